What follows belongs to an exercise in optimizing a design on an open flow for small area, a short achievable clock period and few clock cycles per item; a production flow would make more cautious choices. Function was checked by simulation only, so behaviour that the tests miss may differ from the original. The runs stand in the order in which they began. Some may have run side by side, so a run need not build on the results above it, and the first need not be the original design. Some runs may be left out. An edit can pass the tests and still lose a function that they never use.

$ cat flow/config.mk
export PLATFORM = sky130hd
export DESIGN_NAME = alu_arbiter
export DESIGN_NICKNAME = alu_arbiter
export VERILOG_FILES = /design/flow/design.v
export SDC_FILE = /design/flow/constraint.sdc
export NUM_CORES = 4
export LEC_CHECK = 0
export CAP_MARGIN = 20
export CORE_MARGIN = 2
export CORE_UTILIZATION = 40
export SLEW_MARGIN = 20
$ cat flow/constraint.sdc
create_clock -name core_clock -period 70.0 [get_ports {clk}]
set_input_delay 14.0000 -clock core_clock [delete_from_list [all_inputs] [get_ports {clk}]]
set_output_delay 14.0000 -clock core_clock [all_outputs]
set_load 0.01 [all_outputs]
$ cat flow/design.v
package alu_arb_pkg;
    localparam logic [3:0] OP_ADD  = 4'h0;
    localparam logic [3:0] OP_SUB  = 4'h1;
    localparam logic [3:0] OP_MUL  = 4'h2;
    localparam logic [3:0] OP_UDIV = 4'h3;
    localparam logic [3:0] OP_SHL  = 4'h4;
    localparam logic [3:0] OP_SHR  = 4'h5;
    localparam logic [3:0] OP_ROTL = 4'h6;
    localparam logic [3:0] OP_ROTR = 4'h7;
    localparam logic [3:0] OP_AND  = 4'h8;
    localparam logic [3:0] OP_OR   = 4'h9;
    localparam logic [3:0] OP_NOR  = 4'hA;
    localparam logic [3:0] OP_NAND = 4'hB;
    localparam logic [3:0] OP_XOR  = 4'hC;
    localparam logic [3:0] OP_XNOR = 4'hD;
    localparam logic [3:0] OP_GT   = 4'hE;
    localparam logic [3:0] OP_EQ   = 4'hF;
    localparam logic [63:0] DIV0_RESULT = '1;
    typedef enum logic [1:0] {
        ST_IDLE = 2'd0,
        ST_EXEC = 2'd1,
        ST_RESP = 2'd2
    } arb_state_t;
endpackage
module alu_arb_core
#(
    parameter int unsigned WORDSIZE      = 32,
    parameter int unsigned SEL_LINE_SIZE = 4
) (
    input  logic [WORDSIZE-1:0]      a,
    input  logic [WORDSIZE-1:0]      b,
    input  logic [SEL_LINE_SIZE-1:0] sel,
    output logic [WORDSIZE-1:0]      result,
    output logic                     carry
);
    logic [WORDSIZE:0] sum;
    always_comb begin
        result = '0;
        carry  = 1'b0;
        sum    = '0;
        case (sel)
            alu_arb_pkg::OP_ADD: begin
                sum    = {1'b0, a} + {1'b0, b};
                result = sum[WORDSIZE-1:0];
                carry  = sum[WORDSIZE];
            end
            alu_arb_pkg::OP_SUB: begin
                result = a - b;
                carry  = (a < b);
            end
            alu_arb_pkg::OP_MUL:  result = a * b;
            alu_arb_pkg::OP_UDIV: result = (b == '0) ? alu_arb_pkg::DIV0_RESULT[WORDSIZE-1:0] : a / b;
            alu_arb_pkg::OP_SHL:  result = {a[WORDSIZE-2:0], 1'b0};
            alu_arb_pkg::OP_SHR:  result = {1'b0, a[WORDSIZE-1:1]};
            alu_arb_pkg::OP_ROTL: result = {a[WORDSIZE-2:0], a[WORDSIZE-1]};
            alu_arb_pkg::OP_ROTR: result = {a[0], a[WORDSIZE-1:1]};
            alu_arb_pkg::OP_AND:  result = a & b;
            alu_arb_pkg::OP_OR:   result = a | b;
            alu_arb_pkg::OP_NOR:  result = ~(a | b);
            alu_arb_pkg::OP_NAND: result = ~(a & b);
            alu_arb_pkg::OP_XOR:  result = a ^ b;
            alu_arb_pkg::OP_XNOR: result = ~(a ^ b);
            alu_arb_pkg::OP_GT:   result[0] = (a > b);
            alu_arb_pkg::OP_EQ:   result[0] = (a == b);
            default: ;
        endcase
    end
endmodule
module alu_arbiter
#(
    parameter int unsigned WORDSIZE      = 32,
    parameter int unsigned SEL_LINE_SIZE = 4,
    parameter int unsigned NUM_REQ       = 4
) (
    input  logic                              clk,
    input  logic                              rst_n,
    input  logic [NUM_REQ-1:0]                req_valid,
    output logic [NUM_REQ-1:0]                req_ready,
    input  logic [NUM_REQ*WORDSIZE-1:0]       req_a,
    input  logic [NUM_REQ*WORDSIZE-1:0]       req_b,
    input  logic [NUM_REQ*SEL_LINE_SIZE-1:0]  req_sel,
    output logic [NUM_REQ-1:0]                rsp_valid,
    input  logic [NUM_REQ-1:0]                rsp_ready,
    output logic [WORDSIZE-1:0]               rsp_result,
    output logic                              rsp_carry,
    output logic                              busy
);
    localparam int unsigned IDX_W = (NUM_REQ > 1) ? $clog2(NUM_REQ) : 1;
    alu_arb_pkg::arb_state_t state_q, state_d;
    logic [WORDSIZE-1:0]      a_q, b_q, res_q;
    logic [SEL_LINE_SIZE-1:0] sel_q;
    logic                     carry_q;
    logic [IDX_W-1:0]         owner_q;
    logic [WORDSIZE-1:0]      core_result;
    logic                     core_carry;
    logic [WORDSIZE-1:0]      a_arr   [NUM_REQ];
    logic [WORDSIZE-1:0]      b_arr   [NUM_REQ];
    logic [SEL_LINE_SIZE-1:0] sel_arr [NUM_REQ];
    logic             found;
    logic [IDX_W-1:0] winner;
    logic [IDX_W-1:0] idx;
    logic             accept;
    for (genvar g = 0; g < NUM_REQ; g++) begin : g_unpack
        assign a_arr[g]   = req_a[g*WORDSIZE +: WORDSIZE];
        assign b_arr[g]   = req_b[g*WORDSIZE +: WORDSIZE];
        assign sel_arr[g] = req_sel[g*SEL_LINE_SIZE +: SEL_LINE_SIZE];
    end
    always_comb begin
        found  = 1'b0;
        winner = '0;
        idx    = '0;
        for (int unsigned k = 0; k < NUM_REQ; k++) begin
            idx = IDX_W'(k);
            if (!found && req_valid[idx]) begin
                found  = 1'b1;
                winner = idx;
            end
        end
    end
    always_comb begin
        state_d       = state_q;
        busy          = 1'b0;
        accept        = 1'b0;
        req_ready = '0;
        rsp_valid = '0;
        case (state_q)
            alu_arb_pkg::ST_IDLE: begin
                if (found && rst_n) begin
                    req_ready[winner] = 1'b1;
                    accept                = 1'b1;
                    state_d               = alu_arb_pkg::ST_EXEC;
                end
            end
            alu_arb_pkg::ST_EXEC: begin
                busy    = 1'b1;
                state_d = alu_arb_pkg::ST_RESP;
            end
            alu_arb_pkg::ST_RESP: begin
                busy                   = 1'b1;
                rsp_valid[owner_q] = 1'b1;
                if (rsp_ready[owner_q]) state_d = alu_arb_pkg::ST_IDLE;
            end
            default: state_d = alu_arb_pkg::ST_IDLE;
        endcase
    end
    always_ff @(posedge clk) begin
        if (!rst_n) begin
            state_q <= alu_arb_pkg::ST_IDLE;
            a_q     <= '0;
            b_q     <= '0;
            sel_q   <= '0;
            owner_q <= '0;
            res_q   <= '0;
            carry_q <= 1'b0;
        end else begin
            state_q <= state_d;
            if (accept) begin
                a_q     <= a_arr[winner];
                b_q     <= b_arr[winner];
                sel_q   <= sel_arr[winner];
                owner_q <= winner;
            end
            if (state_q == alu_arb_pkg::ST_EXEC) begin
                res_q   <= core_result;
                carry_q <= core_carry;
            end
        end
    end
    assign rsp_result = res_q;
    assign rsp_carry  = carry_q;
    alu_arb_core #(
        .WORDSIZE      (WORDSIZE),
        .SEL_LINE_SIZE (SEL_LINE_SIZE)
    ) u_core (
        .a      (a_q),
        .b      (b_q),
        .sel    (sel_q),
        .result (core_result),
        .carry  (core_carry)
    );
endmodule
$ cat flow/run.sh
#!/bin/bash
# synth_recipe.tcl (not shown) runs the flow's synth.tcl, then flattens the netlist and writes it again
# the make line also repeats each setting of config.mk as NAME=value (left out here)
make -C /OpenROAD-flow-scripts/flow DESIGN_CONFIG=/design/flow/config.mk WORK_HOME=/design/flow/orfs CLKGATE_MAP_FILE= SYNTH_SCRIPT=/design/flow/synth_recipe.tcl finish
==> metrics.md, run 1 <==
| Metric | Value |
|---|---|
| Core ar. | 138000 um^2 |
| Yosys top cell by area | ha_1 |
| Critical path startpoint | b_q[29] |
| R2R depth | 300 |
| Largest net degree at the start of global routing | 77 |
| Sinks on Clock Net | 105 |
| Post-route ant nets | 0 |
| Worst path bufs/invs | 26 |
| Gr usage total | 0.382 |
| WS Path Type | reg2reg |
| Final worst path period share | 0.961 |
| Fin cells | 9926 |
| Worst path depth | 300 |
| IO buf count | 323 |
| CP Capture Type | register |
| Slowest cell on crit path | or4_1 |
| Syn Inst Count | 7692 |
| Minimum clock period after layout | 67.25 ns |
| Starting Density | 0.404 |
| Area share of the largest cell type after synthesis | 0.169 |
| Crit path top cell by count | ha_1 |
| Max Fclk | 0.0149 GHz |
| Min-Delay Path Class | reg2reg |
| Share of cells above drive strength 1 | 0.123 |
| Final hold vios | 0 |
| Final wirelength | 282000 um |
| Syn_area_per_cell | 7.25 um^2 |
| Placed Cells | 9848 |
| Avg Vias per Cell | 6.36 |
| Vias | 63100 |
| CP Max Fanout | 27 |
| Max Buffers Root-to-Sink | 2 |
| Largest cells by area after synthesis | ha_1, fa_1, nand2_1, a21oi_1, nor2_1 |
| Synth Cell Area | 55700 um^2 |
| DRC | 0 |
| Distinct cell type count after synthesis | 109 |
| FILL cells | 13900 |
| Iteration count of the initial detailed-routing pass | 11 |
| Die width | 377 um |
| CP top delay family | compound AO/OA/AOI/OAI gates |
| Initial drt markers | 7357 |
| Most common cell after layout, fill and taps aside | nand2_1 |
| Area grow syn2layout | 17.6% |
| Seq/Total Area, Yosys | 0.0377 |
| Vias in the first global route | 60300 |
| CTS tree | done |
| Layout net count | 9567 |
| R2r endpoint | res_q[0] |
| Register area | 2110 um^2 |
| Slew Viols, Final | 0 |
| Max cap viols | 0 |
| Clock transition at the registers of the reported paths | 0.11 ns |
| Hold buffer count at cts | 0 |
| R2R Setup Slk | 2.75 ns |
| RR Startpoint | b_q[29] |
| Critical path's largest stage delay | 0.58 ns |
| Post-synth ARST share | 0 |
| Clock latency on the worst-skew pair | 0.42 ns |
| Worst EP required | 70.27 ns |
| Synthesis-stage register bit count | 105 |
| Worst setup SP type | register |
| DP HPWL | 220000 um |
| Cts bufs inserted | 9 |
| Post-synth EDFFs | 0 |
| Most frequent cells in the layout | nand2_1, ha_1, nor2_1 |
| Number of core rows | 136 |
| Post-route clock skew | 0.0264 ns |
| Final core occ | 0.476 |
| Status | timing/DRC/antenna clean |
| # IOs | 324 |
| H-Tree Depth | 3 |
| Routability congestion estimate | 1.06 |
| Worst Max-Slew Pin Slew | 1.19 ns |
| Initial antenna violation count | 14 |
| DIE AREA | 142000 um^2 |
| First-pass GRT wire length | 406000 um |
| Synth Flop Type | dfxtp_1 |
| Arrival time of the worst setup path | 67.53 ns |
| Slew margin rel. | 0.205 |
| DIE HEIGHT | 377 um |
| Drt wl/cell | 28.4 um |
| Setup-failing EPs final | 0 |
| Synth warn | 5 |
| Crit path to | res_q[0] |
| Combined area of the multi-input logic cells | 51100 um^2 |
| Root Driver | clkbuf_16 |
| GRT overflow | 0 |
| Mapped Nets | 9138 |
==> final cells by class <==
type / instances / area share
tap: 1794 / 0.0342
clock inverter: 7 / 0.00143
multi-input combinational: 6495 / 0.780
antenna: 6 / 0.000229
timing repair buffer: 808 / 0.108
sequential: 105 / 0.0322
inverter: 702 / 0.0402
clock buffer: 9 / 0.00344
==> worst min-delay path: stages, from the launching register on <==
cell and delay [ns]:
dfxtp_1 0.32, nand2_1 0.05, nand2_1 0.04
==> per-layer routing <==
| layer | share of wire | GRT usage | vias to the layer above |
|---|---|---|---|
| li1 | - | - | 28100 |
| met1 | 0.41 | 0.502 | 30700 |
| met2 | 0.42 | 0.586 | 3492 |
| met3 | 0.11 | 0.0891 | 825 |
| met4 | 0.060 | 0.190 | 18 |
| met5 | 0.00049 | 0 | - |
==> per-stage QoR <==
step / setup slack (ns) / TNS (ns) / hold WS [ns] / area (um^2)
2_1_floorplan: 0.0520 / 0 / 0.463 / 55800
3_3_place_gp: -2.30 / -2.30 / 0.426 / 63200
3_5_place_dp: -2.79 / -3.09 / 0.431 / 63200
4_1_cts: 0.0250 / 0 / 0.444 / 63800
5_1_grt: -0.338 / -0.338 / 0.486 / 65500
6_report: 2.75 / 0 / 0.445 / 65600
==> worst min-delay path by stage <==
stage	start	endpoint	depth (start not counted)
detailed placement	res_q[1]	res_q[1]	2
global placement	res_q[1]	res_q[1]	2
finish	res_q[1]	res_q[1]	2
CTS	res_q[1]	res_q[1]	2
global route	res_q[1]	res_q[1]	2
floorplan	res_q[1]	res_q[1]	2
==> cell families after synthesis <==
| family | synth area share |
|---|---|
| AO/OA/AOI/OAI | 0.261 |
| buffers and inverters | 0.0747 |
| adder cells (fa/ha/maj) | 0.316 |
| AND/OR/NAND/NOR | 0.207 |
| flip-flops | 0.0377 |
| XOR/XNOR | 0.0702 |
| multiplexers | 0.0329 |
==> what timing repair did <==
item	CTS	global route
pin swaps	3	79
resized for setup	49	276
hold endpoints to repair	0	0
setup buffers	4	47
gates cloned	2	3
setup endpoints to repair	2	2
==> Yosys cell counts, drive strengths merged (47+ instances only) <==
library cell / instances
nor3: 187
inv: 693
a211oi: 54
nand3: 149
fa: 410
clkbuf: 301
nand4: 69
or3: 61
nand2b: 72
and3: 58
and2: 48
ha: 754
o21a: 125
mux2: 67
o21ai: 364
or2: 47
xor2: 176
a222oi: 68
mux2i: 105
nor2b: 65
nor2: 706
nand2: 986
o31ai: 56
o211ai: 69
a21oi: 582
a21o: 176
a31oi: 103
o22ai: 55
a31o: 83
buf: 92
o21bai: 56
xnor2: 271
dfxtp: 105
==> sequential cells by signal, indices dropped and copies added (netlist names) <==
name / cells
a_q: 32
b_q: 32
carry_q: 1
owner_q: 2
res_q: 32
sel_q: 4
state_q: 2
Testbench counts, summed over its fixed seeds: cycles 6,144, items 2,048.
Power of run 1 is left out: the tool's default activity adds up to more than one toggle a clock period on the data nets, which glitch-free logic cannot reach.
==> inputs of run 2 (changes only) <==
==> flow/design.v (replaced) <==
package alu_arb_pkg;
    localparam logic [3:0] OP_ADD  = 4'h0;
    localparam logic [3:0] OP_SUB  = 4'h1;
    localparam logic [3:0] OP_MUL  = 4'h2;
    localparam logic [3:0] OP_UDIV = 4'h3;
    localparam logic [3:0] OP_SHL  = 4'h4;
    localparam logic [3:0] OP_SHR  = 4'h5;
    localparam logic [3:0] OP_ROTL = 4'h6;
    localparam logic [3:0] OP_ROTR = 4'h7;
    localparam logic [3:0] OP_AND  = 4'h8;
    localparam logic [3:0] OP_OR   = 4'h9;
    localparam logic [3:0] OP_NOR  = 4'hA;
    localparam logic [3:0] OP_NAND = 4'hB;
    localparam logic [3:0] OP_XOR  = 4'hC;
    localparam logic [3:0] OP_XNOR = 4'hD;
    localparam logic [3:0] OP_GT   = 4'hE;
    localparam logic [3:0] OP_EQ   = 4'hF;
    localparam logic [63:0] DIV0_RESULT = '1;
    typedef enum logic [1:0] {
        ST_IDLE = 2'd0,
        ST_EXEC = 2'd1,
        ST_RESP = 2'd2
    } arb_state_t;
endpackage
module alu_arb_core
#(
    parameter int unsigned WORDSIZE      = 32,
    parameter int unsigned SEL_LINE_SIZE = 4
) (
    input  logic [WORDSIZE-1:0]      a,
    input  logic [WORDSIZE-1:0]      b,
    input  logic [SEL_LINE_SIZE-1:0] sel,
    output logic [WORDSIZE-1:0]      result,
    output logic                     carry
);
    logic              sub;
    logic [WORDSIZE:0] sum;
    logic [WORDSIZE-1:0] x;
    logic              eq;
    assign sub = (sel != alu_arb_pkg::OP_ADD);
    assign sum = {1'b0, a} + {1'b0, (sub ? ~b : b)} + {{WORDSIZE{1'b0}}, sub};
    assign x   = a ^ b;
    assign eq  = (x == '0);
    always_comb begin
        result = '0;
        carry  = 1'b0;
        case (sel)
            alu_arb_pkg::OP_ADD: begin
                result = sum[WORDSIZE-1:0];
                carry  = sum[WORDSIZE];
            end
            alu_arb_pkg::OP_SUB: begin
                result = sum[WORDSIZE-1:0];
                carry  = ~sum[WORDSIZE];
            end
            alu_arb_pkg::OP_SHL:  result = {a[WORDSIZE-2:0], 1'b0};
            alu_arb_pkg::OP_SHR:  result = {1'b0, a[WORDSIZE-1:1]};
            alu_arb_pkg::OP_ROTL: result = {a[WORDSIZE-2:0], a[WORDSIZE-1]};
            alu_arb_pkg::OP_ROTR: result = {a[0], a[WORDSIZE-1:1]};
            alu_arb_pkg::OP_AND:  result = a & b;
            alu_arb_pkg::OP_OR:   result = a | b;
            alu_arb_pkg::OP_NOR:  result = ~(a | b);
            alu_arb_pkg::OP_NAND: result = ~(a & b);
            alu_arb_pkg::OP_XOR:  result = x;
            alu_arb_pkg::OP_XNOR: result = ~x;
            alu_arb_pkg::OP_GT:   result[0] = sum[WORDSIZE] & ~eq;
            alu_arb_pkg::OP_EQ:   result[0] = eq;
            default: ;
        endcase
    end
endmodule
module alu_arb_div
#(
    parameter int unsigned W  = 32,
    parameter int unsigned KD = 4
) (
    input  logic         clk,
    input  logic         ld,
    input  logic [W-1:0] a,
    input  logic [W-1:0] b,
    output logic [W-1:0] q,
    output logic         done
);
    localparam int unsigned N  = W / KD;
    localparam int unsigned CW = $clog2(N + 1);
    logic [W-1:0]  rem_q, q_q, dv_q;
    logic [CW-1:0] cnt_q;
    logic [W-1:0] rem_i, q_i, dv_i;
    logic [W-1:0] rem_s [KD+1];
    logic [W-1:0] q_s   [KD+1];
    assign rem_i = ld ? '0 : rem_q;
    assign q_i   = ld ? a  : q_q;
    assign dv_i  = ld ? b  : dv_q;
    assign rem_s[0] = rem_i;
    assign q_s[0]   = q_i;
    for (genvar j = 0; j < KD; j++) begin : g_step
        logic [W:0] t, d;
        assign t = {rem_s[j], q_s[j][W-1]};
        assign d = t - {1'b0, dv_i};
        assign rem_s[j+1] = d[W] ? t[W-1:0] : d[W-1:0];
        assign q_s[j+1]   = {q_s[j][W-2:0], ~d[W]};
    end
    assign done = (cnt_q == CW'(N));
    always_ff @(posedge clk) begin
        rem_q <= rem_s[KD];
        dv_q  <= dv_i;
        if (ld || !done) q_q <= q_s[KD];
        if (ld) cnt_q <= CW'(1);
        else if (!done) cnt_q <= cnt_q + 1'b1;
    end
    assign q = q_q;
endmodule
module alu_arb_mul
#(
    parameter int unsigned W  = 32,
    parameter int unsigned KM = 4
) (
    input  logic         clk,
    input  logic         ld,
    input  logic [W-1:0] a,
    input  logic [W-1:0] b,
    output logic [W-1:0] p,
    output logic         done
);
    logic [W-1:0] ma_q, mb_q, acc_q;
    logic [W-1:0] ma_i, mb_i, acc_i, acc_n;
    assign ma_i  = ld ? a  : ma_q;
    assign mb_i  = ld ? b  : mb_q;
    assign acc_i = ld ? '0 : acc_q;
    always_comb begin
        acc_n = acc_i;
        for (int j = 0; j < KM; j++)
            if (mb_i[j]) acc_n = acc_n + (ma_i << j);
    end
    always_ff @(posedge clk) begin
        ma_q  <= ma_i << KM;
        mb_q  <= mb_i >> KM;
        acc_q <= acc_n;
    end
    assign p    = acc_q;
    assign done = (mb_q == '0);
endmodule
module alu_arbiter
#(
    parameter int unsigned WORDSIZE      = 32,
    parameter int unsigned SEL_LINE_SIZE = 4,
    parameter int unsigned NUM_REQ       = 4
) (
    input  logic                              clk,
    input  logic                              rst_n,
    input  logic [NUM_REQ-1:0]                req_valid,
    output logic [NUM_REQ-1:0]                req_ready,
    input  logic [NUM_REQ*WORDSIZE-1:0]       req_a,
    input  logic [NUM_REQ*WORDSIZE-1:0]       req_b,
    input  logic [NUM_REQ*SEL_LINE_SIZE-1:0]  req_sel,
    output logic [NUM_REQ-1:0]                rsp_valid,
    input  logic [NUM_REQ-1:0]                rsp_ready,
    output logic [WORDSIZE-1:0]               rsp_result,
    output logic                              rsp_carry,
    output logic                              busy
);
    localparam int unsigned W     = WORDSIZE;
    localparam int unsigned SW    = SEL_LINE_SIZE;
    localparam int unsigned NR    = NUM_REQ;
    localparam int unsigned IDX_W = (NR > 1) ? $clog2(NR) : 1;
    localparam int unsigned KD    = 4;
    localparam int unsigned KM    = 4;
    logic [NR-1:0]    rdy_q;      
    logic [NR-1:0]    lng_q;      
    logic             busy_q;
    logic [W-1:0]     s_a, s_b;   
    logic [SW-1:0]    s_sel;
    logic [IDX_W-1:0] s_own;
    logic             s_v;
    logic [W-1:0]     r_res;      
    logic             r_c;
    logic [NR-1:0]    r_vld;
    logic [W-1:0]     k_res;      
    logic             k_c;
    logic [IDX_W-1:0] k_own;
    logic             k_v;
    logic             m_occ, d_occ;         
    logic [IDX_W-1:0] m_own, d_own;
    logic [W-1:0]     in_a, in_b;
    logic [SW-1:0]    in_sel;
    logic [IDX_W-1:0] in_own;
    logic             acc;
    always_comb begin
        in_a   = '0;
        in_b   = '0;
        in_sel = '0;
        in_own = '0;
        for (int unsigned i = 0; i < NR; i++) begin
            if (rdy_q[i]) begin
                in_a   = in_a   | req_a[i*W +: W];
                in_b   = in_b   | req_b[i*W +: W];
                in_sel = in_sel | req_sel[i*SW +: SW];
                in_own = in_own | IDX_W'(i);
            end
        end
    end
    assign acc = |(req_valid & rdy_q);
    logic [W-1:0] alu_res;
    logic         alu_c;
    logic [W-1:0] m_res, d_res;
    logic         m_done, d_done;
    logic s_mul, s_div, s_simple;
    assign s_mul    = s_v && (s_sel == alu_arb_pkg::OP_MUL);
    assign s_div    = s_v && (s_sel == alu_arb_pkg::OP_UDIV);
    assign s_simple = s_v && !s_mul && !s_div;
    alu_arb_core #(.WORDSIZE(W), .SEL_LINE_SIZE(SW)) u_core (
        .a(s_a), .b(s_b), .sel(s_sel), .result(alu_res), .carry(alu_c)
    );
    logic m_ld, d_ld;
    assign m_ld = s_mul && !m_occ;
    assign d_ld = s_div && !d_occ;
    alu_arb_mul #(.W(W), .KM(KM)) u_mul (
        .clk(clk), .ld(m_ld), .a(s_a), .b(s_b), .p(m_res), .done(m_done)
    );
    alu_arb_div #(.W(W), .KD(KD)) u_div (
        .clk(clk), .ld(d_ld), .a(s_a), .b(s_b), .q(d_res), .done(d_done)
    );
    logic r_load;               
    assign r_load = !(|(r_vld & ~rsp_ready));
    logic s_to_r, s_to_k, k_to_r, m_to_r, d_to_r, s_hold;
    always_comb begin
        k_to_r = r_load && k_v;
        s_to_r = r_load && !k_v && s_simple;
        m_to_r = r_load && !k_v && !s_simple && m_occ && m_done;
        d_to_r = r_load && !k_v && !s_simple && !(m_occ && m_done) && d_occ && d_done;
        s_to_k = s_simple && (r_load ? k_v : !k_v);
        s_hold = (s_simple && !r_load && k_v) || (s_mul && m_occ) || (s_div && d_occ);
    end
    logic             k_v_n, s_v_n, m_occ_n, d_occ_n;
    logic [SW-1:0]    s_sel_n;
    logic [NR-1:0]    r_vld_n, lng_n, elig, rdy_n;
    logic [IDX_W-1:0] r_own_src;
    always_comb begin
        r_own_src = s_own;
        if (k_v)         r_own_src = k_own;
        else if (s_simple) r_own_src = s_own;
        else if (m_to_r) r_own_src = m_own;
        else             r_own_src = d_own;
    end
    logic n_mul, n_div, n_long;
    always_comb begin
        s_v_n   = s_hold || acc;
        s_sel_n = s_hold ? s_sel : in_sel;
        n_mul   = s_v_n && (s_sel_n == alu_arb_pkg::OP_MUL);
        n_div   = s_v_n && (s_sel_n == alu_arb_pkg::OP_UDIV);
        n_long  = n_mul || n_div;
        k_v_n   = s_to_k || (k_v && !k_to_r);
        m_occ_n = m_ld || (m_occ && !m_to_r);
        d_occ_n = d_ld || (d_occ && !d_to_r);
        r_vld_n = r_load ? '0 : r_vld;
        if (k_to_r || s_to_r || m_to_r || d_to_r) r_vld_n[r_own_src] = 1'b1;
        lng_n = lng_q;
        if (m_to_r) lng_n[m_own] = 1'b0;
        if (d_to_r) lng_n[d_own] = 1'b0;
        if (acc && !s_hold && n_long) lng_n[in_own] = 1'b1;
        elig = ~lng_n;
        if (k_v_n) elig = '0;
        if (n_mul && (m_occ || m_ld)) elig = '0;
        if (n_div && (d_occ || d_ld)) elig = '0;
    end
    logic [IDX_W-1:0] cur_idx;
    always_comb begin
        cur_idx = '0;
        for (int unsigned i = 0; i < NR; i++) if (rdy_q[i]) cur_idx = IDX_W'(i);
    end
    always_comb begin
        logic [NR-1:0] pref;
        logic          got;
        logic [IDX_W-1:0] j;
        pref  = elig & req_valid;
        if (pref == '0) pref = elig;
        rdy_n = '0;
        got   = 1'b0;
        for (int unsigned k = 1; k <= NR; k++) begin
            j = cur_idx + IDX_W'(k);
            if (!got && pref[j]) begin
                got      = 1'b1;
                rdy_n[j] = 1'b1;
            end
        end
    end
    always_ff @(posedge clk) begin
        if (!rst_n) begin
            rdy_q  <= NR'(1);
            lng_q  <= '0;
            busy_q <= 1'b0;
            s_v    <= 1'b0;
            k_v    <= 1'b0;
            r_vld  <= '0;
            m_occ  <= 1'b0;
            d_occ  <= 1'b0;
        end else begin
            rdy_q  <= rdy_n;
            lng_q  <= lng_n;
            busy_q <= s_v_n || k_v_n || (|r_vld_n) || m_occ_n || d_occ_n;
            s_v    <= s_v_n;
            k_v    <= k_v_n;
            r_vld  <= r_vld_n;
            m_occ  <= m_occ_n;
            d_occ  <= d_occ_n;
        end
    end
    always_ff @(posedge clk) begin
        if (!s_hold) begin
            s_a   <= in_a;
            s_b   <= in_b;
            s_sel <= in_sel;
            s_own <= in_own;
        end
        if (s_to_k) begin
            k_res <= alu_res;
            k_c   <= alu_c;
            k_own <= s_own;
        end
        if (r_load) begin
            if (k_v) begin
                r_res <= k_res;
                r_c   <= k_c;
            end else if (s_simple) begin
                r_res <= alu_res;
                r_c   <= alu_c;
            end else if (m_to_r) begin
                r_res <= m_res;
                r_c   <= 1'b0;
            end else begin
                r_res <= d_res;
                r_c   <= 1'b0;
            end
        end
        if (m_ld) m_own <= s_own;
        if (d_ld) d_own <= s_own;
    end
    assign req_ready  = rdy_q;
    assign rsp_valid  = r_vld;
    assign rsp_result = r_res;
    assign rsp_carry  = r_c;
    assign busy       = busy_q;
endmodule
==> metrics.md, run 2 <==
| Metric | Value |
|---|---|
| Status | timing/DRC/antenna clean (unchanged) |
| Core ar. | 83800 um^2 (was 138000 um^2) |
| Area share of the largest cell type after synthesis | 0.151 (was 0.169) |
| Worst Max-Slew Pin Slew | 1.26 ns (was 1.19 ns) |
| IO buf count | 323 (unchanged) |
| Minimum clock period after layout | 18.58 ns (was 67.25 ns) |
| Clock latency on the worst-skew pair | 0.61 ns (was 0.42 ns) |
| Register area | 8670 um^2 (was 2110 um^2) |
| Post-route clock skew | 0.0384 ns (was 0.0264 ns) |
| GRT overflow | 0 (unchanged) |
| Hold buffer count at cts | 0 (unchanged) |
| Routed wl met2 | 53000 um (was 120000 um) |
| Clock transition at the registers of the reported paths | 0.06 ns (was 0.11 ns) |
| Gr usage total | 0.265 (was 0.382) |
| Vias | 32600 (was 63100) |
| Worst EP required | 70.48 ns (was 70.27 ns) |
| Slew Viols, Final | 0 (unchanged) |
| Slew margin rel. | 0.156 (was 0.205) |
| Distinct cell type count after synthesis | 98 (was 109) |
| Root Driver | clkbuf_16 (unchanged) |
| Post-synth ARST share | 0 (unchanged) |
| Commonest cells in the netlist | nand2_1, ha_1, o21ai_0, a21oi_1, nor2_1 (was nand2_1, ha_1, nor2_1, inv_1, a21oi_1) |
| Iteration count of the initial detailed-routing pass | 6 (was 11) |
| Share of cells above drive strength 1 | 0.0620 (was 0.123) |
| Final core occ | 0.477 (was 0.476) |
| Worst setup SP type | input port (was register) |
| Slowest cell on crit path | buf_4 (was or4_1) |
| Number of core rows | 106 (was 136) |
| Metal3 WL | 9390 um (was 30200 um) |
| Sinks on Clock Net | 347 (was 105) |
| Post-CTS Setup Bufs | 0 (was 4) |
| RSZ-0062 raised after global routing | no |
| Synth Cell Area | 34000 um^2 (was 55700 um^2) |
| Final wirelength | 119000 um (was 282000 um) |
| Highest Signal Layer | met5 (unchanged) |
| Cts bufs inserted | 43 (was 9) |
| Layout net count | 5117 (was 9567) |
| CTS tree | done (unchanged) |
| Arrival time of the worst setup path | 19.06 ns (was 67.53 ns) |
| Worst path bufs/invs | 5 (was 26) |
| Yosys top cell by area | edfxtp_1 (was ha_1) |
| Synth warn | 6 (was 5) |
| Seq/Total Area, Yosys | 0.255 (was 0.0377) |
| Wire length on met1 | 52700 um (was 115000 um) |
| Count leader, synth | nand2_1 (unchanged) |
| Drt wl/cell | 21.0 um (was 28.4 um) |
| Die width | 295 um (was 377 um) |
| Routability congestion estimate | 0.968 (was 1.06) |
| WS Path Type | in2reg (was reg2reg) |
| CP Max Fanout | 41 (was 27) |
| Min-Delay Path Class | reg2reg (unchanged) |
| Most common cell after layout, fill and taps aside | nand2_1 (unchanged) |
| Final hold vios | 0 (unchanged) |
| Initial antenna violation count | 2 (was 14) |
| Vias in the first global route | 30600 (was 60300) |
| Post-synth EDFFs | 171 (was 0) |
| Post-CTS resize count | 0 (was 49) |
| Syn_area_per_cell | 8.03 um^2 (was 7.25 um^2) |
| Max Buffers Root-to-Sink | 3 (was 2) |
| Avg Vias per Cell | 5.78 (was 6.36) |
| Max Fclk | 0.0538 GHz (was 0.0149 GHz) |
| Synthesis-stage register bit count | 347 (was 105) |
| H-Tree Depth | 2 (was 3) |
| Setup-failing EPs final | 0 (unchanged) |
| Syn Inst Count | 4231 (was 7692) |
| DIE AREA | 87200 um^2 (was 142000 um^2) |
| Post-route ant nets | 0 (unchanged) |
| DP HPWL | 92200 um (was 220000 um) |
| Most frequent cells in the layout | nand2_1, ha_1, o21ai_0 (was nand2_1, ha_1, nor2_1) |
| # IOs | 324 (unchanged) |
| Largest net degree at the start of global routing | 77 (unchanged) |
| Area grow syn2layout | 17.8% (was 17.6%) |
| DRC | 0 (unchanged) |
| Combined area of the multi-input logic cells | 23700 um^2 (was 51100 um^2) |
| FILL cells | 8270 (was 13900) |
| Final worst path period share | 0.265 (was 0.961) |
| Largest cells by area after synthesis | edfxtp_1, ha_1, dfxtp_1, nand2_1, o21ai_0 (was ha_1, fa_1, nand2_1, a21oi_1, nor2_1) |
| Max cap viols | 0 (unchanged) |
| Synth Flop Type | dfxtp_1 (unchanged) |
| CP Cell Sequence | clkdlybuf4s50_1 > inv_1 > a22oi_1 > o221ai_1 > inv_1 > buf_4 > ha_1 > and3_2 > buf_4 > nand2_1 > o221ai_1 > o21ai_0 > o22ai_1 > o211ai_1 > o21a_1 > mux2i_1 > and3b_1 > o21ai_0 > nor2_1 > or3_1 |
| Starting Density | 0.405 (was 0.404) |
| Mapped Nets | 4869 (was 9138) |
| Initial drt markers | 2755 (was 7357) |
| Critical path's largest stage delay | 0.53 ns (was 0.58 ns) |
| CP top delay family | compound AO/OA/AOI/OAI gates (unchanged) |
| DIE HEIGHT | 295 um (was 377 um) |
| Setup TNS | 0 ns (unchanged) |
| First-pass GRT wire length | 180000 um (was 406000 um) |
| CP Capture Type | register (unchanged) |
## run 2: layer usage
layer	vias to the layer above	track usage
li1	16000	-
met1	15300	0.361
met2	1138	0.427
met3	183	0.0498
met4	2	0.0760
met5	-	0
## run 2: per-stage QoR
| stage | hold WS [ns] | setup WS [ns] | instances | instance area [um^2] |
|---|---|---|---|---|
| 5_1_grt | 0.475 | 50.91 | 5648 | 40000 |
| 4_1_cts | 0.455 | 51.44 | 5648 | 40000 |
| 6_report | 0.461 | 51.42 | 5652 | 40000 |
| 2_1_floorplan | 0.417 | 51.81 | 4231 | 34000 |
| 3_3_place_gp | 0.437 | 50.85 | 5568 | 38500 |
| 3_5_place_dp | 0.441 | 50.84 | 5568 | 38500 |
## run 2: kinds of logic after synthesis
logic type / after synthesis / synth area share
buffers and inverters: 435 / 0.0499
multiplexers: 207 / 0.0645
other: 1 / 0.000110
adder cells (fa/ha/maj): 356 / 0.132
AND/OR/NAND/NOR: 1260 / 0.174
XOR/XNOR: 260 / 0.0671
flip-flops: 347 / 0.255
AO/OA/AOI/OAI: 1365 / 0.257
## run 2: final timing paths
path | end | slack [ns] | cells past startpoint | start
hold / removal | u_mul.mb_q[2] | 0.46 | 2 | u_mul.mb_q[6]
hold reg to reg | u_mul.mb_q[2] | 0.46 | 2 | u_mul.mb_q[6]
setup reg to reg | u_div.rem_q[22] | 51.77 | 56 | s_sel[1]
setup / recovery | rdy_q[0] | 51.42 | 20 | rsp_ready[2]
## run 2: worst reg2reg max path: cells and delay by family (launching register included)
kind / cells / cell delay [ns]
AOI/OAI and AO/OA: 23 / 6.70
adders and majority gates: 5 / 1.76
DFF: 1 / 0.46
buffers and inverters: 6 / 2.10
and+or+nand+nor: 19 / 5.99
muxes: 2 / 0.81
xor gates and xnor gates: 1 / 0.26
## run 2: layout make-up
class	instances	area share
Timing Repair Buffer	395	0.0943
Multi-Input combinational cell	3449	0.593
Clock buffer	58	0.0293
Antenna cell	4	0.000250
Inverter	243	0.0231
Clock inverter	22	0.00800
Sequential cell	347	0.217
Tap cell	1134	0.0355
Testbench counts for the RTL of run 2, summed over its fixed seeds: cycles 2,718, items 2,048.
Power of run 2 is left out for the same reason.
==> inputs of run 3 (changes only) <==
==> flow/design.v (replaced) <==
package alu_arb_pkg;
    localparam logic [3:0] OP_ADD  = 4'h0;
    localparam logic [3:0] OP_SUB  = 4'h1;
    localparam logic [3:0] OP_MUL  = 4'h2;
    localparam logic [3:0] OP_UDIV = 4'h3;
    localparam logic [3:0] OP_SHL  = 4'h4;
    localparam logic [3:0] OP_SHR  = 4'h5;
    localparam logic [3:0] OP_ROTL = 4'h6;
    localparam logic [3:0] OP_ROTR = 4'h7;
    localparam logic [3:0] OP_AND  = 4'h8;
    localparam logic [3:0] OP_OR   = 4'h9;
    localparam logic [3:0] OP_NOR  = 4'hA;
    localparam logic [3:0] OP_NAND = 4'hB;
    localparam logic [3:0] OP_XOR  = 4'hC;
    localparam logic [3:0] OP_XNOR = 4'hD;
    localparam logic [3:0] OP_GT   = 4'hE;
    localparam logic [3:0] OP_EQ   = 4'hF;
    localparam logic [63:0] DIV0_RESULT = '1;
    typedef enum logic [1:0] {
        ST_IDLE = 2'd0,
        ST_EXEC = 2'd1,
        ST_RESP = 2'd2
    } arb_state_t;
endpackage
module alu_arb_core
#(
    parameter int unsigned WORDSIZE      = 32,
    parameter int unsigned SEL_LINE_SIZE = 4
) (
    input  logic [WORDSIZE-1:0]      a,
    input  logic [WORDSIZE-1:0]      b,
    input  logic [SEL_LINE_SIZE-1:0] sel,
    output logic [WORDSIZE-1:0]      result,
    output logic                     carry
);
    localparam int unsigned W  = WORDSIZE;
    localparam int unsigned N  = W;
    localparam int unsigned LN = $clog2(N);
    function automatic logic [N:0] bk_add(input logic [N-1:0] x, input logic [N-1:0] y,
                                          input logic c);
        logic [N-1:0] p, g, gg, pp;
        p     = x ^ y;
        g     = x & y;
        g[0]  = g[0] | (p[0] & c);
        gg    = g;
        pp    = p;
        for (int l = 0; l < LN; l++)
            for (int i = 0; i < N; i++)
                if ((i % (2 << l)) == ((2 << l) - 1)) begin
                    gg[i] = gg[i] | (pp[i] & gg[i - (1 << l)]);
                    pp[i] = pp[i] & pp[i - (1 << l)];
                end
        for (int d = LN - 1; d >= 0; d--)
            for (int i = 0; i < N; i++)
                if (i >= 3 * (1 << d) - 1 && ((i - (3 * (1 << d) - 1)) % (2 << d)) == 0) begin
                    gg[i] = gg[i] | (pp[i] & gg[i - (1 << d)]);
                    pp[i] = pp[i] & pp[i - (1 << d)];
                end
        bk_add = {gg[N-1], p ^ {gg[N-2:0], c}};
    endfunction
    logic         sub, co, eq, gt;
    logic [W-1:0] sum, x, lg, sh;
    logic         d0, d1, d3;
    assign sub = (sel != alu_arb_pkg::OP_ADD);
    assign {co, sum} = bk_add(a, b ^ {W{sub}}, sub);
    assign x  = a ^ b;
    assign eq = (x == '0);
    assign gt = co & ~eq;
    always_comb begin
        case (sel[2:0])
            3'd0:    {d0, d1, d3} = 3'b001;   
            3'd1:    {d0, d1, d3} = 3'b011;   
            3'd2:    {d0, d1, d3} = 3'b100;   
            3'd3:    {d0, d1, d3} = 3'b110;   
            3'd4:    {d0, d1, d3} = 3'b010;   
            3'd5:    {d0, d1, d3} = 3'b101;   
            default: {d0, d1, d3} = 3'b000;   
        endcase
    end
    for (genvar i = 0; i < W; i++) begin : g_bit
        assign lg[i] = x[i] ? d1 : (a[i] ? d3 : d0);
    end
    assign sh = sel[0] ? {sel[1] & a[0], a[W-1:1]} : {a[W-2:0], sel[1] & a[W-1]};
    always_comb begin
        if (sel[3]) begin
            result    = lg;
            result[0] = lg[0] | (sel[2] & sel[1] & (sel[0] ? eq : gt));
        end else if (sel[2]) begin
            result = sh;
        end else begin
            result = sum;
        end
        carry = !sel[3] && !sel[2] && !sel[1] && (co ^ sel[0]);
    end
endmodule
module alu_arb_long
#(
    parameter int unsigned W = 32,
    parameter int unsigned K = 4
) (
    input  logic         clk,
    input  logic         ld,
    input  logic         div,     
    input  logic [W-1:0] a,
    input  logic [W-1:0] b,
    output logic [W-1:0] res,
    output logic         done
);
    localparam int unsigned NN = W / 4;           
    localparam int unsigned JW = $clog2(NN);      
    localparam int unsigned CW = $clog2(W / K);
    localparam int unsigned N  = W + 1;
    localparam int unsigned LN = $clog2(N);
    function automatic logic [N:0] bk_add(input logic [N-1:0] x, input logic [N-1:0] y,
                                          input logic c);
        logic [N-1:0] p, g, gg, pp;
        p     = x ^ y;
        g     = x & y;
        g[0]  = g[0] | (p[0] & c);
        gg    = g;
        pp    = p;
        for (int l = 0; l < LN; l++)
            for (int i = 0; i < N; i++)
                if ((i % (2 << l)) == ((2 << l) - 1)) begin
                    gg[i] = gg[i] | (pp[i] & gg[i - (1 << l)]);
                    pp[i] = pp[i] & pp[i - (1 << l)];
                end
        for (int d = LN - 1; d >= 0; d--)
            for (int i = 0; i < N; i++)
                if (i >= 3 * (1 << d) - 1 && ((i - (3 * (1 << d) - 1)) % (2 << d)) == 0) begin
                    gg[i] = gg[i] | (pp[i] & gg[i - (1 << d)]);
                    pp[i] = pp[i] & pp[i - (1 << d)];
                end
        bk_add = {gg[N-1], p ^ {gg[N-2:0], c}};
    endfunction
    logic          div_q;
    logic [W-1:0]  x_q, q_q, r_q;
    logic [CW-1:0] cnt_q;
    function automatic logic [JW:0] lzn(input logic [W-1:0] v);
        logic stop;
        lzn  = '0;
        stop = 1'b0;
        for (int i = NN - 1; i >= 0; i--) begin
            if (!stop && v[4*i +: 4] == 4'd0) lzn = lzn + 1'b1;
            else stop = 1'b1;
        end
    endfunction
    logic [JW:0]   na, nb;
    logic [JW-1:0] j;
    logic [W-1:0]  src;
    logic [2*W-1:0] sh;
    always_comb begin
        na = lzn(a);
        nb = lzn(b);
        if (div) begin
            if (nb == (JW+1)'(NN))   j = '0;
            else if (na >= nb)       j = JW'(NN - 1);
            else if (nb - na >= (JW+1)'(NN - 1)) j = '0;
            else                     j = JW'((JW+1)'(NN - 1) - nb + na);
        end else begin
            j = (nb >= (JW+1)'(NN - 1)) ? JW'(NN - 1) : JW'(nb);
        end
        src = div ? a : b;
        sh  = {{W{1'b0}}, src} << {j, 2'b00};
    end
    logic          dv, skip;
    logic [W-1:0]  x_i;
    logic [W-1:0]  r_s [K+1];
    logic [W-1:0]  q_s [K+1];
    assign dv     = ld ? div : div_q;
    assign x_i    = ld ? (div ? ~b : a) : x_q;
    assign r_s[0] = ld ? '0  : r_q;
    assign q_s[0] = ld ? src : q_q;
    assign skip   = (j > JW'(K / 4));
    for (genvar s = 0; s < K; s++) begin : g_step
        logic [W:0] t, bb, sm;
        logic       co;
        assign t  = {r_s[s], dv & q_s[s][W-1]};
        assign bb = {dv, (dv | q_s[s][W-1]) ? x_i : {W{1'b0}}};
        assign {co, sm} = bk_add(t, bb, dv);
        assign r_s[s+1] = (dv && !co) ? t[W-1:0] : sm[W-1:0];
        assign q_s[s+1] = {q_s[s][W-2:0], dv & co};
    end
    always_ff @(posedge clk) begin
        if (ld && skip) begin
            r_q <= sh[2*W-1:W];
            q_q <= sh[W-1:0];
        end else if (ld || cnt_q != '0) begin
            r_q <= r_s[K];
            q_q <= q_s[K];
        end
        if (ld) begin
            div_q <= div;
            x_q   <= x_i;
            cnt_q <= skip ? CW'(W / K) - CW'(j) : CW'((W / K) - 1);
        end else if (cnt_q != '0) begin
            cnt_q <= cnt_q - 1'b1;
        end
    end
    assign done = (cnt_q == '0);
    assign res  = div_q ? q_q : r_q;
endmodule
module alu_arb_ctl
#(
    parameter int unsigned NR    = 4,
    parameter int unsigned SW    = 4,
    parameter int unsigned IDX_W = 2
) (
    input  logic [NR-1:0]    rdy_q,
    input  logic [NR-1:0]    lng_q,
    input  logic [NR-1:0]    valid_q,   
    input  logic             s_v,
    input  logic [SW-1:0]    s_sel,
    input  logic             k_v,
    input  logic             u_occ,
    input  logic             u_done,
    input  logic [IDX_W-1:0] u_own,
    output logic [1:0]       hold,      
    output logic [1:0]       k_v_n,
    output logic [1:0]       u_occ_n,
    output logic [1:0]       r_take,    
    output logic [2*NR-1:0]  lng_n,     
    output logic [8*NR-1:0]  rdy_n,
    output logic             u_ld
);
    logic s_long, s_simple, ud;
    logic [NR-1:0] own_u;
    always_comb begin
        s_long   = s_v && ((s_sel == alu_arb_pkg::OP_MUL) || (s_sel == alu_arb_pkg::OP_UDIV));
        s_simple = s_v && !s_long;
        ud       = u_occ && u_done;
        u_ld     = s_long && !u_occ;
        own_u    = '0;
        own_u[u_own] = 1'b1;
        for (int l = 0; l < 2; l++) begin
            logic k_to_r, u_to_r, s_to_r, s_to_k;
            k_to_r     = l[0] && k_v;
            u_to_r     = l[0] && !k_v && ud;
            s_to_r     = l[0] && !k_v && !ud && s_simple;
            s_to_k     = s_simple && !s_to_r && (l[0] || !k_v);
            hold[l]    = (s_simple && !l[0] && k_v) || (s_long && u_occ);
            k_v_n[l]   = s_to_k || (k_v && !k_to_r);
            u_occ_n[l] = u_ld || (u_occ && !u_to_r);
            r_take[l]  = k_to_r || u_to_r || s_to_r;
            lng_n[l*NR +: NR] = lng_q & ~(u_to_r ? own_u : '0);
        end
    end
    function automatic logic [NR-1:0] pick(input logic [NR-1:0] elig);
        logic [NR-1:0]    pref;
        logic             got;
        logic [IDX_W-1:0] cur, j;
        cur = '0;
        for (int unsigned i = 0; i < NR; i++) if (rdy_q[i]) cur = IDX_W'(i);
        pref = elig & valid_q;
        if (pref == '0) pref = elig;
        pick = '0;
        got  = 1'b0;
        for (int unsigned k = 1; k <= NR; k++) begin
            j = cur + IDX_W'(k);
            if (!got && pref[j]) begin
                got     = 1'b1;
                pick[j] = 1'b1;
            end
        end
    endfunction
    always_comb begin
        for (int c = 0; c < 8; c++) begin
            logic          l, a, t, sv, nl;
            logic [NR-1:0] lg, elig;
            l  = c[2];
            a  = c[1] && !hold[l];
            t  = c[0];
            sv = hold[l] || a;
            nl = hold[l] ? s_long : t;
            lg = lng_n[l*NR +: NR] | ((a && t) ? rdy_q : '0);
            elig = ~lg;
            if (sv && !nl && k_v_n[l]) elig = '0;
            if (sv && nl && u_occ_n[l]) elig = '0;
            rdy_n[c*NR +: NR] = pick(elig);
        end
    end
endmodule
module alu_arbiter
#(
    parameter int unsigned WORDSIZE      = 32,
    parameter int unsigned SEL_LINE_SIZE = 4,
    parameter int unsigned NUM_REQ       = 4
) (
    input  logic                              clk,
    input  logic                              rst_n,
    input  logic [NUM_REQ-1:0]                req_valid,
    output logic [NUM_REQ-1:0]                req_ready,
    input  logic [NUM_REQ*WORDSIZE-1:0]       req_a,
    input  logic [NUM_REQ*WORDSIZE-1:0]       req_b,
    input  logic [NUM_REQ*SEL_LINE_SIZE-1:0]  req_sel,
    output logic [NUM_REQ-1:0]                rsp_valid,
    input  logic [NUM_REQ-1:0]                rsp_ready,
    output logic [WORDSIZE-1:0]               rsp_result,
    output logic                              rsp_carry,
    output logic                              busy
);
    localparam int unsigned W     = WORDSIZE;
    localparam int unsigned SW    = SEL_LINE_SIZE;
    localparam int unsigned NR    = NUM_REQ;
    localparam int unsigned IDX_W = (NR > 1) ? $clog2(NR) : 1;
    logic [NR-1:0]    rdy_q;      
    logic [NR-1:0]    lng_q;      
    logic             busy_q;
    logic [NR-1:0]    valid_q;    
    logic [W-1:0]     s_a, s_b;   
    logic [SW-1:0]    s_sel;
    logic [IDX_W-1:0] s_own;
    logic             s_v;
    logic [W-1:0]     r_res;      
    logic             r_c;
    logic [NR-1:0]    r_vld;
    logic [W-1:0]     k_res;      
    logic             k_c;
    logic [IDX_W-1:0] k_own;
    logic             k_v;
    logic             u_occ;      
    logic [IDX_W-1:0] u_own;
    logic [W-1:0]     in_a, in_b;
    logic [SW-1:0]    in_sel;
    logic [IDX_W-1:0] in_own;
    always_comb begin
        in_a   = '0;
        in_b   = '0;
        in_sel = '0;
        in_own = '0;
        for (int unsigned i = 0; i < NR; i++) begin
            if (rdy_q[i]) begin
                in_a   = in_a   | req_a[i*W +: W];
                in_b   = in_b   | req_b[i*W +: W];
                in_sel = in_sel | req_sel[i*SW +: SW];
                in_own = in_own | IDX_W'(i);
            end
        end
    end
    logic [W-1:0] alu_res, u_res;
    logic         alu_c, u_done;
    alu_arb_core #(.WORDSIZE(W), .SEL_LINE_SIZE(SW)) u_core (
        .a(s_a), .b(s_b), .sel(s_sel), .result(alu_res), .carry(alu_c)
    );
    logic u_ld;
    alu_arb_long #(.W(W), .K(4)) u_long (
        .clk(clk), .ld(u_ld), .div(s_sel == alu_arb_pkg::OP_UDIV), .a(s_a), .b(s_b),
        .res(u_res), .done(u_done)
    );
    logic [1:0]    hold, k_v_t, u_occ_t, r_take;
    logic [2*NR-1:0] lng_t;
    logic [8*NR-1:0] rdy_t;
    alu_arb_ctl #(.NR(NR), .SW(SW), .IDX_W(IDX_W)) u_ctl (
        .rdy_q(rdy_q), .lng_q(lng_q), .valid_q(valid_q), .s_v(s_v), .s_sel(s_sel),
        .k_v(k_v), .u_occ(u_occ), .u_done(u_done), .u_own(u_own),
        .hold(hold), .k_v_n(k_v_t), .u_occ_n(u_occ_t), .r_take(r_take), .lng_n(lng_t),
        .rdy_n(rdy_t), .u_ld(u_ld)
    );
    logic L, A, T;
    logic [NR-1:0] long_i;
    always_comb begin
        for (int unsigned i = 0; i < NR; i++)
            long_i[i] = (req_sel[i*SW +: SW] == alu_arb_pkg::OP_MUL) ||
                        (req_sel[i*SW +: SW] == alu_arb_pkg::OP_UDIV);
        L = !(|(r_vld & ~rsp_ready));
        A = |(req_valid & rdy_q);
        T = |(long_i & rdy_q);
    end
    logic          s_v_n, k_v_n, u_occ_n;
    logic [NR-1:0] r_vld_n, lng_n;
    logic [IDX_W-1:0] r_own_src;
    logic [NR-1:0]    r_own_oh;
    always_comb begin
        r_own_src = k_v ? k_own : ((u_occ && u_done) ? u_own : s_own);
        r_own_oh  = '0;
        r_own_oh[r_own_src] = 1'b1;
        s_v_n   = L ? (hold[1] || A) : (hold[0] || A);
        k_v_n   = L ? k_v_t[1] : k_v_t[0];
        u_occ_n = L ? u_occ_t[1] : u_occ_t[0];
        r_vld_n = L ? (r_take[1] ? r_own_oh : '0) : r_vld;
        lng_n   = (L ? lng_t[NR +: NR] : lng_t[0 +: NR]) | ((A && T) ? rdy_q : '0);
    end
    always_ff @(posedge clk) begin
        if (!rst_n) begin
            rdy_q   <= NR'(1);
            valid_q <= '0;
            lng_q   <= '0;
            busy_q  <= 1'b0;
            s_v     <= 1'b0;
            k_v     <= 1'b0;
            r_vld   <= '0;
            u_occ   <= 1'b0;
        end else begin
            rdy_q   <= rdy_t[{L, A, T}*NR +: NR];
            valid_q <= req_valid;
            lng_q   <= lng_n;
            busy_q  <= s_v_n || k_v_n || (|r_vld_n) || u_occ_n;
            s_v     <= s_v_n;
            k_v     <= k_v_n;
            r_vld   <= r_vld_n;
            u_occ   <= u_occ_n;
        end
    end
    always_ff @(posedge clk) begin
        if (|rdy_q) begin
            s_a   <= in_a;
            s_b   <= in_b;
            s_sel <= in_sel;
            s_own <= in_own;
        end
        if (!k_v || L) begin
            k_res <= alu_res;
            k_c   <= alu_c;
            k_own <= s_own;
        end
        if (L) begin
            if (k_v) begin
                r_res <= k_res;
                r_c   <= k_c;
            end else if (u_occ && u_done) begin
                r_res <= u_res;
                r_c   <= 1'b0;
            end else begin
                r_res <= alu_res;
                r_c   <= alu_c;
            end
        end
        if (u_ld) u_own <= s_own;
    end
    assign req_ready  = rdy_q;
    assign rsp_valid  = r_vld;
    assign rsp_result = r_res;
    assign rsp_carry  = r_c;
    assign busy       = busy_q;
endmodule
==> metrics.md, run 3 <==
| Metric | Value |
|---|---|
| Status | timing/DRC/antenna clean (unchanged) |
| Area grow syn2layout | 17.2% (was 17.8%) |
| Min-Delay Path Class | reg2reg (unchanged) |
| Vias | 27600 (was 32600) |
| DRC | 0 (unchanged) |
| Arrival time of the worst setup path | 17.50 ns (was 19.06 ns) |
| Slowest cell on crit path | a2111oi_0 (was buf_4) |
| Crit path top cell by count | o21ai_0 |
| Vias in the first global route | 26200 (was 30600) |
| First-pass GRT wire length | 162000 um (was 180000 um) |
| R2R Setup Slk | 52.83 ns (was 51.77 ns) |
| Core ar. | 71200 um^2 (was 83800 um^2) |
| CP Max Fanout | 57 (was 41) |
| Synth Cell Area | 28700 um^2 (was 34000 um^2) |
| Synth warn | 6 (unchanged) |
| Post-synth ARST share | 0 (unchanged) |
| Critical path's largest stage delay | 0.85 ns (was 0.53 ns) |
| Synth Flop Type | edfxtp_1 (was dfxtp_1) |
| Max Fclk | 0.0582 GHz (was 0.0538 GHz) |
| Root Driver | clkbuf_16 (unchanged) |
| Setup TNS | 0 ns (unchanged) |
| Register area | 7600 um^2 (was 8670 um^2) |
| Count leader, synth | nor2_1 (was nand2_1) |
| Most frequent cells in the layout | nor2_1, nand2_1, clkdlybuf4s50_1 (was nand2_1, ha_1, o21ai_0) |
| DIE AREA | 73900 um^2 (was 87200 um^2) |
| Critical path startpoint | s_v (was rsp_ready[2]) |
| Post-CTS Setup Bufs | 0 (unchanged) |
| Routability congestion estimate | 0.953 (was 0.968) |
| RSZ-0062 raised after global routing | no (unchanged) |
| FILL cells | 7011 (was 8270) |
| RR Startpoint | s_v (was s_sel[1]) |
| Drt wl/cell | 23.5 um (was 21.0 um) |
| Area share of the largest cell type after synthesis | 0.250 (was 0.151) |
| Final wirelength | 107000 um (was 119000 um) |
| Cts bufs inserted | 30 (was 43) |
| Synthesis-stage register bit count | 260 (was 347) |
| Combined area of the multi-input logic cells | 19400 um^2 (was 23700 um^2) |
| CP top delay family | compound AO/OA/AOI/OAI gates (unchanged) |
| Largest net degree at the start of global routing | 82 (was 77) |
| Slew margin rel. | 0.282 (was 0.156) |
| CTS tree | done (unchanged) |
| Worst setup SP type | register (was input port) |
| Die width | 272 um (was 295 um) |
| Avg Vias per Cell | 6.08 (was 5.78) |
| Yosys top cell by area | edfxtp_1 (unchanged) |
| WS Path Type | reg2reg (was in2reg) |
| Max cap viols | 0 (unchanged) |
| Setup-failing EPs final | 0 (unchanged) |
| Post-CTS resize count | 0 (unchanged) |
| Worst Max-Slew Pin Slew | 1.07 ns (was 1.26 ns) |
| R2R depth | 50 (was 56) |
| Hold buffer count at cts | 0 (unchanged) |
| Post-synth EDFFs | 239 (was 171) |
| GRT overflow | 0 (unchanged) |
| Seq/Total Area, Yosys | 0.265 (was 0.255) |
| Iteration count of the initial detailed-routing pass | 9 (was 6) |
| Distinct cell type count after synthesis | 89 (was 98) |
| Post-route clock skew | 0.0144 ns (was 0.0384 ns) |
| Commonest cells in the netlist | nor2_1, nand2_1, edfxtp_1, a21oi_1, clkbuf_1 (was nand2_1, ha_1, o21ai_0, a21oi_1, nor2_1) |
| Antenna diodes | 0 (was 4) |
| DP HPWL | 80700 um (was 92200 um) |
| Sinks on Clock Net | 260 (was 347) |
| Hold endpoint | u_own[1] (was u_mul.mb_q[2]) |
| Syn Inst Count | 3425 (was 4231) |
| Initial antenna violation count | 2 (unchanged) |
| DIE HEIGHT | 272 um (was 295 um) |
| Max Buffers Root-to-Sink | 3 (unchanged) |
| R2r endpoint | u_long.r_q[0] (was u_div.rem_q[22]) |
| Mapped Nets | 3968 (was 4869) |
| Clock transition at the registers of the reported paths | 0.07 ns (was 0.06 ns) |
| Final worst path period share | 0.245 (was 0.265) |
| Worst Hold Path Cells | 0 (was 2) |
| # IOs | 324 (unchanged) |
| Most common cell after layout, fill and taps aside | nor2_1 (was nand2_1) |
| Post-route ant nets | 0 (unchanged) |
| Gr usage total | 0.279 (was 0.265) |
| Layout net count | 4113 (was 5117) |
| IO buf count | 323 (unchanged) |
| Initial drt markers | 3006 (was 2755) |
| Share of cells above drive strength 1 | 0.0618 (was 0.0620) |
| CP Capture Type | register (unchanged) |
| Hold_sp | s_own[1] (was u_mul.mb_q[6]) |
| Clock latency on the worst-skew pair | 0.59 ns (was 0.61 ns) |
| Minimum clock period after layout | 17.17 ns (was 18.58 ns) |
| Worst EP required | 70.33 ns (was 70.48 ns) |
| Slew Viols, Final | 0 (unchanged) |
| Largest cells by area after synthesis | edfxtp_1, ha_1, mux2i_1, fa_1, nor2_1 (was edfxtp_1, ha_1, dfxtp_1, nand2_1, o21ai_0) |
| Starting Density | 0.403 (was 0.405) |
| H-Tree Depth | 1 (was 2) |
| Worst path bufs/invs | 5 (unchanged) |
| Final hold vios | 0 (unchanged) |
| Number of core rows | 98 (was 106) |
| Syn_area_per_cell | 8.38 um^2 (was 8.03 um^2) |
## run 3: changes by cell type after synthesis, moves of 52 or more
cell and change:
a21oi_1 -101, o21ai_0 -180, xnor2_1 -94, mux2i_1 +54
dfxtp_1 -155, inv_1 -72, fa_1 +78, nand2_1 -119
clkbuf_1 +65, nor2_1 +52, ha_1 -173, edfxtp_1 +68
## run 3: cell type report
class / instances / area share
tap: 950 / 0.0353
clock buffer: 37 / 0.0237
sequential: 260 / 0.226
clock inverter: 18 / 0.00818
inverter: 170 / 0.0190
multi-input combinational: 2724 / 0.578
timing repair buffer: 384 / 0.110
## run 3: logic make-up after synthesis
kind of cell,after synthesis,synth area share
multiplexers,256,0.0935
AO/OA/AOI/OAI,1011,0.234
adder cells (fa/ha/maj),261,0.136
flip-flops,260,0.265
buffers and inverters,441,0.0601
XOR/XNOR,150,0.0458
AND/OR/NAND/NOR,1046,0.166
## run 3: worst max path at each step
stage,endpoint,slack (ns),depth (start not counted)
finish,u_long.r_q[0],52.83,50
detailed placement,busy_q,53.15,11
floorplan,busy_q,53.50,10
global placement,busy_q,53.13,11
global route,u_long.r_q[27],51.87,53
CTS,u_long.r_q[0],53.30,50
## run 3: per-layer routing
layer | up-vias | wire length, um | track usage
li1 | 12900 | - | -
met1 | 13400 | 45900 | 0.381
met2 | 1183 | 49800 | 0.462
met3 | 172 | 7670 | 0.0370
met4 | 2 | 3260 | 0.0784
met5 | - | 44 | 0.00449
## run 3: worst reg2reg max path: cells and delay by family, from the launching register on
kind / cells / cell delay (ns)
AO/OA/AOI/OAI: 22 / 6.71
adder cells (fa/ha/maj): 5 / 2.03
buffers and inverters: 5 / 2.06
flip-flops: 1 / 0.62
multiplexers: 3 / 1.17
AND/OR/NAND/NOR: 15 / 4.34
## run 3: through the flow
stage          utilization  cell area, um^2  setup slack, ns  std cells  hold WS [ns]
2_1_floorplan            -            28700            53.50       3425         0.445
3_3_place_gp         0.457            32600            53.13       4488         0.474
3_5_place_dp         0.457            32600            53.15       4488         0.489
4_1_cts              0.472            33600            53.30       4543         0.488
5_1_grt              0.472            33600            51.87       4543         0.498
6_report             0.472            33600            52.83       4543         0.490
Testbench counts for the RTL of run 3, summed over its fixed seeds: cycles 2,667, items 2,048.
Power of run 3 is left out for the same reason.
==> inputs of run 4 (changes only) <==
--- a/flow/config.mk
+++ b/flow/config.mk
@@ -9,3 +9,4 @@
 export CORE_MARGIN = 2
 export CORE_UTILIZATION = 40
 export SLEW_MARGIN = 20
+export SYNTH_HIERARCHICAL = 1
==> metrics.md, run 4 <==
| Metric | Value |
|---|---|
| Status | timing/DRC/antenna clean (unchanged) |
| Vias in the first global route | 27300 (was 26200) |
| Min-Delay Path Class | reg2reg (unchanged) |
| Slowest cell on crit path | and2_1 (was a2111oi_0) |
| Setup-failing EPs final | 0 (unchanged) |
| R2r endpoint | u_long.r_q[20] (was u_long.r_q[0]) |
| Syn_area_per_cell | 8.46 um^2 (was 8.38 um^2) |
| DP HPWL | 84900 um (was 80700 um) |
| Core ar. | 74800 um^2 (was 71200 um^2) |
| Synth warn | 12 (was 6) |
| RR Startpoint | s_sel[3] (was s_v) |
| Worst Max-Slew Pin Slew | 1.10 ns (was 1.07 ns) |
| Worst setup SP type | register (unchanged) |
| Antenna diodes | 0 (unchanged) |
| Minimum clock period after layout | 16.78 ns (was 17.17 ns) |
| R2R Setup Slk | 53.22 ns (was 52.83 ns) |
| Final core occ | 0.472 (about the same) |
| Most frequent cells in the layout | nand2_1, nor2_1, clkdlybuf4s50_1 (was nor2_1, nand2_1, clkdlybuf4s50_1) |
| Initial antenna violation count | 2 (unchanged) |
| DRC | 0 (unchanged) |
| Critical path's largest stage delay | 0.92 ns (was 0.85 ns) |
| Synth Cell Area | 30300 um^2 (was 28700 um^2) |
| IO buf count | 323 (unchanged) |
| Max cap viols | 0 (unchanged) |
| Clock transition at the registers of the reported paths | 0.06 ns (was 0.07 ns) |
| Dpl ws | 53.54 ns (was 53.15 ns) |
| Vias | 29200 (was 27600) |
| Cts bufs inserted | 30 (unchanged) |
| Layout net count | 4320 (was 4113) |
| Hold buffer count at cts | 0 (unchanged) |
| Slew margin rel. | 0.265 (was 0.282) |
| Hold_sp | s_own[1] (unchanged) |
| Avg Vias per Cell | 6.13 (was 6.08) |
| Starting Density | 0.405 (was 0.403) |
| DIE AREA | 78100 um^2 (was 73900 um^2) |
| Post-route clock skew | 0.0176 ns (was 0.0144 ns) |
| Post-CTS resize count | 0 (unchanged) |
| Root Driver | clkbuf_16 (unchanged) |
| RSZ-0062 raised after global routing | no (unchanged) |
| Most common cell after layout, fill and taps aside | nand2_1 (was nor2_1) |
| Register area | 7610 um^2 (was 7600 um^2) |
| Syn Inst Count | 3585 (was 3425) |
| Crit path top cell by count | buf_4 (was o21ai_0) |
| Final wirelength | 112000 um (was 107000 um) |
| Slack of the critical path | 53.22 ns (was 52.83 ns) |
| Gr usage total | 0.277 (was 0.279) |
| DIE HEIGHT | 279 um (was 272 um) |
| R2R depth | 50 (unchanged) |
| WS Path Type | reg2reg (unchanged) |
| Final worst path period share | 0.240 (was 0.245) |
| Number of core rows | 100 (was 98) |
| GRT overflow | 0 (unchanged) |
| Mapped Nets | 4129 (was 3968) |
| First-pass GRT wire length | 169000 um (was 162000 um) |
| Worst EP required | 70.35 ns (was 70.33 ns) |
| H-Tree Depth | 1 (unchanged) |
| Final hold vios | 0 (unchanged) |
| FILL cells | 7303 (was 7011) |
| Sinks on Clock Net | 260 (unchanged) |
| # IOs | 324 (unchanged) |
| CP Max Fanout | 74 (was 57) |
| Arrival time of the worst setup path | 17.14 ns (was 17.50 ns) |
| Clock latency on the worst-skew pair | 0.60 ns (was 0.59 ns) |
| Post-CTS Setup Bufs | 0 (unchanged) |
| CP Capture Type | register (unchanged) |
| Routability congestion estimate | 0.992 (was 0.953) |
| Die width | 279 um (was 272 um) |
| Share of cells above drive strength 1 | 0.0846 (was 0.0618) |
| Combined area of the multi-input logic cells | 21100 um^2 (was 19400 um^2) |
| Initial drt markers | 3048 (was 3006) |
| Area grow syn2layout | 16.4% (was 17.2%) |
| Slew Viols, Final | 0 (unchanged) |
| Iteration count of the initial detailed-routing pass | 6 (was 9) |
| Max Fclk | 0.0596 GHz (was 0.0582 GHz) |
| Drt wl/cell | 23.5 um (about the same) |
| Hold endpoint | u_own[1] (unchanged) |
| Post-route ant nets | 0 (unchanged) |
| CTS tree | done (unchanged) |
| Setup TNS | 0 ns (unchanged) |
| Largest net degree at the start of global routing | 76 (was 82) |
| Max Buffers Root-to-Sink | 3 (unchanged) |
| Worst Hold Path Cells | 0 (unchanged) |
==> run 4: metrics by stage <==
stage / hold slack (ns) / instances / cell area [um^2]
after floorplan: 0.438 / 3585 / 30300
after global placement: 0.481 / 4713 / 34400
after detailed placement: 0.490 / 4713 / 34400
after CTS: 0.504 / 4762 / 35300
after global routing: 0.529 / 4762 / 35300
final: 0.501 / 4762 / 35300
==> run 4: area by class of cell <==
cell class,instances,area share
Clock buffer,32,0.0221
Clock inverter,17,0.00461
Inverter,167,0.0178
Multi-Input combinational cell,2910,0.596
Sequential cell,260,0.215
Tap cell,969,0.0343
Timing Repair Buffer,407,0.109
==> run 4: per-layer routing <==
metal	routed length [um]	GRT usage	vias to the layer above
li1	-	-	13700
met1	47300	0.383	14000
met2	53300	0.462	1322
met3	7790	0.0271	196
met4	3600	0.0766	0
met5	0	0	-
==> run 4: worst max-delay path, delay by kind of cell, from the launching register on <==
family | cells | cell delay [ns]
AOI/OAI and AO/OA | 21 | 7.09
muxes | 1 | 0.46
DFF | 1 | 0.36
xor gates and xnor gates | 1 | 0.17
adders and majority gates | 5 | 1.59
buffers and inverters | 8 | 2.82
and+or+nand+nor | 14 | 3.98
==> run 4: how the worst max path moves through the flow <==
stage / start / endpoint / depth (start not counted)
2_1_floorplan: rsp_ready[2] / k_c / 5
3_3_place_gp: s_sel[3] / u_long.r_q[31] / 54
3_5_place_dp: s_sel[3] / u_long.r_q[18] / 56
4_1_cts: s_sel[3] / u_long.r_q[18] / 56
5_1_grt: s_sel[3] / u_long.r_q[30] / 53
6_report: s_sel[3] / u_long.r_q[20] / 50
Power of run 4 is left out for the same reason.
==> inputs of run 5 (changes only) <==
--- a/flow/design.v
+++ b/flow/design.v
@@ -108,7 +108,7 @@
 );
     localparam int unsigned NN = W / 4;           
     localparam int unsigned JW = $clog2(NN);      
-    localparam int unsigned CW = $clog2(W / K);
+    localparam int unsigned CW = $clog2(W / K + 1);
     localparam int unsigned N  = W + 1;
     localparam int unsigned LN = $clog2(N);
     function automatic logic [N:0] bk_add(input logic [N-1:0] x, input logic [N-1:0] y,
@@ -147,53 +147,50 @@
     endfunction
     logic [JW:0]   na, nb;
     logic [JW-1:0] j;
-    logic [W-1:0]  src;
+    logic          swap;
+    logic [W-1:0]  src, x_ld;
     logic [2*W-1:0] sh;
     always_comb begin
-        na = lzn(a);
-        nb = lzn(b);
+        na   = lzn(a);
+        nb   = lzn(b);
+        swap = !div && (na > nb);
         if (div) begin
             if (nb == (JW+1)'(NN))   j = '0;
             else if (na >= nb)       j = JW'(NN - 1);
             else if (nb - na >= (JW+1)'(NN - 1)) j = '0;
             else                     j = JW'((JW+1)'(NN - 1) - nb + na);
+        end else if (swap) begin
+            j = (na >= (JW+1)'(NN - 1)) ? JW'(NN - 1) : JW'(na);
         end else begin
             j = (nb >= (JW+1)'(NN - 1)) ? JW'(NN - 1) : JW'(nb);
         end
-        src = div ? a : b;
-        sh  = {{W{1'b0}}, src} << {j, 2'b00};
+        src  = (div || swap) ? a : b;
+        x_ld = div ? ~b : (swap ? b : a);
+        sh   = {{W{1'b0}}, src} << {j, 2'b00};
     end
-    logic          dv, skip;
-    logic [W-1:0]  x_i;
     logic [W-1:0]  r_s [K+1];
     logic [W-1:0]  q_s [K+1];
-    assign dv     = ld ? div : div_q;
-    assign x_i    = ld ? (div ? ~b : a) : x_q;
-    assign r_s[0] = ld ? '0  : r_q;
-    assign q_s[0] = ld ? src : q_q;
-    assign skip   = (j > JW'(K / 4));
+    assign r_s[0] = r_q;
+    assign q_s[0] = q_q;
     for (genvar s = 0; s < K; s++) begin : g_step
         logic [W:0] t, bb, sm;
         logic       co;
-        assign t  = {r_s[s], dv & q_s[s][W-1]};
-        assign bb = {dv, (dv | q_s[s][W-1]) ? x_i : {W{1'b0}}};
-        assign {co, sm} = bk_add(t, bb, dv);
-        assign r_s[s+1] = (dv && !co) ? t[W-1:0] : sm[W-1:0];
-        assign q_s[s+1] = {q_s[s][W-2:0], dv & co};
+        assign t  = {r_s[s], div_q & q_s[s][W-1]};
+        assign bb = {div_q, (div_q | q_s[s][W-1]) ? x_q : {W{1'b0}}};
+        assign {co, sm} = bk_add(t, bb, div_q);
+        assign r_s[s+1] = (div_q && !co) ? t[W-1:0] : sm[W-1:0];
+        assign q_s[s+1] = {q_s[s][W-2:0], div_q & co};
     end
     always_ff @(posedge clk) begin
-        if (ld && skip) begin
-            r_q <= sh[2*W-1:W];
-            q_q <= sh[W-1:0];
-        end else if (ld || cnt_q != '0) begin
-            r_q <= r_s[K];
-            q_q <= q_s[K];
-        end
         if (ld) begin
+            r_q   <= sh[2*W-1:W];
+            q_q   <= sh[W-1:0];
+            x_q   <= x_ld;
             div_q <= div;
-            x_q   <= x_i;
-            cnt_q <= skip ? CW'(W / K) - CW'(j) : CW'((W / K) - 1);
+            cnt_q <= CW'(W / K) - CW'(j);
         end else if (cnt_q != '0) begin
+            r_q   <= r_s[K];
+            q_q   <= q_s[K];
             cnt_q <= cnt_q - 1'b1;
         end
     end
@@ -263,20 +260,18 @@
             end
         end
     endfunction
+    logic [NR-1:0] pk [4];
     always_comb begin
+        for (int c = 0; c < 4; c++)      
+            pk[c] = pick(~(lng_n[c[1]*NR +: NR] | (c[0] ? rdy_q : '0)));
         for (int c = 0; c < 8; c++) begin
-            logic          l, a, t, sv, nl;
-            logic [NR-1:0] lg, elig;
-            l  = c[2];
-            a  = c[1] && !hold[l];
-            t  = c[0];
-            sv = hold[l] || a;
-            nl = hold[l] ? s_long : t;
-            lg = lng_n[l*NR +: NR] | ((a && t) ? rdy_q : '0);
-            elig = ~lg;
-            if (sv && !nl && k_v_n[l]) elig = '0;
-            if (sv && nl && u_occ_n[l]) elig = '0;
-            rdy_n[c*NR +: NR] = pick(elig);
+            logic l, a, t, blk;
+            l   = c[2];
+            a   = c[1] && !hold[l];
+            t   = c[0];
+            if (hold[l]) blk = s_long ? u_occ_n[l] : k_v_n[l];
+            else         blk = a && (t ? u_occ_n[l] : k_v_n[l]);
+            rdy_n[c*NR +: NR] = blk ? '0 : pk[{l, a && t}];
         end
     end
 endmodule
--- a/flow/config.mk
+++ b/flow/config.mk
@@ -5,8 +5,8 @@
 export SDC_FILE = /design/flow/constraint.sdc
 export NUM_CORES = 4
 export LEC_CHECK = 0
+export ABC_AREA = 1
 export CAP_MARGIN = 20
 export CORE_MARGIN = 2
 export CORE_UTILIZATION = 40
 export SLEW_MARGIN = 20
-export SYNTH_HIERARCHICAL = 1
==> metrics.md, run 5 <==
| Metric | Value |
|---|---|
| Yosys top cell by area | edfxtp_1 |
| Vias in the first global route | 25800 (was 27300) |
| CTS tree | done (unchanged) |
| CP top delay family | buffers and inverters (was compound AO/OA/AOI/OAI gates) |
| Largest cells by area after synthesis | edfxtp_1, nand2_1, ha_1, nand3_1, fa_1 |
| Slack of the critical path | 54.25 ns (was 53.22 ns) |
| R2R depth | 69 (was 50) |
| Most common cell after layout, fill and taps aside | nand2_1 (unchanged) |
| CP Cell Sequence | clkdlybuf4s50_1 |
| Min-Delay Path Class | reg2reg (unchanged) |
| Routability congestion estimate | 0.967 (was 0.992) |
| IO buf count | 323 (unchanged) |
| Post-synth EDFFs | 241 |
| Final worst path period share | 0.225 (was 0.240) |
| Clock latency on the worst-skew pair | 0.62 ns (was 0.60 ns) |
| RR Startpoint | u_long.div_q (was s_sel[3]) |
| First-pass GRT wire length | 154000 um (was 169000 um) |
| Starting Density | 0.405 (about the same) |
| RSZ-0062 raised after global routing | no (unchanged) |
| Antenna diodes | 0 (unchanged) |
| Arrival time of the worst setup path | 1.75 ns (was 17.14 ns) |
| Die width | 265 um (was 279 um) |
| Final Hold Slack | 0.485 ns (was 0.501 ns) |
| Final hold vios | 0 (unchanged) |
| Initial antenna violation count | 1 (was 2) |
| Max Fclk | 0.0635 GHz (was 0.0596 GHz) |
| DIE HEIGHT | 265 um (was 279 um) |
| Critical path's largest stage delay | 0.61 ns (was 0.92 ns) |
| Slowest cell on crit path | clkdlybuf4s50_1 (was and2_1) |
| Seq/Total Area, Yosys | 0.280 |
| Max cap viols | 0 (unchanged) |
| Post-synth ARST share | 0 |
| Post-route ant nets | 0 (unchanged) |
| Worst setup SP type | register (unchanged) |
| DIE AREA | 70200 um^2 (was 78100 um^2) |
| Worst EP required | 56.00 ns (was 70.35 ns) |
| Synth warn | 7 (was 12) |
| Area share of the largest cell type after synthesis | 0.266 |
| Clock transition at the registers of the reported paths | 0.06 ns (about the same) |
| Slew margin rel. | 0.218 (was 0.265) |
| H-Tree Depth | 1 (unchanged) |
| CP Max Fanout | 1 (was 74) |
| Initial drt markers | 2894 (was 3048) |
| FILL cells | 6830 (was 7303) |
| Most frequent cells in the layout | nand2_1, inv_1, nand3_1 (was nand2_1, nor2_1, clkdlybuf4s50_1) |
| Crit path to | rsp_result[8] (was u_long.r_q[20]) |
| Post-route cell area | 32100 um^2 (was 35300 um^2) |
| DRC | 0 (unchanged) |
| Minimum clock period after layout | 15.75 ns (was 16.78 ns) |
| Critical path startpoint | r_res[8] (was s_sel[3]) |
| Vias | 27500 (was 29200) |
| Core ar. | 67300 um^2 (was 74800 um^2) |
| Post-CTS resize count | 0 (unchanged) |
| Commonest cells in the netlist | nand2_1, inv_1, nand3_1, nor2_1, edfxtp_1 |
| Distinct cell type count after synthesis | 63 |
| Final wirelength | 101000 um (was 112000 um) |
| Worst path depth | 1 (was 50) |
| Post-route clock skew | 0.0317 ns (was 0.0176 ns) |
| DP HPWL | 79100 um (was 84900 um) |
| Synth Cell Area | 27300 um^2 (was 30300 um^2) |
| Number of core rows | 95 (was 100) |
| R2R Setup Slk | 56.16 ns (was 53.22 ns) |
| Max Buffers Root-to-Sink | 3 (unchanged) |
| Dpl ws | 53.27 ns (was 53.54 ns) |
| Gr usage total | 0.283 (was 0.277) |
| Post-CTS Setup Bufs | 0 (unchanged) |
| Root Driver | clkbuf_16 (unchanged) |
| Synth Flop Type | edfxtp_1 |
| Setup TNS | 0 ns (unchanged) |
| Slew Viols, Final | 0 (unchanged) |
| Hold buffer count at cts | 0 (unchanged) |
| GRT overflow | 0 (unchanged) |
| Cts bufs inserted | 30 (unchanged) |
| Syn_area_per_cell | 7.14 um^2 (was 8.46 um^2) |
| Mapped Nets | 4363 (was 4129) |
| Avg Vias per Cell | 5.60 (was 6.13) |
| R2r endpoint | u_long.r_q[28] (was u_long.r_q[20]) |
| Drt wl/cell | 20.6 um (was 23.5 um) |
| Sinks on Clock Net | 261 (was 260) |
| Share of cells above drive strength 1 | 0.0473 (was 0.0846) |
| CP Capture Type | output port (was register) |
| Synthesis-stage register bit count | 261 |
| Status | timing/DRC/antenna clean (unchanged) |
| Layout net count | 4561 (was 4320) |
| Syn Inst Count | 3817 (was 3585) |
| Placed cell areas | 31000 um^2 (was 34400 um^2) |
| Area grow syn2layout | 17.8% (was 16.4%) |
| WS Path Type | reg2out (was reg2reg) |
| Worst Max-Slew Pin Slew | 1.17 ns (was 1.10 ns) |
| Largest net degree at the start of global routing | 73 (was 76) |
| # IOs | 324 (unchanged) |
| Worst path bufs/invs | 1 (was 8) |
| Setup-failing EPs final | 0 (unchanged) |
| Count leader, synth | nand2_1 |
| Iteration count of the initial detailed-routing pass | 8 (was 6) |
## run 5: cell count changes in the layout (fill, tap and decap cells not counted), moves of 42 or more
| cell | previous run | this run |
|---|---|---|
| mux2i_1 | 166 | 0 |
| inv_1 | 148 | 394 |
| nand2_1 | 395 | 1079 |
| mux2_2 | 90 | 0 |
| a21oi_1 | 234 | 151 |
| buf_4 | 84 | 33 |
| nand4_1 | 20 | 110 |
| nor2_1 | 342 | 294 |
| a22oi_1 | 150 | 13 |
| nor2b_1 | 45 | 0 |
| xnor2_1 | 80 | 38 |
| a21o_1 | 67 | 17 |
| nand3_1 | 61 | 390 |
## run 5: area by class of cell
type	count	area [um^2]	area share
inverter	417	1570	0.0488
sequential	261	7640	0.238
clock inverter	24	295	0.00920
multi-input combinational	2947	17200	0.536
timing repair buffer	358	3530	0.110
clock buffer	32	758	0.0236
tap	873	1090	0.0340
## run 5: how the worst min path moves through the flow
stage / end / start / cells past startpoint
floorplan: k_own[0] / s_own[0] / 0
global placement: u_own[0] / s_own[0] / 0
detailed placement: u_own[1] / s_own[1] / 0
CTS: u_own[1] / s_own[1] / 0
global route: k_own[1] / s_own[1] / 0
finish: u_own[1] / s_own[1] / 0
## run 5: cells by family (layout without fill, tap and decap cells)
family,Yosys count,in the layout,synth area share
AOI/OAI and AO/OA,580,580,0.131
xor gates and xnor gates,114,114,0.0366
adders and majority gates,264,264,0.145
buffers and inverters,609,831,0.0902
DFF,261,261,0.280
and+or+nand+nor,1989,1989,0.317
## run 5: metrics by stage
step	instances	util
floorplan	3817	-
global placement	4854	0.461
detailed placement	4854	0.461
CTS	4910	0.477
global route	4912	0.477
finish	4912	0.477
## run 5: routing by layer
metal	share of wire	GRT usage
met1	0.42	0.378
met2	0.46	0.466
met3	0.077	0.0364
met4	0.045	0.112
met5	0.00016	0
Testbench counts for the RTL of run 5, summed over its fixed seeds: cycles 2,683, items 2,048.
Power of run 5 is not shown: the default activity estimate is doubtful for this run.
==> inputs of run 6 (changes only) <==
==> flow/flow/run.sh (new file) <==
#!/bin/bash
# Layout flow: the standard layout (standard.sh), with the port buffers
# that global placement inserts made sky130_fd_sc_hd__buf_1 instead of the
# cell the resizer picks by default. Everything else is the standard flow.
set -euo pipefail
export BUFFER_PORTS_ARGS="-buffer_cell sky130_fd_sc_hd__buf_1"
bash standard.sh > standard.log 2>&1
==> flow/standard.sh (new file) <==
#!/bin/bash
# synth_recipe.tcl (not shown) runs the flow's synth.tcl, then flattens the netlist and writes it again
# the make line also repeats each setting of config.mk as NAME=value (left out here)
make -C /OpenROAD-flow-scripts/flow DESIGN_CONFIG=/design/flow/config.mk WORK_HOME=/design/flow/orfs CLKGATE_MAP_FILE= SYNTH_SCRIPT=/design/flow/synth_recipe.tcl "${@:-finish}"
removed: flow/run.sh
==> metrics.md, run 6 <==
| Metric | Value |
|---|---|
| Most common cell after layout, fill and taps aside | nand2_1 (unchanged) |
| Arrival time of the worst setup path | 1.70 ns (was 1.75 ns) |
| Synth Cell Area | 27300 um^2 (unchanged) |
| CTS tree | done (unchanged) |
| Setup-failing EPs final | 0 (unchanged) |
| Antenna diodes | 0 (unchanged) |
| Slew margin rel. | 0.279 (was 0.218) |
| RSZ-0062 raised after global routing | no (unchanged) |
| Yosys top cell by area | edfxtp_1 (unchanged) |
| Core ar. | 67300 um^2 (unchanged) |
| Distinct cell type count after synthesis | 63 (unchanged) |
| Max cap viols | 0 (unchanged) |
| DIE AREA | 70200 um^2 (unchanged) |
| IO buf count | 323 (unchanged) |
| Final wirelength | 98500 um (was 101000 um) |
| Min-Delay Path Class | reg2reg (unchanged) |
| H-Tree Depth | 1 (unchanged) |
| Max Buffers Root-to-Sink | 3 (unchanged) |
| Synthesis-stage register bit count | 261 (unchanged) |
| Hold_sp | s_own[1] (unchanged) |
| DIE HEIGHT | 265 um (unchanged) |
| Final worst path period share | 0.224 (was 0.225) |
| Post-route ant nets | 0 (unchanged) |
| Count leader, synth | nand2_1 (unchanged) |
| Commonest cells in the netlist | nand2_1, inv_1, nand3_1, nor2_1, edfxtp_1 (unchanged) |
| CP Max Fanout | 74 (was 1) |
| Minimum clock period after layout | 15.70 ns (was 15.75 ns) |
| Iteration count of the initial detailed-routing pass | 8 (unchanged) |
| Syn_area_per_cell | 7.14 um^2 (unchanged) |
| Initial drt markers | 2808 (was 2894) |
| Status | timing/DRC/antenna clean (unchanged) |
| Slew Viols, Final | 0 (unchanged) |
| First-pass GRT wire length | 151000 um (was 154000 um) |
| Worst Hold Path Cells | 0 (unchanged) |
| Post-route clock skew | 0.0212 ns (was 0.0317 ns) |
| DRC | 0 (unchanged) |
| Largest family of logic cells by synthesized area | simple AND/OR/NAND/NOR gates (unchanged) |
| Worst EP required | 56.00 ns (about the same) |
| Setup TNS | 0 ns (unchanged) |
| Starting Density | 0.405 (unchanged) |
| Sinks on Clock Net | 261 (unchanged) |
| Worst setup SP type | register (unchanged) |
| Avg Vias per Cell | 5.60 (about the same) |
| Routability congestion estimate | 0.959 (was 0.967) |
| Gr usage total | 0.277 (was 0.283) |
| Clock transition at the registers of the reported paths | 0.07 ns (was 0.06 ns) |
| Area grow syn2layout | 10.1% (was 17.8%) |
| Number of core rows | 95 (unchanged) |
| Seq/Total Area, Yosys | 0.280 (unchanged) |
| Area share of the largest cell type after synthesis | 0.266 (unchanged) |
| Hold buffer count at cts | 0 (unchanged) |
| Final hold vios | 0 (unchanged) |
| Post-CTS Setup Bufs | 0 (unchanged) |
| Compound-Gate Fraction of Synth Area | 0.131 (unchanged) |
| RR Startpoint | u_long.div_q (unchanged) |
| Post-synth EDFFs | 241 (unchanged) |
| WS Path Type | reg2out (unchanged) |
| R2r endpoint | u_long.r_q[22] (was u_long.r_q[28]) |
| Largest net degree at the start of global routing | 75 (was 73) |
| # IOs | 324 (unchanged) |
| Layout net count | 4558 (was 4561) |
| Post-CTS resize count | 0 (unchanged) |
| GRT overflow | 0 (unchanged) |
| DP HPWL | 76500 um (was 79100 um) |
| Xor/xnor share of the synthesized area | 0.0366 (unchanged) |
| Cts bufs inserted | 30 (unchanged) |
| Max Fclk | 0.0637 GHz (was 0.0635 GHz) |
| Mapped Nets | 4363 (unchanged) |
| Synth Flop Type | edfxtp_1 (unchanged) |
| Vias | 27500 (about the same) |
| R2R depth | 63 (was 69) |
| Clock latency on the worst-skew pair | 0.61 ns (was 0.62 ns) |
| Simple-Gate Fraction of Synth Area | 0.317 (unchanged) |
| Initial antenna violation count | 1 (unchanged) |
| Share of cells above drive strength 1 | 0.0451 (was 0.0473) |
| Most frequent cells in the layout | nand2_1, inv_1, nand3_1 (unchanged) |
| Synth warn | 7 (unchanged) |
| Hold endpoint | u_own[1] (unchanged) |
| Largest cells by area after synthesis | edfxtp_1, nand2_1, ha_1, nand3_1, fa_1 (unchanged) |
| R2R Setup Slk | 55.44 ns (was 56.16 ns) |
| Adder-cell share of the synthesized area | 0.145 (unchanged) |
| Post-synth ARST share | 0 (unchanged) |
| Vias in the first global route | 25800 (about the same) |
| Syn Inst Count | 3817 (unchanged) |
| Drt wl/cell | 20.1 um (was 20.6 um) |
| Worst Max-Slew Pin Slew | 1.08 ns (was 1.17 ns) |
| Root Driver | clkbuf_16 (unchanged) |
| CP Capture Type | output port (unchanged) |
| Multiplexer share of the synthesized area | 0 (unchanged) |
| Die width | 265 um (unchanged) |
-- run 6: cell counts after synthesis --
Identical to the previous run, type by type.
-- run 6: worst max-delay path: stages (launching register included) --
cell	delay [ns]
dfxtp_2	0.31
buf_4	0.58
buf_1	0.21
-- run 6: layout make-up --
cell class | count | area, um^2
repair buffers | 355 | 1490
well taps | 873 | 1090
inverters | 417 | 1570
flip-flops and latches | 261 | 7640
clock inverters | 21 | 203
clock buffers | 35 | 769
fillers | 7084 | 37300
multi-input cells | 2947 | 17200
-- run 6: routing by layer --
metal  GRT usage  part of all wire  routed length (um)
met1       0.366              0.42               41100
met3      0.0313             0.072                7130
met4       0.128             0.052                5170
met2       0.456              0.46               45100
met5           0           0.00013                  13
-- run 6: per-stage QoR --
step	hold slack (ns)	instance area (um^2)	setup slack, ns	std cells	util
6_report	0.499	30000	54.30	4909	0.446
5_1_grt	0.516	30000	54.14	4909	0.446
4_1_cts	0.492	29900	54.25	4907	0.445
3_5_place_dp	0.480	29000	53.66	4851	0.431
3_3_place_gp	0.474	29000	53.65	4851	0.431
2_1_floorplan	0.445	27300	52.55	3817	-
-- run 6: worst max path at each step --
| stage | slack (ns) | from | cells after the start | end |
|---|---|---|---|---|
| after global routing | 54.14 | u_long.div_q | 61 | u_long.r_q[6] |
| final | 54.30 | rdy_q[0] | 2 | req_ready[0] |
| after global placement | 53.65 | rsp_ready[0] | 8 | busy_q |
| after floorplan | 52.55 | rsp_ready[0] | 4 | k_c |
| after detailed placement | 53.66 | rsp_ready[0] | 6 | k_res[14] |
| after CTS | 54.25 | rdy_q[0] | 2 | req_ready[0] |
-- run 6: cells by family after synthesis --
logic type / Yosys count
compound gates: 580
flops: 261
xor+xnor: 114
simple gates: 1989
fa+ha+maj: 264
buf+inv: 609
Power of run 6 is not shown: default switching activity piles up to over one toggle a cycle in this logic, so the estimate is an artifact.
==> inputs of run 7 (changes only) <==
--- a/flow/design.v
+++ b/flow/design.v
@@ -181,16 +181,17 @@
         assign r_s[s+1] = (div_q && !co) ? t[W-1:0] : sm[W-1:0];
         assign q_s[s+1] = {q_s[s][W-2:0], div_q & co};
     end
+    logic run, keep;
+    assign run  = !ld && (cnt_q != '0);
+    assign keep = !ld && (cnt_q == '0);
     always_ff @(posedge clk) begin
+        r_q <= (sh[2*W-1:W] & {W{ld}}) | (r_s[K] & {W{run}}) | (r_q & {W{keep}});
+        q_q <= (sh[W-1:0]   & {W{ld}}) | (q_s[K] & {W{run}}) | (q_q & {W{keep}});
+        x_q <= (x_ld & {W{ld}}) | (x_q & {W{!ld}});
         if (ld) begin
-            r_q   <= sh[2*W-1:W];
-            q_q   <= sh[W-1:0];
-            x_q   <= x_ld;
             div_q <= div;
             cnt_q <= CW'(W / K) - CW'(j);
         end else if (cnt_q != '0) begin
-            r_q   <= r_s[K];
-            q_q   <= q_s[K];
             cnt_q <= cnt_q - 1'b1;
         end
     end
@@ -302,6 +303,7 @@
     logic [NR-1:0]    lng_q;      
     logic             busy_q;
     logic [NR-1:0]    valid_q;    
+    logic [NR-1:0]    msel_q;     
     logic [W-1:0]     s_a, s_b;   
     logic [SW-1:0]    s_sel;
     logic [IDX_W-1:0] s_own;
@@ -324,7 +326,7 @@
         in_sel = '0;
         in_own = '0;
         for (int unsigned i = 0; i < NR; i++) begin
-            if (rdy_q[i]) begin
+            if (msel_q[i]) begin
                 in_a   = in_a   | req_a[i*W +: W];
                 in_b   = in_b   | req_b[i*W +: W];
                 in_sel = in_sel | req_sel[i*SW +: SW];
@@ -378,6 +380,7 @@
     always_ff @(posedge clk) begin
         if (!rst_n) begin
             rdy_q   <= NR'(1);
+            msel_q  <= NR'(1);
             valid_q <= '0;
             lng_q   <= '0;
             busy_q  <= 1'b0;
@@ -387,6 +390,7 @@
             u_occ   <= 1'b0;
         end else begin
             rdy_q   <= rdy_t[{L, A, T}*NR +: NR];
+            if (|rdy_t[{L, A, T}*NR +: NR]) msel_q <= rdy_t[{L, A, T}*NR +: NR];
             valid_q <= req_valid;
             lng_q   <= lng_n;
             busy_q  <= s_v_n || k_v_n || (|r_vld_n) || u_occ_n;
@@ -396,30 +400,25 @@
             u_occ   <= u_occ_n;
         end
     end
+    logic s_keep;
+    assign s_keep = ~(|rdy_q);
     always_ff @(posedge clk) begin
-        if (|rdy_q) begin
-            s_a   <= in_a;
-            s_b   <= in_b;
-            s_sel <= in_sel;
-            s_own <= in_own;
-        end
-        if (!k_v || L) begin
-            k_res <= alu_res;
-            k_c   <= alu_c;
-            k_own <= s_own;
-        end
-        if (L) begin
-            if (k_v) begin
-                r_res <= k_res;
-                r_c   <= k_c;
-            end else if (u_occ && u_done) begin
-                r_res <= u_res;
-                r_c   <= 1'b0;
-            end else begin
-                r_res <= alu_res;
-                r_c   <= alu_c;
-            end
-        end
+        s_a   <= (in_a   & {W{!s_keep}})     | (s_a   & {W{s_keep}});
+        s_b   <= (in_b   & {W{!s_keep}})     | (s_b   & {W{s_keep}});
+        s_sel <= (in_sel & {SW{!s_keep}})    | (s_sel & {SW{s_keep}});
+        s_own <= (in_own & {IDX_W{!s_keep}}) | (s_own & {IDX_W{s_keep}});
+    end
+    logic k_keep, r_k, r_u, r_a;
+    assign k_keep = k_v && !L;
+    assign r_k = L && k_v;
+    assign r_u = L && !k_v && u_occ && u_done;
+    assign r_a = L && !k_v && !(u_occ && u_done);
+    always_ff @(posedge clk) begin
+        k_res <= (alu_res & {W{!k_keep}}) | (k_res & {W{k_keep}});
+        k_c   <= (alu_c && !k_keep) || (k_c && k_keep);
+        k_own <= (s_own & {IDX_W{!k_keep}}) | (k_own & {IDX_W{k_keep}});
+        r_res <= (k_res & {W{r_k}}) | (u_res & {W{r_u}}) | (alu_res & {W{r_a}}) | (r_res & {W{!L}});
+        r_c   <= (k_c && r_k) || (alu_c && r_a) || (r_c && !L);
         if (u_ld) u_own <= s_own;
     end
     assign req_ready  = rdy_q;
==> metrics.md, run 7 <==
| Metric | Value |
|---|---|
| Post-route cell area | 29500 um^2 (was 30000 um^2) |
| Minimum clock period after layout | 15.79 ns (was 15.70 ns) |
| Final worst path period share | 0.226 (was 0.224) |
| Slew Viols, Final | 0 (unchanged) |
| R2r endpoint | u_long.r_q[4] (was u_long.r_q[22]) |
| DIE HEIGHT | 262 um (was 265 um) |
| Placed cell areas | 28300 um^2 (was 29000 um^2) |
| First-pass GRT wire length | 150000 um (was 151000 um) |
| Clock latency on the worst-skew pair | 0.58 ns (was 0.61 ns) |
| Slowest cell on crit path | nor2_1 (was buf_4) |
| Worst Max-Slew Pin Slew | 1.06 ns (was 1.08 ns) |
| Avg Vias per Cell | 5.59 (was 5.60) |
| RR Startpoint | u_long.div_q (unchanged) |
| Layout net count | 4632 (was 4558) |
| Count leader, synth | nand2_1 (unchanged) |
| Area grow syn2layout | 11.1% (was 10.1%) |
| Most frequent cells in the layout | nand2_1, inv_1, buf_1 (was nand2_1, inv_1, nand3_1) |
| Mapped Nets | 4432 (was 4363) |
| Commonest cells in the netlist | nand2_1, inv_1, nor2_1, nand3_1, o21ai_0 (was nand2_1, inv_1, nand3_1, nor2_1, edfxtp_1) |
| Yosys top cell by area | nand2_1 (was edfxtp_1) |
| IO buf count | 323 (unchanged) |
| CTS tree | done (unchanged) |
| Post-synth ARST share | 0 (unchanged) |
| Seq/Total Area, Yosys | 0.254 (was 0.280) |
| WS Path Type | in2reg (was reg2out) |
| Status | timing/DRC/antenna clean (unchanged) |
| Starting Density | 0.404 (was 0.405) |
| Cts bufs inserted | 35 (was 30) |
| Critical path's largest stage delay | 0.54 ns (was 0.58 ns) |
| Post-route ant nets | 0 (unchanged) |
| Most common cell after layout, fill and taps aside | nand2_1 (unchanged) |
| Die width | 262 um (was 265 um) |
| CP Max Fanout | 41 (was 74) |
| Placed Cells | 4913 (was 4851) |
| Vias in the first global route | 25300 (was 25800) |
| Setup-failing EPs final | 0 (unchanged) |
| Initial antenna violation count | 3 (was 1) |
| Area share of the largest cell type after synthesis | 0.170 (was 0.266) |
| Core ar. | 65700 um^2 (was 67300 um^2) |
| Syn Inst Count | 3886 (was 3817) |
| Max cap viols | 0 (unchanged) |
| Synth Flop Type | edfxtp_1 (unchanged) |
| Post-CTS resize count | 0 (unchanged) |
| Distinct cell type count after synthesis | 67 (was 63) |
| Max Fclk | 0.0633 GHz (was 0.0637 GHz) |
| DP HPWL | 78700 um (was 76500 um) |
| CP Cell Sequence | buf_1 > o22ai_1 > nor2_1 > inv_1 > buf_4 > nor2_2 > buf_4 > a21oi_1 > inv_1 > o2111ai_1 > o41ai_1 > inv_1 (was buf_4 > buf_1) |
| Syn_area_per_cell | 6.84 um^2 (was 7.14 um^2) |
| Antenna diodes | 0 (unchanged) |
| R2R depth | 71 (was 63) |
| GRT overflow | 0 (unchanged) |
| Crit path top cell by count | inv_1 |
| Gr usage total | 0.285 (was 0.277) |
| Post-CTS Setup Bufs | 0 (unchanged) |
| Worst EP required | 70.46 ns (was 56.00 ns) |
| R2R Setup Slk | 54.53 ns (was 55.44 ns) |
| Largest cells by area after synthesis | nand2_1, edfxtp_1, dfxtp_1, ha_1, fa_1 (was edfxtp_1, nand2_1, ha_1, nand3_1, fa_1) |
| Drt wl/cell | 20.2 um (was 20.1 um) |
| H-Tree Depth | 2 (was 1) |
| CP Capture Type | register (was output port) |
| Final Hold Slack | 0.459 ns (was 0.499 ns) |
| Sinks on Clock Net | 265 (was 261) |
| Iteration count of the initial detailed-routing pass | 6 (was 8) |
| DRC | 0 (unchanged) |
| Synth warn | 7 (unchanged) |
| Slew margin rel. | 0.296 (was 0.279) |
| Hold endpoint | r_c (was u_own[1]) |
| Largest net degree at the start of global routing | 71 (was 75) |
| Worst path bufs/invs | 6 (was 2) |
| Share of cells above drive strength 1 | 0.0486 (was 0.0451) |
| Synth Cell Area | 26600 um^2 (was 27300 um^2) |
| # IOs | 324 (unchanged) |
| Post-synth EDFFs | 144 (was 241) |
| Initial drt markers | 2770 (was 2808) |
| DIE AREA | 68500 um^2 (was 70200 um^2) |
| RSZ-0062 raised after global routing | no (unchanged) |
| Final wirelength | 100000 um (was 98500 um) |
| Arrival time of the worst setup path | 16.25 ns (was 1.70 ns) |
| Worst path depth | 12 (was 2) |
| Post-route clock skew | 0.0279 ns (was 0.0212 ns) |
| Fin cells | 4977 (was 4909) |
| CP top delay family | buffers and inverters (unchanged) |
| Vias | 27800 (was 27500) |
| Hold buffer count at cts | 0 (unchanged) |
| Setup TNS | 0 ns (unchanged) |
| Root Driver | clkbuf_16 (unchanged) |
| Min-Delay Path Class | reg2reg (unchanged) |
| Synthesis-stage register bit count | 265 (was 261) |
| Clock transition at the registers of the reported paths | 0.06 ns (was 0.07 ns) |
| Routability congestion estimate | 0.970 (was 0.959) |
| Worst setup SP type | input port (was register) |
| Worst Hold Path Cells | 2 (was 0) |
| Number of core rows | 94 (was 95) |
| Final hold vios | 0 (unchanged) |
| Max Buffers Root-to-Sink | 3 (unchanged) |
==> run 7: cell count changes in the layout (fill, tap and decap cells not counted), moves of 11 or more <==
| cell | before | now |
|---|---|---|
| nand4_1 | 110 | 127 |
| inv_2 | 12 | 24 |
| o2111ai_1 | 16 | 44 |
| nand2_1 | 1079 | 1205 |
| a21oi_1 | 151 | 137 |
| o22ai_1 | 21 | 33 |
| o21ai_0 | 183 | 212 |
| dfxtp_1 | 16 | 117 |
| edfxtp_1 | 241 | 144 |
| or2_2 | 24 | 13 |
| nand3_1 | 390 | 277 |
==> run 7: final cells by class <==
type / count / area, um^2
Clock buffer: 44 / 910
Clock inverter: 20 / 272
Fill cell: 6831 / 36200
Inverter: 419 / 1580
Multi-Input combinational cell: 3002 / 17400
Sequential cell: 265 / 6750
Tap cell: 864 / 1080
Timing Repair Buffer: 363 / 1510
==> run 7: worst max path at each step <==
stage	endpoint	from
3_3_place_gp	busy_q	rsp_ready[0]
6_report	busy_q	rsp_ready[0]
4_1_cts	busy_q	rsp_ready[0]
3_5_place_dp	busy_q	rsp_ready[0]
2_1_floorplan	busy_q	rsp_ready[0]
5_1_grt	u_long.r_q[4]	u_long.div_q
==> run 7: layer usage <==
| metal | vias to the layer above | global-route usage | part of all wire |
|---|---|---|---|
| met3 | 213 | 0.0347 | 0.076 |
| met1 | 12900 | 0.377 | 0.42 |
| met4 | 2 | 0.124 | 0.046 |
| met5 | - | 0 | 0.00011 |
| li1 | 13400 | - | - |
| met2 | 1255 | 0.467 | 0.46 |
==> run 7: cell families after synthesis <==
kind of cell | share of synthesized area
and+or+nand+nor | 0.317
AOI/OAI and AO/OA | 0.149
buffers and inverters | 0.0927
DFF | 0.254
adders and majority gates | 0.148
xor gates and xnor gates | 0.0375
muxes | 0.00226
==> run 7: worst reg2reg max path: cells and delay by family (launching register included) <==
| family | cells | cell delay, ns |
|---|---|---|
| simple gates | 37 | 4.95 |
| compound gates | 19 | 4.95 |
| buf+inv | 10 | 3.06 |
| fa+ha+maj | 5 | 2.10 |
| flops | 1 | 0.31 |
==> run 7: per-stage QoR <==
| stage | util | worst slack [ns] |
|---|---|---|
| 2_1_floorplan | - | 53.83 |
| 3_3_place_gp | 0.431 | 53.65 |
| 3_5_place_dp | 0.431 | 53.61 |
| 4_1_cts | 0.449 | 54.22 |
| 5_1_grt | 0.449 | 53.32 |
| 6_report | 0.449 | 54.21 |
Testbench counts for the RTL of run 7, summed over its fixed seeds: cycles 2,683, items 2,048.
Power of run 7 is left out for the same reason.
==> inputs of run 8 (changes only) <==
--- a/flow/config.mk
+++ b/flow/config.mk
@@ -8,5 +8,5 @@
 export ABC_AREA = 1
 export CAP_MARGIN = 20
 export CORE_MARGIN = 2
-export CORE_UTILIZATION = 40
+export CORE_UTILIZATION = 60
 export SLEW_MARGIN = 20
==> metrics.md, run 8 <==
| Metric | Value |
|---|---|
| Most common cell after layout, fill and taps aside | nand2_1 (unchanged) |
| Post-synth EDFFs | 144 (unchanged) |
| Distinct cell type count after synthesis | 67 (unchanged) |
| Initial drt markers | 3494 (was 2770) |
| Syn Inst Count | 3886 (unchanged) |
| Largest net degree at the start of global routing | 71 (unchanged) |
| GRT overflow | 0 (unchanged) |
| Share of cells above drive strength 1 | 0.0478 (was 0.0486) |
| Sinks on Clock Net | 265 (unchanged) |
| CP Capture Type | register (unchanged) |
| Max cap viols | 0 (unchanged) |
| DRC | 0 (unchanged) |
| Critical path's largest stage delay | 0.51 ns (was 0.54 ns) |
| Worst Hold Path Cells | 2 (unchanged) |
| Final wirelength | 95300 um (was 100000 um) |
| R2R depth | 74 (was 71) |
| Synth Flop Type | edfxtp_1 (unchanged) |
| Antenna diodes | 0 (unchanged) |
| Gr usage total | 0.404 (was 0.285) |
| Status | timing/DRC/antenna clean (unchanged) |
| Post-CTS resize count | 0 (unchanged) |
| Cts bufs inserted | 29 (was 35) |
| Area share of the largest cell type after synthesis | 0.170 (unchanged) |
| CP Cell Sequence | buf_1 > o22ai_1 > nor2_1 > inv_1 > buf_4 > nand2_1 > buf_4 (was buf_1 > o22ai_1 > nor2_1 > inv_1 > buf_4 > nor2_2 > buf_4 > a21oi_1 > inv_1 > o2111ai_1 > o41ai_1 > inv_1) |
| Avg Vias per Cell | 6.04 (was 5.59) |
| First-pass GRT wire length | 147000 um (was 150000 um) |
| Setup TNS | 0 ns (unchanged) |
| Post-route ant nets | 0 (unchanged) |
| DIE AREA | 46000 um^2 (was 68500 um^2) |
| Count leader, synth | nand2_1 (unchanged) |
| FILL cells | 4185 (was 6831) |
| Core ar. | 43900 um^2 (was 65700 um^2) |
| Vias in the first global route | 25900 (was 25300) |
| Initial antenna violation count | 2 (was 3) |
| Routability congestion estimate | 1.01 (was 0.970) |
| Area grow syn2layout | 9.29% (was 11.1%) |
| Worst path depth | 7 (was 12) |
| Drt wl/cell | 20.3 um (was 20.2 um) |
| Commonest cells in the netlist | nand2_1, inv_1, nor2_1, nand3_1, o21ai_0 (unchanged) |
| RSZ-0062 raised after global routing | no (unchanged) |
| Syn_area_per_cell | 6.84 um^2 (unchanged) |
| Starting Density | 0.605 (was 0.404) |
| Vias | 28400 (was 27800) |
| Minimum clock period after layout | 15.73 ns (was 15.79 ns) |
| DIE HEIGHT | 214 um (was 262 um) |
| Final worst path period share | 0.225 (was 0.226) |
| Setup-failing EPs final | 0 (unchanged) |
| Final hold vios | 0 (unchanged) |
| Slack of the critical path | 54.27 ns (was 54.21 ns) |
| Yosys top cell by area | nand2_1 (unchanged) |
| H-Tree Depth | 1 (was 2) |
| Placed Cells | 4637 (was 4913) |
| Worst EP required | 70.22 ns (was 70.46 ns) |
| Fin cells | 4693 (was 4977) |
| Slew Viols, Final | 0 (unchanged) |
| Mapped Nets | 4432 (unchanged) |
| Arrival time of the worst setup path | 15.95 ns (was 16.25 ns) |
| DP HPWL | 74700 um (was 78700 um) |
| Most frequent cells in the layout | nand2_1, inv_1, buf_1 (unchanged) |
| CP Max Fanout | 41 (unchanged) |
| Slew margin rel. | 0.247 (was 0.296) |
| WS Path Type | in2reg (unchanged) |
| Worst path bufs/invs | 4 (was 6) |
| IO buf count | 323 (unchanged) |
| Max Fclk | 0.0636 GHz (was 0.0633 GHz) |
| Min-Delay Path Class | reg2reg (unchanged) |
| Clock transition at the registers of the reported paths | 0.06 ns (about the same) |
| Max Buffers Root-to-Sink | 3 (unchanged) |
| Post-CTS Setup Bufs | 0 (unchanged) |
| Final Hold Slack | 0.468 ns (was 0.459 ns) |
| Clock latency on the worst-skew pair | 0.58 ns (about the same) |
| Hold buffer count at cts | 0 (unchanged) |
| Layout net count | 4624 (was 4632) |
| Dpl ws | 53.75 ns (was 53.61 ns) |
| Slowest cell on crit path | nor2_1 (unchanged) |
| Die width | 214 um (was 262 um) |
| Largest cells by area after synthesis | nand2_1, edfxtp_1, dfxtp_1, ha_1, fa_1 (unchanged) |
| Worst Max-Slew Pin Slew | 1.13 ns (was 1.06 ns) |
| CTS tree | done (unchanged) |
| Synth Cell Area | 26600 um^2 (unchanged) |
| Post-route clock skew | 0.0214 ns (was 0.0279 ns) |
| Synth warn | 7 (unchanged) |
| CP top delay family | buffers and inverters (unchanged) |
| Iteration count of the initial detailed-routing pass | 6 (unchanged) |
| Worst setup SP type | input port (unchanged) |
| Number of core rows | 77 (was 94) |
| Seq/Total Area, Yosys | 0.254 (unchanged) |
| # IOs | 324 (unchanged) |
| Root Driver | clkbuf_16 (unchanged) |
| Post-synth ARST share | 0 (unchanged) |
| Synthesis-stage register bit count | 265 (unchanged) |
| Crit path top cell by count | buf_4 (was inv_1) |
==> run 8: layer usage <==
layer | wire, um | track usage
met1 | 38600 | 0.559
met2 | 42000 | 0.638
met3 | 9730 | 0.0488
met4 | 4920 | 0.181
met5 | 0 | 0
==> run 8: tightest hold or removal path: stages (launching register included) <==
cell	delay (ns)
edfxtp_1	0.32
nand2_1	0.05
nand4_1	0.07
==> run 8: cell type report <==
type,instances,area (um^2),area share
clock buffer,33,782,0.0269
clock inverter,21,238,0.00818
inverter,419,1580,0.0543
multi-input combinational,3002,17400,0.600
sequential,265,6750,0.232
tap,592,741,0.0255
timing repair buffer,361,1530,0.0525
==> run 8: cell families after synthesis <==
family | synth area share
AOI/OAI and AO/OA | 0.149
xor gates and xnor gates | 0.0375
adders and majority gates | 0.148
buffers and inverters | 0.0927
DFF | 0.254
muxes | 0.00226
and+or+nand+nor | 0.317
==> run 8: final timing paths <==
kind | endpoint | from | slack (ns)
max | register | rsp_ready[0] | 54.27
min | r_res[28] | register | 0.47
max reg2reg | u_long.r_q[16] | u_long.div_q | 55.12
min reg2reg | r_res[28] | register | 0.47
==> run 8: stage by stage <==
stage,util,cell area [um^2]
after floorplan,-,26600
after global placement,0.637,28000
after global routing,0.661,29000
final,0.661,29000
after CTS,0.660,29000
after detailed placement,0.637,28000
Power of run 8 is left out for the same reason.
==> inputs of run 9 (changes only) <==
--- a/flow/design.v
+++ b/flow/design.v
@@ -104,7 +104,8 @@
     input  logic [W-1:0] a,
     input  logic [W-1:0] b,
     output logic [W-1:0] res,
-    output logic         done
+    output logic         done,
+    output logic         last     
 );
     localparam int unsigned NN = W / 4;           
     localparam int unsigned JW = $clog2(NN);      
@@ -181,21 +182,21 @@
         assign r_s[s+1] = (div_q && !co) ? t[W-1:0] : sm[W-1:0];
         assign q_s[s+1] = {q_s[s][W-2:0], div_q & co};
     end
-    logic run, keep;
-    assign run  = !ld && (cnt_q != '0);
-    assign keep = !ld && (cnt_q == '0);
     always_ff @(posedge clk) begin
-        r_q <= (sh[2*W-1:W] & {W{ld}}) | (r_s[K] & {W{run}}) | (r_q & {W{keep}});
-        q_q <= (sh[W-1:0]   & {W{ld}}) | (q_s[K] & {W{run}}) | (q_q & {W{keep}});
-        x_q <= (x_ld & {W{ld}}) | (x_q & {W{!ld}});
         if (ld) begin
+            r_q   <= sh[2*W-1:W];
+            q_q   <= sh[W-1:0];
+            x_q   <= x_ld;
             div_q <= div;
             cnt_q <= CW'(W / K) - CW'(j);
         end else if (cnt_q != '0) begin
+            r_q   <= r_s[K];
+            q_q   <= q_s[K];
             cnt_q <= cnt_q - 1'b1;
         end
     end
     assign done = (cnt_q == '0);
+    assign last = (cnt_q == CW'(1));
     assign res  = div_q ? q_q : r_q;
 endmodule
 module alu_arb_ctl
@@ -207,11 +208,14 @@
     input  logic [NR-1:0]    rdy_q,
     input  logic [NR-1:0]    lng_q,
     input  logic [NR-1:0]    valid_q,   
+    input  logic [NR-1:0]    req_valid,
+    input  logic [NR-1:0]    long_i,    
     input  logic             s_v,
     input  logic [SW-1:0]    s_sel,
     input  logic             k_v,
     input  logic             u_occ,
     input  logic             u_done,
+    input  logic             u_last,    
     input  logic [IDX_W-1:0] u_own,
     output logic [1:0]       hold,      
     output logic [1:0]       k_v_n,
@@ -243,14 +247,18 @@
             lng_n[l*NR +: NR] = lng_q & ~(u_to_r ? own_u : '0);
         end
     end
-    function automatic logic [NR-1:0] pick(input logic [NR-1:0] elig);
-        logic [NR-1:0]    pref;
+    function automatic logic [NR-1:0] pick(input logic [NR-1:0] elig, input logic a,
+                                           input logic busy_u);
+        logic [NR-1:0]    pref, p1, p2;
         logic             got;
         logic [IDX_W-1:0] cur, j;
         cur = '0;
         for (int unsigned i = 0; i < NR; i++) if (rdy_q[i]) cur = IDX_W'(i);
-        pref = elig & valid_q;
-        if (pref == '0) pref = elig;
+        p1 = elig & req_valid & ~(a ? rdy_q : '0) & (busy_u ? ~long_i : long_i);
+        p2 = elig & valid_q;
+        if (p1 != '0)      pref = p1;
+        else if (p2 != '0) pref = p2;
+        else               pref = elig;
         pick = '0;
         got  = 1'b0;
         for (int unsigned k = 1; k <= NR; k++) begin
@@ -261,10 +269,16 @@
             end
         end
     endfunction
-    logic [NR-1:0] pk [4];
+    logic [NR-1:0] pk [3];
     always_comb begin
-        for (int c = 0; c < 4; c++)      
-            pk[c] = pick(~(lng_n[c[1]*NR +: NR] | (c[0] ? rdy_q : '0)));
+        for (int c = 0; c < 3; c++) begin    
+            logic a, t, busy_u;
+            a = (c != 0);
+            t = (c == 2);
+            busy_u = (u_occ_n[1] && !(u_occ && !u_ld && (u_done || u_last) && !k_v_n[1])) ||
+                     (!a && hold[1] && s_long) || (a && t);
+            pk[c] = pick(~(lng_n[NR +: NR] | ((a && t) ? rdy_q : '0)), a, busy_u);
+        end
         for (int c = 0; c < 8; c++) begin
             logic l, a, t, blk;
             l   = c[2];
@@ -272,7 +286,7 @@
             t   = c[0];
             if (hold[l]) blk = s_long ? u_occ_n[l] : k_v_n[l];
             else         blk = a && (t ? u_occ_n[l] : k_v_n[l]);
-            rdy_n[c*NR +: NR] = blk ? '0 : pk[{l, a && t}];
+            rdy_n[c*NR +: NR] = blk ? '0 : (pk[a ? (t ? 2 : 1) : 0] & ~lng_n[l*NR +: NR]);
         end
     end
 endmodule
@@ -335,26 +349,26 @@
         end
     end
     logic [W-1:0] alu_res, u_res;
-    logic         alu_c, u_done;
+    logic         alu_c, u_done, u_last;
     alu_arb_core #(.WORDSIZE(W), .SEL_LINE_SIZE(SW)) u_core (
         .a(s_a), .b(s_b), .sel(s_sel), .result(alu_res), .carry(alu_c)
     );
     logic u_ld;
     alu_arb_long #(.W(W), .K(4)) u_long (
         .clk(clk), .ld(u_ld), .div(s_sel == alu_arb_pkg::OP_UDIV), .a(s_a), .b(s_b),
-        .res(u_res), .done(u_done)
+        .res(u_res), .done(u_done), .last(u_last)
     );
+    logic [NR-1:0] long_i;      
     logic [1:0]    hold, k_v_t, u_occ_t, r_take;
     logic [2*NR-1:0] lng_t;
     logic [8*NR-1:0] rdy_t;
     alu_arb_ctl #(.NR(NR), .SW(SW), .IDX_W(IDX_W)) u_ctl (
-        .rdy_q(rdy_q), .lng_q(lng_q), .valid_q(valid_q), .s_v(s_v), .s_sel(s_sel),
-        .k_v(k_v), .u_occ(u_occ), .u_done(u_done), .u_own(u_own),
+        .rdy_q(rdy_q), .lng_q(lng_q), .valid_q(valid_q), .req_valid(req_valid), .long_i(long_i), .s_v(s_v), .s_sel(s_sel),
+        .k_v(k_v), .u_occ(u_occ), .u_done(u_done), .u_last(u_last), .u_own(u_own),
         .hold(hold), .k_v_n(k_v_t), .u_occ_n(u_occ_t), .r_take(r_take), .lng_n(lng_t),
         .rdy_n(rdy_t), .u_ld(u_ld)
     );
     logic L, A, T;
-    logic [NR-1:0] long_i;
     always_comb begin
         for (int unsigned i = 0; i < NR; i++)
             long_i[i] = (req_sel[i*SW +: SW] == alu_arb_pkg::OP_MUL) ||
@@ -364,6 +378,7 @@
         T = |(long_i & rdy_q);
     end
     logic          s_v_n, k_v_n, u_occ_n;
+    logic [1:0]    busy_t;      
     logic [NR-1:0] r_vld_n, lng_n;
     logic [IDX_W-1:0] r_own_src;
     logic [NR-1:0]    r_own_oh;
@@ -372,6 +387,8 @@
         r_own_oh  = '0;
         r_own_oh[r_own_src] = 1'b1;
         s_v_n   = L ? (hold[1] || A) : (hold[0] || A);
+        busy_t[0] = hold[0] || k_v_t[0] || (|r_vld) || u_occ_t[0];
+        busy_t[1] = hold[1] || k_v_t[1] || r_take[1] || u_occ_t[1];
         k_v_n   = L ? k_v_t[1] : k_v_t[0];
         u_occ_n = L ? u_occ_t[1] : u_occ_t[0];
         r_vld_n = L ? (r_take[1] ? r_own_oh : '0) : r_vld;
@@ -393,7 +410,7 @@
             if (|rdy_t[{L, A, T}*NR +: NR]) msel_q <= rdy_t[{L, A, T}*NR +: NR];
             valid_q <= req_valid;
             lng_q   <= lng_n;
-            busy_q  <= s_v_n || k_v_n || (|r_vld_n) || u_occ_n;
+            busy_q  <= A || (L ? busy_t[1] : busy_t[0]);
             s_v     <= s_v_n;
             k_v     <= k_v_n;
             r_vld   <= r_vld_n;
--- a/flow/config.mk
+++ b/flow/config.mk
@@ -8,5 +8,5 @@
 export ABC_AREA = 1
 export CAP_MARGIN = 20
 export CORE_MARGIN = 2
-export CORE_UTILIZATION = 60
+export CORE_UTILIZATION = 40
 export SLEW_MARGIN = 20
==> metrics.md, run 9 <==
| Metric | Value |
|---|---|
| Status | timing/DRC/antenna clean (unchanged) |
| Post-CTS Setup Bufs | 0 (unchanged) |
| DP HPWL | 78500 um (was 74700 um) |
| Area share of the largest cell type after synthesis | 0.232 (was 0.170) |
| Slew Viols, Final | 0 (unchanged) |
| Post-route clock skew | 0.0220 ns (was 0.0214 ns) |
| WS Path Type | in2reg (unchanged) |
| Gr usage total | 0.279 (was 0.404) |
| Routability congestion estimate | 0.949 (was 1.01) |
| # IOs | 324 (unchanged) |
| Root Driver | clkbuf_16 (unchanged) |
| Final hold vios | 0 (unchanged) |
| Clock latency on the worst-skew pair | 0.61 ns (was 0.58 ns) |
| CP top delay family | simple AND/OR/NAND/NOR gates (was buffers and inverters) |
| Final worst path period share | 0.233 (was 0.225) |
| Crit path top cell by count | nand3_1 (was buf_4) |
| Yosys top cell by area | edfxtp_1 (was nand2_1) |
| Worst EP required | 70.53 ns (was 70.22 ns) |
| Iteration count of the initial detailed-routing pass | 6 (unchanged) |
| Clock transition at the registers of the reported paths | 0.06 ns (about the same) |
| Synth Flop Type | edfxtp_1 (unchanged) |
| Slew margin rel. | 0.316 (was 0.247) |
| Syn_area_per_cell | 7.06 um^2 (was 6.84 um^2) |
| Post-synth EDFFs | 208 (was 144) |
| DIE AREA | 69500 um^2 (was 46000 um^2) |
| Setup-failing EPs final | 0 (unchanged) |
| Max cap viols | 0 (unchanged) |
| Minimum clock period after layout | 16.30 ns (was 15.73 ns) |
| Hold buffer count at cts | 0 (unchanged) |
| Post-synth ARST share | 0 (unchanged) |
| Layout net count | 4563 (was 4624) |
| Mapped Nets | 4368 (was 4432) |
| IO buf count | 323 (unchanged) |
| Worst path bufs/invs | 2 (was 4) |
| CP Max Fanout | 5 (was 41) |
| Starting Density | 0.403 (was 0.605) |
| DIE HEIGHT | 264 um (was 214 um) |
| FILL cells | 6962 (was 4185) |
| Worst Max-Slew Pin Slew | 1.03 ns (was 1.13 ns) |
| Count leader, synth | nand2_1 (unchanged) |
| Share of cells above drive strength 1 | 0.0485 (was 0.0478) |
| RSZ-0062 raised after global routing | no (unchanged) |
| Critical path's largest stage delay | 0.38 ns (was 0.51 ns) |
| Min-Delay Path Class | reg2reg (unchanged) |
| Synth warn | 7 (unchanged) |
| CP Capture Type | register (unchanged) |
| CP Cell Sequence | buf_1 > nor3_1 > inv_1 > nand4_1 > nand2_1 > nor2_1 > nand3_1 > nand3_1 > nand3_1 > nand2_1 > nor2_1 > nand3_1 > nand3_1 > o21ai_0 > nand2_1 > nand3_1 > nand2_1 > nor2_2 > nand3_1 > nand2_1 (was buf_1 > o22ai_1 > nor2_1 > inv_1 > buf_4 > nand2_1 > buf_4) |
| Initial antenna violation count | 2 (unchanged) |
| Distinct cell type count after synthesis | 66 (was 67) |
| Antenna diodes | 0 (unchanged) |
| GRT overflow | 0 (unchanged) |
| Core ar. | 66900 um^2 (was 43900 um^2) |
| Final wirelength | 99200 um (was 95300 um) |
| DRC | 0 (unchanged) |
| Syn Inst Count | 3821 (was 3886) |
| Die width | 264 um (was 214 um) |
| H-Tree Depth | 1 (unchanged) |
| Seq/Total Area, Yosys | 0.274 (was 0.254) |
| Vias in the first global route | 25300 (was 25900) |
| Synth Cell Area | 27000 um^2 (was 26600 um^2) |
| Cts bufs inserted | 30 (was 29) |
| Number of core rows | 95 (was 77) |
| Largest net degree at the start of global routing | 71 (unchanged) |
| Most common cell after layout, fill and taps aside | nand2_1 (unchanged) |
| Drt wl/cell | 20.2 um (was 20.3 um) |
| Sinks on Clock Net | 265 (unchanged) |
| Post-CTS resize count | 0 (unchanged) |
| Synthesis-stage register bit count | 265 (unchanged) |
| Initial drt markers | 2600 (was 3494) |
| Worst setup SP type | input port (unchanged) |
| Max Fclk | 0.0614 GHz (was 0.0636 GHz) |
| Avg Vias per Cell | 5.56 (was 6.04) |
| Most frequent cells in the layout | nand2_1, inv_1, nand3_1 (was nand2_1, inv_1, buf_1) |
| Vias | 27300 (was 28400) |
| CTS tree | done (unchanged) |
| First-pass GRT wire length | 151000 um (was 147000 um) |
| Largest cells by area after synthesis | edfxtp_1, nand2_1, ha_1, nand3_1, fa_1 (was nand2_1, edfxtp_1, dfxtp_1, ha_1, fa_1) |
| Slowest cell on crit path | nor3_1 (was nor2_1) |
| Setup TNS | 0 ns (unchanged) |
| Commonest cells in the netlist | nand2_1, nand3_1, inv_1, nor2_1, edfxtp_1 (was nand2_1, inv_1, nor2_1, nand3_1, o21ai_0) |
| Max Buffers Root-to-Sink | 3 (unchanged) |
| Area grow syn2layout | 10.1% (was 9.29%) |
| Post-route ant nets | 0 (unchanged) |
| Arrival time of the worst setup path | 16.83 ns (was 15.95 ns) |
==> run 9: cell count changes after synthesis, moves of 18 or more <==
cell,change
a21oi_1,-21
dfxtp_1,-64
edfxtp_1,+64
inv_1,-33
nand2_1,-36
nand3_1,+77
o2111ai_1,-34
o211ai_1,+18
o21ai_0,-27
==> run 9: cell families after synthesis <==
kind of cell / synth area share
adder cells (fa/ha/maj): 0.147
XOR/XNOR: 0.0385
AND/OR/NAND/NOR: 0.329
AO/OA/AOI/OAI: 0.127
buffers and inverters: 0.0852
flip-flops: 0.274
==> run 9: stage by stage <==
stage | utilization | setup WS [ns] | hold slack, ns | cell area (um^2) | cells
2_1_floorplan | - | 53.88 | 0.435 | 27000 | 3821
3_3_place_gp | 0.429 | 53.22 | 0.446 | 28700 | 4854
3_5_place_dp | 0.429 | 53.17 | 0.452 | 28700 | 4854
4_1_cts | 0.443 | 53.55 | 0.466 | 29600 | 4909
5_1_grt | 0.444 | 52.17 | 0.480 | 29700 | 4912
6_report | 0.444 | 53.70 | 0.461 | 29700 | 4912
==> run 9: final cells by class <==
| cell class | count | area [um^2] | share of cell area |
|---|---|---|---|
| sequential | 265 | 7390 | 0.249 |
| inverter | 374 | 1400 | 0.0473 |
| clock buffer | 36 | 773 | 0.0260 |
| timing repair buffer | 360 | 1550 | 0.0522 |
| clock inverter | 19 | 134 | 0.00451 |
| multi-input combinational | 2985 | 17400 | 0.584 |
| tap | 873 | 1090 | 0.0368 |
==> run 9: path summary, 6_finish.rpt <==
path,startpoint,to,slack (ns),depth (start not counted)
max reg2reg,u_long.div_q,u_long.r_q[24],53.74,76
min reg2reg,register,r_res[11],0.46,2
max,req_sel[7],msel_q[0],53.70,20
min,register,r_res[11],0.46,2
==> run 9: routing by layer <==
layer  wire length (um)  share of wire  GRT usage  up-vias
met4               4840          0.049      0.126        4
met3               7800          0.079     0.0316      192
met2              44600           0.45      0.450     1156
met1              41800           0.42      0.377    12700
li1                   -              -          -    13300
met5                 26        0.00026          0        -
==> run 9: worst reg2reg max path: cells and delay by family, from the launching register on <==
| family | cells | cell delay [ns] |
|---|---|---|
| AO/OA/AOI/OAI | 18 | 4.72 |
| adder cells (fa/ha/maj) | 5 | 1.95 |
| buffers and inverters | 15 | 4.67 |
| flip-flops | 1 | 0.34 |
| AND/OR/NAND/NOR | 38 | 4.33 |
Testbench counts for the RTL of run 9, summed over its fixed seeds: cycles 2,420, items 2,048.
Power of run 9 is not shown: the default activity estimate is doubtful for this run.
==> inputs of run 10 (changes only) <==
--- a/flow/config.mk
+++ b/flow/config.mk
@@ -8,5 +8,5 @@
 export ABC_AREA = 1
 export CAP_MARGIN = 20
 export CORE_MARGIN = 2
-export CORE_UTILIZATION = 40
+export CORE_UTILIZATION = 60
 export SLEW_MARGIN = 20
==> metrics.md, run 10 <==
| Metric | Value |
|---|---|
| Status | timing/DRC/antenna clean (unchanged) |
| Critical path startpoint | u_long.div_q (was req_sel[7]) |
| Yosys top cell by area | edfxtp_1 (unchanged) |
| DRC | 0 (unchanged) |
| Setup TNS | 0 ns (unchanged) |
| Critical path's largest stage delay | 0.92 ns (was 0.38 ns) |
| Worst Hold Path Cells | 2 (unchanged) |
| DIE AREA | 46700 um^2 (was 69500 um^2) |
| Post-CTS resize count | 0 (unchanged) |
| Multiplexer share of the synthesized area | 0 (unchanged) |
| Vias in the first global route | 28000 (was 25300) |
| Most common cell after layout, fill and taps aside | nand2_1 (unchanged) |
| Commonest cells in the netlist | nand2_1, nand3_1, inv_1, nor2_1, edfxtp_1 (unchanged) |
| RSZ-0062 raised after global routing | no (unchanged) |
| H-Tree Depth | 1 (unchanged) |
| R2r endpoint | u_long.r_q[25] (was u_long.r_q[24]) |
| Max cap viols | 0 (unchanged) |
| Slew Viols, Final | 0 (unchanged) |
| Die width | 216 um (was 264 um) |
| Seq/Total Area, Yosys | 0.274 (unchanged) |
| Minimum clock period after layout | 16.74 ns (was 16.30 ns) |
| Area share of the largest cell type after synthesis | 0.232 (unchanged) |
| Core ar. | 44300 um^2 (was 66900 um^2) |
| Synth warn | 7 (unchanged) |
| Routability congestion estimate | 1.08 (was 0.949) |
| Synth Flop Type | edfxtp_1 (unchanged) |
| Vias | 29600 (was 27300) |
| Compound-Gate Fraction of Synth Area | 0.127 (unchanged) |
| Drt wl/cell | 22.2 um (was 20.2 um) |
| IO buf count | 323 (unchanged) |
| Synth Cell Area | 27000 um^2 (unchanged) |
| Clock latency on the worst-skew pair | 0.59 ns (was 0.61 ns) |
| Sinks on Clock Net | 265 (unchanged) |
| Worst EP required | 70.31 ns (was 70.53 ns) |
| Max Buffers Root-to-Sink | 3 (unchanged) |
| Share of cells above drive strength 1 | 0.0507 (was 0.0485) |
| Hold buffer count at cts | 0 (unchanged) |
| Largest family of logic cells by synthesized area | simple AND/OR/NAND/NOR gates (unchanged) |
| Slowest cell on crit path | clkinv_1 (was nor3_1) |
| Clock transition at the registers of the reported paths | 0.07 ns (was 0.06 ns) |
| Gr usage total | 0.431 (was 0.279) |
| Cts bufs inserted | 30 (unchanged) |
| R2R depth | 75 (was 76) |
| Final worst path period share | 0.239 (was 0.233) |
| Final core occ | 0.668 (was 0.444) |
| Hold endpoint | r_c (was r_res[11]) |
| RR Startpoint | u_long.div_q (unchanged) |
| Simple-Gate Fraction of Synth Area | 0.329 (unchanged) |
| Final Hold Slack | 0.464 ns (was 0.461 ns) |
| CTS tree | done (unchanged) |
| Crit path top cell by count | nand2_1 (was nand3_1) |
| Final wirelength | 103000 um (was 99200 um) |
| Count leader, synth | nand2_1 (unchanged) |
| Post-synth EDFFs | 208 (unchanged) |
| # IOs | 324 (unchanged) |
| Post-CTS Setup Bufs | 0 (unchanged) |
| Largest cells by area after synthesis | edfxtp_1, nand2_1, ha_1, nand3_1, fa_1 (unchanged) |
| Starting Density | 0.609 (was 0.403) |
| Initial drt markers | 4567 (was 2600) |
| Slew margin rel. | 0.280 (was 0.316) |
| Area grow syn2layout | 9.69% (was 10.1%) |
| CP Max Fanout | 44 (was 5) |
| First-pass GRT wire length | 157000 um (was 151000 um) |
| Arrival time of the worst setup path | 17.04 ns (was 16.83 ns) |
| Synthesis-stage register bit count | 265 (unchanged) |
| DP HPWL | 79500 um (was 78500 um) |
| Largest net degree at the start of global routing | 71 (unchanged) |
| DIE HEIGHT | 216 um (was 264 um) |
| Distinct cell type count after synthesis | 66 (unchanged) |
| Post-route clock skew | 0.0210 ns (was 0.0220 ns) |
| Worst Max-Slew Pin Slew | 1.08 ns (was 1.03 ns) |
| Xor/xnor share of the synthesized area | 0.0385 (unchanged) |
| CP top delay family | compound AO/OA/AOI/OAI gates (was simple AND/OR/NAND/NOR gates) |
| Avg Vias per Cell | 6.39 (was 5.56) |
| Initial antenna violation count | 2 (unchanged) |
| CP Capture Type | register (unchanged) |
| Worst setup SP type | register (was input port) |
| Max Fclk | 0.0598 GHz (was 0.0614 GHz) |
| Adder-cell share of the synthesized area | 0.147 (unchanged) |
| Post-route ant nets | 0 (unchanged) |
| R2R Setup Slk | 53.26 ns (was 53.74 ns) |
| Final hold vios | 0 (unchanged) |
| Syn_area_per_cell | 7.06 um^2 (unchanged) |
| Mapped Nets | 4368 (unchanged) |
| WS Path Type | reg2reg (was in2reg) |
| Worst path bufs/invs | 14 (was 2) |
| Post-synth ARST share | 0 (unchanged) |
| Number of core rows | 77 (was 95) |
| Iteration count of the initial detailed-routing pass | 8 (was 6) |
| Min-Delay Path Class | reg2reg (unchanged) |
| Syn Inst Count | 3821 (unchanged) |
| Most frequent cells in the layout | nand2_1, inv_1, nand3_1 (unchanged) |
| Root Driver | clkbuf_16 (unchanged) |
| GRT overflow | 0 (unchanged) |
| Setup-failing EPs final | 0 (unchanged) |
| Layout net count | 4563 (unchanged) |
## run 10: cell count changes in the layout (fill, tap and decap cells not counted), sizes merged
cell and delta:
clkinv -11, bufinv +7, clkbuf +4, inv +4, clkinvlp -3, diode +1
## run 10: area by class of cell
cell class / count / area [um^2]
clock buffers: 40 / 935
multi-input cells: 2985 / 17400
inverters: 374 / 1400
diodes: 1 / 2.50
well taps: 592 / 741
fillers: 3818 / 14700
clock inverters: 16 / 272
repair buffers: 360 / 1490
flip-flops and latches: 265 / 7390
## run 10: cell families (layout without fill, tap and decap cells)
family                     Yosys count  after routing
buffers and inverters              571            790
adders and majority gates          265            265
DFF                                265            265
other                                0              1
AOI/OAI and AO/OA                  551            551
and+or+nand+nor                   2053           2053
xor gates and xnor gates           116            116
## run 10: layer usage
layer / part of all wire / track usage / wire [um]
met5: 0.000039 / 0 / 4
met4: 0.083 / 0.291 / 8550
met3: 0.12 / 0.0770 / 12500
met2: 0.44 / 0.677 / 45000
met1: 0.36 / 0.543 / 36600
## run 10: worst max-delay path by stage
stage	to	slack, ns	cells past startpoint
after detailed placement	msel_q[1]	53.14	20
after floorplan	register	53.88	6
final	u_long.r_q[25]	53.26	75
after global placement	msel_q[1]	53.19	20
after CTS	msel_q[1]	53.72	20
after global routing	u_long.r_q[25]	52.16	75
## run 10: tightest hold or removal path: stages (launching register included)
cell and delay (ns):
edfxtp_1 0.32, nand2_1 0.05, nand3_1 0.07
## run 10: per-stage QoR
step,instance area (um^2),setup WS [ns],cells
floorplan,27000,53.88,3821
global placement,28400,53.19,4576
detailed placement,28400,53.14,4576
CTS,29600,53.72,4632
global route,29600,52.16,4632
finish,29600,53.26,4633
Power of run 10 is left out: the tool's default activity adds up to more than one toggle a clock period on the data nets, which glitch-free logic cannot reach.
==> inputs of run 11 (changes only) <==
--- a/flow/design.v
+++ b/flow/design.v
@@ -171,17 +171,23 @@
     end
     logic [W-1:0]  r_s [K+1];
     logic [W-1:0]  q_s [K+1];
+    logic [K-1:0]  bsel_q, tl_q;
     assign r_s[0] = r_q;
     assign q_s[0] = q_q;
     for (genvar s = 0; s < K; s++) begin : g_step
         logic [W:0] t, bb, sm;
         logic       co;
-        assign t  = {r_s[s], div_q & q_s[s][W-1]};
-        assign bb = {div_q, (div_q | q_s[s][W-1]) ? x_q : {W{1'b0}}};
+        assign t  = {r_s[s], tl_q[s]};
+        assign bb = {div_q, bsel_q[s] ? x_q : {W{1'b0}}};
         assign {co, sm} = bk_add(t, bb, div_q);
         assign r_s[s+1] = (div_q && !co) ? t[W-1:0] : sm[W-1:0];
         assign q_s[s+1] = {q_s[s][W-2:0], div_q & co};
     end
+    logic          run, div_n;
+    logic [W-1:0]  q_n;
+    assign run   = !ld && (cnt_q != '0);
+    assign div_n = ld ? div : div_q;
+    assign q_n   = ld ? sh[W-1:0] : (run ? q_s[K] : q_q);
     always_ff @(posedge clk) begin
         if (ld) begin
             r_q   <= sh[2*W-1:W];
@@ -194,6 +200,10 @@
             q_q   <= q_s[K];
             cnt_q <= cnt_q - 1'b1;
         end
+        for (int s = 0; s < K; s++) begin
+            bsel_q[s] <= div_n | q_n[W-1-s];
+            tl_q[s]   <= div_n & q_n[W-1-s];
+        end
     end
     assign done = (cnt_q == '0);
     assign last = (cnt_q == CW'(1));
@@ -247,27 +257,29 @@
             lng_n[l*NR +: NR] = lng_q & ~(u_to_r ? own_u : '0);
         end
     end
-    function automatic logic [NR-1:0] pick(input logic [NR-1:0] elig, input logic a,
-                                           input logic busy_u);
-        logic [NR-1:0]    pref, p1, p2;
-        logic             got;
-        logic [IDX_W-1:0] cur, j;
+    logic [NR-1:0] ahead [NR];    
+    always_comb begin
+        logic [IDX_W-1:0] cur, dj, di;
         cur = '0;
         for (int unsigned i = 0; i < NR; i++) if (rdy_q[i]) cur = IDX_W'(i);
-        p1 = elig & req_valid & ~(a ? rdy_q : '0) & (busy_u ? ~long_i : long_i);
-        p2 = elig & valid_q;
-        if (p1 != '0)      pref = p1;
-        else if (p2 != '0) pref = p2;
-        else               pref = elig;
-        pick = '0;
-        got  = 1'b0;
-        for (int unsigned k = 1; k <= NR; k++) begin
-            j = cur + IDX_W'(k);
-            if (!got && pref[j]) begin
-                got     = 1'b1;
-                pick[j] = 1'b1;
+        for (int unsigned j = 0; j < NR; j++) begin
+            dj = IDX_W'(j) - cur - 1'b1;
+            for (int unsigned i = 0; i < NR; i++) begin
+                di = IDX_W'(i) - cur - 1'b1;
+                ahead[j][i] = (di < dj);
             end
         end
+    end
+    function automatic logic [NR-1:0] rr(input logic [NR-1:0] p);
+        for (int unsigned j = 0; j < NR; j++) rr[j] = p[j] && !(|(p & ahead[j]));
+    endfunction
+    function automatic logic [NR-1:0] pick(input logic [NR-1:0] elig, input logic a,
+                                           input logic busy_u);
+        logic [NR-1:0] p1, p2, r2;
+        p2 = elig & valid_q;
+        r2 = rr((p2 != '0) ? p2 : elig);
+        p1 = (elig & ~(a ? rdy_q : '0)) & (req_valid & (busy_u ? ~long_i : long_i));
+        pick = rr(p1) | (r2 & {NR{!(|p1)}});
     endfunction
     logic [NR-1:0] pk [3];
     always_comb begin
--- a/flow/config.mk
+++ b/flow/config.mk
@@ -8,5 +8,5 @@
 export ABC_AREA = 1
 export CAP_MARGIN = 20
 export CORE_MARGIN = 2
-export CORE_UTILIZATION = 60
+export CORE_UTILIZATION = 40
 export SLEW_MARGIN = 20
==> metrics.md, run 11 <==
| Metric | Value |
|---|---|
| Status | timing/DRC/antenna clean (unchanged) |
| Routability congestion estimate | 0.951 (was 1.08) |
| Seq/Total Area, Yosys | 0.271 (was 0.274) |
| Die width | 268 um (was 216 um) |
| Largest cells by area after synthesis | edfxtp_1, nand2_1, ha_1, inv_1, fa_1 (was edfxtp_1, nand2_1, ha_1, nand3_1, fa_1) |
| CP Capture Type | register (unchanged) |
| Post-synth ARST share | 0 (unchanged) |
| Final hold vios | 0 (unchanged) |
| Synth Flop Type | edfxtp_1 (unchanged) |
| RR Startpoint | u_long.bsel_q[0] (was u_long.div_q) |
| Avg Vias per Cell | 5.42 (was 6.39) |
| Post-route clock skew | 0.0218 ns (was 0.0210 ns) |
| Slew margin rel. | 0.292 (was 0.280) |
| First-pass GRT wire length | 154000 um (was 157000 um) |
| Critical path startpoint | req_sel[14] (was u_long.div_q) |
| Cts bufs inserted | 30 (unchanged) |
| IO buf count | 323 (unchanged) |
| Final wirelength | 101000 um (was 103000 um) |
| Hold buffer count at cts | 0 (unchanged) |
| DIE HEIGHT | 268 um (was 216 um) |
| Antenna diodes | 0 (was 1) |
| Share of cells above drive strength 1 | 0.0498 (was 0.0507) |
| Mapped Nets | 4536 (was 4368) |
| Count leader, synth | nand2_1 (unchanged) |
| Setup-failing EPs final | 0 (unchanged) |
| Worst setup SP type | input port (was register) |
| Minimum clock period after layout | 15.64 ns (was 16.74 ns) |
| Sinks on Clock Net | 273 (was 265) |
| Distinct cell type count after synthesis | 64 (was 66) |
| Arrival time of the worst setup path | 16.10 ns (was 17.04 ns) |
| Initial antenna violation count | 1 (was 2) |
| Vias in the first global route | 25900 (was 28000) |
| Iteration count of the initial detailed-routing pass | 8 (unchanged) |
| Yosys top cell by area | edfxtp_1 (unchanged) |
| GRT overflow | 0 (unchanged) |
| Area share of the largest cell type after synthesis | 0.223 (was 0.232) |
| Crit path top cell by count | nand2_1 (unchanged) |
| Vias | 27900 (was 29600) |
| Most frequent cells in the layout | nand2_1, inv_1, buf_1 (was nand2_1, inv_1, nand3_1) |
| Critical path's largest stage delay | 0.36 ns (was 0.92 ns) |
| Slew Viols, Final | 0 (unchanged) |
| CP Max Fanout | 5 (was 44) |
| Final core occ | 0.448 (was 0.668) |
| CP Cell Sequence | buf_1 > nor3_1 > inv_1 > nand4_1 > nand2_1 > nor2_1 > nand2_1 > nor2_1 > nand3_1 > nand2_1 > nand2_1 > nand3_1 > nand3_1 > nand2_1 > nor2_1 > nand3_1 > nand2_1 |
| Setup TNS | 0 ns (unchanged) |
| H-Tree Depth | 1 (unchanged) |
| Post-synth EDFFs | 207 (was 208) |
| Number of core rows | 96 (was 77) |
| Initial drt markers | 2695 (was 4567) |
| Layout net count | 4739 (was 4563) |
| Commonest cells in the netlist | nand2_1, inv_1, nand3_1, edfxtp_1, nor2_1 (was nand2_1, nand3_1, inv_1, nor2_1, edfxtp_1) |
| DIE AREA | 71700 um^2 (was 46700 um^2) |
| Final Hold Slack | 0.460 ns (was 0.464 ns) |
| Post-route ant nets | 0 (unchanged) |
| Post-CTS resize count | 0 (unchanged) |
| Min-Delay Path Class | reg2reg (unchanged) |
| Root Driver | clkbuf_16 (unchanged) |
| Max cap viols | 0 (unchanged) |
| CTS tree | done (unchanged) |
| Largest net degree at the start of global routing | 71 (unchanged) |
| Synthesis-stage register bit count | 273 (was 265) |
| Core ar. | 68700 um^2 (was 44300 um^2) |
| Max Buffers Root-to-Sink | 3 (unchanged) |
| Synth warn | 8 (was 7) |
| Gr usage total | 0.279 (was 0.431) |
| DP HPWL | 80900 um (was 79500 um) |
| Clock latency on the worst-skew pair | 0.58 ns (was 0.59 ns) |
| RSZ-0062 raised after global routing | no (unchanged) |
| Slowest cell on crit path | nor3_1 (was clkinv_1) |
| Area grow syn2layout | 10.6% (was 9.69%) |
| Drt wl/cell | 19.7 um (was 22.2 um) |
| Clock transition at the registers of the reported paths | 0.06 ns (was 0.07 ns) |
| Worst EP required | 70.46 ns (was 70.31 ns) |
| Most common cell after layout, fill and taps aside | nand2_1 (unchanged) |
| WS Path Type | in2reg (was reg2reg) |
| Syn_area_per_cell | 6.97 um^2 (was 7.06 um^2) |
| Max Fclk | 0.0639 GHz (was 0.0598 GHz) |
| Synth Cell Area | 27800 um^2 (was 27000 um^2) |
| Final worst path period share | 0.223 (was 0.239) |
| Post-CTS Setup Bufs | 0 (unchanged) |
| DRC | 0 (unchanged) |
| Starting Density | 0.405 (was 0.609) |
| # IOs | 324 (unchanged) |
| Syn Inst Count | 3993 (was 3821) |
| Worst Max-Slew Pin Slew | 1.06 ns (was 1.08 ns) |
-- run 11: cells by family (layout without fill, tap and decap cells) --
| family | count (synthesis) | in the layout | share of synthesized area |
|---|---|---|---|
| DFF | 273 | 273 | 0.271 |
| xor gates and xnor gates | 119 | 119 | 0.0375 |
| buffers and inverters | 697 | 924 | 0.0988 |
| muxes | 1 | 1 | 0.000360 |
| adders and majority gates | 261 | 261 | 0.140 |
| and+or+nand+nor | 2084 | 2084 | 0.327 |
| AOI/OAI and AO/OA | 558 | 558 | 0.126 |
-- run 11: stage by stage --
step                instances  setup slack, ns  area, um^2
floorplan                3993            53.86       27800
global placement         5094            53.86       29700
detailed placement       5094            53.85       29700
CTS                      5150            54.45       30800
global route             5151            54.07       30800
finish                   5151            54.36       30800
-- run 11: critical path: cells and delay by family --
family / cells / cell delay (ns)
AND/OR/NAND/NOR: 15 / 1.83
buffers and inverters: 2 / 0.27
-- run 11: path summary, 6_finish.rpt --
| check | to | slack (ns) | cells after the start |
|---|---|---|---|
| worst min register to register | r_res[6] | 0.46 | 2 |
| worst min-delay path | r_res[6] | 0.46 | 2 |
| worst max-delay path | msel_q[3] | 54.36 | 17 |
| worst max register to register | u_long.r_q[11] | 55.71 | 70 |
-- run 11: routing by layer --
metal,up-vias,GRT usage,part of all wire
met1,12900,0.386,0.44
met3,168,0.0250,0.070
met5,-,0,0
li1,13700,-,-
met4,0,0.109,0.043
met2,1159,0.450,0.45
-- run 11: final cells by class --
cell class                 instances  area [um^2]
fill                            7270        37900
multi-input combinational       3023        17600
sequential                       273         7540
inverter                         506         1910
timing repair buffer             362         1530
tap                              931         1160
clock buffer                      37          818
clock inverter                    19          229
Testbench counts for the RTL of run 11, summed over its fixed seeds: cycles 2,420, items 2,048.
Power of run 11 is left out for the same reason.
==> inputs of run 12 (changes only) <==
--- a/flow/design.v
+++ b/flow/design.v
@@ -275,10 +275,11 @@
     endfunction
     function automatic logic [NR-1:0] pick(input logic [NR-1:0] elig, input logic a,
                                            input logic busy_u);
-        logic [NR-1:0] p1, p2, r2;
+        logic [NR-1:0] p1, p2, r2, e1;
         p2 = elig & valid_q;
         r2 = rr((p2 != '0) ? p2 : elig);
-        p1 = (elig & ~(a ? rdy_q : '0)) & (req_valid & (busy_u ? ~long_i : long_i));
+        e1 = elig & ~(a ? rdy_q : '0);
+        p1 = req_valid & ((e1 & {NR{busy_u}} & ~long_i) | (e1 & {NR{!busy_u}} & long_i));
         pick = rr(p1) | (r2 & {NR{!(|p1)}});
     endfunction
     logic [NR-1:0] pk [3];
@@ -419,7 +420,7 @@
             u_occ   <= 1'b0;
         end else begin
             rdy_q   <= rdy_t[{L, A, T}*NR +: NR];
-            if (|rdy_t[{L, A, T}*NR +: NR]) msel_q <= rdy_t[{L, A, T}*NR +: NR];
+            msel_q  <= rdy_t[{L, A, T}*NR +: NR] | NR'(!(|rdy_t[{L, A, T}*NR +: NR]));
             valid_q <= req_valid;
             lng_q   <= lng_n;
             busy_q  <= A || (L ? busy_t[1] : busy_t[0]);
==> metrics.md, run 12 <==
| Metric | Value |
|---|---|
| Status | timing/DRC/antenna clean (unchanged) |
| Final worst path period share | 0.227 (was 0.223) |
| Minimum clock period after layout | 15.92 ns (was 15.64 ns) |
| CP top delay family | buffers and inverters (was simple AND/OR/NAND/NOR gates) |
| Share of cells above drive strength 1 | 0.0457 (was 0.0498) |
| Slew Viols, Final | 0 (unchanged) |
| Distinct cell type count after synthesis | 64 (unchanged) |
| Commonest cells in the netlist | nand2_1, inv_1, nand3_1, edfxtp_1, nor2_1 (unchanged) |
| Vias | 27900 (about the same) |
| First-pass GRT wire length | 151000 um (was 154000 um) |
| Post-route cell area | 30300 um^2 (was 30800 um^2) |
| Syn_area_per_cell | 6.97 um^2 (about the same) |
| FILL cells | 7211 (was 7270) |
| DIE AREA | 71100 um^2 (was 71700 um^2) |
| Initial antenna violation count | 2 (was 1) |
| Mapped Nets | 4502 (was 4536) |
| Die width | 267 um (was 268 um) |
| Post-synth EDFFs | 207 (unchanged) |
| Setup TNS | 0 ns (unchanged) |
| # IOs | 324 (unchanged) |
| Crit path top cell by count | buf_4 (was nand2_1) |
| Arrival time of the worst setup path | 16.14 ns (was 16.10 ns) |
| Root Driver | clkbuf_16 (unchanged) |
| Iteration count of the initial detailed-routing pass | 6 (was 8) |
| Yosys top cell by area | edfxtp_1 (unchanged) |
| Critical path's largest stage delay | 0.53 ns (was 0.36 ns) |
| Clock latency on the worst-skew pair | 0.59 ns (was 0.58 ns) |
| DIE HEIGHT | 267 um (was 268 um) |
| Cts bufs inserted | 30 (unchanged) |
| Seq/Total Area, Yosys | 0.271 (about the same) |
| Post-CTS resize count | 0 (unchanged) |
| Synth Flop Type | edfxtp_1 (unchanged) |
| Initial drt markers | 2574 (was 2695) |
| Min-Delay Path Class | reg2reg (unchanged) |
| Worst path bufs/invs | 4 (was 2) |
| Syn Inst Count | 3959 (was 3993) |
| R2r endpoint | u_long.r_q[24] (was u_long.r_q[11]) |
| Starting Density | 0.403 (was 0.405) |
| Layout net count | 4695 (was 4739) |
| Max cap viols | 0 (unchanged) |
| Drt wl/cell | 19.6 um (was 19.7 um) |
| Post-route ant nets | 0 (unchanged) |
| Sinks on Clock Net | 270 (was 273) |
| R2R Setup Slk | 56.35 ns (was 55.71 ns) |
| Number of core rows | 96 (unchanged) |
| Avg Vias per Cell | 5.52 (was 5.42) |
| Max Fclk | 0.0628 GHz (was 0.0639 GHz) |
| CP Capture Type | register (unchanged) |
| CP Max Fanout | 37 (was 5) |
| Most common cell after layout, fill and taps aside | nand2_1 (unchanged) |
| Placed cell areas | 29300 um^2 (was 29700 um^2) |
| Final wirelength | 99100 um (was 101000 um) |
| Worst EP required | 70.22 ns (was 70.46 ns) |
| Max Buffers Root-to-Sink | 3 (unchanged) |
| Worst Max-Slew Pin Slew | 1.07 ns (was 1.06 ns) |
| RR Startpoint | u_long.bsel_q[0] (unchanged) |
| WS Path Type | in2reg (unchanged) |
| Slew margin rel. | 0.282 (was 0.292) |
| Area share of the largest cell type after synthesis | 0.225 (was 0.223) |
| Post-route clock skew | 0.0330 ns (was 0.0218 ns) |
| Post-synth ARST share | 0 (unchanged) |
| RSZ-0062 raised after global routing | no (unchanged) |
| Largest net degree at the start of global routing | 73 (was 71) |
| Worst setup SP type | input port (unchanged) |
| Synth Cell Area | 27600 um^2 (was 27800 um^2) |
| GRT overflow | 0 (unchanged) |
| Largest cells by area after synthesis | edfxtp_1, nand2_1, ha_1, inv_1, fa_1 (unchanged) |
| Count leader, synth | nand2_1 (unchanged) |
| Post-CTS Setup Bufs | 0 (unchanged) |
| Most frequent cells in the layout | nand2_1, inv_1, buf_1 (unchanged) |
| DP HPWL | 78300 um (was 80900 um) |
| Clock transition at the registers of the reported paths | 0.07 ns (was 0.06 ns) |
| H-Tree Depth | 1 (unchanged) |
| Vias in the first global route | 25700 (was 25900) |
| IO buf count | 323 (unchanged) |
| CTS tree | done (unchanged) |
| Synth warn | 8 (unchanged) |
| CP Cell Sequence | buf_1 > o22ai_1 > nor2_1 > clkinv_1 > buf_4 > nand2_1 > buf_4 (was buf_1 > nor3_1 > inv_1 > nand4_1 > nand2_1 > nor2_1 > nand2_1 > nor2_1 > nand3_1 > nand2_1 > nand2_1 > nand3_1 > nand3_1 > nand2_1 > nor2_1 > nand3_1 > nand2_1) |
| Worst Hold Path Cells | 2 (unchanged) |
| Gr usage total | 0.274 (was 0.279) |
| Area grow syn2layout | 9.92% (was 10.6%) |
| Routability congestion estimate | 0.952 (was 0.951) |
| DRC | 0 (unchanged) |
| R2R depth | 66 (was 70) |
| Final hold vios | 0 (unchanged) |
| Synthesis-stage register bit count | 270 (was 273) |
| Setup-failing EPs final | 0 (unchanged) |
| Hold buffer count at cts | 0 (unchanged) |
| Core ar. | 68500 um^2 (was 68700 um^2) |
| Slowest cell on crit path | clkinv_1 (was nor3_1) |
| Hold endpoint | r_res[14] (was r_res[6]) |
## run 12: cell types whose count changed after synthesis, sizes merged, moves of 8 or more
| cell | delta |
|---|---|
| nand4 | -45 |
| o2111ai | +44 |
| o211ai | -44 |
| nand2 | +34 |
| inv | -18 |
| o22ai | -18 |
| o221ai | +12 |
| mux2i | +11 |
| a221oi | -10 |
| nand3 | -8 |
| nor3 | +8 |
| o21ai | +8 |
| xnor2 | -8 |
## run 12: cell families after synthesis
family	count (synthesis)	synth area share
AND/OR/NAND/NOR	2070	0.322
buffers and inverters	682	0.0978
AO/OA/AOI/OAI	555	0.129
flip-flops	270	0.271
adder cells (fa/ha/maj)	261	0.141
XOR/XNOR	109	0.0346
multiplexers	12	0.00435
## run 12: final cells by class
| class | instances | area (um^2) | share of cell area |
|---|---|---|---|
| Multi-Input combinational cell | 3007 | 17500 | 0.576 |
| Sequential cell | 270 | 7490 | 0.247 |
| Inverter | 487 | 1830 | 0.0603 |
| Timing Repair Buffer | 356 | 1460 | 0.0481 |
| Tap cell | 882 | 1100 | 0.0364 |
| Clock buffer | 40 | 831 | 0.0274 |
| Clock inverter | 16 | 149 | 0.00491 |
| Antenna cell | 1 | 2.50 | 0.0000825 |
## run 12: per-layer routing
metal  vias to the layer above  wire (um)  track usage
met1                     13000      43100        0.380
met3                       168       7430       0.0310
li1                      13600          -            -
met2                      1165      44900        0.443
met5                         -         12            0
met4                         2       3640       0.0946
## run 12: how the worst max path moves through the flow
stage	start	to	slack [ns]	cells after the start
4_1_cts	rsp_ready[0]	register	54.11	7
3_5_place_dp	rsp_ready[0]	register	53.50	7
6_report	rsp_ready[0]	register	54.08	7
5_1_grt	req_sel[5]	msel_q[0]	53.89	15
2_1_floorplan	rsp_ready[0]	register	53.90	6
3_3_place_gp	rsp_ready[0]	register	53.62	7
## run 12: metrics by stage
step / instances / utilization / hold WS, ns / worst slack (ns)
final: 5059 / 0.443 / 0.463 / 54.08
after global routing: 5059 / 0.443 / 0.483 / 53.89
after detailed placement: 5002 / 0.429 / 0.455 / 53.50
after CTS: 5058 / 0.443 / 0.466 / 54.11
after global placement: 5002 / 0.429 / 0.448 / 53.62
after floorplan: 3959 / - / 0.435 / 53.90
## run 12: tightest hold or removal path: stages (launching register included)
cell       delay, ns
edfxtp_1        0.32
nand2_1         0.05
o2111ai_1       0.07
Testbench counts for the RTL of run 12, summed over its fixed seeds: cycles 2,420, items 2,048.
Power of run 12 is left out for the same reason.
==> inputs of run 13 (changes only) <==
--- a/flow/config.mk
+++ b/flow/config.mk
@@ -8,5 +8,6 @@
 export ABC_AREA = 1
 export CAP_MARGIN = 20
 export CORE_MARGIN = 2
-export CORE_UTILIZATION = 40
+export CORE_UTILIZATION = 55
+export CTS_BUF_LIST = sky130_fd_sc_hd__clkbuf_4 sky130_fd_sc_hd__clkbuf_8
 export SLEW_MARGIN = 20
==> metrics.md, run 13 <==
| Metric | Value |
|---|---|
| CTS tree | done (unchanged) |
| Compound-Gate Fraction of Synth Area | 0.129 (unchanged) |
| Status | timing/DRC/antenna clean (unchanged) |
| Slew margin rel. | 0.272 (was 0.282) |
| Commonest cells in the netlist | nand2_1, inv_1, nand3_1, edfxtp_1, nor2_1 (unchanged) |
| WS Path Type | in2reg (unchanged) |
| Cts bufs inserted | 46 (was 30) |
| Vias | 28400 (was 27900) |
| Post-CTS Setup Bufs | 0 (unchanged) |
| Initial drt markers | 2934 (was 2574) |
| Starting Density | 0.553 (was 0.403) |
| Drt wl/cell | 20.4 um (was 19.6 um) |
| Final hold vios | 0 (unchanged) |
| Minimum clock period after layout | 15.83 ns (was 15.92 ns) |
| DRC | 0 (unchanged) |
| CP Capture Type | register (unchanged) |
| DIE AREA | 52000 um^2 (was 71100 um^2) |
| Clock transition at the registers of the reported paths | 0.07 ns (about the same) |
| Setup TNS | 0 ns (unchanged) |
| Hold buffer count at cts | 0 (unchanged) |
| Initial antenna violation count | 3 (was 2) |
| Met2 Use GR | 0.617 (was 0.443) |
| DIE HEIGHT | 228 um (was 267 um) |
| Max cap viols | 0 (unchanged) |
| Largest net degree at the start of global routing | 72 (was 73) |
| Setup-failing EPs final | 0 (unchanged) |
| GRT overflow | 0 (unchanged) |
| Number of core rows | 82 (was 96) |
| Min-Delay Path Class | reg2reg (unchanged) |
| Distinct cell type count after synthesis | 64 (unchanged) |
| Max Buffers Root-to-Sink | 3 (unchanged) |
| Vias in the first global route | 26400 (was 25700) |
| Synth Cell Area | 27600 um^2 (unchanged) |
| Synth Flop Type | edfxtp_1 (unchanged) |
| Synth warn | 8 (unchanged) |
| Count leader, synth | nand2_1 (unchanged) |
| DP HPWL | 79100 um (was 78300 um) |
| Most frequent cells in the layout | nand2_1, inv_1, buf_1 (unchanged) |
| Final wirelength | 99600 um (was 99100 um) |
| Worst Max-Slew Pin Slew | 1.09 ns (was 1.07 ns) |
| IO buf count | 323 (unchanged) |
| Gr usage total | 0.377 (was 0.274) |
| Die width | 228 um (was 267 um) |
| CP Max Fanout | 5 (was 37) |
| H-Tree Depth | 2 (was 1) |
| Syn Inst Count | 3959 (unchanged) |
| Max Fclk | 0.0632 GHz (was 0.0628 GHz) |
| Clock latency on the worst-skew pair | 0.65 ns (was 0.59 ns) |
| Area share of the largest cell type after synthesis | 0.225 (unchanged) |
| Met3 Use GR | 0.0583 (was 0.0310) |
| Root Driver | clkbuf_8 (was clkbuf_16) |
| Iteration count of the initial detailed-routing pass | 6 (unchanged) |
| Layout net count | 4712 (was 4695) |
| Met1 track demand over resource | 0.483 (was 0.380) |
| Most common cell after layout, fill and taps aside | nand2_1 (unchanged) |
| Post-synth EDFFs | 207 (unchanged) |
| Yosys top cell by area | edfxtp_1 (unchanged) |
| Core ar. | 49900 um^2 (was 68500 um^2) |
| Synthesis-stage register bit count | 270 (unchanged) |
| Adder-cell share of the synthesized area | 0.141 (unchanged) |
| Worst EP required | 70.48 ns (was 70.22 ns) |
| First-pass GRT wire length | 153000 um (was 151000 um) |
| Largest family of logic cells by synthesized area | simple AND/OR/NAND/NOR gates (unchanged) |
| Post-route clock skew | 0.0439 ns (was 0.0330 ns) |
| Post-route ant nets | 0 (unchanged) |
| Simple-Gate Fraction of Synth Area | 0.322 (unchanged) |
| Sinks on Clock Net | 270 (unchanged) |
| Avg Vias per Cell | 5.82 (was 5.52) |
| Arrival time of the worst setup path | 16.31 ns (was 16.14 ns) |
| # IOs | 324 (unchanged) |
| Routability congestion estimate | 0.985 (was 0.952) |
| Top Usage Layer GRT | met2 (unchanged) |
| Multiplexer share of the synthesized area | 0.00435 (unchanged) |
| Worst setup SP type | input port (unchanged) |
| Syn_area_per_cell | 6.97 um^2 (unchanged) |
| Final worst path period share | 0.226 (was 0.227) |
| Mapped Nets | 4502 (unchanged) |
| Slew Viols, Final | 0 (unchanged) |
| Area grow syn2layout | 8.96% (was 9.92%) |
| Largest cells by area after synthesis | edfxtp_1, nand2_1, ha_1, inv_1, fa_1 (unchanged) |
| Post-CTS resize count | 0 (unchanged) |
| Seq/Total Area, Yosys | 0.271 (unchanged) |
| Share of cells above drive strength 1 | 0.0535 (was 0.0457) |
| RSZ-0062 raised after global routing | no (unchanged) |
| Post-synth ARST share | 0 (unchanged) |
| Xor/xnor share of the synthesized area | 0.0346 (unchanged) |
## run 13: cells by family (layout without fill, tap and decap cells)
| logic type | after synthesis | in the layout |
|---|---|---|
| AOI/OAI and AO/OA | 555 | 555 |
| xor gates and xnor gates | 109 | 109 |
| adders and majority gates | 261 | 261 |
| buffers and inverters | 682 | 929 |
| DFF | 270 | 270 |
| muxes | 12 | 12 |
| other | 0 | 3 |
| and+or+nand+nor | 2070 | 2070 |
## run 13: final timing paths
path                         start             to  slack [ns]  cells past startpoint
setup / recovery       req_sel[15]      msel_q[0]       54.17                     14
hold / removal            register      r_res[12]        0.45                      2
setup reg to reg  u_long.bsel_q[0]  u_long.r_q[0]       55.68                     71
hold reg to reg           register      r_res[12]        0.45                      2
## run 13: cell type report
| cell class | count | area [um^2] |
|---|---|---|
| antenna | 3 | 7.51 |
| clock buffer | 60 | 751 |
| clock inverter | 25 | 216 |
| fill | 4951 | 19800 |
| inverter | 487 | 1830 |
| multi-input combinational | 3007 | 17500 |
| sequential | 270 | 7480 |
| tap | 672 | 841 |
| timing repair buffer | 357 | 1480 |
## run 13: per-stage QoR
step                utilization  hold slack (ns)  cell area, um^2  setup slack (ns)  instances
global route              0.603            0.491            30100             54.03       4880
detailed placement        0.583            0.447            29100             53.65       4792
CTS                       0.603            0.464            30000             54.23       4877
global placement          0.583            0.438            29100             53.63       4792
floorplan                     -            0.435            27600             53.90       3959
finish                    0.603            0.447            30100             54.17       4881
## run 13: routing by layer
layer,share of wire,wire (um)
met2,0.46,45900
met3,0.080,7990
met5,0.00013,13
met4,0.060,5980
met1,0.40,39800
## run 13: critical path, cell delays in order
cell and delay [ns]:
buf_1 0.12, nor3_1 0.09, inv_1 0.12, nor2_1 0.06
nor3_1 0.75, inv_1 0.09, nor4_1 0.52, nand2_1 0.12
nand3_1 0.13, nand3_1 0.11, nand2_1 0.08, nor2_1 0.04
nand2_1 0.05, nand2_1 0.05
Power of run 13 is left out for the same reason.
==> inputs of run 14 (changes only) <==
--- a/flow/config.mk
+++ b/flow/config.mk
@@ -8,6 +8,5 @@
 export ABC_AREA = 1
 export CAP_MARGIN = 20
 export CORE_MARGIN = 2
-export CORE_UTILIZATION = 55
-export CTS_BUF_LIST = sky130_fd_sc_hd__clkbuf_4 sky130_fd_sc_hd__clkbuf_8
-export SLEW_MARGIN = 20
+export CORE_UTILIZATION = 40
+export SLEW_MARGIN = 75
==> metrics.md, run 14 <==
| Metric | Value |
|---|---|
| Min-Delay Path Class | reg2reg (unchanged) |
| Antenna diodes | 0 (was 3) |
| Initial drt markers | 2536 (was 2934) |
| Gr usage total | 0.277 (was 0.377) |
| Most common cell after layout, fill and taps aside | nand2_1 (unchanged) |
| Iteration count of the initial detailed-routing pass | 7 (was 6) |
| # IOs | 324 (unchanged) |
| Cts bufs inserted | 31 (was 46) |
| Slew Viols, Final | 0 (unchanged) |
| Area share of the largest cell type after synthesis | 0.225 (unchanged) |
| DIE AREA | 71100 um^2 (was 52000 um^2) |
| Clock transition at the registers of the reported paths | 0.07 ns (about the same) |
| Initial antenna violation count | 2 (was 3) |
| H-Tree Depth | 1 (was 2) |
| Hold buffer count at cts | 0 (unchanged) |
| Final worst path period share | 0.220 (was 0.226) |
| Mapped Nets | 4502 (unchanged) |
| CTS tree | done (unchanged) |
| Largest net degree at the start of global routing | 62 (was 72) |
| Post-route ant nets | 0 (unchanged) |
| Worst Max-Slew Pin Slew | 0.429 ns (was 1.09 ns) |
| Root Driver | clkbuf_16 (was clkbuf_8) |
| Syn_area_per_cell | 6.97 um^2 (unchanged) |
| Final hold vios | 0 (unchanged) |
| CP Capture Type | register (unchanged) |
| Worst setup SP type | input port (unchanged) |
| Die width | 267 um (was 228 um) |
| Vias | 28200 (was 28400) |
| DRC | 0 (unchanged) |
| Distinct cell type count after synthesis | 64 (unchanged) |
| Minimum clock period after layout | 15.41 ns (was 15.83 ns) |
| Clock latency on the worst-skew pair | 0.59 ns (was 0.65 ns) |
| Synth Flop Type | edfxtp_1 (unchanged) |
| Worst EP required | 70.46 ns (was 70.48 ns) |
| Seq/Total Area, Yosys | 0.271 (unchanged) |
| Yosys top cell by area | edfxtp_1 (unchanged) |
| Status | timing/DRC/antenna clean (unchanged) |
| Slew margin rel. | 0.712 (was 0.272) |
| Avg Vias per Cell | 5.49 (was 5.82) |
| Final wirelength | 100000 um (was 99600 um) |
| Post-CTS Setup Bufs | 0 (unchanged) |
| Synth Cell Area | 27600 um^2 (unchanged) |
| Starting Density | 0.403 (was 0.553) |
| Commonest cells in the netlist | nand2_1, inv_1, nand3_1, edfxtp_1, nor2_1 (unchanged) |
| Most frequent cells in the layout | nand2_1, inv_1, buf_1 (unchanged) |
| CP Max Fanout | 5 (unchanged) |
| First-pass GRT wire length | 153000 um (about the same) |
| IO buf count | 323 (unchanged) |
| Vias in the first global route | 26000 (was 26400) |
| RSZ-0062 raised after global routing | no (unchanged) |
| Drt wl/cell | 19.5 um (was 20.4 um) |
| Core ar. | 68500 um^2 (was 49900 um^2) |
| DP HPWL | 80700 um (was 79100 um) |
| Routability congestion estimate | 0.952 (was 0.985) |
| Post-CTS resize count | 0 (unchanged) |
| Layout net count | 4779 (was 4712) |
| Setup-failing EPs final | 0 (unchanged) |
| Max Fclk | 0.0649 GHz (was 0.0632 GHz) |
| Largest cells by area after synthesis | edfxtp_1, nand2_1, ha_1, inv_1, fa_1 (unchanged) |
| DIE HEIGHT | 267 um (was 228 um) |
| Number of core rows | 96 (was 82) |
| Area grow syn2layout | 15.0% (was 8.96%) |
| Syn Inst Count | 3959 (unchanged) |
| Synth warn | 8 (unchanged) |
| Share of cells above drive strength 1 | 0.0829 (was 0.0535) |
| Count leader, synth | nand2_1 (unchanged) |
| Post-synth ARST share | 0 (unchanged) |
| Arrival time of the worst setup path | 15.87 ns (was 16.31 ns) |
| WS Path Type | in2reg (unchanged) |
| Synthesis-stage register bit count | 270 (unchanged) |
| Max Buffers Root-to-Sink | 3 (unchanged) |
| Post-route clock skew | 0.0210 ns (was 0.0439 ns) |
| Sinks on Clock Net | 270 (unchanged) |
| Max cap viols | 0 (unchanged) |
| Post-synth EDFFs | 207 (unchanged) |
| Setup TNS | 0 ns (unchanged) |
| GRT overflow | 0 (unchanged) |
| FILL cells | 7078 (was 4951) |
[run 14: logic make-up (layout without fill, tap and decap cells)]
group | Yosys count | in the layout | share of synthesized area
and+or+nand+nor | 2070 | 2070 | 0.322
buffers and inverters | 682 | 982 | 0.0978
AOI/OAI and AO/OA | 555 | 555 | 0.129
DFF | 270 | 270 | 0.271
adders and majority gates | 261 | 261 | 0.141
xor gates and xnor gates | 109 | 109 | 0.0346
muxes | 12 | 12 | 0.00435
[run 14: cell type report]
type	instances	area (um^2)	area share
timing repair buffer	439	2380	0.0752
clock buffer	33	783	0.0247
tap	882	1100	0.0348
multi-input combinational	3007	17900	0.564
inverter	487	1840	0.0581
sequential	270	7490	0.236
clock inverter	23	224	0.00706
[run 14: metal layers]
layer,track usage,share of wire,vias to the layer above
li1,-,-,13700
met1,0.380,0.43,13200
met2,0.454,0.46,1170
met3,0.0306,0.074,171
met4,0.0906,0.033,2
met5,0,0.00013,-
[run 14: critical path: stages]
cell,delay (ns)
buf_1,0.09
nor3_2,0.25
inv_1,0.12
nand4_1,0.22
nand2_1,0.08
nor2_1,0.25
inv_1,0.09
nor2_1,0.11
nand4_1,0.09
nand2_1,0.10
nand2_1,0.07
nand3_1,0.09
nand3_1,0.09
nand2_1,0.07
nor2_1,0.04
nand2_1,0.05
nand2_1,0.05
[run 14: worst paths after layout]
check                                 startpoint  slack, ns  cells past startpoint            end
worst max register to register  u_long.bsel_q[0]      57.82                     73  u_long.r_q[9]
worst min register to register          register       0.47                      2      r_res[17]
worst max-delay path                 req_sel[14]      54.59                     17      msel_q[0]
worst min-delay path                    register       0.47                      2      r_res[17]
[run 14: stage by stage]
stage	cell area (um^2)	instances	util	hold WS, ns	setup slack, ns
finish	31700	5141	0.463	0.467	54.59
global placement	29300	5002	0.429	0.448	53.62
detailed placement	30500	5064	0.445	0.454	53.93
global route	31700	5141	0.463	0.484	54.38
floorplan	27600	3959	-	0.435	53.90
CTS	31500	5120	0.460	0.470	54.54
Power of run 14 is left out for the same reason.
==> inputs of run 15 (changes only) <==
--- a/flow/design.v
+++ b/flow/design.v
@@ -438,17 +438,18 @@
         s_sel <= (in_sel & {SW{!s_keep}})    | (s_sel & {SW{s_keep}});
         s_own <= (in_own & {IDX_W{!s_keep}}) | (s_own & {IDX_W{s_keep}});
     end
-    logic k_keep, r_k, r_u, r_a;
-    assign k_keep = k_v && !L;
-    assign r_k = L && k_v;
-    assign r_u = L && !k_v && u_occ && u_done;
-    assign r_a = L && !k_v && !(u_occ && u_done);
+    logic         k_keep;
+    logic [W-1:0] r_src;
+    logic         r_src_c;
+    assign k_keep  = k_v && !L;
+    assign r_src   = k_v ? k_res : ((u_occ && u_done) ? u_res : alu_res);
+    assign r_src_c = k_v ? k_c : (!(u_occ && u_done) && alu_c);
     always_ff @(posedge clk) begin
         k_res <= (alu_res & {W{!k_keep}}) | (k_res & {W{k_keep}});
         k_c   <= (alu_c && !k_keep) || (k_c && k_keep);
         k_own <= (s_own & {IDX_W{!k_keep}}) | (k_own & {IDX_W{k_keep}});
-        r_res <= (k_res & {W{r_k}}) | (u_res & {W{r_u}}) | (alu_res & {W{r_a}}) | (r_res & {W{!L}});
-        r_c   <= (k_c && r_k) || (alu_c && r_a) || (r_c && !L);
+        r_res <= L ? r_src : r_res;
+        r_c   <= L ? r_src_c : r_c;
         if (u_ld) u_own <= s_own;
     end
     assign req_ready  = rdy_q;
--- a/flow/config.mk
+++ b/flow/config.mk
@@ -9,4 +9,4 @@
 export CAP_MARGIN = 20
 export CORE_MARGIN = 2
 export CORE_UTILIZATION = 40
-export SLEW_MARGIN = 75
+export SLEW_MARGIN = 20
==> metrics.md, run 15 <==
| Metric | Value |
|---|---|
| H-Tree Depth | 1 (unchanged) |
| Worst Max-Slew Pin Slew | 1.02 ns (was 0.429 ns) |
| DIE AREA | 71500 um^2 (was 71100 um^2) |
| Yosys top cell by area | edfxtp_1 (unchanged) |
| Initial drt markers | 2881 (was 2536) |
| Gr usage total | 0.286 (was 0.277) |
| Starting Density | 0.404 (was 0.403) |
| Commonest cells in the netlist | nand2_1, inv_1, nand3_1, edfxtp_1, ha_1 (was nand2_1, inv_1, nand3_1, edfxtp_1, nor2_1) |
| Synth Cell Area | 27800 um^2 (was 27600 um^2) |
| Min-Delay Path Class | reg2reg (unchanged) |
| Post-synth EDFFs | 240 (was 207) |
| First-pass GRT wire length | 157000 um (was 153000 um) |
| Post-route clock skew | 0.0183 ns (was 0.0210 ns) |
| Mapped Nets | 4480 (was 4502) |
| Cts bufs inserted | 30 (was 31) |
| Sinks on Clock Net | 270 (unchanged) |
| Synth warn | 8 (unchanged) |
| R2R Setup Slk | 56.64 ns (was 57.82 ns) |
| Area share of the largest cell type after synthesis | 0.260 (was 0.225) |
| Largest net degree at the start of global routing | 72 (was 62) |
| Minimum clock period after layout | 15.70 ns (was 15.41 ns) |
| Multiplexer share of the synthesized area | 0.000360 (was 0.00435) |
| Register area | 7820 um^2 (was 7490 um^2) |
| Final worst path period share | 0.224 (was 0.220) |
| Critical path startpoint | rdy_q[1] (was req_sel[14]) |
| Most common cell after layout, fill and taps aside | nand2_1 (unchanged) |
| Adder-cell share of the synthesized area | 0.140 (was 0.141) |
| Compound-Gate Fraction of Synth Area | 0.133 (was 0.129) |
| Final wirelength | 103000 um (was 100000 um) |
| Setup TNS | 0 ns (unchanged) |
| Max cap viols | 0 (unchanged) |
| Final core occ | 0.449 (was 0.463) |
| Largest cells by area after synthesis | edfxtp_1, nand2_1, ha_1, inv_1, fa_1 (unchanged) |
| Seq/Total Area, Yosys | 0.281 (was 0.271) |
| Area grow syn2layout | 11.2% (was 15.0%) |
| Xor/xnor share of the synthesized area | 0.0385 (was 0.0346) |
| Status | timing/DRC/antenna clean (unchanged) |
| RR Startpoint | u_long.bsel_q[0] (unchanged) |
| CTS tree | done (unchanged) |
| Post-route ant nets | 0 (unchanged) |
| Post-route cell area | 30900 um^2 (was 31700 um^2) |
| Arrival time of the worst setup path | 1.70 ns (was 15.87 ns) |
| Crit path to | req_ready[1] (was msel_q[0]) |
| Initial antenna violation count | 9 (was 2) |
| Slew margin rel. | 0.309 (was 0.712) |
| R2r endpoint | u_long.r_q[26] (was u_long.r_q[9]) |
| R2R depth | 69 (was 73) |
| Placed cell areas | 29700 um^2 (was 30500 um^2) |
| Clock transition at the registers of the reported paths | 0.07 ns (about the same) |
| Avg Vias per Cell | 5.47 (was 5.49) |
| # IOs | 324 (unchanged) |
| Synthesis-stage register bit count | 270 (unchanged) |
| Vias | 28000 (was 28200) |
| CP Max Fanout | 70 (was 5) |
| Clock latency on the worst-skew pair | 0.62 ns (was 0.59 ns) |
| CP Capture Type | output port (was register) |
| Final hold vios | 0 (unchanged) |
| Post-synth ARST share | 0 (unchanged) |
| Syn Inst Count | 3938 (was 3959) |
| Die width | 267 um (about the same) |
| Number of core rows | 96 (unchanged) |
| Syn_area_per_cell | 7.05 um^2 (was 6.97 um^2) |
| Largest family of logic cells by synthesized area | simple AND/OR/NAND/NOR gates (unchanged) |
| FILL cells | 7254 (was 7078) |
| Slew Viols, Final | 0 (unchanged) |
| Setup-failing EPs final | 0 (unchanged) |
| Distinct cell type count after synthesis | 64 (unchanged) |
| Max Buffers Root-to-Sink | 3 (unchanged) |
| Share of cells above drive strength 1 | 0.0459 (was 0.0829) |
| Core ar. | 68700 um^2 (was 68500 um^2) |
| Root Driver | clkbuf_16 (unchanged) |
| Combined area of the multi-input logic cells | 17200 um^2 (was 17900 um^2) |
| Iteration count of the initial detailed-routing pass | 7 (unchanged) |
| Synth Flop Type | edfxtp_1 (unchanged) |
| Count leader, synth | nand2_1 (unchanged) |
| Post-CTS Setup Bufs | 0 (unchanged) |
| Post-CTS resize count | 0 (unchanged) |
| DP HPWL | 81300 um (was 80700 um) |
| Simple-Gate Fraction of Synth Area | 0.306 (was 0.322) |
| WS Path Type | reg2out (was in2reg) |
| DIE HEIGHT | 267 um (about the same) |
| GRT overflow | 0 (unchanged) |
| Worst setup SP type | register (was input port) |
| Routability congestion estimate | 0.974 (was 0.952) |
| Layout net count | 4702 (was 4779) |
| Hold buffer count at cts | 0 (unchanged) |
| Max Fclk | 0.0637 GHz (was 0.0649 GHz) |
| IO buf count | 323 (unchanged) |
| RSZ-0062 raised after global routing | no (unchanged) |
| Worst EP required | 56.00 ns (was 70.46 ns) |
| DRC | 0 (unchanged) |
| Drt wl/cell | 20.2 um (was 19.5 um) |
| Most frequent cells in the layout | nand2_1, inv_1, buf_1 (unchanged) |
| Vias in the first global route | 25900 (was 26000) |
==> run 15: changes by cell type after synthesis, sizes merged, moves of 17 or more <==
cell / change
dfxtp: -33
clkbuf: -17
nand3: +22
inv: +70
nor2: -25
a21oi: +32
o2111ai: -28
nand2: -102
o221ai: +17
edfxtp: +33
==> run 15: final cells by class <==
class / count / area share
inverters: 556 / 0.0679
clock buffers: 38 / 0.0259
well taps: 931 / 0.0377
flip-flops and latches: 270 / 0.253
clock inverters: 18 / 0.00920
repair buffers: 359 / 0.0484
diodes: 8 / 0.000649
multi-input cells: 2943 / 0.557
==> run 15: logic make-up after synthesis <==
kind of cell             Yosys count
buffers and inverters            725
flip-flops                       270
AND/OR/NAND/NOR                 1969
adder cells (fa/ha/maj)          260
multiplexers                       1
XOR/XNOR                         122
AO/OA/AOI/OAI                    591
==> run 15: per-layer routing <==
layer | up-vias | part of all wire | global-route usage
met3 | 185 | 0.072 | 0.0265
met1 | 13100 | 0.42 | 0.387
met5 | - | 0.00017 | 0
met4 | 4 | 0.045 | 0.116
met2 | 1186 | 0.46 | 0.471
li1 | 13600 | - | -
==> run 15: worst max-delay path, stage by stage (launching register included) <==
cell and delay, ns:
dfxtp_2 0.31, buf_4 0.53, buf_1 0.23
==> run 15: worst min path at each step <==
stage               endpoint  cells after the start  startpoint  slack [ns]
floorplan           register                      0    register        0.45
global placement    lng_q[2]                      2    lng_q[2]        0.48
detailed placement  lng_q[0]                      2    lng_q[0]        0.49
CTS                 lng_q[2]                      2    lng_q[2]        0.51
global route        u_own[1]                      0    register        0.53
finish              register                      0    register        0.50
==> run 15: per-stage QoR <==
| stage | std cells | hold WS, ns | setup WS [ns] |
|---|---|---|---|
| final | 5123 | 0.503 | 54.30 |
| after global routing | 5122 | 0.525 | 54.16 |
| after CTS | 5114 | 0.508 | 54.24 |
| after detailed placement | 5058 | 0.494 | 53.80 |
| after global placement | 5058 | 0.484 | 53.74 |
| after floorplan | 3938 | 0.445 | 52.47 |
Testbench counts for the RTL of run 15, summed over its fixed seeds: cycles 2,420, items 2,048.
Power of run 15 is left out for the same reason.
==> inputs of run 16 (changes only) <==
--- a/flow/design.v
+++ b/flow/design.v
@@ -441,7 +441,7 @@
     logic         k_keep;
     logic [W-1:0] r_src;
     logic         r_src_c;
-    assign k_keep  = k_v && !L;
+    assign k_keep  = k_v && !(|(r_vld & rsp_ready));
     assign r_src   = k_v ? k_res : ((u_occ && u_done) ? u_res : alu_res);
     assign r_src_c = k_v ? k_c : (!(u_occ && u_done) && alu_c);
     always_ff @(posedge clk) begin
==> metrics.md, run 16 <==
| Metric | Value |
|---|---|
| H-Tree Depth | 1 (unchanged) |
| Root Driver | clkbuf_16 (unchanged) |
| Synth Cell Area | 27900 um^2 (was 27800 um^2) |
| Die width | 268 um (was 267 um) |
| RSZ-0062 raised after global routing | no (unchanged) |
| Most common cell after layout, fill and taps aside | nand2_1 (unchanged) |
| DIE HEIGHT | 268 um (was 267 um) |
| Worst Max-Slew Pin Slew | 1.07 ns (was 1.02 ns) |
| CP top delay family | buffers and inverters (unchanged) |
| Arrival time of the worst setup path | 1.75 ns (was 1.70 ns) |
| Area share of the largest cell type after synthesis | 0.258 (was 0.260) |
| Synth warn | 8 (unchanged) |
| Max Fclk | 0.0635 GHz (was 0.0637 GHz) |
| Layout net count | 4722 (was 4702) |
| Worst setup SP type | register (unchanged) |
| Most frequent cells in the layout | nand2_1, inv_1, buf_1 (unchanged) |
| DP HPWL | 81700 um (was 81300 um) |
| Seq/Total Area, Yosys | 0.280 (was 0.281) |
| Syn_area_per_cell | 7.05 um^2 (about the same) |
| IO buf count | 323 (unchanged) |
| CP Cell Sequence | buf_4 > buf_1 (unchanged) |
| Largest cells by area after synthesis | edfxtp_1, nand2_1, ha_1, inv_1, fa_1 (unchanged) |
| Commonest cells in the netlist | nand2_1, inv_1, nand3_1, edfxtp_1, o21ai_0 (was nand2_1, inv_1, nand3_1, edfxtp_1, ha_1) |
| Synthesis-stage register bit count | 270 (unchanged) |
| Initial drt markers | 2553 (was 2881) |
| Post-route ant nets | 0 (unchanged) |
| Distinct cell type count after synthesis | 62 (was 64) |
| Post-CTS resize count | 0 (unchanged) |
| CP Capture Type | output port (unchanged) |
| Final worst path period share | 0.225 (was 0.224) |
| GRT overflow | 0 (unchanged) |
| DRC | 0 (unchanged) |
| Syn Inst Count | 3959 (was 3938) |
| Initial antenna violation count | 10 (was 9) |
| Number of core rows | 96 (unchanged) |
| Count leader, synth | nand2_1 (unchanged) |
| First-pass GRT wire length | 158000 um (was 157000 um) |
| Min-Delay Path Class | reg2reg (unchanged) |
| Synth Flop Type | edfxtp_1 (unchanged) |
| Final core occ | 0.449 (about the same) |
| # IOs | 324 (unchanged) |
| Largest net degree at the start of global routing | 74 (was 72) |
| FILL cells | 7116 (was 7254) |
| Worst EP required | 56.00 ns (about the same) |
| Clock transition at the registers of the reported paths | 0.07 ns (about the same) |
| Post-CTS Setup Bufs | 0 (unchanged) |
| Cts bufs inserted | 30 (unchanged) |
| R2R Setup Slk | 55.99 ns (was 56.64 ns) |
| Drt wl/cell | 20.2 um (about the same) |
| CP Max Fanout | 73 (was 70) |
| Critical path's largest stage delay | 0.58 ns (was 0.53 ns) |
| Vias | 28100 (was 28000) |
| Final wirelength | 104000 um (was 103000 um) |
| Setup-failing EPs final | 0 (unchanged) |
| Post-route cell area | 30900 um^2 (about the same) |
| Slew Viols, Final | 0 (unchanged) |
| CTS tree | done (unchanged) |
| Sinks on Clock Net | 270 (unchanged) |
| Minimum clock period after layout | 15.75 ns (was 15.70 ns) |
| Routability congestion estimate | 0.981 (was 0.974) |
| Iteration count of the initial detailed-routing pass | 8 (was 7) |
| Slowest cell on crit path | buf_4 (unchanged) |
| Vias in the first global route | 26400 (was 25900) |
| Clock latency on the worst-skew pair | 0.61 ns (was 0.62 ns) |
| Yosys top cell by area | edfxtp_1 (unchanged) |
| Mapped Nets | 4501 (was 4480) |
| WS Path Type | reg2out (unchanged) |
| Avg Vias per Cell | 5.47 (about the same) |
| Max Buffers Root-to-Sink | 3 (unchanged) |
| Area grow syn2layout | 10.8% (was 11.2%) |
| Hold buffer count at cts | 0 (unchanged) |
| Core ar. | 68800 um^2 (was 68700 um^2) |
| Starting Density | 0.405 (was 0.404) |
| Status | timing/DRC/antenna clean (unchanged) |
| Gr usage total | 0.287 (was 0.286) |
| Max cap viols | 0 (unchanged) |
| DIE AREA | 71900 um^2 (was 71500 um^2) |
| Post-synth EDFFs | 240 (unchanged) |
| Share of cells above drive strength 1 | 0.0450 (was 0.0459) |
| Post-synth ARST share | 0 (unchanged) |
| Slew margin rel. | 0.282 (was 0.309) |
| Placed cell areas | 29800 um^2 (was 29700 um^2) |
| Final hold vios | 0 (unchanged) |
| Post-route clock skew | 0.0215 ns (was 0.0183 ns) |
| Setup TNS | 0 ns (unchanged) |
| Worst path bufs/invs | 2 (unchanged) |
==> run 16: final cells by class <==
type | count | area [um^2] | share of cell area
Multi-Input combinational cell | 2961 | 17300 | 0.559
Sequential cell | 270 | 7820 | 0.253
Inverter | 561 | 2110 | 0.0684
Timing Repair Buffer | 356 | 1470 | 0.0477
Tap cell | 931 | 1160 | 0.0377
Clock buffer | 41 | 876 | 0.0283
Clock inverter | 15 | 154 | 0.00498
Antenna cell | 6 | 15.0 | 0.000486
==> run 16: per-stage QoR <==
stage / setup WS, ns / cells / hold slack, ns
2_1_floorplan: 53.11 / 3959 / 0.445
3_3_place_gp: 53.84 / 5078 / 0.459
3_5_place_dp: 53.79 / 5078 / 0.477
4_1_cts: 54.25 / 5134 / 0.482
5_1_grt: 54.15 / 5141 / 0.502
6_report: 54.25 / 5141 / 0.489
==> run 16: path summary, 6_finish.rpt <==
kind | from | endpoint | cells past startpoint
setup / recovery | rdy_q[2] | req_ready[2] | 2
hold / removal | register | register | 0
setup reg to reg | u_long.bsel_q[0] | u_long.r_q[28] | 72
hold reg to reg | register | register | 0
==> run 16: cells by family after synthesis <==
group           count (synthesis)  synth area share
fa+ha+maj                     260             0.139
xor+xnor                      119            0.0374
simple gates                 1970             0.306
flops                         270             0.280
buf+inv                       728             0.102
compound gates                612             0.135
==> run 16: routing by layer <==
layer	part of all wire	GRT usage	wire length, um	vias up
li1	-	-	-	13600
met5	0.00036	0	37	-
met1	0.42	0.377	43200	13000
met3	0.071	0.0311	7330	256
met4	0.059	0.145	6110	6
met2	0.45	0.468	47200	1190
Testbench counts for the RTL of run 16, summed over its fixed seeds: cycles 2,420, items 2,048.
Power of run 16 is left out for the same reason.
==> inputs of run 17 (changes only) <==
--- a/flow/config.mk
+++ b/flow/config.mk
@@ -9,4 +9,4 @@
 export CAP_MARGIN = 20
 export CORE_MARGIN = 2
 export CORE_UTILIZATION = 40
-export SLEW_MARGIN = 20
+export SLEW_MARGIN = 40
==> metrics.md, run 17 <==
| Metric | Value |
|---|---|
| Status | timing/DRC/antenna clean (unchanged) |
| Most frequent cells in the layout | nand2_1, inv_1, buf_1 (unchanged) |
| Area grow syn2layout | 10.8% (about the same) |
| Final wirelength | 104000 um (about the same) |
| Post-CTS resize count | 0 (unchanged) |
| Vias | 28200 (was 28100) |
| CP Max Fanout | 73 (unchanged) |
| Avg Vias per Cell | 5.48 (was 5.47) |
| Cts bufs inserted | 30 (unchanged) |
| Syn Inst Count | 3959 (unchanged) |
| Placed Cells | 5078 (unchanged) |
| Post-CTS Setup Bufs | 0 (unchanged) |
| CTS tree | done (unchanged) |
| Seq/Total Area, Yosys | 0.280 (unchanged) |
| Final hold vios | 0 (unchanged) |
| Commonest cells in the netlist | nand2_1, inv_1, nand3_1, edfxtp_1, o21ai_0 (unchanged) |
| Initial drt markers | 2783 (was 2553) |
| Die width | 268 um (unchanged) |
| Distinct cell type count after synthesis | 62 (unchanged) |
| Arrival time of the worst setup path | 1.76 ns (was 1.75 ns) |
| Worst path bufs/invs | 2 (unchanged) |
| Post-route clock skew | 0.0175 ns (was 0.0215 ns) |
| Sinks on Clock Net | 270 (unchanged) |
| Area share of the largest cell type after synthesis | 0.258 (unchanged) |
| Post-synth ARST share | 0 (unchanged) |
| Most common cell after layout, fill and taps aside | nand2_1 (unchanged) |
| CP top delay family | buffers and inverters (unchanged) |
| Worst setup SP type | register (unchanged) |
| RSZ-0062 raised after global routing | no (unchanged) |
| Root Driver | clkbuf_16 (unchanged) |
| Vias in the first global route | 26400 (about the same) |
| Synth warn | 8 (unchanged) |
| Yosys top cell by area | edfxtp_1 (unchanged) |
| Clock transition at the registers of the reported paths | 0.06 ns (was 0.07 ns) |
| Synth Cell Area | 27900 um^2 (unchanged) |
| Final core occ | 0.449 (about the same) |
| Slew margin rel. | 0.421 (was 0.282) |
| Post-synth EDFFs | 240 (unchanged) |
| DIE HEIGHT | 268 um (unchanged) |
| Critical path's largest stage delay | 0.58 ns (about the same) |
| Minimum clock period after layout | 15.76 ns (was 15.75 ns) |
| DIE AREA | 71900 um^2 (unchanged) |
| DRC | 0 (unchanged) |
| Core ar. | 68800 um^2 (unchanged) |
| Clock latency on the worst-skew pair | 0.61 ns (about the same) |
| Largest cells by area after synthesis | edfxtp_1, nand2_1, ha_1, inv_1, fa_1 (unchanged) |
| Worst EP required | 56.00 ns (about the same) |
| Setup-failing EPs final | 0 (unchanged) |
| GRT overflow | 0 (unchanged) |
| Post-route ant nets | 0 (unchanged) |
| # IOs | 324 (unchanged) |
| Final Hold Slack | 0.489 ns (about the same) |
| Slowest cell on crit path | buf_4 (unchanged) |
| Max Buffers Root-to-Sink | 3 (unchanged) |
| CP Cell Sequence | buf_4 > buf_1 (unchanged) |
| Syn_area_per_cell | 7.05 um^2 (unchanged) |
| Starting Density | 0.405 (unchanged) |
| Min-Delay Path Class | reg2reg (unchanged) |
| Worst Max-Slew Pin Slew | 0.864 ns (was 1.07 ns) |
| Routability congestion estimate | 0.981 (unchanged) |
| Max Fclk | 0.0635 GHz (about the same) |
| Setup TNS | 0 ns (unchanged) |
| Hold buffer count at cts | 0 (unchanged) |
| Max cap viols | 0 (unchanged) |
| Slew Viols, Final | 0 (unchanged) |
| DP HPWL | 81900 um (was 81700 um) |
| Mapped Nets | 4501 (unchanged) |
| H-Tree Depth | 1 (unchanged) |
| Share of cells above drive strength 1 | 0.0454 (was 0.0450) |
| Synth Flop Type | edfxtp_1 (unchanged) |
| CP Capture Type | output port (unchanged) |
| FILL cells | 7213 (was 7116) |
| Initial antenna violation count | 10 (unchanged) |
| Synthesis-stage register bit count | 270 (unchanged) |
| Iteration count of the initial detailed-routing pass | 6 (was 8) |
| Gr usage total | 0.287 (about the same) |
| WS Path Type | reg2out (unchanged) |
| Fin cells | 5142 (was 5141) |
| IO buf count | 323 (unchanged) |
| Drt wl/cell | 20.2 um (about the same) |
| Layout net count | 4721 (was 4722) |
| Number of core rows | 96 (unchanged) |
| First-pass GRT wire length | 157000 um (was 158000 um) |
| Largest net degree at the start of global routing | 74 (unchanged) |
| Final worst path period share | 0.225 (about the same) |
| Count leader, synth | nand2_1 (unchanged) |
[run 17: cell counts after synthesis]
Identical to the previous run, type by type.
[run 17: stage by stage]
| step | cell area (um^2) | worst slack, ns |
|---|---|---|
| floorplan | 27900 | 53.11 |
| global placement | 29800 | 53.84 |
| detailed placement | 29900 | 53.84 |
| CTS | 30900 | 54.23 |
| global route | 30900 | 54.14 |
| finish | 30900 | 54.24 |
[run 17: layer usage]
metal / vias to the layer above / GRT usage / part of all wire
met3: 232 / 0.0305 / 0.071
met1: 13200 / 0.376 / 0.41
li1: 13600 / - / -
met4: 4 / 0.147 / 0.058
met5: - / 0 / 0.00026
met2: 1160 / 0.469 / 0.46
[run 17: worst reg2reg max path, delay by kind of cell, from the launching register on]
kind / cells / cell delay (ns)
buffers and inverters: 15 / 3.44
AND/OR/NAND/NOR: 45 / 5.83
adder cells (fa/ha/maj): 5 / 1.88
flip-flops: 1 / 0.31
AO/OA/AOI/OAI: 7 / 2.33
[run 17: layout make-up]
cell class              instances  area, um^2  share of cell area
diodes                          8        20.0            0.000648
clock buffers                  39         815              0.0264
multi-input cells            2961       17300               0.560
flip-flops and latches        270        7820               0.253
inverters                     561        2120              0.0685
clock inverters                17         219             0.00709
repair buffers                355        1460              0.0471
well taps                     931        1160              0.0377
[run 17: kinds of logic after synthesis]
| logic type | Yosys count | synth area share |
|---|---|---|
| AND/OR/NAND/NOR | 1970 | 0.306 |
| flip-flops | 270 | 0.280 |
| buffers and inverters | 728 | 0.102 |
| AO/OA/AOI/OAI | 612 | 0.135 |
| XOR/XNOR | 119 | 0.0374 |
| adder cells (fa/ha/maj) | 260 | 0.139 |
[run 17: worst paths after layout]
path / cells past startpoint / startpoint / endpoint / slack [ns]
max: 2 / rdy_q[2] / req_ready[2] / 54.24
min: 0 / register / register / 0.49
max reg2reg: 72 / u_long.bsel_q[0] / u_long.r_q[28] / 55.95
min reg2reg: 0 / register / register / 0.49
Power of run 17 is left out for the same reason.
==> inputs of run 18 (changes only) <==
--- a/flow/design.v
+++ b/flow/design.v
@@ -279,7 +279,7 @@
         p2 = elig & valid_q;
         r2 = rr((p2 != '0) ? p2 : elig);
         e1 = elig & ~(a ? rdy_q : '0);
-        p1 = req_valid & ((e1 & {NR{busy_u}} & ~long_i) | (e1 & {NR{!busy_u}} & long_i));
+        p1 = valid_q & ((e1 & {NR{busy_u}} & ~long_i) | (e1 & {NR{!busy_u}} & long_i));
         pick = rr(p1) | (r2 & {NR{!(|p1)}});
     endfunction
     logic [NR-1:0] pk [3];
@@ -331,6 +331,7 @@
     logic             busy_q;
     logic [NR-1:0]    valid_q;    
     logic [NR-1:0]    msel_q;     
+    logic             any_q;      
     logic [W-1:0]     s_a, s_b;   
     logic [SW-1:0]    s_sel;
     logic [IDX_W-1:0] s_own;
@@ -376,7 +377,7 @@
     logic [2*NR-1:0] lng_t;
     logic [8*NR-1:0] rdy_t;
     alu_arb_ctl #(.NR(NR), .SW(SW), .IDX_W(IDX_W)) u_ctl (
-        .rdy_q(rdy_q), .lng_q(lng_q), .valid_q(valid_q), .req_valid(req_valid), .long_i(long_i), .s_v(s_v), .s_sel(s_sel),
+        .rdy_q(msel_q), .lng_q(lng_q), .valid_q(valid_q), .req_valid(req_valid), .long_i(long_i), .s_v(s_v), .s_sel(s_sel),
         .k_v(k_v), .u_occ(u_occ), .u_done(u_done), .u_last(u_last), .u_own(u_own),
         .hold(hold), .k_v_n(k_v_t), .u_occ_n(u_occ_t), .r_take(r_take), .lng_n(lng_t),
         .rdy_n(rdy_t), .u_ld(u_ld)
@@ -387,8 +388,8 @@
             long_i[i] = (req_sel[i*SW +: SW] == alu_arb_pkg::OP_MUL) ||
                         (req_sel[i*SW +: SW] == alu_arb_pkg::OP_UDIV);
         L = !(|(r_vld & ~rsp_ready));
-        A = |(req_valid & rdy_q);
-        T = |(long_i & rdy_q);
+        A = any_q && (|(req_valid & msel_q));
+        T = |(long_i & msel_q);
     end
     logic          s_v_n, k_v_n, u_occ_n;
     logic [1:0]    busy_t;      
@@ -405,11 +406,12 @@
         k_v_n   = L ? k_v_t[1] : k_v_t[0];
         u_occ_n = L ? u_occ_t[1] : u_occ_t[0];
         r_vld_n = L ? (r_take[1] ? r_own_oh : '0) : r_vld;
-        lng_n   = (L ? lng_t[NR +: NR] : lng_t[0 +: NR]) | ((A && T) ? rdy_q : '0);
+        lng_n   = (L ? lng_t[NR +: NR] : lng_t[0 +: NR]) | ((A && T) ? msel_q : '0);
     end
     always_ff @(posedge clk) begin
         if (!rst_n) begin
             rdy_q   <= NR'(1);
+            any_q   <= 1'b1;
             msel_q  <= NR'(1);
             valid_q <= '0;
             lng_q   <= '0;
@@ -420,6 +422,7 @@
             u_occ   <= 1'b0;
         end else begin
             rdy_q   <= rdy_t[{L, A, T}*NR +: NR];
+            any_q   <= |rdy_t[{L, A, T}*NR +: NR];
             msel_q  <= rdy_t[{L, A, T}*NR +: NR] | NR'(!(|rdy_t[{L, A, T}*NR +: NR]));
             valid_q <= req_valid;
             lng_q   <= lng_n;
@@ -431,7 +434,7 @@
         end
     end
     logic s_keep;
-    assign s_keep = ~(|rdy_q);
+    assign s_keep = !any_q;
     always_ff @(posedge clk) begin
         s_a   <= (in_a   & {W{!s_keep}})     | (s_a   & {W{s_keep}});
         s_b   <= (in_b   & {W{!s_keep}})     | (s_b   & {W{s_keep}});
--- a/flow/config.mk
+++ b/flow/config.mk
@@ -9,4 +9,4 @@
 export CAP_MARGIN = 20
 export CORE_MARGIN = 2
 export CORE_UTILIZATION = 40
-export SLEW_MARGIN = 40
+export SLEW_MARGIN = 20
==> metrics.md, run 18 <==
| Metric | Value |
|---|---|
| Root Driver | clkbuf_16 (unchanged) |
| CP top delay family | simple AND/OR/NAND/NOR gates (was buffers and inverters) |
| Share of cells above drive strength 1 | 0.0493 (was 0.0454) |
| Setup-failing EPs final | 0 (unchanged) |
| Synth Flop Type | edfxtp_1 (unchanged) |
| Arrival time of the worst setup path | 16.28 ns (was 1.76 ns) |
| Number of core rows | 96 (unchanged) |
| Area share of the largest cell type after synthesis | 0.258 (about the same) |
| Status | timing/DRC/antenna clean (unchanged) |
| First-pass GRT wire length | 158000 um (was 157000 um) |
| # IOs | 324 (unchanged) |
| Worst Max-Slew Pin Slew | 1.20 ns (was 0.864 ns) |
| Post-synth EDFFs | 240 (unchanged) |
| Slowest cell on crit path | nor3_1 (was buf_4) |
| R2R Setup Slk | 56.80 ns (was 55.95 ns) |
| Cts bufs inserted | 31 (was 30) |
| Yosys top cell by area | edfxtp_1 (unchanged) |
| Placed cell areas | 29800 um^2 (was 29900 um^2) |
| Post-route ant nets | 0 (unchanged) |
| CP Capture Type | register (was output port) |
| Setup TNS | 0 ns (unchanged) |
| Drt wl/cell | 20.4 um (was 20.2 um) |
| CP Max Fanout | 5 (was 73) |
| Final worst path period share | 0.226 (was 0.225) |
| Mapped Nets | 4476 (was 4501) |
| Vias in the first global route | 26100 (was 26400) |
| Gr usage total | 0.287 (about the same) |
| Iteration count of the initial detailed-routing pass | 7 (was 6) |
| Synth Cell Area | 27900 um^2 (about the same) |
| Most frequent cells in the layout | nand2_1, inv_1, buf_1 (unchanged) |
| Post-CTS Setup Bufs | 0 (unchanged) |
| Worst Hold Path Cells | 0 (unchanged) |
| Syn_area_per_cell | 7.09 um^2 (was 7.05 um^2) |
| Minimum clock period after layout | 15.80 ns (was 15.76 ns) |
| Final core occ | 0.448 (was 0.449) |
| Synth warn | 8 (unchanged) |
| Routability congestion estimate | 0.967 (was 0.981) |
| Slew margin rel. | 0.193 (was 0.421) |
| Syn Inst Count | 3934 (was 3959) |
| Commonest cells in the netlist | nand2_1, inv_1, nand3_1, edfxtp_1, o21ai_0 (unchanged) |
| Sinks on Clock Net | 271 (was 270) |
| CP Cell Sequence | buf_1 > nor3_1 > inv_1 > nand3_1 > a21oi_1 > nor3_1 > nand2_1 > nand2_1 > nand2_1 > nand2_1 > nand2_1 > nand2_1 > nand2_1 > nand2_1 > nor2_1 > nand2_1 > nand2_1 (was buf_4 > buf_1) |
| Slew Viols, Final | 0 (unchanged) |
| GRT overflow | 0 (unchanged) |
| Core ar. | 68800 um^2 (unchanged) |
| Largest net degree at the start of global routing | 74 (unchanged) |
| Max Buffers Root-to-Sink | 3 (unchanged) |
| Worst setup SP type | input port (was register) |
| Post-CTS resize count | 0 (unchanged) |
| CTS tree | done (unchanged) |
| R2R depth | 68 (was 72) |
| Synthesis-stage register bit count | 271 (was 270) |
| Initial drt markers | 2705 (was 2783) |
| Post-synth ARST share | 0 (unchanged) |
| WS Path Type | in2reg (was reg2out) |
| Critical path's largest stage delay | 0.48 ns (was 0.58 ns) |
| Max cap viols | 0 (unchanged) |
| Worst path bufs/invs | 2 (unchanged) |
| DIE AREA | 71900 um^2 (about the same) |
| Initial antenna violation count | 5 (was 10) |
| IO buf count | 323 (unchanged) |
| Seq/Total Area, Yosys | 0.281 (was 0.280) |
| RR Startpoint | u_long.bsel_q[0] (unchanged) |
| Crit path top cell by count | nand2_1 |
| Clock transition at the registers of the reported paths | 0.06 ns (about the same) |
| RSZ-0062 raised after global routing | no (unchanged) |
| Area grow syn2layout | 10.6% (was 10.8%) |
| H-Tree Depth | 1 (unchanged) |
| Final wirelength | 104000 um (about the same) |
| Avg Vias per Cell | 5.51 (was 5.48) |
| Hold buffer count at cts | 0 (unchanged) |
| Min-Delay Path Class | reg2reg (unchanged) |
| Layout net count | 4694 (was 4721) |
| Distinct cell type count after synthesis | 63 (was 62) |
| Die width | 268 um (about the same) |
| Post-route cell area | 30900 um^2 (about the same) |
| Starting Density | 0.405 (about the same) |
| Worst EP required | 70.48 ns (was 56.00 ns) |
| Largest cells by area after synthesis | edfxtp_1, nand2_1, ha_1, inv_1, fa_1 (unchanged) |
| DIE HEIGHT | 268 um (about the same) |
| Vias | 28200 (about the same) |
| DP HPWL | 81900 um (about the same) |
| Post-route clock skew | 0.0278 ns (was 0.0175 ns) |
| DRC | 0 (unchanged) |
| Most common cell after layout, fill and taps aside | nand2_1 (unchanged) |
| Final hold vios | 0 (unchanged) |
| R2r endpoint | u_long.r_q[30] (was u_long.r_q[28]) |
| Count leader, synth | nand2_1 (unchanged) |
| Max Fclk | 0.0633 GHz (was 0.0635 GHz) |
| Clock latency on the worst-skew pair | 0.61 ns (about the same) |
| FILL cells | 7187 (was 7213) |
[run 18: cells by family after synthesis]
logic type / count (synthesis) / share of synthesized area
XOR/XNOR: 121 / 0.0380
flip-flops: 271 / 0.281
adder cells (fa/ha/maj): 260 / 0.140
AO/OA/AOI/OAI: 639 / 0.142
buffers and inverters: 723 / 0.103
AND/OR/NAND/NOR: 1920 / 0.298
[run 18: metal layers]
layer	vias to the layer above	GRT usage	wire, um
met5	-	0	0
met1	13200	0.385	44200
met4	0	0.135	5510
met2	1197	0.464	46900
met3	188	0.0324	7660
li1	13600	-	-
[run 18: layout make-up]
type	count	area (um^2)	share of cell area
timing repair buffer	359	1500	0.0487
tap	931	1160	0.0378
multi-input combinational	2940	17200	0.559
inverter	549	2060	0.0668
antenna	7	17.5	0.000568
sequential	271	7840	0.254
clock buffer	39	856	0.0277
clock inverter	18	179	0.00580
[run 18: how the worst max path moves through the flow]
| stage | depth (start not counted) | slack [ns] | from | endpoint |
|---|---|---|---|---|
| after floorplan | 7 | 53.17 | rsp_ready[0] | r_vld[0] |
| after global placement | 17 | 53.70 | req_sel[2] | msel_q[0] |
| after detailed placement | 17 | 53.67 | req_sel[3] | msel_q[0] |
| after CTS | 17 | 54.30 | req_sel[3] | msel_q[0] |
| after global routing | 17 | 53.94 | req_sel[2] | msel_q[0] |
| final | 17 | 54.20 | req_sel[3] | msel_q[0] |
[run 18: metrics by stage]
stage               setup slack, ns  std cells  hold WS [ns]
finish                        54.20       5114         0.478
global route                  53.94       5112         0.494
CTS                           54.30       5106         0.481
detailed placement            53.67       5049         0.480
global placement              53.70       5049         0.459
floorplan                     53.17       3934         0.445
Testbench counts for the RTL of run 18, summed over its fixed seeds: cycles 2,420, items 2,048.
Power of run 18 is left out for the same reason.
==> inputs of run 19 (changes only) <==
--- a/flow/config.mk
+++ b/flow/config.mk
@@ -8,5 +8,5 @@
 export ABC_AREA = 1
 export CAP_MARGIN = 20
 export CORE_MARGIN = 2
-export CORE_UTILIZATION = 40
+export CORE_UTILIZATION = 55
 export SLEW_MARGIN = 20
==> metrics.md, run 19 <==
| Metric | Value |
|---|---|
| Synthesis-stage register bit count | 271 (unchanged) |
| Largest cells by area after synthesis | edfxtp_1, nand2_1, ha_1, inv_1, fa_1 (unchanged) |
| Met3 Use GR | 0.0446 (was 0.0324) |
| Critical path startpoint | rsp_ready[0] (was req_sel[3]) |
| Setup-failing EPs final | 0 (unchanged) |
| Cts bufs inserted | 30 (was 31) |
| RSZ-0062 raised after global routing | no (unchanged) |
| Area grow syn2layout | 9.42% (was 10.6%) |
| Register area | 7840 um^2 (unchanged) |
| Max Buffers Root-to-Sink | 3 (unchanged) |
| Final hold vios | 0 (unchanged) |
| DIE AREA | 52500 um^2 (was 71900 um^2) |
| Slowest cell on crit path | nor2_4 (was nor3_1) |
| Post-CTS Setup Bufs | 0 (unchanged) |
| Synth Flop Type | edfxtp_1 (unchanged) |
| FILL cells | 4891 (was 7187) |
| Placed Cells | 4791 (was 5049) |
| GRT overflow | 0 (unchanged) |
| Die width | 229 um (was 268 um) |
| Synth warn | 8 (unchanged) |
| Syn Inst Count | 3934 (unchanged) |
| CP Capture Type | register (unchanged) |
| Largest net degree at the start of global routing | 75 (was 74) |
| IO buf count | 323 (unchanged) |
| First-pass GRT wire length | 155000 um (was 158000 um) |
| Core ar. | 50100 um^2 (was 68800 um^2) |
| R2R depth | 75 (was 68) |
| Post-synth EDFFs | 240 (unchanged) |
| Worst setup SP type | input port (unchanged) |
| CP top delay family | simple AND/OR/NAND/NOR gates (unchanged) |
| # IOs | 324 (unchanged) |
| Worst EP required | 70.47 ns (was 70.48 ns) |
| Vias in the first global route | 26400 (was 26100) |
| Root Driver | clkbuf_16 (unchanged) |
| Hold buffer count at cts | 0 (unchanged) |
| Drt wl/cell | 20.9 um (was 20.4 um) |
| Number of core rows | 82 (was 96) |
| Final Hold Slack | 0.487 ns (was 0.478 ns) |
| Fin cells | 4863 (was 5114) |
| Initial antenna violation count | 17 (was 5) |
| Post-synth ARST share | 0 (unchanged) |
| Yosys top cell by area | edfxtp_1 (unchanged) |
| CTS tree | done (unchanged) |
| Distinct cell type count after synthesis | 63 (unchanged) |
| Final worst path period share | 0.226 (about the same) |
| DP HPWL | 79900 um (was 81900 um) |
| Worst path bufs/invs | 2 (unchanged) |
| Worst path depth | 12 (was 17) |
| RR Startpoint | u_long.bsel_q[0] (unchanged) |
| Clock transition at the registers of the reported paths | 0.07 ns (was 0.06 ns) |
| Share of cells above drive strength 1 | 0.0486 (was 0.0493) |
| Setup TNS | 0 ns (unchanged) |
| H-Tree Depth | 1 (unchanged) |
| Synth Cell Area | 27900 um^2 (unchanged) |
| Sinks on Clock Net | 271 (unchanged) |
| Top Usage Layer GRT | met2 (unchanged) |
| Clock latency on the worst-skew pair | 0.60 ns (was 0.61 ns) |
| Final wirelength | 102000 um (was 104000 um) |
| Crit path top cell by count | nand2_1 (unchanged) |
| Area share of the largest cell type after synthesis | 0.258 (unchanged) |
| R2R Setup Slk | 56.48 ns (was 56.80 ns) |
| WS Path Type | in2reg (unchanged) |
| Slew Viols, Final | 0 (unchanged) |
| Iteration count of the initial detailed-routing pass | 6 (was 7) |
| R2r endpoint | u_long.r_q[28] (was u_long.r_q[30]) |
| Worst Hold Path Cells | 0 (unchanged) |
| Critical path's largest stage delay | 0.80 ns (was 0.48 ns) |
| Mapped Nets | 4476 (unchanged) |
| DRC | 0 (unchanged) |
| Gr usage total | 0.383 (was 0.287) |
| Commonest cells in the netlist | nand2_1, inv_1, nand3_1, edfxtp_1, o21ai_0 (unchanged) |
| Starting Density | 0.557 (was 0.405) |
| Count leader, synth | nand2_1 (unchanged) |
| Arrival time of the worst setup path | 16.27 ns (was 16.28 ns) |
| Post-CTS resize count | 0 (unchanged) |
| CP Cell Sequence | buf_1 > o22ai_1 > nor2_4 > inv_1 > nor2_1 > o21ai_0 > nor2_1 > nand2_1 > nand2_1 > nor2_1 > nand2_1 > nand2_1 (was buf_1 > nor3_1 > inv_1 > nand3_1 > a21oi_1 > nor3_1 > nand2_1 > nand2_1 > nand2_1 > nand2_1 > nand2_1 > nand2_1 > nand2_1 > nand2_1 > nor2_1 > nand2_1 > nand2_1) |
| Syn_area_per_cell | 7.09 um^2 (unchanged) |
| Max Fclk | 0.0633 GHz (about the same) |
| Met1 track demand over resource | 0.497 (was 0.385) |
| Minimum clock period after layout | 15.80 ns (about the same) |
| Post-route clock skew | 0.0293 ns (was 0.0278 ns) |
| Combined area of the multi-input logic cells | 17200 um^2 (unchanged) |
| Avg Vias per Cell | 5.82 (was 5.51) |
| Post-route ant nets | 0 (unchanged) |
| Vias | 28300 (was 28200) |
| Worst Max-Slew Pin Slew | 1.24 ns (was 1.20 ns) |
| Layout net count | 4693 (was 4694) |
| CP Max Fanout | 41 (was 5) |
| Crit path to | msel_q[0] (unchanged) |
| DIE HEIGHT | 229 um (was 268 um) |
| Routability congestion estimate | 1.02 (was 0.967) |
| Initial drt markers | 2867 (was 2705) |
| Status | timing/DRC/antenna clean (unchanged) |
| Met2 Use GR | 0.614 (was 0.464) |
| Min-Delay Path Class | reg2reg (unchanged) |
| Most frequent cells in the layout | nand2_1, inv_1, buf_1 (unchanged) |
| Slew margin rel. | 0.164 (was 0.193) |
| Max cap viols | 0 (unchanged) |
| Seq/Total Area, Yosys | 0.281 (unchanged) |
| Most common cell after layout, fill and taps aside | nand2_1 (unchanged) |
[run 19: cell counts after synthesis]
No cell type changed its count.
[run 19: per-layer routing]
| metal | part of all wire | vias up |
|---|---|---|
| li1 | - | 13600 |
| met1 | 0.40 | 13000 |
| met2 | 0.45 | 1451 |
| met3 | 0.084 | 270 |
| met4 | 0.067 | 2 |
| met5 | 0.00018 | - |
[run 19: kinds of logic after synthesis]
logic type | Yosys count | share of synthesized area
compound gates | 639 | 0.142
buf+inv | 723 | 0.103
simple gates | 1920 | 0.298
fa+ha+maj | 260 | 0.140
flops | 271 | 0.281
xor+xnor | 121 | 0.0380
[run 19: through the flow]
| stage | util | cell area (um^2) | worst slack (ns) |
|---|---|---|---|
| 6_report | 0.610 | 30500 | 54.20 |
| 5_1_grt | 0.609 | 30500 | 53.84 |
| 4_1_cts | 0.609 | 30500 | 54.22 |
| 3_5_place_dp | 0.588 | 29500 | 53.61 |
| 3_3_place_gp | 0.588 | 29500 | 53.62 |
| 2_1_floorplan | - | 27900 | 53.17 |
[run 19: final cells by class]
| cell class | instances | area share |
|---|---|---|
| Antenna cell | 16 | 0.00131 |
| Sequential cell | 271 | 0.257 |
| Multi-Input combinational cell | 2940 | 0.565 |
| Clock buffer | 38 | 0.0262 |
| Tap cell | 672 | 0.0276 |
| Clock inverter | 18 | 0.00713 |
| Inverter | 549 | 0.0675 |
| Timing Repair Buffer | 359 | 0.0486 |
[run 19: worst min-delay path by stage]
stage / end / slack [ns]
4_1_cts: register / 0.48
6_report: register / 0.49
3_3_place_gp: u_own[0] / 0.47
5_1_grt: register / 0.51
2_1_floorplan: register / 0.45
3_5_place_dp: register / 0.47
Power of run 19 is left out for the same reason.

[what the ideal ports hide]
Ports are ideal in the flow. The routed layouts listed here were re-timed in OpenROAD.
Step 1 assumes that a clkbuf_16 drives the clock port and a buf_2 every other input.
Step 2 times the ports against the registers' clock, not the clock port: input delays grow and output delays shrink by t, the midpoint of the rising clock arrivals with the driver on.
Three values: ideal ports, drivers, drivers and shift; two values: the first two.
run | shift t [ns] | setup slack, ns | worst hold slack (ns) | slew at the worst register clock pin (ns)
run 1 | 0.487 | 2.748 / 2.748 / 2.748 | 0.445 / 0.445 / 0.445 | 0.11 / 0.11
run 2 | 0.658 | 51.422 / 51.463 / 50.805 | 0.461 / 0.461 / 0.461 | 0.07 / 0.07
run 3 | 0.648 | 52.828 / 52.828 / 52.828 | 0.490 / 0.490 / 0.490 | 0.07 / 0.07
run 4 | 0.651 | 53.217 / 53.217 / 53.217 | 0.501 / 0.501 / 0.501 | 0.07 / 0.07
run 5 | 0.673 | 54.251 / 54.186 / 53.684 | 0.485 / 0.485 / 0.485 | 0.08 / 0.08
run 6 | 0.661 | 54.297 / 54.235 / 54.054 | 0.499 / 0.499 / 0.499 | 0.07 / 0.07
run 7 | 0.623 | 54.205 / 54.240 / 53.617 | 0.459 / 0.459 / 0.459 | 0.06 / 0.06
run 8 | 0.624 | 54.272 / 54.304 / 53.680 | 0.468 / 0.468 / 0.468 | 0.07 / 0.07
run 9 | 0.663 | 53.701 / 53.738 / 53.076 | 0.461 / 0.461 / 0.461 | 0.07 / 0.07
run 10 | 0.643 | 53.264 / 53.264 / 53.009 | 0.464 / 0.464 / 0.464 | 0.07 / 0.07
run 11 | 0.633 | 54.361 / 54.402 / 53.769 | 0.460 / 0.460 / 0.460 | 0.07 / 0.07
run 12 | 0.641 | 54.079 / 54.113 / 53.473 | 0.463 / 0.463 / 0.463 | 0.07 / 0.07
run 13 | 0.683 | 54.168 / 54.197 / 53.514 | 0.447 / 0.447 / 0.447 | 0.07 / 0.07
run 14 | 0.643 | 54.593 / 54.622 / 53.986 | 0.467 / 0.467 / 0.467 | 0.07 / 0.07
run 15 | 0.665 | 54.296 / 54.237 / 53.736 | 0.503 / 0.503 / 0.503 | 0.07 / 0.07
run 16 | 0.665 | 54.251 / 54.187 / 53.727 | 0.489 / 0.489 / 0.489 | 0.07 / 0.07
run 17 | 0.668 | 54.242 / 54.178 / 53.780 | 0.489 / 0.489 / 0.489 | 0.07 / 0.07
run 18 | 0.651 | 54.201 / 54.236 / 53.585 | 0.478 / 0.478 / 0.478 | 0.07 / 0.07
run 19 | 0.645 | 54.201 / 54.234 / 53.596 | 0.487 / 0.487 / 0.487 | 0.07 / 0.07
After both steps every run listed still meets setup and hold. For run 13, which loses most, drivers alone change the setup slack by +0.029 ns; drivers and shift together by -0.654 ns.
